From an optimization exercise on the open Yosys and OpenROAD flow, aimed at small area and a short achievable clock period; shortcuts taken in it are not production practice.
Where RTL was checked, it was by simulation tests only, not by an equivalence proof against the original.
Order is by start time. A run may have started before the one above it ended, and the first run may already hold edits.
The series may have gaps, and a smaller design here may also do less where the tests do not look.
Function not checked in runs 2 to 9, 13 and 18: the RTL went through the layout flow alone.
Power and IR drop assume default switching activity.

### design/flow/design.v
module fetch_dispatch_queue #(
    parameter int ADDRESS_WIDTH = 10,
    parameter int DATA_WIDTH    = 32,
    parameter int IPC           = 4,
    parameter int DEPTH         = 16,
    parameter int PTR_WIDTH     = 4,
    parameter int OPCODE_WIDTH  = 7
) (
    input  logic                      clk,
    input  logic                      rst,
    input  logic [IPC*DATA_WIDTH-1:0] FET_bundle,
    input  logic [IPC-1:0]            FET_validMask,
    input  logic [ADDRESS_WIDTH-1:0]  FET_pc,
    input  logic                      FET_bundleValid,
    output logic                      FET_ready,
    output logic [DATA_WIDTH-1:0]     DEC_data,
    output logic [ADDRESS_WIDTH-1:0]  DEC_pc,
    output logic                      DEC_dataValid,
    input  logic                      DEC_ready,
    input  logic                      flush,
    output logic [PTR_WIDTH:0]        count
    ,output logic [15:0]              rtype_count
);
    localparam int CNT_W = PTR_WIDTH + 1;
    if (DEPTH < 2 * IPC || (1 << PTR_WIDTH) != DEPTH || OPCODE_WIDTH > DATA_WIDTH) begin : g_param_check
        $error("fetch_dispatch_queue: inconsistent parameters");
    end
    logic [DATA_WIDTH-1:0]    mem_data [DEPTH];
    logic [ADDRESS_WIDTH-1:0] mem_pc   [DEPTH];
    logic [PTR_WIDTH-1:0] head;
    logic [PTR_WIDTH-1:0] tail;
    logic [CNT_W-1:0]     n;
    logic [CNT_W-1:0]     push_n;
    logic [PTR_WIDTH-1:0] wr_addr [IPC];
    logic                 push;
    logic                 pop;
    assign FET_ready     = count <= CNT_W'(DEPTH - IPC);
    assign DEC_dataValid = count != '0;
    assign push          = FET_bundleValid && FET_ready && !flush;
    assign pop           = DEC_dataValid && DEC_ready && !flush;
    assign push_n        = push ? n : '0;
    always_comb begin
        n = '0;
        for (int unsigned i = 0; i < IPC; i++) begin
            wr_addr[i] = tail + n[PTR_WIDTH-1:0];
            if (FET_validMask[i]) begin
                n = n + CNT_W'(1);
            end
        end
    end
    always_ff @(posedge clk) begin
        if (push) begin
            for (int unsigned i = 0; i < IPC; i++) begin
                if (FET_validMask[i]) begin
                    mem_data[wr_addr[i]] <= FET_bundle[i*DATA_WIDTH +: DATA_WIDTH];
                    mem_pc[wr_addr[i]]   <= FET_pc + ADDRESS_WIDTH'(i);
                end
            end
        end
    end
    always_ff @(posedge clk or negedge rst) begin
        if (!rst) begin
            head  <= '0;
            tail  <= '0;
            count <= '0;
        end else if (flush) begin
            head  <= '0;
            tail  <= '0;
            count <= '0;
        end else begin
            if (push) begin
                tail <= tail + n[PTR_WIDTH-1:0];
            end
            if (pop) begin
                head <= head + PTR_WIDTH'(1);
            end
            count <= count + push_n - {{PTR_WIDTH{1'b0}}, pop};
        end
    end
    always_comb begin
        DEC_data = '0;
        DEC_pc   = '0;
        if (DEC_dataValid) begin
            DEC_data = mem_data[head];
            DEC_pc   = mem_pc[head];
        end
    end
    localparam logic [OPCODE_WIDTH-1:0] RTYPE_OPCODE = OPCODE_WIDTH'(7'b0110011);
    always_ff @(posedge clk or negedge rst) begin
        if (!rst) begin
            rtype_count <= '0;
        end else if (pop && DEC_data[OPCODE_WIDTH-1:0] == RTYPE_OPCODE) begin
            rtype_count <= rtype_count + 16'd1;
        end
    end
endmodule
### design/flow/run.sh
#!/bin/bash
# synth_recipe.tcl (not shown) runs the flow's synth.tcl, then flattens the netlist and writes it again
# the make line also repeats each setting of config.mk as NAME=value (left out here)
make -C /OpenROAD-flow-scripts/flow DESIGN_CONFIG=/design/flow/config.mk WORK_HOME=/design/flow/orfs CLKGATE_MAP_FILE= SYNTH_SCRIPT=/design/flow/synth_recipe.tcl finish
### design/flow/config.mk
export PLATFORM = sky130hd
export DESIGN_NAME = fetch_dispatch_queue
export DESIGN_NICKNAME = fetch_dispatch_queue
export VERILOG_FILES = /design/flow/design.v
export SDC_FILE = /design/flow/constraint.sdc
export NUM_CORES = 4
export LEC_CHECK = 0
export CAP_MARGIN = 20
export CORE_MARGIN = 2
export CORE_UTILIZATION = 35
export SLEW_MARGIN = 20
### design/flow/constraint.sdc
create_clock -name core_clock -period 4.5 [get_ports {clk}]
set_input_delay 0.9000 -clock core_clock [delete_from_list [all_inputs] [get_ports {clk}]]
set_output_delay 0.9000 -clock core_clock [all_outputs]
set_load 0.01 [all_outputs]
==> results of run 1 <==
per-layer routing:
layer | vias up | track usage
met1 | 22600 | 0.390
met3 | 599 | 0.0514
met4 | 14 | 0.133
li1 | 20500 | -
met5 | - | 0
met2 | 3020 | 0.451
power by group through the flow:
stage	registers [W]	clock network, W	logic [W]
finish	0.00769	0.00681	0.00724
CTS	0.00769	0.00685	0.00722
global placement	0.00785	0	0.00697
global route	0.00771	0.00709	0.00764
detailed placement	0.00785	0	0.00703
floorplan	0.00777	0	0.00390
worst max path at each step:
| stage | cells past startpoint | to | slack [ns] | start |
|---|---|---|---|---|
| global route | 6 | DEC_data[26] | 0.01 | head[1]$_DFFE_PN0P_ |
| global placement | 14 | mem_pc[7][7]$_DFFE_PP_ | -0.23 | FET_validMask[1] |
| CTS | 6 | DEC_pc[3] | 0.003 | head[1]$_DFFE_PN0P_ |
| finish | 8 | DEC_pc[7] | 0.05 | head[2]$_DFFE_PN0P_ |
| detailed placement | 13 | mem_pc[2][2]$_DFFE_PP_ | -0.17 | FET_validMask[1] |
| floorplan | 11 | mem_data[7][0]$_DFFE_PP_ | -0.23 | FET_validMask[0] |
flip-flops by register name, indices dropped and copies added (netlist names):
name         cells
rtype_count     16
tail             4
count            5
head             4
mem_data       512
mem_pc         160
timing repair:
action                                  in CTS  in global routing
resized for setup                            6                  3
gates cloned                                 1                  0
pin swaps                                    0                  0
endpoints found under the setup margin      11                  3
setup buffers                                6                  0
cell families (layout without fill, tap and decap cells):
kind of cell,count (synthesis),count (layout)
adders and majority gates,31,31
buffers and inverters,685,829
muxes,667,667
xor gates and xnor gates,173,173
other,1,4
and+or+nand+nor,1975,1975
AOI/OAI and AO/OA,1387,1387
DFF,701,701
placed cells by master (no fill, tap or decap), types with 11 or more instances in the layout:
cell type / instances
xor2_1: 69
mux2i_1: 573
a211oi_1: 43
o21ai_0: 764
ha_1: 23
edfxtp_1: 672
clkinv_1: 21
nand4_1: 16
nor3_1: 73
o21ai_1: 82
nor2_1: 109
inv_1: 28
buf_4: 277
o211ai_1: 153
a21oi_1: 83
and3_1: 83
dfrtp_1: 25
nor2b_1: 11
clkbuf_1: 22
nand3_1: 106
mux4_2: 85
nand2_1: 1463
clkdlybuf4s50_1: 209
a32oi_1: 11
buf_12: 153
or3_1: 11
clkbuf_16: 88
a221oi_1: 58
o221ai_1: 72
o22ai_1: 42
xnor2_1: 98
final cells by class:
class                           count  area share
Timing Repair Buffer              643       0.121
Antenna cell                        3    0.000124
Multi-Input combinational cell   4234       0.447
Inverter                           33     0.00230
Tap cell                         1890      0.0392
Sequential cell                   701       0.347
Clock buffer                      110      0.0379
Clock inverter                     43     0.00570
stage by stage:
step	power (W)	setup slack, ns	util
final	0.0217	0.0538	0.426
after CTS	0.0218	0.00331	0.426
after global placement	0.0148	-0.228	0.406
after floorplan	0.0117	-0.231	-
after detailed placement	0.0149	-0.173	0.406
after global routing	0.0224	0.0111	0.426
worst register-to-register path: stages, from the launching register on:
cell and delay [ns]:
dfrtp_1 0.94, and3b_1 0.28, o21bai_1 0.70, nand2_1 0.41, nand2_1 0.31, nand4_1 0.23
buf_4 0.31
==> summary.txt, run 1 <==
placed cell area -> 57600 sq um
Nets -> 5878
Cell Chain, Critical Path -> nand2_4 -> buf_12 -> buf_4 -> o221ai_1 -> o22ai_1 -> a211oi_1 -> buf_4 -> clkdlybuf4s50_1
Seq pwr share -> 0.354
setup TNS -> 0 ns
Multi-input gate area -> 27000 sq um
Post-synth EDFFs -> 672
overall routing resource usage -> 0.289
Core Area -> 142000 sq um
xor/xnor cell area share of the yosys netlist -> 0.0304
vias in the first global route -> 43300
slew margin rel. -> 0.237
multiplexer area fraction after synthesis -> 0.157
met2 wire len -> 97.2 mm
# fillers -> 13500
Starting DRT DRC Count -> 6006
Critical Path Fanout Max -> 32
TritonCTS Sinks -> 701
Die W -> 382 microns
complex-gate fraction of the synthesized area -> 0.166
flop2flop setup slack -> 0.98 ns
syn avg cell area -> 8.92 sq um
drt drc -> 0
routability cong. -> 0.981
family with the most delay on the worst path -> buffers and inverters
cell mode on critical path -> buf_4
critical path buffer and inverter count -> 4
Hold Crit Class -> primary input to async pin
total grt overflow -> 0
Die Height -> 382 microns
Final Hold Slack -> 0.246 ns
dpl cells -> 7494
reg2reg path depth -> 6
pin count of the biggest net entering global routing -> 53
unrepaired setup endpoints after global routing -> false
# IOs -> 212
Cell Pwr Density -> 360 nW/um^2
CTS tree -> built
Routed WL -> 217 mm
worst r2r dst -> mem_data[12][9]$_DFFE_PP_
met3 wire len -> 22.1 mm
NetSw -> 0.00725 W
worst-case vdd ir drop -> 268 uV
Critical Path RT -> 3.60 ns
Final Cell Area -> 60400 sq um
Seq/Total Area, Yosys -> 0.417
cells after synthesis -> 5620
Die ar. -> 146000 sq um
Max clock buf depth -> 3
vias -> 46700
Async S/R FF share, synth -> 0.0414
Primary FF master, synth -> edfxtp_1
share of layout cells above drive strength 1 -> 0.130
f_max -> 225 MHz
top post-synthesis cells by area -> edfxtp_1, mux2i_1, nand2_1
Clk pwr share -> 0.313
leakage -> 20.1 nW
minimum clock period -> 4.45 ns
Final Cycle Share -> 0.988
Max-cap violations -> 0
Rows -> 138
proportion of netlist area held by the largest area contributor -> 0.403
Synth cell types -> 86
Post-CTS Hold Fix Bufs -> 0
combinational share of power -> 0.333
clock latency (worst-skew pair) -> 0.71 ns
drt first pass iters -> 6
FF+latch count, synth -> 701
CTS Buf Count -> 87
Final Hold Violating Endpoints -> 0
adder-cell share of the synthesized area -> 0.00834
DRT antenna net count -> 0
Synth-to-Final Area Change -> 20.4%
IO Port Bufs -> 211
sequential standard cell area -> 20900 sq um
post-synthesis simple-gate area fraction -> 0.165
CTS H-Tree Depth -> 3
Crit Path Category -> flop to output pin
Max Slew Vio Count -> 0
Arr. time, crit path -> 3.55 ns
top post-synthesis cells by count -> nand2_1, o21ai_0, edfxtp_1, mux2i_1, clkbuf_1
Post-Synthesis Cell Area -> 50100 sq um
Internal -> 0.0145 W
first-pass GRT wire length -> 312 mm
initial antenna violation count -> 11
max layer used -> met5
Via density -> 6.10
DRT met1 WL -> 86.4 mm
Synth warnings -> 2
Worst-Margin Slew -> 1.14 ns
startpoint types -> flop
Setup violations, final -> 0
clock slew seen by the registers of the worst setup and hold paths -> 0.06 ns
final non-filler cell total -> 7657
most common cell in the netlist -> nand2_1
Avg WL per Cell -> 28.4 microns
Worst path slowest cell -> clkdlybuf4s50_1
largest family of logic cells by synthesized area -> compound AO/OA/AOI/OAI gates
status -> finished clean
Net Sw Frac -> 0.333
post-DP HPWL -> 147 mm
Synth area leader -> edfxtp_1
Reg2Reg Launch Point -> tail[3]$_DFFE_PN0P_
critical path's largest stage delay -> 0.58 ns
CTS Root Cell -> clkbuf_16
Layout Skew -> 0.0327 ns
initial core utilization -> 0.354
Crit. End Element -> output pin
==> run 2: changes to the inputs <==
--- a/design/flow/design.v
+++ b/design/flow/design.v
@@ -22,39 +22,47 @@
     ,output logic [15:0]              rtype_count
 );
     localparam int CNT_W = PTR_WIDTH + 1;
-    if (DEPTH < 2 * IPC || (1 << PTR_WIDTH) != DEPTH || OPCODE_WIDTH > DATA_WIDTH) begin : g_param_check
-        $error("fetch_dispatch_queue: inconsistent parameters");
-    end
+    localparam int LW    = $clog2(IPC);
     logic [DATA_WIDTH-1:0]    mem_data [DEPTH];
     logic [ADDRESS_WIDTH-1:0] mem_pc   [DEPTH];
     logic [PTR_WIDTH-1:0] head;
     logic [PTR_WIDTH-1:0] tail;
     logic [CNT_W-1:0]     n;
-    logic [CNT_W-1:0]     push_n;
-    logic [PTR_WIDTH-1:0] wr_addr [IPC];
     logic                 push;
     logic                 pop;
     assign FET_ready     = count <= CNT_W'(DEPTH - IPC);
     assign DEC_dataValid = count != '0;
     assign push          = FET_bundleValid && FET_ready && !flush;
     assign pop           = DEC_dataValid && DEC_ready && !flush;
-    assign push_n        = push ? n : '0;
+    logic [LW-1:0]            lane_sel  [IPC];
+    logic [DATA_WIDTH-1:0]    lane_data [IPC];
+    logic [ADDRESS_WIDTH-1:0] lane_pc   [IPC];
     always_comb begin
-        n = '0;
-        for (int unsigned i = 0; i < IPC; i++) begin
-            wr_addr[i] = tail + n[PTR_WIDTH-1:0];
+        logic [LW-1:0] pos;
+        n   = '0;
+        pos = tail[LW-1:0];
+        for (int m = 0; m < IPC; m++) lane_sel[m] = '0;
+        for (int i = 0; i < IPC; i++) begin
             if (FET_validMask[i]) begin
-                n = n + CNT_W'(1);
+                lane_sel[pos] = LW'(i);
+                pos = pos + LW'(1);
+                n   = n + CNT_W'(1);
             end
         end
     end
-    always_ff @(posedge clk) begin
-        if (push) begin
-            for (int unsigned i = 0; i < IPC; i++) begin
-                if (FET_validMask[i]) begin
-                    mem_data[wr_addr[i]] <= FET_bundle[i*DATA_WIDTH +: DATA_WIDTH];
-                    mem_pc[wr_addr[i]]   <= FET_pc + ADDRESS_WIDTH'(i);
-                end
+    for (genvar m = 0; m < IPC; m++) begin : g_lane
+        assign lane_data[m] = FET_bundle[lane_sel[m]*DATA_WIDTH +: DATA_WIDTH];
+        assign lane_pc[m]   = FET_pc + ADDRESS_WIDTH'(lane_sel[m]);
+    end
+    for (genvar j = 0; j < DEPTH; j++) begin : g_entry
+        logic [PTR_WIDTH-1:0] off;
+        logic                 we;
+        assign off = PTR_WIDTH'(j) - tail;
+        assign we  = push && (CNT_W'(off) < n);
+        always_ff @(posedge clk) begin
+            if (we) begin
+                mem_data[j] <= lane_data[j % IPC];
+                mem_pc[j]   <= lane_pc[j % IPC];
             end
         end
     end
@@ -74,17 +82,11 @@
             if (pop) begin
                 head <= head + PTR_WIDTH'(1);
             end
-            count <= count + push_n - {{PTR_WIDTH{1'b0}}, pop};
+            count <= count + (push ? n : '0) - {{PTR_WIDTH{1'b0}}, pop};
         end
     end
-    always_comb begin
-        DEC_data = '0;
-        DEC_pc   = '0;
-        if (DEC_dataValid) begin
-            DEC_data = mem_data[head];
-            DEC_pc   = mem_pc[head];
-        end
-    end
+    assign DEC_data = mem_data[head];
+    assign DEC_pc   = mem_pc[head];
     localparam logic [OPCODE_WIDTH-1:0] RTYPE_OPCODE = OPCODE_WIDTH'(7'b0110011);
     always_ff @(posedge clk or negedge rst) begin
         if (!rst) begin
==> summary.txt, run 2 <==
Rows -> 109
vias in the first global route -> 23600
top post-synthesis cells by area -> edfxtp_1, mux2_2, a22oi_1
min-delay src -> rtype_count[10]$_DFFE_PN0P_
cells after synthesis -> 2286
Arr. time, crit path -> 3.54 ns
Starting DRT DRC Count -> 3453
Post-synth EDFFs -> 672
critical path's largest stage delay -> 0.54 ns
Final Cycle Share -> 0.988
initial antenna violation count -> 6
flop2flop setup slack -> 0.28 ns
drt drc -> 0
drt first pass iters -> 8
Via density -> 6.11
Primary FF master, synth -> edfxtp_1
cell mode on critical path -> buf_4
vias -> 23800
TritonCTS Sinks -> 701
Setup violations, final -> 0
routability cong. -> 0.913
CTS H-Tree Depth -> 3
total grt overflow -> 0
most frequent cells in the layout -> edfxtp_1, clkdlybuf4s50_1, nand2_1
most common cell in the netlist -> edfxtp_1
CTS Root Cell -> clkbuf_16
worst setup path endpoint -> DEC_pc[1]
Hold Crit Class -> flop to flop
# fillers -> 7710
leading cell type in the layout, fill and taps excluded -> edfxtp_1
Critical Path RT -> 3.60 ns
first-pass GRT wire length -> 170 mm
unrepaired setup endpoints after global routing -> true
Post-CTS Hold Fix Bufs -> 0
reg2reg path depth -> 14
leakage -> 13.7 nW
pin count of the biggest net entering global routing -> 45
Cell Pwr Density -> 596 nW/um^2
minimum clock period -> 4.44 ns
post-DP HPWL -> 79.7 mm
Crit. End Element -> output pin
proportion of netlist area held by the largest area contributor -> 0.642
Async S/R FF share, synth -> 0.0414
IO Port Bufs -> 211
status -> finished clean
worst-case vdd ir drop -> 301 uV
top post-synthesis cells by count -> edfxtp_1, nand2_1, a22oi_1, o22ai_1, clkbuf_1
slew margin rel. -> 0.383
Max-cap violations -> 0
Synth warnings -> 6
overall routing resource usage -> 0.253
clock slew seen by the registers of the worst setup and hold paths -> 0.06 ns
Worst path slowest cell -> clkdlybuf4s50_1
Die ar. -> 92200 sq um
Seq/Total Area, Yosys -> 0.665
Synth area leader -> edfxtp_1
Reg2Reg Launch Point -> tail[1]$_DFFE_PN0P_
Die W -> 304 microns
Worst-Margin Slew -> 0.926 ns
initial core utilization -> 0.354
max reg flops -> 512
Core Area -> 88600 sq um
Nets -> 2892
clock latency (worst-skew pair) -> 0.63 ns
Post-Synthesis Cell Area -> 31400 sq um
Crit Path Category -> flop to output pin
Avg WL per Cell -> 30.8 microns
DRT antenna net count -> 0
FF+latch count, synth -> 701
final core utilization -> 0.455
Routed WL -> 120 mm
worst setup path start -> head[2]$_DFFE_PN0P_
Layout Skew -> 0.0234 ns
Cell Chain, Critical Path -> buf_6 -> nand2_1 -> nor2_4 -> buf_12 -> buf_4 -> buf_4 -> a22oi_1 -> and3_1 -> a41oi_1 -> buf_4 -> clkdlybuf4s50_1
# IOs -> 212
CTS tree -> built
Synth cell types -> 61
Die Height -> 304 microns
CTS Buf Count -> 74
f_max -> 225 MHz
Synth-to-Final Area Change -> 28.3%
Final Hold Violating Endpoints -> 0
Critical Path Fanout Max -> 20
worst r2r dst -> mem_data[0][12]$_DFFE_PP_
Max Slew Vio Count -> 0
Max clock buf depth -> 3
critical path buffer and inverter count -> 6
syn avg cell area -> 13.7 sq um
family with the most delay on the worst path -> buffers and inverters
setup TNS -> 0 ns
share of layout cells above drive strength 1 -> 0.196
CP Depth -> 11
startpoint types -> flop
## run 2: stage by stage
stage	power [W]	instances	instance area [sq um]	hold slack [ns]	worst slack, ns
2_1_floorplan	0.0130	2302	31700	0.504	0.0208
3_3_place_gp	0.0174	3750	37600	0.474	-0.0686
3_5_place_dp	0.0176	3750	37600	0.483	-0.120
4_1_cts	0.0239	3890	40200	0.497	-0.118
5_1_grt	0.0248	3893	40300	0.513	-0.0317
6_report	0.0240	3897	40300	0.490	0.0550
## run 2: cells by family (layout without fill, tap and decap cells)
logic type / count (synthesis) / in the layout / share of synthesized area
XOR/XNOR: 69 / 69 / 0.0197
AO/OA/AOI/OAI: 659 / 659 / 0.149
buffers and inverters: 226 / 651 / 0.0307
adder cells (fa/ha/maj): 77 / 77 / 0.0321
multiplexers: 107 / 107 / 0.0383
other: 1 / 22 / 0.000119
AND/OR/NAND/NOR: 446 / 446 / 0.0648
flip-flops: 701 / 701 / 0.665
## run 2: power by group
group | leakage (nW) | internal (W) | total, W | switching (W)
combinational | 5.91 | 0.00323 | 0.00857 | 0.00534
sequential | 6.55 | 0.00889 | 0.00919 | 0.000297
clock | 1.20 | 0.00366 | 0.00628 | 0.00262
total | 13.7 | 0.0158 | 0.0240 | 0.00826
## run 2: timing repair
action                     in CTS  in global routing
gates resized for setup        15                 23
setup endpoints to repair      37                 29
setup buffers                   5                  1
cloned                          0                  1
pin swaps                       2                  2
## run 2: per-layer routing
metal | wire [microns] | up-vias | global-route usage
met5 | 38 | - | 0
met4 | 4240 | 6 | 0.0813
met3 | 16300 | 275 | 0.0646
met2 | 52900 | 1866 | 0.387
met1 | 46500 | 11800 | 0.353
li1 | - | 9840 | -
## run 2: worst min path at each step
| stage | end | slack (ns) | cells past startpoint |
|---|---|---|---|
| 4_1_cts | rtype_count[10]$_DFFE_PN0P_ | 0.50 | 1 |
| 5_1_grt | rtype_count[10]$_DFFE_PN0P_ | 0.51 | 1 |
| 3_3_place_gp | rtype_count[15]$_DFFE_PN0P_ | 0.47 | 1 |
| 2_1_floorplan | rtype_count[15]$_DFFE_PN0P_ | 0.50 | 1 |
| 3_5_place_dp | rtype_count[10]$_DFFE_PN0P_ | 0.48 | 1 |
| 6_report | rtype_count[10]$_DFFE_PN0P_ | 0.49 | 1 |
## run 2: area by class of cell
class	instances	area (sq um)	area share
clock buffer	85	1960	0.0485
timing repair buffer	456	5130	0.127
tap	1165	1460	0.0362
multi-input combinational	1375	10100	0.251
clock inverter	50	518	0.0128
antenna	5	12.5	0.000310
inverter	60	225	0.00559
sequential	701	20900	0.519
==> run 3: changes to the inputs <==
--- a/design/flow/design.v
+++ b/design/flow/design.v
@@ -23,20 +23,29 @@
 );
     localparam int CNT_W = PTR_WIDTH + 1;
     localparam int LW    = $clog2(IPC);
-    logic [DATA_WIDTH-1:0]    mem_data [DEPTH];
-    logic [ADDRESS_WIDTH-1:0] mem_pc   [DEPTH];
-    logic [PTR_WIDTH-1:0] head;
-    logic [PTR_WIDTH-1:0] tail;
-    logic [CNT_W-1:0]     n;
-    logic                 push;
-    logic                 pop;
+    localparam int AW    = ADDRESS_WIDTH;
+    logic [DATA_WIDTH-1:0] mem_data [DEPTH];
+    logic [AW-1:0]         mem_pc   [DEPTH];
+    logic [PTR_WIDTH-1:0]  head_nx;    
+    logic [PTR_WIDTH-1:0]  tail;
+    logic [CNT_W-1:0]      n;
+    logic                  push;
+    logic                  pop;
     assign FET_ready     = count <= CNT_W'(DEPTH - IPC);
     assign DEC_dataValid = count != '0;
     assign push          = FET_bundleValid && FET_ready && !flush;
     assign pop           = DEC_dataValid && DEC_ready && !flush;
-    logic [LW-1:0]            lane_sel  [IPC];
-    logic [DATA_WIDTH-1:0]    lane_data [IPC];
-    logic [ADDRESS_WIDTH-1:0] lane_pc   [IPC];
+    logic [AW-LW-1:0] pc_hi_inc;
+    assign pc_hi_inc = FET_pc[AW-1:LW] + (AW-LW)'(1);
+    function automatic logic [AW-1:0] slot_pc(input logic [AW-1:0] pc, input logic [AW-LW-1:0] hi_inc,
+                                              input logic [LW-1:0] sel);
+        logic [LW:0] lo;
+        lo = {1'b0, pc[LW-1:0]} + {1'b0, sel};
+        slot_pc = {lo[LW] ? hi_inc : pc[AW-1:LW], lo[LW-1:0]};
+    endfunction
+    logic [LW-1:0]         lane_sel  [IPC];
+    logic [DATA_WIDTH-1:0] lane_data [IPC];
+    logic [AW-1:0]         lane_pc   [IPC];
     always_comb begin
         logic [LW-1:0] pos;
         n   = '0;
@@ -52,7 +61,7 @@
     end
     for (genvar m = 0; m < IPC; m++) begin : g_lane
         assign lane_data[m] = FET_bundle[lane_sel[m]*DATA_WIDTH +: DATA_WIDTH];
-        assign lane_pc[m]   = FET_pc + ADDRESS_WIDTH'(lane_sel[m]);
+        assign lane_pc[m]   = slot_pc(FET_pc, pc_hi_inc, lane_sel[m]);
     end
     for (genvar j = 0; j < DEPTH; j++) begin : g_entry
         logic [PTR_WIDTH-1:0] off;
@@ -68,25 +77,47 @@
     end
     always_ff @(posedge clk or negedge rst) begin
         if (!rst) begin
-            head  <= '0;
-            tail  <= '0;
-            count <= '0;
+            head_nx <= PTR_WIDTH'(1);
+            tail    <= '0;
+            count   <= '0;
         end else if (flush) begin
-            head  <= '0;
-            tail  <= '0;
-            count <= '0;
+            head_nx <= PTR_WIDTH'(1);
+            tail    <= '0;
+            count   <= '0;
         end else begin
             if (push) begin
                 tail <= tail + n[PTR_WIDTH-1:0];
             end
             if (pop) begin
-                head <= head + PTR_WIDTH'(1);
+                head_nx <= head_nx + PTR_WIDTH'(1);
             end
             count <= count + (push ? n : '0) - {{PTR_WIDTH{1'b0}}, pop};
         end
     end
-    assign DEC_data = mem_data[head];
-    assign DEC_pc   = mem_pc[head];
+    logic [LW-1:0] first_sel;
+    always_comb begin
+        first_sel = LW'(IPC - 1);
+        for (int i = IPC - 2; i >= 0; i--) begin
+            if (FET_validMask[i]) first_sel = LW'(i);
+        end
+    end
+    logic [DATA_WIDTH-1:0] out_data;
+    logic [AW-1:0]         out_pc;
+    logic                  take_next;
+    logic                  take_new;
+    assign take_next = pop && count != CNT_W'(1);
+    assign take_new  = count == '0 || (pop && count == CNT_W'(1));
+    always_ff @(posedge clk) begin
+        if (take_new) begin
+            out_data <= FET_bundle[first_sel*DATA_WIDTH +: DATA_WIDTH];
+            out_pc   <= slot_pc(FET_pc, pc_hi_inc, first_sel);
+        end else if (take_next) begin
+            out_data <= mem_data[head_nx];
+            out_pc   <= mem_pc[head_nx];
+        end
+    end
+    assign DEC_data = out_data;
+    assign DEC_pc   = out_pc;
     localparam logic [OPCODE_WIDTH-1:0] RTYPE_OPCODE = OPCODE_WIDTH'(7'b0110011);
     always_ff @(posedge clk or negedge rst) begin
         if (!rst) begin
==> summary.txt, run 3 <==
status -> finished clean
share of layout cells above drive strength 1 -> 0.157
Final Hold Violating Endpoints -> 0
Max clock buf depth -> 3
vias in the first global route -> 25600
post-CTS setup buffer count -> 0
CTS tree -> built
CTS Root Cell -> clkbuf_16
Synth-to-Final Area Change -> 23.6%
Post-synth EDFFs -> 714
Final Hold Slack -> 0.467 ns
top post-synthesis cells by count -> edfxtp_1, mux2i_1, o22ai_1, clkbuf_1, nor2_1
pre-CTS setup slack -> -0.390 ns
Net Sw Frac -> 0.361
CTS Buf Count -> 77
critical path buffer and inverter count -> 5
IO Port Bufs -> 211
sequential standard cell area -> 22200 sq um
unrepaired setup endpoints after global routing -> false
NetSw -> 0.00984 W
most common cell in the netlist -> edfxtp_1
routability cong. -> 0.885
startpoint types -> primary input
most frequent cells in the layout -> edfxtp_1, mux2i_1, clkdlybuf4s50_1
Internal -> 0.0174 W
Gates resized, CTS repair -> 0
clock latency (worst-skew pair) -> 0.65 ns
drt first pass iters -> 7
DRT antenna net count -> 0
worst-case vdd ir drop -> 339 uV
syn avg cell area -> 14.1 sq um
Multi-input gate area -> 12300 sq um
Max Slew Vio Count -> 0
Die Height -> 321 microns
Starting DRT DRC Count -> 3722
cells after synthesis -> 2489
Nets -> 3032
initial antenna violation count -> 9
first-pass GRT wire length -> 180 mm
f_max -> 234 MHz
post-DP HPWL -> 79.6 mm
combinational share of power -> 0.385
Worst path slowest cell -> clkdlybuf4s50_1
Final Cycle Share -> 0.949
family with the most delay on the worst path -> buffers and inverters
drt drc -> 0
pin count of the biggest net entering global routing -> 73
vias -> 25400
overall routing resource usage -> 0.240
Clk pwr share -> 0.245
Routed WL -> 126 mm
Setup violations, final -> 0
Cell Chain, Critical Path -> clkdlybuf4s50_1 -> mux2_2 -> ha_1 -> nand2b_1 -> a21boi_1 -> ha_1 -> nand2b_1 -> o311ai_0 -> buf_4 -> a31oi_4 -> inv_1 -> ha_1 -> inv_1 -> fa_1 -> buf_4 -> nor2_1 -> xor2_1
Avg WL per Cell -> 30.2 microns
Die ar. -> 103000 sq um
slew margin rel. -> 0.307
clock slew seen by the registers of the worst setup and hold paths -> 0.06 ns
Synth warnings -> 6
minimum clock period -> 4.27 ns
Worst-Margin Slew -> 1.04 ns
Seq pwr share -> 0.370
Via density -> 6.08
Hold Crit Class -> flop to flop
Core Area -> 99900 sq um
Synth cell types -> 76
Rows -> 116
Seq/Total Area, Yosys -> 0.631
Critical Path Fanout Max -> 8
final setup margin -> 0.231 ns
leading cell type in the layout, fill and taps excluded -> edfxtp_1
TritonCTS Sinks -> 743
FF+latch count, synth -> 743
Synth area leader -> edfxtp_1
# IOs -> 212
max reg flops -> 512
Primary FF master, synth -> edfxtp_1
Crit Path Category -> primary input to flop
CTS H-Tree Depth -> 3
Post-Synthesis Cell Area -> 35100 sq um
cell mode on critical path -> ha_1
critical path's largest stage delay -> 0.64 ns
Crit. End Element -> flop
total grt overflow -> 0
Max-cap violations -> 0
Cell Pwr Density -> 627 nW/um^2
top post-synthesis cells by area -> edfxtp_1, mux2i_1, o22ai_1
# fillers -> 8857
Post-CTS Hold Fix Bufs -> 0
proportion of netlist area held by the largest area contributor -> 0.610
Layout Skew -> 0.0247 ns
initial core utilization -> 0.352
setup TNS -> 0 ns
Die W -> 321 microns
Critical Path RT -> 4.93 ns
leakage -> 15.1 nW
Async S/R FF share, synth -> 0.0390
Arr. time, crit path -> 4.70 ns
run 3: path summary, 6_finish.rpt:
check,startpoint,to,slack [ns],depth (start not counted)
worst min register to register,rtype_count[15]$_DFFE_PN0P_,rtype_count[15]$_DFFE_PN0P_,0.47,1
worst max register to register,tail[1]$_DFFE_PN0P_,mem_pc[0][7]$_DFFE_PP_,0.26,18
max in group asynchronous,rst,head_nx[3]$_DFFE_PN0P_,3.52,2
worst max-delay path,FET_validMask[0],mem_pc[0][7]$_DFFE_PP_,0.23,17
min in group asynchronous,rst,tail[3]$_DFFE_PN0P_,0.66,2
worst min-delay path,rtype_count[15]$_DFFE_PN0P_,rtype_count[15]$_DFFE_PN0P_,0.47,1
run 3: worst reg2reg max path, stage by stage (launching register included):
cell and delay [ns]:
dfrtp_1 0.38, inv_1 0.23, ha_1 0.36, mux2_2 0.31, ha_1 0.30, nand2b_1 0.10, a21boi_1 0.20, ha_1 0.27
nand2b_1 0.16, o311ai_0 0.12, buf_4 0.21, a31oi_4 0.09, inv_1 0.09, ha_1 0.14, inv_1 0.06, fa_1 0.38
buf_4 0.20, nor2_1 0.14, xor2_1 0.29
run 3: cell families (layout without fill, tap and decap cells):
kind of cell	Yosys count	count (layout)	synth area share
flops	743	743	0.631
compound gates	630	630	0.128
mux	349	349	0.115
simple gates	341	341	0.0446
buf+inv	275	642	0.0344
fa+ha+maj	76	76	0.0286
xor+xnor	74	74	0.0193
other cells	1	25	0.000107
run 3: per-stage QoR:
stage	area, sq um	total power, W	utilization	cells
6_report	43400	0.0272	0.435	4178
3_5_place_dp	40800	0.0206	0.409	4028
3_3_place_gp	40800	0.0203	0.409	4028
2_1_floorplan	35500	0.0157	-	2505
5_1_grt	43400	0.0282	0.435	4177
4_1_cts	43400	0.0272	0.435	4170
run 3: final cells by class:
class                           count  share of cell area
Inverter                           72             0.00645
Multi-Input combinational cell   1487               0.284
Antenna cell                        8            0.000461
Sequential cell                   743               0.510
Tap cell                         1298              0.0374
Clock buffer                       98              0.0476
Clock inverter                     44              0.0122
Timing Repair Buffer              428               0.102
run 3: routing by layer:
metal	up-vias	GRT usage	share of wire	wire length (microns)
li1	10600	-	-	-
met1	12900	0.306	0.38	48200
met2	1583	0.402	0.49	61400
met3	287	0.0430	0.091	11400
met4	2	0.104	0.041	5240
met5	-	0	0.000095	12
run 3: power groups by stage:
stage,Clock (W),Combinational (W),Sequential [W]
floorplan,0,0.00546,0.0102
global placement,0,0.0101,0.0102
detailed placement,0,0.0103,0.0102
CTS,0.00674,0.0104,0.0101
global route,0.00699,0.0110,0.0102
finish,0.00668,0.0105,0.0101
==> run 4: changes to the inputs <==
--- a/design/flow/config.mk
+++ b/design/flow/config.mk
@@ -5,7 +5,9 @@
 export SDC_FILE = /design/flow/constraint.sdc
 export NUM_CORES = 4
 export LEC_CHECK = 0
+export ABC_CLOCK_PERIOD_IN_PS = 2700
 export CAP_MARGIN = 20
 export CORE_MARGIN = 2
 export CORE_UTILIZATION = 35
+export SETUP_SLACK_MARGIN = 1.8
 export SLEW_MARGIN = 20
==> summary.txt, run 4 <==
vias -> 28800
Synth warnings -> 6
status -> finished clean
Crit Path Category -> flop to flop
Post-synth EDFFs -> 714
Avg WL per Cell -> 35.9 microns
CTS H-Tree Depth -> 3
Async S/R FF share, synth -> 0.0390
top post-synthesis cells by area -> edfxtp_1, mux2i_1, o22ai_1
Core Area -> 99900 sq um
max reg flops -> 512
most common cell in the netlist -> edfxtp_1
Synth area leader -> edfxtp_1
CTS tree -> built
first-pass GRT wire length -> 212 mm
Die ar. -> 103000 sq um
leakage -> 17.9 nW
drt drc -> 0
Routed WL -> 160 mm
share of layout cells above drive strength 1 -> 0.358
Cell Pwr Density -> 628 nW/um^2
DRT antenna net count -> 0
minimum clock period -> 3.88 ns
TritonCTS Sinks -> 743
IO Port Bufs -> 211
initial antenna violation count -> 10
Hold Crit Class -> flop to flop
CTS Buf Count -> 74
total grt overflow -> 0
initial core utilization -> 0.352
drt first pass iters -> 7
CTS Root Cell -> clkbuf_16
Setup violations, final -> 0
proportion of netlist area held by the largest area contributor -> 0.610
slew margin rel. -> 0.392
Critical Path Fanout Max -> 8
Synth cell types -> 76
Critical Path RT -> 4.88 ns
Via density -> 6.47
Final Hold Slack -> 0.481 ns
Post-Synthesis Cell Area -> 35100 sq um
Die Height -> 321 microns
top post-synthesis cells by count -> edfxtp_1, mux2i_1, o22ai_1, clkbuf_1, nor2_1
Post-CTS Hold Fix Bufs -> 0
Synth-to-Final Area Change -> 47.8%
Primary FF master, synth -> edfxtp_1
clock slew seen by the registers of the worst setup and hold paths -> 0.06 ns
routability cong. -> 0.875
Layout Skew -> 0.0288 ns
post-DP HPWL -> 81.5 mm
Rows -> 116
Max clock buf depth -> 3
pin count of the biggest net entering global routing -> 106
Crit. End Element -> flop
Nets -> 3308
Arr. time, crit path -> 4.26 ns
worst-case vdd ir drop -> 528 uV
Max-cap violations -> 0
Final Cycle Share -> 0.862
syn avg cell area -> 14.1 sq um
# IOs -> 212
vias in the first global route -> 27900
f_max -> 258 MHz
most frequent cells in the layout -> edfxtp_1, clkdlybuf4s50_1, buf_12
final core utilization -> 0.520
startpoint types -> flop
Seq/Total Area, Yosys -> 0.631
cells after synthesis -> 2489
leading cell type in the layout, fill and taps excluded -> edfxtp_1
Final Hold Violating Endpoints -> 0
FF+latch count, synth -> 743
Die W -> 321 microns
Starting DRT DRC Count -> 4676
Worst-Margin Slew -> 0.912 ns
Total Power -> 0.0326 W
unrepaired setup endpoints after global routing -> true
clock latency (worst-skew pair) -> 0.67 ns
overall routing resource usage -> 0.291
Max Slew Vio Count -> 0
[run 4: worst max-delay path, stage by stage, from the launching register on]
cell	delay, ns
dfrtp_1	0.39
inv_2	0.09
ha_4	0.23
mux2_4	0.28
ha_4	0.22
nand2b_4	0.13
a21boi_4	0.14
ha_4	0.27
nand2b_4	0.14
o311ai_4	0.10
buf_6	0.14
buf_6	0.11
a31oi_4	0.20
buf_6	0.13
buf_8	0.10
buf_16	0.18
buf_16	0.22
buf_12	0.14
mux2i_2	0.22
mux2i_2	0.14
[run 4: worst paths after layout]
path | from | to | slack, ns | depth (start not counted)
min reg2reg | rtype_count[15]$_DFFE_PN0P_ | rtype_count[15]$_DFFE_PN0P_ | 0.48 | 1
max reg2reg | tail[0]$_DFFE_PN0P_ | mem_data[8][4]$_DFFE_PP_ | 0.62 | 19
max in group asynchronous | rst | head_nx[3]$_DFFE_PN0P_ | 3.51 | 2
min | rtype_count[15]$_DFFE_PN0P_ | rtype_count[15]$_DFFE_PN0P_ | 0.48 | 1
max | tail[0]$_DFFE_PN0P_ | mem_data[8][4]$_DFFE_PP_ | 0.62 | 19
min in group asynchronous | rst | count[4]$_DFF_PN0_ | 0.66 | 2
[run 4: area by class of cell]
cell class	instances	area, sq um
fillers	7753	47900
flip-flops and latches	743	22200
multi-input cells	1487	15000
repair buffers	707	10400
clock buffers	90	1950
well taps	1298	1620
clock inverters	47	485
inverters	72	295
diodes	4	10.0
[run 4: where the power goes]
group	internal (W)	switching (W)
logic	0.00707	0.00897
registers	0.00970	0.000495
clock network	0.00359	0.00280
total	0.0203	0.0123
[run 4: what timing repair did]
item                       in CTS  in global routing
setup buffers                 156                 51
pin swaps                      55                 51
cloned                         74                 11
setup endpoints to repair    1431               1384
resized for setup             479                349
[run 4: kinds of logic (layout without fill, tap and decap cells)]
family	Yosys count	count (layout)	share of synthesized area
fa+ha+maj	76	76	0.0286
buf+inv	275	916	0.0344
xor+xnor	74	74	0.0193
compound gates	630	630	0.128
simple gates	341	341	0.0446
mux	349	349	0.115
other cells	1	21	0.000107
flops	743	743	0.631
[run 4: metal layers]
layer  GRT usage  share of wire
met3      0.0778           0.13
met4       0.198          0.084
met5           0        0.00032
met2       0.455           0.45
met1       0.353           0.33
[run 4: metrics by stage]
step                      area [sq um]  cells  TNS [ns]  setup WS, ns
after global routing             51900   4445         0         0.572
after detailed placement         41100   4015    -14.60        -0.158
after CTS                        49400   4382         0         0.805
after floorplan                  35500   2505    -25.46       -0.0827
final                            52000   4448         0         0.619
after global placement           41100   4015    -10.22        -0.170
==> run 5: changes to the inputs <==
==> design/flow/design.v (replaced) <==
module fetch_dispatch_queue #(
    parameter int ADDRESS_WIDTH = 10,
    parameter int DATA_WIDTH    = 32,
    parameter int IPC           = 4,
    parameter int DEPTH         = 16,
    parameter int PTR_WIDTH     = 4,
    parameter int OPCODE_WIDTH  = 7
) (
    input  logic                      clk,
    input  logic                      rst,
    input  logic [IPC*DATA_WIDTH-1:0] FET_bundle,
    input  logic [IPC-1:0]            FET_validMask,
    input  logic [ADDRESS_WIDTH-1:0]  FET_pc,
    input  logic                      FET_bundleValid,
    output logic                      FET_ready,
    output logic [DATA_WIDTH-1:0]     DEC_data,
    output logic [ADDRESS_WIDTH-1:0]  DEC_pc,
    output logic                      DEC_dataValid,
    input  logic                      DEC_ready,
    input  logic                      flush,
    output logic [PTR_WIDTH:0]        count
    ,output logic [15:0]              rtype_count
);
    localparam int CNT_W = PTR_WIDTH + 1;
    localparam int LW    = $clog2(IPC);
    localparam int AW    = ADDRESS_WIDTH;
    localparam int DW    = DATA_WIDTH;
    function automatic logic [PTR_WIDTH-1:0] ptr_add(input logic [PTR_WIDTH-1:0] a, input int k);
        ptr_add = '0;
        for (int v = 0; v < (1 << PTR_WIDTH); v++) begin
            if (a == PTR_WIDTH'(v)) ptr_add = PTR_WIDTH'(v + k);
        end
    endfunction
    function automatic logic [CNT_W-1:0] cnt_add(input logic [CNT_W-1:0] a, input int k);
        cnt_add = '0;
        for (int v = 0; v < (1 << CNT_W); v++) begin
            if (a == CNT_W'(v)) cnt_add = CNT_W'(v + k);
        end
    endfunction
    function automatic logic [15:0] inc16(input logic [15:0] a);
        logic c;
        for (int i = 0; i < 16; i++) begin
            c = 1'b1;
            for (int k = i - 1; k >= 0; k--) c = c & a[k];
            inc16[i] = a[i] ^ c;
        end
    endfunction
    logic [DW-1:0] mem_data [DEPTH];
    logic [AW-1:0] mem_pc   [DEPTH];
    logic [PTR_WIDTH-1:0] head;
    logic [PTR_WIDTH-1:0] tail;
    logic                 push;
    logic                 pop;
    assign FET_ready     = count <= CNT_W'(DEPTH - IPC);
    assign DEC_dataValid = count != '0;
    assign push          = FET_bundleValid && FET_ready && !flush;
    assign pop           = DEC_dataValid && DEC_ready && !flush;
    function automatic logic [IPC-1:0] f_nge(input logic [IPC-1:0] mask);
        int cnt;
        f_nge = '0;
        for (int mv = 0; mv < (1 << IPC); mv++) begin
            cnt = 0;
            for (int i = 0; i < IPC; i++) cnt = cnt + ((mv >> i) & 1);
            if (mask == IPC'(mv)) begin
                for (int k = 0; k < IPC; k++) f_nge[k] = cnt > k;
            end
        end
    endfunction
    function automatic logic [IPC-1:0] f_hit(input logic [IPC-1:0] mask, input logic [LW-1:0] tl, input int m);
        int pos;
        f_hit = '0;
        for (int mv = 0; mv < (1 << IPC); mv++) begin
            for (int t = 0; t < IPC; t++) begin
                pos = t;
                for (int i = 0; i < IPC; i++) begin
                    if (((mv >> i) & 1) != 0) begin
                        if (pos % IPC == m && mask == IPC'(mv) && tl == LW'(t)) f_hit[i] = 1'b1;
                        pos = pos + 1;
                    end
                end
            end
        end
    endfunction
    function automatic logic [AW-1:0] f_slot_pc(input logic [AW-1:0] pc, input int s);
        logic [AW-LW-1:0] hi_inc;
        logic             c;
        for (int b = 0; b < AW - LW; b++) begin
            c = 1'b1;
            for (int k = b - 1; k >= 0; k--) c = c & pc[LW+k];
            hi_inc[b] = pc[LW+b] ^ c;
        end
        f_slot_pc = '0;
        for (int lo = 0; lo < IPC; lo++) begin
            if (pc[LW-1:0] == LW'(lo)) begin
                f_slot_pc = {(lo + s >= IPC) ? hi_inc : pc[AW-1:LW], LW'(lo + s)};
            end
        end
    endfunction
    logic [IPC-1:0] nge;
    logic [IPC-1:0] hit     [IPC];
    logic [AW-1:0]  slot_pc [IPC];
    assign nge = f_nge(FET_validMask);
    for (genvar m = 0; m < IPC; m++) begin : g_hit
        assign hit[m]     = f_hit(FET_validMask, tail[LW-1:0], m);
        assign slot_pc[m] = f_slot_pc(FET_pc, m);
    end
    logic [DW-1:0] lane_data [IPC];
    logic [AW-1:0] lane_pc   [IPC];
    for (genvar m = 0; m < IPC; m++) begin : g_lane
        logic [DW-1:0] d_terms [IPC];
        logic [AW-1:0] p_terms [IPC];
        for (genvar i = 0; i < IPC; i++) begin : g_term
            assign d_terms[i] = {DW{hit[m][i]}} & FET_bundle[i*DW +: DW];
            assign p_terms[i] = {AW{hit[m][i]}} & slot_pc[i];
        end
        assign lane_data[m] = d_terms[0] | d_terms[1] | d_terms[2] | d_terms[3];
        assign lane_pc[m]   = p_terms[0] | p_terms[1] | p_terms[2] | p_terms[3];
    end
    logic [DEPTH-1:0] tail_oh;
    for (genvar j = 0; j < DEPTH; j++) begin : g_tail_oh
        assign tail_oh[j] = tail == PTR_WIDTH'(j);
    end
    for (genvar j = 0; j < DEPTH; j++) begin : g_entry
        logic we;
        assign we = push && ((tail_oh[j] && nge[0]) || (tail_oh[(j + DEPTH - 1) % DEPTH] && nge[1]) ||
                             (tail_oh[(j + DEPTH - 2) % DEPTH] && nge[2]) || (tail_oh[(j + DEPTH - 3) % DEPTH] && nge[3]));
        always_ff @(posedge clk) begin
            if (we) begin
                mem_data[j] <= lane_data[j % IPC];
                mem_pc[j]   <= lane_pc[j % IPC];
            end
        end
    end
    logic [PTR_WIDTH-1:0] tail_nx;
    logic [CNT_W-1:0]     count_nx;
    assign tail_nx = nge[3] ? ptr_add(tail, 4) : nge[2] ? ptr_add(tail, 3) : nge[1] ? ptr_add(tail, 2) :
                     nge[0] ? ptr_add(tail, 1) : tail;
    logic [CNT_W-1:0] count_push;
    logic [CNT_W-1:0] count_push_pop;
    assign count_push     = nge[3] ? cnt_add(count, 4) : nge[2] ? cnt_add(count, 3) : nge[1] ? cnt_add(count, 2) :
                            nge[0] ? cnt_add(count, 1) : count;
    assign count_push_pop = nge[3] ? cnt_add(count, 3) : nge[2] ? cnt_add(count, 2) : nge[1] ? cnt_add(count, 1) :
                            nge[0] ? count : cnt_add(count, -1);
    assign count_nx = push ? (pop ? count_push_pop : count_push) : (pop ? cnt_add(count, -1) : count);
    always_ff @(posedge clk or negedge rst) begin
        if (!rst) begin
            head  <= '0;
            tail  <= '0;
            count <= '0;
        end else if (flush) begin
            head  <= '0;
            tail  <= '0;
            count <= '0;
        end else begin
            if (push) begin
                tail <= tail_nx;
            end
            if (pop) begin
                head <= ptr_add(head, 1);
            end
            count <= count_nx;
        end
    end
    assign DEC_data = mem_data[head];
    assign DEC_pc   = mem_pc[head];
    localparam logic [OPCODE_WIDTH-1:0] RTYPE_OPCODE = OPCODE_WIDTH'(7'b0110011);
    always_ff @(posedge clk or negedge rst) begin
        if (!rst) begin
            rtype_count <= '0;
        end else if (pop && DEC_data[OPCODE_WIDTH-1:0] == RTYPE_OPCODE) begin
            rtype_count <= inc16(rtype_count);
        end
    end
endmodule
--- a/design/flow/config.mk
+++ b/design/flow/config.mk
@@ -5,9 +5,7 @@
 export SDC_FILE = /design/flow/constraint.sdc
 export NUM_CORES = 4
 export LEC_CHECK = 0
-export ABC_CLOCK_PERIOD_IN_PS = 2700
 export CAP_MARGIN = 20
 export CORE_MARGIN = 2
 export CORE_UTILIZATION = 35
-export SETUP_SLACK_MARGIN = 1.8
 export SLEW_MARGIN = 20
==> summary.txt, run 5 <==
minimum clock period -> 4.41 ns
Starting DRT DRC Count -> 4823
Nets -> 2836
Crit. End Element -> output pin
Core Area -> 89900 sq um
Max clock buf depth -> 3
Seq/Total Area, Yosys -> 0.660
Synth warnings -> 15
startpoint types -> flop
flop2flop setup slack -> 0.75 ns
syn avg cell area -> 13.0 sq um
min-delay src -> rtype_count[15]$_DFFE_PN0P_
Layout Skew -> 0.0168 ns
Cell Chain, Critical Path -> buf_4 -> buf_4 -> nor2_1 -> nand2_2 -> buf_12 -> o22a_1 -> clkdlybuf4s50_1
Async S/R FF share, synth -> 0.0414
n_diodes -> 0
Final Hold Violating Endpoints -> 0
CTS Buf Count -> 73
Max Slew Vio Count -> 0
sequential standard cell area -> 20900 sq um
Arr. time, crit path -> 3.51 ns
cells after synthesis -> 2445
Hold Crit Class -> flop to flop
leakage -> 13.0 nW
Worst path slowest cell -> clkdlybuf4s50_1
most common cell in the netlist -> edfxtp_1
Max-cap violations -> 0
f_max -> 227 MHz
unrepaired setup endpoints after global routing -> false
Routed WL -> 122 mm
hold depth -> 1
Post-Synthesis Cell Area -> 31700 sq um
CTS Root Cell -> clkbuf_16
DRT antenna net count -> 0
CTS H-Tree Depth -> 3
Via density -> 6.45
Final Cycle Share -> 0.981
reg2reg path depth -> 8
max reg flops -> 512
post-DP HPWL -> 75.0 mm
critical path's largest stage delay -> 0.53 ns
worst-case vdd ir drop -> 270 uV
clock slew seen by the registers of the worst setup and hold paths -> 0.06 ns
Synth cell types -> 85
top post-synthesis cells by area -> edfxtp_1, a222oi_1, nand2_1
Reg2Reg Launch Point -> count[3]$_DFFE_PN0P_
drt first pass iters -> 12
slew margin rel. -> 0.282
Final Hold Slack -> 0.475 ns
Cell Pwr Density -> 521 nW/um^2
Die W -> 305 microns
vias in the first global route -> 24400
Avg WL per Cell -> 31.3 microns
cell mode on critical path -> buf_4
drt drc -> 0
overall routing resource usage -> 0.255
Critical Path Fanout Max -> 27
Primary FF master, synth -> edfxtp_1
setup TNS -> 0 ns
worst r2r dst -> mem_data[3][17]$_DFFE_PP_
vias -> 25200
Post-CTS Hold Fix Bufs -> 0
initial core utilization -> 0.352
TritonCTS Sinks -> 701
final non-filler cell total -> 3910
share of layout cells above drive strength 1 -> 0.124
Setup violations, final -> 0
Multi-input gate area -> 10200 sq um
most frequent cells in the layout -> edfxtp_1, nand2_1, clkdlybuf4s50_1
Synth-to-Final Area Change -> 22.0%
Total Power -> 0.0201 W
status -> finished clean
# fillers -> 8037
Critical Path RT -> 3.60 ns
dpl cells -> 3768
IO Port Bufs -> 211
Crit Path Category -> flop to output pin
Rows -> 110
clock latency (worst-skew pair) -> 0.63 ns
Post-synth EDFFs -> 672
pin count of the biggest net entering global routing -> 51
first-pass GRT wire length -> 173 mm
# IOs -> 212
FF+latch count, synth -> 701
proportion of netlist area held by the largest area contributor -> 0.637
routability cong. -> 0.914
Hold Path End -> rtype_count[15]$_DFFE_PN0P_
Worst-Margin Slew -> 1.07 ns
CTS tree -> built
final core utilization -> 0.430
initial antenna violation count -> 1
total grt overflow -> 0
leading cell type in the layout, fill and taps excluded -> edfxtp_1
Die ar. -> 92900 sq um
Synth area leader -> edfxtp_1
top post-synthesis cells by count -> edfxtp_1, nand2_1, a22oi_1, clkbuf_1, a222oi_1
Die Height -> 305 microns
run 5: cell types whose count changed in the layout (fill, tap and decap cells not counted), moves of 42 or more:
| cell | before | now |
|---|---|---|
| mux2i_2 | 128 | 0 |
| a222oi_1 | 54 | 137 |
| a22oi_1 | 73 | 161 |
| buf_16 | 95 | 0 |
| buf_6 | 93 | 0 |
| mux2i_1 | 88 | 20 |
| edfxtp_1 | 714 | 672 |
| nand2_1 | 81 | 339 |
| o22ai_1 | 98 | 13 |
| buf_12 | 156 | 36 |
| mux2i_4 | 76 | 0 |
| a22o_1 | 19 | 62 |
run 5: kinds of logic (layout without fill, tap and decap cells):
| family | count (synthesis) | count (layout) | synth area share |
|---|---|---|---|
| buf+inv | 224 | 513 | 0.0297 |
| flops | 701 | 701 | 0.660 |
| xor+xnor | 34 | 34 | 0.00964 |
| simple gates | 704 | 704 | 0.103 |
| compound gates | 741 | 741 | 0.183 |
| mux | 30 | 30 | 0.00999 |
| fa+ha+maj | 11 | 11 | 0.00427 |
run 5: power by group:
group	internal (W)	total [W]	leakage, nW	switching [W]
logic	0.00207	0.00594	5.25	0.00386
registers	0.00802	0.00820	6.57	0.000180
clock network	0.00343	0.00599	1.14	0.00256
total	0.0135	0.0201	13.0	0.00661
run 5: how the worst max path moves through the flow:
stage / slack, ns / endpoint / from / cells past startpoint
finish: 0.09 / DEC_pc[0] / head[1]$_DFFE_PN0P_ / 7
global route: 0.05 / DEC_pc[3] / head[3]$_DFFE_PN0P_ / 8
CTS: 0.05 / DEC_pc[3] / head[0]$_DFFE_PN0P_ / 9
detailed placement: 0.32 / mem_pc[15][3]$_DFFE_PP_ / FET_pc[0] / 7
global placement: 0.41 / mem_data[0][4]$_DFFE_PP_ / FET_validMask[0] / 8
floorplan: -0.12 / mem_data[7][0]$_DFFE_PP_ / FET_validMask[1] / 9
run 5: repair_timing:
action,in CTS,in global routing
resized for setup,1,3
setup endpoints to repair,12,2
setup buffers,12,0
pin swaps,5,0
run 5: layout make-up:
cell class                      count  area share
Multi-Input combinational cell   1520       0.263
Tap cell                         1176      0.0381
Sequential cell                   701       0.541
Timing Repair Buffer              360      0.0953
Inverter                           23     0.00223
Clock buffer                       86      0.0488
Clock inverter                     44      0.0116
run 5: metal layers:
metal  vias up  part of all wire  wire (microns)  track usage
li1      10400                 -               -            -
met1     12500              0.38           46100        0.345
met2      2092              0.46           56400        0.410
met3       289              0.13           16300       0.0531
met4         2             0.030            3660       0.0779
met5         -           0.00011              13            0
run 5: through the flow:
stage          worst slack, ns  area [sq um]
4_1_cts                 0.0480         38600
3_3_place_gp             0.410         36200
5_1_grt                 0.0483         38600
3_5_place_dp             0.320         36200
6_report                0.0856         38600
2_1_floorplan           -0.117         31700
run 5: critical path: cells and delay by family (launching register included):
| kind | cells | cell delay [ns] |
|---|---|---|
| buffers and inverters | 4 | 1.27 |
| and+or+nand+nor | 2 | 0.73 |
| DFF | 1 | 0.51 |
| AOI/OAI and AO/OA | 1 | 0.35 |
==> run 6: changes to the inputs <==
--- a/design/flow/design.v
+++ b/design/flow/design.v
@@ -47,7 +47,7 @@
     endfunction
     logic [DW-1:0] mem_data [DEPTH];
     logic [AW-1:0] mem_pc   [DEPTH];
-    logic [PTR_WIDTH-1:0] head;
+    logic [PTR_WIDTH-1:0] head_nx;    
     logic [PTR_WIDTH-1:0] tail;
     logic                 push;
     logic                 pop;
@@ -144,25 +144,55 @@
     assign count_nx = push ? (pop ? count_push_pop : count_push) : (pop ? cnt_add(count, -1) : count);
     always_ff @(posedge clk or negedge rst) begin
         if (!rst) begin
-            head  <= '0;
-            tail  <= '0;
+            head_nx <= PTR_WIDTH'(1);
+            tail    <= '0;
             count <= '0;
         end else if (flush) begin
-            head  <= '0;
-            tail  <= '0;
+            head_nx <= PTR_WIDTH'(1);
+            tail    <= '0;
             count <= '0;
         end else begin
             if (push) begin
                 tail <= tail_nx;
             end
             if (pop) begin
-                head <= ptr_add(head, 1);
+                head_nx <= ptr_add(head_nx, 1);
             end
             count <= count_nx;
         end
     end
-    assign DEC_data = mem_data[head];
-    assign DEC_pc   = mem_pc[head];
+    logic [IPC-1:0] first_oh;
+    logic [DW-1:0]  first_data;
+    logic [AW-1:0]  first_pc;
+    assign first_oh[0] = FET_validMask[0];
+    for (genvar i = 1; i < IPC; i++) begin : g_first
+        assign first_oh[i] = FET_validMask[i] && FET_validMask[i-1:0] == '0;
+    end
+    always_comb begin
+        first_data = '0;
+        first_pc   = '0;
+        for (int i = 0; i < IPC; i++) begin
+            first_data = first_data | ({DW{first_oh[i]}} & FET_bundle[i*DW +: DW]);
+            first_pc   = first_pc   | ({AW{first_oh[i]}} & slot_pc[i]);
+        end
+    end
+    logic [DW-1:0] out_data;
+    logic [AW-1:0] out_pc;
+    logic          take_next;
+    logic          take_new;
+    assign take_next = pop && count != CNT_W'(1);
+    assign take_new  = count == '0 || (pop && count == CNT_W'(1));
+    always_ff @(posedge clk) begin
+        if (take_new) begin
+            out_data <= first_data;
+            out_pc   <= first_pc;
+        end else if (take_next) begin
+            out_data <= mem_data[head_nx];
+            out_pc   <= mem_pc[head_nx];
+        end
+    end
+    assign DEC_data = out_data;
+    assign DEC_pc   = out_pc;
     localparam logic [OPCODE_WIDTH-1:0] RTYPE_OPCODE = OPCODE_WIDTH'(7'b0110011);
     always_ff @(posedge clk or negedge rst) begin
         if (!rst) begin
==> summary.txt, run 6 <==
status -> finished clean
f_max -> 276 MHz
Via density -> 6.62
Routed WL -> 149 mm
Crit Path Category -> primary input to flop
Die W -> 321 microns
multiplexer area fraction after synthesis -> 0.0253
pin count of the biggest net entering global routing -> 55
Synth-to-Final Area Change -> 20.8%
routability cong. -> 0.908
setup TNS -> 0 ns
Setup violations, final -> 0
Crit. End Element -> flop
cells after synthesis -> 2787
post-synthesis simple-gate area fraction -> 0.102
Total Power -> 0.0227 W
drt first pass iters -> 13
complex-gate fraction of the synthesized area -> 0.194
Max clock buf depth -> 3
top post-synthesis cells by count -> edfxtp_1, nand2_1, a22oi_1, a222oi_1, nor2_1
Post-Synthesis Cell Area -> 35100 sq um
adder-cell share of the synthesized area -> 0.00342
IO Port Bufs -> 211
placed cell area -> 39800 sq um
vias in the first global route -> 27500
syn avg cell area -> 12.6 sq um
TritonCTS Sinks -> 743
flop2flop setup slack -> 0.95 ns
Primary FF master, synth -> edfxtp_1
worst setup path start -> FET_pc[1]
initial antenna violation count -> 2
Cell Pwr Density -> 535 nW/um^2
Final Cycle Share -> 0.804
CTS tree -> built
overall routing resource usage -> 0.282
Critical Path RT -> 4.84 ns
FF+latch count, synth -> 743
Hold Crit Class -> flop to flop
critical path buffer and inverter count -> 1
Starting DRT DRC Count -> 5542
Worst path slowest cell -> a2111oi_0
Nets -> 3168
min-delay src -> rtype_count[15]$_DFFE_PN0P_
critical path's largest stage delay -> 0.73 ns
Hold Path End -> rtype_count[15]$_DFFE_PN0P_
unrepaired setup endpoints after global routing -> false
worst-case vdd ir drop -> 274 uV
post-CTS setup buffer count -> 0
share of layout cells above drive strength 1 -> 0.132
Arr. time, crit path -> 3.96 ns
vias -> 28900
hold depth -> 1
Die ar. -> 103000 sq um
Post-CTS Hold Fix Bufs -> 0
clock latency (worst-skew pair) -> 0.67 ns
Synth warnings -> 15
CTS H-Tree Depth -> 3
Avg WL per Cell -> 34.1 microns
max reg flops -> 512
drt drc -> 0
Max Slew Vio Count -> 0
most common cell in the netlist -> edfxtp_1
post-DP HPWL -> 96.8 mm
reg2reg path depth -> 8
CTS Buf Count -> 81
Cell Chain, Critical Path -> clkdlybuf4s50_1 -> ha_1 -> or3_1 -> o21ai_1 -> nor2_1 -> a2111oi_0 -> o21ai_0
Final Cell Area -> 42400 sq um
CTS Root Cell -> clkbuf_16
proportion of netlist area held by the largest area contributor -> 0.611
Post-synth EDFFs -> 714
most frequent cells in the layout -> edfxtp_1, nand2_1, clkdlybuf4s50_1
Seq/Total Area, Yosys -> 0.632
leakage -> 14.2 nW
first-pass GRT wire length -> 207 mm
family with the most delay on the worst path -> compound AO/OA/AOI/OAI gates
DRT antenna net count -> 0
largest family of logic cells by synthesized area -> compound AO/OA/AOI/OAI gates
worst r2r dst -> out_data[7]$_DFFE_PP_
top post-synthesis cells by area -> edfxtp_1, a222oi_1, nand2_1
total grt overflow -> 0
clock slew seen by the registers of the worst setup and hold paths -> 0.06 ns
Worst-Margin Slew -> 1.22 ns
startpoint types -> primary input
Rows -> 116
xor/xnor cell area share of the yosys netlist -> 0.00849
minimum clock period -> 3.62 ns
Core Area -> 99700 sq um
Die Height -> 321 microns
Gates resized, CTS repair -> 0
slew margin rel. -> 0.185
leading cell type in the layout, fill and taps excluded -> edfxtp_1
Max-cap violations -> 0
Critical Path Fanout Max -> 14
Async S/R FF share, synth -> 0.0390
initial core utilization -> 0.352
Synth cell types -> 99
Final Hold Violating Endpoints -> 0
Layout Skew -> 0.0412 ns
Reg2Reg Launch Point -> head_nx[3]$_DFFE_PN0P_
Synth area leader -> edfxtp_1
# IOs -> 212
-- run 6: cell types whose count changed after synthesis, moves of 20 or more --
cell      change
nand3_1      -20
o221ai_1     +26
mux2i_1      +26
o21ai_0      +48
nor2_1       +26
nand2_1      +55
mux2_2       +25
o22a_1       -32
clkbuf_1     -52
edfxtp_1     +42
buf_2        +86
a222oi_1     +21
-- run 6: how the worst max path moves through the flow --
stage                                           end  depth (start not counted)  slack (ns)
final                           out_pc[2]$_DFFE_PP_                          7        0.88
after global routing            out_pc[2]$_DFFE_PP_                          7        0.76
after CTS                       out_pc[2]$_DFFE_PP_                          7        0.93
after detailed placement        out_pc[2]$_DFFE_PP_                          7        0.26
after global placement          out_pc[2]$_DFFE_PP_                          7        0.33
after floorplan           mem_data[14][0]$_DFFE_PP_                          9        0.14
-- run 6: routing by layer --
metal | track usage | share of wire | up-vias | wire length, microns
met3 | 0.0663 | 0.14 | 432 | 20400
met2 | 0.433 | 0.45 | 2561 | 66500
met1 | 0.375 | 0.37 | 14200 | 54400
met5 | 0 | 0.00018 | - | 27
met4 | 0.136 | 0.051 | 4 | 7580
li1 | - | - | 11700 | -
-- run 6: worst register-to-register path, stage by stage, from the launching register on --
cell and delay [ns]:
dfrtp_4 0.93, buf_4 0.42, nand2b_1 0.43, nor2_2 0.16, buf_4 0.31, a22oi_1 0.27
nand3_1 0.11, o221ai_1 0.49, o21ai_0 0.19
-- run 6: logic make-up after synthesis --
family / count (synthesis)
simple gates: 775
compound gates: 878
flops: 743
fa+ha+maj: 10
xor+xnor: 34
buf+inv: 265
mux: 82
-- run 6: cell type report --
type,count,area [sq um]
antenna,2,5.00
clock buffer,96,2080
clock inverter,44,503
fill,9044,57300
inverter,25,93.8
multi-input combinational,1779,12000
sequential,743,22200
tap,1298,1620
timing repair buffer,383,3890
-- run 6: metrics by stage --
stage | std cells | hold slack [ns] | worst slack [ns] | util
4_1_cts | 4368 | 0.497 | 0.931 | 0.425
3_3_place_gp | 4228 | 0.460 | 0.331 | 0.399
6_report | 4370 | 0.488 | 0.882 | 0.425
2_1_floorplan | 2787 | 0.507 | 0.141 | -
5_1_grt | 4368 | 0.506 | 0.761 | 0.425
3_5_place_dp | 4228 | 0.487 | 0.258 | 0.399
-- run 6: power breakdown --
part	leakage (nW)	internal, W	total, W	switching (W)
clock	1.25	0.00374	0.00659	0.00285
combinational	5.99	0.00228	0.00690	0.00462
sequential	6.96	0.00870	0.00917	0.000461
total	14.2	0.0147	0.0227	0.00793
==> run 7: changes to the inputs <==
==> design/flow/flow/run.sh (new file) <==
#!/bin/bash
# Standard layout, but with plain buffers (not delay cells) on the ports.
set -o pipefail
cp standard.sh standard.sh.txt 2>/dev/null
export BUFFER_PORTS_ARGS="-buffer_cell sky130_fd_sc_hd__buf_2"
bash standard.sh > standard.log 2>&1
==> design/flow/standard.sh (new file) <==
#!/bin/bash
# synth_recipe.tcl (not shown) runs the flow's synth.tcl, then flattens the netlist and writes it again
# the make line also repeats each setting of config.mk as NAME=value (left out here)
make -C /OpenROAD-flow-scripts/flow DESIGN_CONFIG=/design/flow/config.mk WORK_HOME=/design/flow/orfs CLKGATE_MAP_FILE= SYNTH_SCRIPT=/design/flow/synth_recipe.tcl "${@:-finish}"
removed: design/flow/run.sh
==> summary.txt, run 7 <==
status -> finished clean
initial antenna violation count -> 19
CP Depth -> 7
CTS H-Tree Depth -> 3
most common cell in the netlist -> edfxtp_1
Hold Crit Class -> primary input to async pin
Clk pwr share -> 0.307
minimum clock period -> 3.71 ns
Final Cycle Share -> 0.824
cell mode on critical path -> buf_4
post-CTS setup buffer count -> 0
pre-CTS setup slack -> 0.627 ns
Core Area -> 99700 sq um
Worst path slowest cell -> a2111oi_0
Arr. time, crit path -> 4.08 ns
Nets -> 3157
vias -> 29300
Post-Synthesis Cell Area -> 35100 sq um
Total Power -> 0.0227 W
Worst-Margin Slew -> 1.22 ns
combinational share of power -> 0.289
Routed WL -> 151 mm
Rows -> 116
Async S/R FF share, synth -> 0.0390
post-DP HPWL -> 96.4 mm
family with the most delay on the worst path -> compound AO/OA/AOI/OAI gates
Crit Path Category -> flop to flop
critical path buffer and inverter count -> 2
NetSw -> 0.00794 W
vias in the first global route -> 27600
Max clock buf depth -> 3
Die ar. -> 103000 sq um
cells after synthesis -> 2787
Gates resized, CTS repair -> 0
routability cong. -> 0.927
FF+latch count, synth -> 743
pin count of the biggest net entering global routing -> 50
reg2reg path depth -> 7
share of layout cells above drive strength 1 -> 0.205
Max Slew Vio Count -> 0
Net Sw Frac -> 0.350
CTS Root Cell -> clkbuf_16
leading cell type in the layout, fill and taps excluded -> edfxtp_1
Post-synth EDFFs -> 714
TritonCTS Sinks -> 743
Die W -> 321 microns
setup TNS -> 0 ns
IO Port Bufs -> 211
clock slew seen by the registers of the worst setup and hold paths -> 0.06 ns
drt drc -> 0
Avg WL per Cell -> 34.6 microns
Starting DRT DRC Count -> 6049
Critical Path RT -> 4.88 ns
Synth warnings -> 15
proportion of netlist area held by the largest area contributor -> 0.611
Die Height -> 321 microns
Internal -> 0.0148 W
Synth-to-Final Area Change -> 17.9%
final setup margin -> 0.794 ns
worst-case vdd ir drop -> 336 uV
Critical Path Fanout Max -> 39
final core utilization -> 0.415
syn avg cell area -> 12.6 sq um
most frequent cells in the layout -> edfxtp_1, nand2_1, buf_2
first-pass GRT wire length -> 209 mm
Cell Chain, Critical Path -> and2_1 -> buf_4 -> a22oi_1 -> o211ai_1 -> a2111oi_0 -> buf_4 -> o31ai_1
Synth cell types -> 99
CTS tree -> built
Layout Skew -> 0.0233 ns
Synth area leader -> edfxtp_1
drt first pass iters -> 13
initial core utilization -> 0.352
total grt overflow -> 0
# IOs -> 212
Via density -> 6.70
startpoint types -> flop
top post-synthesis cells by count -> edfxtp_1, nand2_1, a22oi_1, a222oi_1, nor2_1
top post-synthesis cells by area -> edfxtp_1, a222oi_1, nand2_1
overall routing resource usage -> 0.286
Primary FF master, synth -> edfxtp_1
Seq/Total Area, Yosys -> 0.632
max reg flops -> 512
Max-cap violations -> 0
slew margin rel. -> 0.184
CTS Buf Count -> 80
Crit. End Element -> flop
DRT antenna net count -> 0
Post-CTS Hold Fix Bufs -> 0
Final Hold Violating Endpoints -> 0
Seq pwr share -> 0.404
Cell Pwr Density -> 549 nW/um^2
Setup violations, final -> 0
clock latency (worst-skew pair) -> 0.66 ns
f_max -> 270 MHz
leakage -> 14.3 nW
critical path's largest stage delay -> 0.92 ns
unrepaired setup endpoints after global routing -> false
## run 7: cell counts after synthesis
No cell type changed its count.
## run 7: logic make-up (layout without fill, tap and decap cells)
| kind of cell | Yosys count | count (layout) | share of synthesized area |
|---|---|---|---|
| mux | 82 | 82 | 0.0253 |
| buf+inv | 265 | 545 | 0.0351 |
| compound gates | 878 | 878 | 0.194 |
| xor+xnor | 34 | 34 | 0.00849 |
| fa+ha+maj | 10 | 10 | 0.00342 |
| simple gates | 775 | 775 | 0.102 |
| flops | 743 | 743 | 0.632 |
| other cells | 0 | 4 | 0 |
## run 7: power groups by stage
stage	clock network [W]	logic, W	registers, W
floorplan	0	0.00337	0.00911
global placement	0	0.00626	0.00932
detailed placement	0	0.00627	0.00932
CTS	0.00697	0.00630	0.00918
global route	0.00724	0.00677	0.00922
finish	0.00696	0.00655	0.00917
## run 7: worst paths after layout
path,startpoint,to,slack [ns]
min,rst,rtype_count[7]$_DFFE_PN0P_,0.32
max in group asynchronous,rst,head_nx[2]$_DFFE_PN0P_,3.64
min in group core_clock,rtype_count[15]$_DFFE_PN0P_,rtype_count[15]$_DFFE_PN0P_,0.47
max,head_nx[3]$_DFFE_PN0P_,out_data[16]$_DFFE_PP_,0.79
max reg2reg,head_nx[3]$_DFFE_PN0P_,out_data[16]$_DFFE_PP_,0.79
min reg2reg,rtype_count[15]$_DFFE_PN0P_,rtype_count[15]$_DFFE_PN0P_,0.47
## run 7: cell type report
class                   instances  area [sq um]
diodes                          4          10.0
clock buffers                  94          2090
clock inverters                53           657
fillers                      9107         58400
inverters                      25          93.8
multi-input cells            1779         12000
flip-flops and latches        743         22200
well taps                    1298          1620
repair buffers                373          2690
## run 7: worst register-to-register path: stages (launching register included)
cell and delay [ns]:
dfrtp_4 0.72, and2_1 0.76, buf_4 0.38, a22oi_1 0.23, o211ai_1 0.12, a2111oi_0 0.92
buf_4 0.25, o31ai_1 0.06
## run 7: per-layer routing
metal  vias up  GRT usage  part of all wire  routed length, microns
li1      11700          -                 -                       -
met1     14200      0.374              0.35                   53600
met2      2751      0.439              0.44                   66800
met3       539     0.0794              0.15                   22700
met4        20      0.138             0.054                    8200
met5         -          0           0.00076                     115
## run 7: metrics by stage
stage          cells  instance area, sq um  hold slack (ns)
2_1_floorplan   2787                 35100            0.507
3_3_place_gp    4218                 38600            0.457
3_5_place_dp    4218                 38600            0.463
4_1_cts         4365                 41300            0.332
5_1_grt         4369                 41300            0.376
6_report        4369                 41300            0.317
==> run 8: changes to the inputs <==
==> design/flow/run.sh (new file) <==
#!/bin/bash
# synth_recipe.tcl (not shown) runs the flow's synth.tcl, then flattens the netlist and writes it again
# the make line also repeats each setting of config.mk as NAME=value (left out here)
make -C /OpenROAD-flow-scripts/flow DESIGN_CONFIG=/design/flow/config.mk WORK_HOME=/design/flow/orfs CLKGATE_MAP_FILE= SYNTH_SCRIPT=/design/flow/synth_recipe.tcl finish
--- a/design/flow/config.mk
+++ b/design/flow/config.mk
@@ -7,5 +7,6 @@
 export LEC_CHECK = 0
 export CAP_MARGIN = 20
 export CORE_MARGIN = 2
-export CORE_UTILIZATION = 35
+export CORE_UTILIZATION = 50
+export SETUP_SLACK_MARGIN = 1.2
 export SLEW_MARGIN = 20
removed: design/flow/flow/run.sh
removed: design/flow/standard.sh
==> summary.txt, run 8 <==
status -> finished clean
top post-synthesis cells by area -> edfxtp_1, a222oi_1, nand2_1
initial core utilization -> 0.503
Final Cell Area -> 42300 sq um
Synth cell types -> 99
Crit Path Category -> flop to flop
Via density -> 7.40
initial antenna violation count -> 9
drt first pass iters -> 12
Critical Path Fanout Max -> 44
unrepaired setup endpoints after global routing -> true
critical path buffer and inverter count -> 1
Async S/R FF share, synth -> 0.0390
Critical Path RT -> 4.89 ns
DRT antenna net count -> 0
Final Hold Slack -> 0.487 ns
Die W -> 269 microns
Core Area -> 69800 sq um
minimum clock period -> 3.32 ns
post-DP HPWL -> 95.3 mm
Worst-Margin Slew -> 1.12 ns
family with the most delay on the worst path -> simple AND/OR/NAND/NOR gates
TritonCTS Sinks -> 743
routability cong. -> 0.954
Routed WL -> 155 mm
proportion of netlist area held by the largest area contributor -> 0.611
Arr. time, crit path -> 3.71 ns
overall routing resource usage -> 0.420
Max Slew Vio Count -> 0
slew margin rel. -> 0.245
f_max -> 301 MHz
Die ar. -> 72300 sq um
Layout Skew -> 0.0237 ns
clock slew seen by the registers of the worst setup and hold paths -> 0.06 ns
Final Cycle Share -> 0.738
Synth-to-Final Area Change -> 20.6%
Die Height -> 269 microns
Rows -> 97
IO Port Bufs -> 211
clock latency (worst-skew pair) -> 0.65 ns
most common cell in the netlist -> edfxtp_1
Seq/Total Area, Yosys -> 0.632
Cell Chain, Critical Path -> buf_12 -> nand2b_1 -> nor2_1 -> a22oi_1 -> o211ai_1 -> o22ai_1 -> a21oi_1
Avg WL per Cell -> 38.4 microns
leading cell type in the layout, fill and taps excluded -> edfxtp_1
pin count of the biggest net entering global routing -> 49
total grt overflow -> 0
Synth area leader -> edfxtp_1
top post-synthesis cells by count -> edfxtp_1, nand2_1, a22oi_1, a222oi_1, nor2_1
Synth warnings -> 15
Final Hold Violating Endpoints -> 0
Nets -> 3195
Crit. End Element -> flop
CTS H-Tree Depth -> 3
startpoint types -> flop
Max-cap violations -> 0
Worst path slowest cell -> nor2_1
share of layout cells above drive strength 1 -> 0.146
most frequent cells in the layout -> edfxtp_1, nand2_1, clkdlybuf4s50_1
# fillers -> 5498
Hold Crit Class -> flop to flop
first-pass GRT wire length -> 212 mm
setup TNS -> 0 ns
Post-synth EDFFs -> 714
Primary FF master, synth -> edfxtp_1
drt drc -> 0
Max clock buf depth -> 3
FF+latch count, synth -> 743
Post-Synthesis Cell Area -> 35100 sq um
Cell Pwr Density -> 536 nW/um^2
CTS Root Cell -> clkbuf_16
placed cell area -> 39500 sq um
worst-case vdd ir drop -> 416 uV
final core utilization -> 0.606
syn avg cell area -> 12.6 sq um
CTS tree -> built
leakage -> 14.4 nW
CTS Buf Count -> 79
Starting DRT DRC Count -> 6436
vias in the first global route -> 28300
vias -> 29900
critical path's largest stage delay -> 0.72 ns
cells after synthesis -> 2787
Setup violations, final -> 0
max reg flops -> 512
# IOs -> 212
## run 8: cell counts after synthesis
No cell type changed its count.
## run 8: path summary, 6_finish.rpt
path	start	endpoint	slack [ns]	cells past startpoint
max in group asynchronous	rst	head_nx[3]$_DFFE_PN0P_	3.49	2
max reg2reg	head_nx[3]$_DFFE_PN0P_	out_pc[5]$_DFFE_PP_	1.18	7
max	head_nx[3]$_DFFE_PN0P_	out_pc[5]$_DFFE_PP_	1.18	7
min	rtype_count[15]$_DFFE_PN0P_	rtype_count[15]$_DFFE_PN0P_	0.49	1
min in group asynchronous	rst	count[2]$_DFFE_PN0P_	0.67	2
min reg2reg	rtype_count[15]$_DFFE_PN0P_	rtype_count[15]$_DFFE_PN0P_	0.49	1
## run 8: routing by layer
metal / wire length [microns] / global-route usage
met1: 54500 / 0.572
met2: 65100 / 0.603
met3: 25100 / 0.126
met4: 10300 / 0.235
met5: 38 / 0
## run 8: cells by family after synthesis
logic type / Yosys count / share of synthesized area
buffers and inverters: 265 / 0.0351
AOI/OAI and AO/OA: 878 / 0.194
DFF: 743 / 0.632
and+or+nand+nor: 775 / 0.102
adders and majority gates: 10 / 0.00342
xor gates and xnor gates: 34 / 0.00849
muxes: 82 / 0.0253
## run 8: worst register-to-register path, stage by stage, from the launching register on
cell,delay [ns]
dfrtp_4,0.60
buf_12,0.25
nand2b_1,0.43
nor2_1,0.72
a22oi_1,0.21
o211ai_1,0.26
o22ai_1,0.20
a21oi_1,0.41
## run 8: what timing repair did
action / in CTS / in global routing
setup endpoints to repair: 263 / 378
pin swaps: 4 / 3
setup buffers: 18 / 7
resized for setup: 10 / 11
hold buffers: 0 / 0
## run 8: cell type report
class                   instances  area, sq um  share of cell area
flip-flops and latches        743        22200               0.524
multi-input cells            1779        12100               0.285
repair buffers                412         4310               0.102
clock buffers                  96         2080              0.0492
well taps                     940         1180              0.0278
clock inverters                41          370             0.00875
inverters                      25         93.8             0.00222
diodes                          7         17.5            0.000414
## run 8: per-stage QoR
| step | power, W | setup WS, ns | cells |
|---|---|---|---|
| 6_report | 0.0227 | 1.18 | 4043 |
| 5_1_grt | 0.0232 | 1.19 | 4040 |
| 4_1_cts | 0.0223 | 1.21 | 4029 |
| 3_5_place_dp | 0.0160 | 0.285 | 3874 |
| 3_3_place_gp | 0.0159 | 0.296 | 3872 |
| 2_1_floorplan | 0.0125 | 0.930 | 2787 |
## run 8: where the power goes
group	leakage, nW	switching (W)	total [W]	internal (W)
Sequential	6.96	0.000447	0.00915	0.00870
Combinational	6.24	0.00479	0.00719	0.00241
Clock	1.21	0.00277	0.00636	0.00359
Total	14.4	0.00800	0.0227	0.0147
==> run 9: changes to the inputs <==
--- a/design/flow/design.v
+++ b/design/flow/design.v
@@ -51,8 +51,6 @@
     logic [PTR_WIDTH-1:0] tail;
     logic                 push;
     logic                 pop;
-    assign FET_ready     = count <= CNT_W'(DEPTH - IPC);
-    assign DEC_dataValid = count != '0;
     assign push          = FET_bundleValid && FET_ready && !flush;
     assign pop           = DEC_dataValid && DEC_ready && !flush;
     function automatic logic [IPC-1:0] f_nge(input logic [IPC-1:0] mask);
@@ -142,16 +140,35 @@
     assign count_push_pop = nge[3] ? cnt_add(count, 3) : nge[2] ? cnt_add(count, 2) : nge[1] ? cnt_add(count, 1) :
                             nge[0] ? count : cnt_add(count, -1);
     assign count_nx = push ? (pop ? count_push_pop : count_push) : (pop ? cnt_add(count, -1) : count);
+    function automatic logic f_ready(input logic [CNT_W-1:0] c, input int k);
+        f_ready = cnt_add(c, k) <= CNT_W'(DEPTH - IPC);
+    endfunction
+    logic ready_push;
+    logic ready_push_pop;
+    logic ready_nx;
+    logic valid_nx;
+    assign ready_push     = nge[3] ? f_ready(count, 4) : nge[2] ? f_ready(count, 3) : nge[1] ? f_ready(count, 2) :
+                            nge[0] ? f_ready(count, 1) : FET_ready;
+    assign ready_push_pop = nge[3] ? f_ready(count, 3) : nge[2] ? f_ready(count, 2) : nge[1] ? f_ready(count, 1) :
+                            nge[0] ? FET_ready : f_ready(count, -1);
+    assign ready_nx = push ? (pop ? ready_push_pop : ready_push) : (pop ? f_ready(count, -1) : FET_ready);
+    assign valid_nx = (push && nge[0]) || (pop ? count != CNT_W'(1) : DEC_dataValid);
     always_ff @(posedge clk or negedge rst) begin
         if (!rst) begin
-            head_nx <= PTR_WIDTH'(1);
-            tail    <= '0;
-            count <= '0;
+            head_nx       <= PTR_WIDTH'(1);
+            tail          <= '0;
+            count         <= '0;
+            FET_ready     <= 1'b1;
+            DEC_dataValid <= 1'b0;
         end else if (flush) begin
-            head_nx <= PTR_WIDTH'(1);
-            tail    <= '0;
-            count <= '0;
+            head_nx       <= PTR_WIDTH'(1);
+            tail          <= '0;
+            count         <= '0;
+            FET_ready     <= 1'b1;
+            DEC_dataValid <= 1'b0;
         end else begin
+            FET_ready     <= ready_nx;
+            DEC_dataValid <= valid_nx;
             if (push) begin
                 tail <= tail_nx;
             end
==> design/flow/flow/run.sh (new file) <==
#!/bin/bash
# Standard layout, but with plain buffers (not delay cells) on the ports.
set -o pipefail
cp standard.sh standard.sh.txt 2>/dev/null
export BUFFER_PORTS_ARGS="-buffer_cell sky130_fd_sc_hd__buf_2"
bash standard.sh > standard.log 2>&1
==> design/flow/standard.sh (new file) <==
#!/bin/bash
# synth_recipe.tcl (not shown) runs the flow's synth.tcl, then flattens the netlist and writes it again
# the make line also repeats each setting of config.mk as NAME=value (left out here)
make -C /OpenROAD-flow-scripts/flow DESIGN_CONFIG=/design/flow/config.mk WORK_HOME=/design/flow/orfs CLKGATE_MAP_FILE= SYNTH_SCRIPT=/design/flow/synth_recipe.tcl "${@:-finish}"
--- a/design/flow/config.mk
+++ b/design/flow/config.mk
@@ -8,5 +8,5 @@
 export CAP_MARGIN = 20
 export CORE_MARGIN = 2
 export CORE_UTILIZATION = 50
-export SETUP_SLACK_MARGIN = 1.2
+export SETUP_SLACK_MARGIN = 2.0
 export SLEW_MARGIN = 20
removed: design/flow/run.sh
==> summary.txt, run 9 <==
Post-synth EDFFs -> 714
drt first pass iters -> 14
Via density -> 7.59
adder-cell share of the synthesized area -> 0.00553
leakage -> 15.9 nW
Seq/Total Area, Yosys -> 0.626
total grt overflow -> 0
Hold Crit Class -> primary input to async pin
clock slew seen by the registers of the worst setup and hold paths -> 0.06 ns
CTS tree -> built
TritonCTS Sinks -> 745
Routed WL -> 169 mm
initial antenna violation count -> 10
Crit Path Category -> flop to flop
critical path buffer and inverter count -> 3
Max clock buf depth -> 3
pre-CTS setup slack -> 0.784 ns
proportion of netlist area held by the largest area contributor -> 0.604
pin count of the biggest net entering global routing -> 52
CTS Root Cell -> clkbuf_16
top post-synthesis cells by area -> edfxtp_1, a222oi_1, nand2_1
xor/xnor cell area share of the yosys netlist -> 0.00810
status -> finished clean
vias in the first global route -> 29900
Final Cycle Share -> 0.594
slew margin rel. -> 0.417
startpoint types -> flop
CTS Buf Count -> 79
drt drc -> 0
critical path's largest stage delay -> 0.59 ns
Cell Pwr Density -> 443 nW/um^2
Max-cap violations -> 0
complex-gate fraction of the synthesized area -> 0.201
post-synthesis simple-gate area fraction -> 0.103
unrepaired setup endpoints after global routing -> true
Core Area -> 70100 sq um
routability cong. -> 0.956
post-DP HPWL -> 96.5 mm
worst-case vdd ir drop -> 321 uV
Max Slew Vio Count -> 0
Primary FF master, synth -> edfxtp_1
Die W -> 271 microns
syn avg cell area -> 12.7 sq um
clock latency (worst-skew pair) -> 0.67 ns
initial core utilization -> 0.506
Critical Path Fanout Max -> 28
CTS H-Tree Depth -> 3
Synth cell types -> 105
Crit. End Element -> flop
Worst-Margin Slew -> 0.874 ns
Worst path slowest cell -> dfrtp_4
multiplexer area fraction after synthesis -> 0.0175
largest family of logic cells by synthesized area -> compound AO/OA/AOI/OAI gates
# IOs -> 212
Avg WL per Cell -> 40.1 microns
Post-Synthesis Cell Area -> 35500 sq um
Setup violations, final -> 0
cells after synthesis -> 2806
Synth-to-Final Area Change -> 26.6%
final setup margin -> 1.83 ns
Nets -> 3374
f_max -> 374 MHz
top post-synthesis cells by count -> edfxtp_1, nand2_1, a22oi_1, a222oi_1, nor2_1
max reg flops -> 512
most common cell in the netlist -> edfxtp_1
Final Hold Violating Endpoints -> 0
family with the most delay on the worst path -> simple AND/OR/NAND/NOR gates
most frequent cells in the layout -> edfxtp_1, nand2_1, buf_2
leading cell type in the layout, fill and taps excluded -> edfxtp_1
share of layout cells above drive strength 1 -> 0.303
Rows -> 97
Synth warnings -> 15
Post-CTS Hold Fix Bufs -> 0
IO Port Bufs -> 211
minimum clock period -> 2.67 ns
first-pass GRT wire length -> 227 mm
Cell Chain, Critical Path -> buf_4 -> nor2_2 -> nand2_2 -> buf_12 -> nor2_1 -> a311o_1 -> o21ai_1 -> buf_4
Synth area leader -> edfxtp_1
Starting DRT DRC Count -> 7315
overall routing resource usage -> 0.441
Arr. time, crit path -> 3.07 ns
cell mode on critical path -> buf_4
vias -> 32100
Async S/R FF share, synth -> 0.0416
Die Height -> 271 microns
setup TNS -> 0 ns
Critical Path RT -> 4.90 ns
FF+latch count, synth -> 745
Layout Skew -> 0.0325 ns
DRT antenna net count -> 0
Die ar. -> 73200 sq um
## run 9: where the power goes
| group | total (W) | internal [W] | switching, W |
|---|---|---|---|
| combinational | 0.00478 | 0.00159 | 0.00319 |
| sequential | 0.00857 | 0.00835 | 0.000228 |
| clock | 0.00656 | 0.00373 | 0.00284 |
| total | 0.0199 | 0.0137 | 0.00625 |
## run 9: timing repair
item	4_1_cts	5_1_grt
gates resized for setup	271	165
pin swaps	65	71
hold endpoints to repair	0	0
endpoints found under the setup margin	1411	1003
gates cloned	13	12
setup buffers	113	64
## run 9: metal layers
layer | vias up | wire [microns] | GRT usage
met5 | - | 103 | 0.00197
met4 | 12 | 13800 | 0.263
met3 | 887 | 29000 | 0.165
met2 | 3399 | 69900 | 0.638
met1 | 15500 | 56400 | 0.565
li1 | 12300 | - | -
## run 9: cell type report
class | instances | area (sq um)
inverters | 22 | 96.3
fillers | 5358 | 25200
well taps | 940 | 1180
multi-input cells | 1793 | 13400
clock buffers | 98 | 2090
repair buffers | 572 | 5480
diodes | 7 | 17.5
flip-flops and latches | 745 | 22200
clock inverters | 44 | 454
## run 9: metrics by stage
| stage | utilization | instances | total power, W | hold slack [ns] | instance area [sq um] |
|---|---|---|---|---|---|
| 4_1_cts | 0.619 | 4138 | 0.0194 | 0.324 | 43400 |
| 6_report | 0.641 | 4221 | 0.0199 | 0.314 | 44900 |
| 2_1_floorplan | - | 2806 | 0.0107 | 0.507 | 35700 |
| 3_5_place_dp | 0.548 | 3870 | 0.0125 | 0.465 | 38400 |
| 5_1_grt | 0.641 | 4217 | 0.0203 | 0.373 | 44900 |
| 3_3_place_gp | 0.548 | 3868 | 0.0125 | 0.463 | 38400 |
## run 9: kinds of logic after synthesis
kind of cell,after synthesis
AOI/OAI and AO/OA,914
xor gates and xnor gates,32
adders and majority gates,16
buffers and inverters,270
DFF,745
muxes,58
and+or+nand+nor,771
## run 9: worst paths after layout
| check | cells after the start | startpoint | slack (ns) | endpoint |
|---|---|---|---|---|
| setup / recovery | 8 | head_nx[2]$_DFFE_PN0P_ | 1.83 | out_data[26]$_DFFE_PP_ |
| hold / removal | 1 | rst | 0.31 | rtype_count[10]$_DFFE_PN0P_ |
| setup reg to reg | 8 | head_nx[2]$_DFFE_PN0P_ | 1.83 | out_data[26]$_DFFE_PP_ |
| hold reg to reg | 1 | rtype_count[15]$_DFFE_PN0P_ | 0.48 | rtype_count[15]$_DFFE_PN0P_ |
| max in group asynchronous | 1 | rst | 3.59 | head_nx[2]$_DFFE_PN0P_ |
| min in group core_clock | 1 | rtype_count[15]$_DFFE_PN0P_ | 0.48 | rtype_count[15]$_DFFE_PN0P_ |
==> run 10: changes to the inputs <==
--- a/design/flow/design.v
+++ b/design/flow/design.v
@@ -22,7 +22,13 @@
     ,output logic [15:0]              rtype_count
 );
     localparam int CNT_W = PTR_WIDTH + 1;
-    localparam int LW    = $clog2(IPC);
+    function automatic int f_log2_ceil(input int v);
+        f_log2_ceil = 0;
+        for (int r = 0; r < 31; r++) begin
+            if ((1 << r) < v) f_log2_ceil = r + 1;
+        end
+    endfunction
+    localparam int LW    = f_log2_ceil(IPC);
     localparam int AW    = ADDRESS_WIDTH;
     localparam int DW    = DATA_WIDTH;
     function automatic logic [PTR_WIDTH-1:0] ptr_add(input logic [PTR_WIDTH-1:0] a, input int k);
@@ -51,6 +57,8 @@
     logic [PTR_WIDTH-1:0] tail;
     logic                 push;
     logic                 pop;
+    assign FET_ready     = count <= CNT_W'(DEPTH - IPC);
+    assign DEC_dataValid = count != '0;
     assign push          = FET_bundleValid && FET_ready && !flush;
     assign pop           = DEC_dataValid && DEC_ready && !flush;
     function automatic logic [IPC-1:0] f_nge(input logic [IPC-1:0] mask);
@@ -140,35 +148,16 @@
     assign count_push_pop = nge[3] ? cnt_add(count, 3) : nge[2] ? cnt_add(count, 2) : nge[1] ? cnt_add(count, 1) :
                             nge[0] ? count : cnt_add(count, -1);
     assign count_nx = push ? (pop ? count_push_pop : count_push) : (pop ? cnt_add(count, -1) : count);
-    function automatic logic f_ready(input logic [CNT_W-1:0] c, input int k);
-        f_ready = cnt_add(c, k) <= CNT_W'(DEPTH - IPC);
-    endfunction
-    logic ready_push;
-    logic ready_push_pop;
-    logic ready_nx;
-    logic valid_nx;
-    assign ready_push     = nge[3] ? f_ready(count, 4) : nge[2] ? f_ready(count, 3) : nge[1] ? f_ready(count, 2) :
-                            nge[0] ? f_ready(count, 1) : FET_ready;
-    assign ready_push_pop = nge[3] ? f_ready(count, 3) : nge[2] ? f_ready(count, 2) : nge[1] ? f_ready(count, 1) :
-                            nge[0] ? FET_ready : f_ready(count, -1);
-    assign ready_nx = push ? (pop ? ready_push_pop : ready_push) : (pop ? f_ready(count, -1) : FET_ready);
-    assign valid_nx = (push && nge[0]) || (pop ? count != CNT_W'(1) : DEC_dataValid);
     always_ff @(posedge clk or negedge rst) begin
         if (!rst) begin
-            head_nx       <= PTR_WIDTH'(1);
-            tail          <= '0;
-            count         <= '0;
-            FET_ready     <= 1'b1;
-            DEC_dataValid <= 1'b0;
+            head_nx <= PTR_WIDTH'(1);
+            tail    <= '0;
+            count <= '0;
         end else if (flush) begin
-            head_nx       <= PTR_WIDTH'(1);
-            tail          <= '0;
-            count         <= '0;
-            FET_ready     <= 1'b1;
-            DEC_dataValid <= 1'b0;
+            head_nx <= PTR_WIDTH'(1);
+            tail    <= '0;
+            count <= '0;
         end else begin
-            FET_ready     <= ready_nx;
-            DEC_dataValid <= valid_nx;
             if (push) begin
                 tail <= tail_nx;
             end
==> design/flow/run.sh (new file) <==
#!/bin/bash
# synth_recipe.tcl (not shown) runs the flow's synth.tcl, then flattens the netlist and writes it again
# the make line also repeats each setting of config.mk as NAME=value (left out here)
make -C /OpenROAD-flow-scripts/flow DESIGN_CONFIG=/design/flow/config.mk WORK_HOME=/design/flow/orfs CLKGATE_MAP_FILE= SYNTH_SCRIPT=/design/flow/synth_recipe.tcl finish
--- a/design/flow/config.mk
+++ b/design/flow/config.mk
@@ -8,5 +8,5 @@
 export CAP_MARGIN = 20
 export CORE_MARGIN = 2
 export CORE_UTILIZATION = 50
-export SETUP_SLACK_MARGIN = 2.0
+export SETUP_SLACK_MARGIN = 1.2
 export SLEW_MARGIN = 20
removed: design/flow/flow/run.sh
removed: design/flow/standard.sh
==> summary.txt, run 10 <==
Final Hold Violating Endpoints -> 0
clock latency (worst-skew pair) -> 0.65 ns
vias -> 29900
status -> finished clean
critical path buffer and inverter count -> 1
Max clock buf depth -> 3
M1 GR Usage -> 0.572
DRT antenna net count -> 0
Post-CTS Hold Fix Bufs -> 0
first-pass GRT wire length -> 212 mm
f_max -> 301 MHz
Arr. time, crit path -> 3.71 ns
Max Slew Vio Count -> 0
Die ar. -> 72300 sq um
Synth cell types -> 99
startpoint types -> flop
post-DP HPWL -> 95.3 mm
Max-cap violations -> 0
cells after synthesis -> 2787
family with the most delay on the worst path -> simple AND/OR/NAND/NOR gates
max reg flops -> 512
most common cell in the netlist -> edfxtp_1
top post-synthesis cells by count -> edfxtp_1, nand2_1, a22oi_1, a222oi_1, nor2_1
Setup violations, final -> 0
Synth-to-Final Area Change -> 20.6%
TritonCTS Sinks -> 743
proportion of netlist area held by the largest area contributor -> 0.611
Clk pwr share -> 0.280
Avg WL per Cell -> 38.4 microns
Die Height -> 269 microns
unrepaired setup endpoints after global routing -> true
Post-synth EDFFs -> 714
CTS H-Tree Depth -> 3
# IOs -> 212
initial antenna violation count -> 9
drt first pass iters -> 12
Routed WL -> 155 mm
critical path's largest stage delay -> 0.72 ns
grt met2 use -> 0.603
IO Port Bufs -> 211
Internal -> 0.0147 W
Net Sw Frac -> 0.352
Post-Synthesis Cell Area -> 35100 sq um
combinational share of power -> 0.317
Hold Crit Class -> flop to flop
setup TNS -> 0 ns
Async S/R FF share, synth -> 0.0390
Seq/Total Area, Yosys -> 0.632
Synth warnings -> 15
Primary FF master, synth -> edfxtp_1
Rows -> 97
overall routing resource usage -> 0.420
Seq pwr share -> 0.403
vias in the first global route -> 28300
Die W -> 269 microns
slew margin rel. -> 0.245
clock slew seen by the registers of the worst setup and hold paths -> 0.06 ns
hold depth -> 1
Synth area leader -> edfxtp_1
final setup margin -> 1.18 ns
leading cell type in the layout, fill and taps excluded -> edfxtp_1
pre-CTS setup slack -> 0.285 ns
worst-case vdd ir drop -> 416 uV
CTS tree -> built
share of layout cells above drive strength 1 -> 0.146
Core Area -> 69800 sq um
Critical Path Fanout Max -> 44
initial core utilization -> 0.503
CTS Buf Count -> 79
leakage -> 14.4 nW
syn avg cell area -> 12.6 sq um
CTS Root Cell -> clkbuf_16
CP Depth -> 7
Critical Path RT -> 4.89 ns
Cell Chain, Critical Path -> buf_12 -> nand2b_1 -> nor2_1 -> a22oi_1 -> o211ai_1 -> o22ai_1 -> a21oi_1
routability cong. -> 0.954
Layout Skew -> 0.0237 ns
minimum clock period -> 3.32 ns
Crit. End Element -> flop
drt drc -> 0
Nets -> 3195
Worst path slowest cell -> nor2_1
reg2reg path depth -> 7
total grt overflow -> 0
Via density -> 7.40
NetSw -> 0.00800 W
top post-synthesis cells by area -> edfxtp_1, a222oi_1, nand2_1
busiest layer in global routing -> met2
pin count of the biggest net entering global routing -> 49
Worst-Margin Slew -> 1.12 ns
most frequent cells in the layout -> edfxtp_1, nand2_1, clkdlybuf4s50_1
met3 usage -> 0.126
Crit Path Category -> flop to flop
FF+latch count, synth -> 743
Starting DRT DRC Count -> 6436
Cell Pwr Density -> 536 nW/um^2
Final Cycle Share -> 0.738
==> run 10: cell types whose count changed after synthesis, sizes merged, moves of 11 or more <==
cell / before / now
a22oi: 182 / 169
mux2i: 26 / 46
nand2: 378 / 396
a22o: 67 / 49
buf: 174 / 136
a21oi: 93 / 81
o21ai: 108 / 127
clkbuf: 74 / 104
nand2b: 26 / 15
==> run 10: worst register-to-register path, stage by stage, from the launching register on <==
cell      delay [ns]
dfrtp_4         0.60
buf_12          0.25
nand2b_1        0.43
nor2_1          0.72
a22oi_1         0.21
o211ai_1        0.26
o22ai_1         0.20
a21oi_1         0.41
==> run 10: cells by family (layout without fill, tap and decap cells) <==
logic type	after synthesis	after routing	synth area share
flip-flops	743	743	0.632
buffers and inverters	265	574	0.0351
AND/OR/NAND/NOR	775	775	0.102
adder cells (fa/ha/maj)	10	10	0.00342
other	0	7	0
AO/OA/AOI/OAI	878	878	0.194
multiplexers	82	82	0.0253
XOR/XNOR	34	34	0.00849
==> run 10: path summary, 6_finish.rpt <==
path	from	to	slack, ns
max reg2reg	head_nx[3]$_DFFE_PN0P_	out_pc[5]$_DFFE_PP_	1.18
min	rtype_count[15]$_DFFE_PN0P_	rtype_count[15]$_DFFE_PN0P_	0.49
max	head_nx[3]$_DFFE_PN0P_	out_pc[5]$_DFFE_PP_	1.18
min in group asynchronous	rst	count[2]$_DFFE_PN0P_	0.67
max in group asynchronous	rst	head_nx[3]$_DFFE_PN0P_	3.49
min reg2reg	rtype_count[15]$_DFFE_PN0P_	rtype_count[15]$_DFFE_PN0P_	0.49
==> run 10: through the flow <==
stage / instance area (sq um) / utilization / hold slack (ns) / power, W / std cells
floorplan: 35300 / - / 0.507 / 0.0125 / 2787
global placement: 39500 / 0.565 / 0.469 / 0.0159 / 3872
detailed placement: 39500 / 0.566 / 0.475 / 0.0160 / 3874
CTS: 42200 / 0.604 / 0.488 / 0.0223 / 4029
global route: 42300 / 0.606 / 0.509 / 0.0232 / 4040
finish: 42300 / 0.606 / 0.487 / 0.0227 / 4043
==> run 10: timing repair <==
action,4_1_cts,5_1_grt
resized for setup,10,11
pin swaps,4,3
endpoints found under the setup margin,263,378
setup buffers,18,7
==> run 10: power by group through the flow <==
stage / sequential, W / clock, W / combinational (W)
after global routing: 0.00920 / 0.00664 / 0.00735
after global placement: 0.00931 / 0 / 0.00658
final: 0.00915 / 0.00636 / 0.00719
after detailed placement: 0.00932 / 0 / 0.00667
after CTS: 0.00915 / 0.00637 / 0.00682
after floorplan: 0.00910 / 0 / 0.00341
==> run 10: area by class of cell <==
cell class              count  area (sq um)
diodes                      7          17.5
clock buffers              96          2080
clock inverters            41           370
fillers                  5498         27500
inverters                  25          93.8
multi-input cells        1779         12100
flip-flops and latches    743         22200
well taps                 940          1180
repair buffers            412          4310
==> run 10: routing by layer <==
metal	share of wire	vias to the layer above
li1	-	11800
met1	0.35	14500
met2	0.42	2998
met3	0.16	636
met4	0.066	6
met5	0.00025	-
==> run 11: changes to the inputs <==
--- a/design/flow/design.v
+++ b/design/flow/design.v
@@ -53,12 +53,10 @@
     endfunction
     logic [DW-1:0] mem_data [DEPTH];
     logic [AW-1:0] mem_pc   [DEPTH];
-    logic [PTR_WIDTH-1:0] head_nx;    
+    logic [DEPTH-1:0]     head_nx;    
     logic [PTR_WIDTH-1:0] tail;
     logic                 push;
     logic                 pop;
-    assign FET_ready     = count <= CNT_W'(DEPTH - IPC);
-    assign DEC_dataValid = count != '0;
     assign push          = FET_bundleValid && FET_ready && !flush;
     assign pop           = DEC_dataValid && DEC_ready && !flush;
     function automatic logic [IPC-1:0] f_nge(input logic [IPC-1:0] mask);
@@ -148,39 +146,48 @@
     assign count_push_pop = nge[3] ? cnt_add(count, 3) : nge[2] ? cnt_add(count, 2) : nge[1] ? cnt_add(count, 1) :
                             nge[0] ? count : cnt_add(count, -1);
     assign count_nx = push ? (pop ? count_push_pop : count_push) : (pop ? cnt_add(count, -1) : count);
+    function automatic logic f_ready(input logic [CNT_W-1:0] c, input int k);
+        f_ready = cnt_add(c, k) <= CNT_W'(DEPTH - IPC);
+    endfunction
+    logic ready_push;
+    logic ready_push_pop;
+    logic ready_nx;
+    logic valid_nx;
+    assign ready_push     = nge[3] ? f_ready(count, 4) : nge[2] ? f_ready(count, 3) : nge[1] ? f_ready(count, 2) :
+                            nge[0] ? f_ready(count, 1) : FET_ready;
+    assign ready_push_pop = nge[3] ? f_ready(count, 3) : nge[2] ? f_ready(count, 2) : nge[1] ? f_ready(count, 1) :
+                            nge[0] ? FET_ready : f_ready(count, -1);
+    assign ready_nx = push ? (pop ? ready_push_pop : ready_push) : (pop ? f_ready(count, -1) : FET_ready);
+    assign valid_nx = (push && nge[0]) || (pop ? count != CNT_W'(1) : DEC_dataValid);
     always_ff @(posedge clk or negedge rst) begin
         if (!rst) begin
-            head_nx <= PTR_WIDTH'(1);
-            tail    <= '0;
-            count <= '0;
+            head_nx       <= DEPTH'(2);
+            tail          <= '0;
+            count         <= '0;
+            FET_ready     <= 1'b1;
+            DEC_dataValid <= 1'b0;
         end else if (flush) begin
-            head_nx <= PTR_WIDTH'(1);
-            tail    <= '0;
-            count <= '0;
+            head_nx       <= DEPTH'(2);
+            tail          <= '0;
+            count         <= '0;
+            FET_ready     <= 1'b1;
+            DEC_dataValid <= 1'b0;
         end else begin
+            FET_ready     <= ready_nx;
+            DEC_dataValid <= valid_nx;
             if (push) begin
                 tail <= tail_nx;
             end
             if (pop) begin
-                head_nx <= ptr_add(head_nx, 1);
+                head_nx <= {head_nx[DEPTH-2:0], head_nx[DEPTH-1]};
             end
             count <= count_nx;
         end
     end
     logic [IPC-1:0] first_oh;
-    logic [DW-1:0]  first_data;
-    logic [AW-1:0]  first_pc;
     assign first_oh[0] = FET_validMask[0];
     for (genvar i = 1; i < IPC; i++) begin : g_first
         assign first_oh[i] = FET_validMask[i] && FET_validMask[i-1:0] == '0;
-    end
-    always_comb begin
-        first_data = '0;
-        first_pc   = '0;
-        for (int i = 0; i < IPC; i++) begin
-            first_data = first_data | ({DW{first_oh[i]}} & FET_bundle[i*DW +: DW]);
-            first_pc   = first_pc   | ({AW{first_oh[i]}} & slot_pc[i]);
-        end
     end
     logic [DW-1:0] out_data;
     logic [AW-1:0] out_pc;
@@ -188,13 +195,24 @@
     logic          take_new;
     assign take_next = pop && count != CNT_W'(1);
     assign take_new  = count == '0 || (pop && count == CNT_W'(1));
+    logic [DW-1:0] out_data_nx;
+    logic [AW-1:0] out_pc_nx;
+    always_comb begin
+        out_data_nx = '0;
+        out_pc_nx   = '0;
+        for (int i = 0; i < IPC; i++) begin
+            out_data_nx = out_data_nx | ({DW{take_new && first_oh[i]}} & FET_bundle[i*DW +: DW]);
+            out_pc_nx   = out_pc_nx   | ({AW{take_new && first_oh[i]}} & slot_pc[i]);
+        end
+        for (int j = 0; j < DEPTH; j++) begin
+            out_data_nx = out_data_nx | ({DW{take_next && head_nx[j]}} & mem_data[j]);
+            out_pc_nx   = out_pc_nx   | ({AW{take_next && head_nx[j]}} & mem_pc[j]);
+        end
+    end
     always_ff @(posedge clk) begin
-        if (take_new) begin
-            out_data <= first_data;
-            out_pc   <= first_pc;
-        end else if (take_next) begin
-            out_data <= mem_data[head_nx];
-            out_pc   <= mem_pc[head_nx];
+        if (take_new || take_next) begin
+            out_data <= out_data_nx;
+            out_pc   <= out_pc_nx;
         end
     end
     assign DEC_data = out_data;
==> design/flow/flow/run.sh (new file) <==
#!/bin/bash
# Standard layout, but with plain buffers (not delay cells) on the ports.
set -o pipefail
cp standard.sh standard.sh.txt 2>/dev/null
export BUFFER_PORTS_ARGS="-buffer_cell sky130_fd_sc_hd__buf_2"
bash standard.sh > standard.log 2>&1
==> design/flow/standard.sh (new file) <==
#!/bin/bash
# synth_recipe.tcl (not shown) runs the flow's synth.tcl, then flattens the netlist and writes it again
# the make line also repeats each setting of config.mk as NAME=value (left out here)
make -C /OpenROAD-flow-scripts/flow DESIGN_CONFIG=/design/flow/config.mk WORK_HOME=/design/flow/orfs CLKGATE_MAP_FILE= SYNTH_SCRIPT=/design/flow/synth_recipe.tcl "${@:-finish}"
--- a/design/flow/config.mk
+++ b/design/flow/config.mk
@@ -8,5 +8,6 @@
 export CAP_MARGIN = 20
 export CORE_MARGIN = 2
 export CORE_UTILIZATION = 50
-export SETUP_SLACK_MARGIN = 1.2
+export CTS_BUF_LIST = sky130_fd_sc_hd__clkbuf_4 sky130_fd_sc_hd__clkbuf_8
+export SETUP_SLACK_MARGIN = 2.0
 export SLEW_MARGIN = 20
removed: design/flow/run.sh
==> summary.txt, run 11 <==
startpoint types -> flop
proportion of netlist area held by the largest area contributor -> 0.624
slew margin rel. -> 0.371
Via density -> 7.46
vias -> 29200
Final Hold Violating Endpoints -> 0
Synth cell types -> 87
clock latency (worst-skew pair) -> 0.81 ns
setup TNS -> 0 ns
CTS Root Cell -> clkbuf_8
top post-synthesis cells by count -> edfxtp_1, nand2_1, a222oi_1, clkbuf_1, a22oi_1
initial core utilization -> 0.503
vias in the first global route -> 27800
Core Area -> 68300 sq um
post-DP HPWL -> 80.3 mm
most frequent cells in the layout -> edfxtp_1, nand2_1, buf_2
Die W -> 266 microns
syn avg cell area -> 13.0 sq um
Arr. time, crit path -> 3.20 ns
first-pass GRT wire length -> 196 mm
Synth-to-Final Area Change -> 19.7%
Crit Path Category -> flop to flop
Max clock buf depth -> 3
most common cell in the netlist -> edfxtp_1
CTS H-Tree Depth -> 4
CTS Buf Count -> 131
routability cong. -> 0.965
f_max -> 395 MHz
leakage -> 14.4 nW
Rows -> 96
Async S/R FF share, synth -> 0.0568
worst-case vdd ir drop -> 295 uV
Worst-Margin Slew -> 0.934 ns
total grt overflow -> 0
Primary FF master, synth -> edfxtp_1
pin count of the biggest net entering global routing -> 43
Crit. End Element -> flop
Final Cycle Share -> 0.563
Post-Synthesis Cell Area -> 34400 sq um
Avg WL per Cell -> 37.2 microns
Seq/Total Area, Yosys -> 0.655
# IOs -> 212
sequential standard cell area -> 22600 sq um
TritonCTS Sinks -> 757
share of layout cells above drive strength 1 -> 0.248
CTS tree -> built
Max Slew Vio Count -> 0
Setup violations, final -> 0
DRT antenna net count -> 0
clock slew seen by the registers of the worst setup and hold paths -> 0.06 ns
Synth warnings -> 15
Max-cap violations -> 0
Nets -> 3089
leading cell type in the layout, fill and taps excluded -> edfxtp_1
FF+latch count, synth -> 757
Synth area leader -> edfxtp_1
dpl cells -> 3596
Hold Crit Class -> primary input to async pin
IO Port Bufs -> 211
cells after synthesis -> 2644
status -> finished clean
top post-synthesis cells by area -> edfxtp_1, a222oi_1, nand2_1
# fillers -> 5262
initial antenna violation count -> 2
Post-CTS Hold Fix Bufs -> 0
Layout Skew -> 0.0470 ns
Die ar. -> 70900 sq um
unrepaired setup endpoints after global routing -> true
overall routing resource usage -> 0.390
Post-synth EDFFs -> 714
minimum clock period -> 2.53 ns
Starting DRT DRC Count -> 6231
Cell Pwr Density -> 471 nW/um^2
drt drc -> 0
Critical Path Fanout Max -> 4
Routed WL -> 146 mm
Die Height -> 266 microns
final non-filler cell total -> 3913
Multi-input gate area -> 11400 sq um
max reg flops -> 512
Critical Path RT -> 5.17 ns
drt first pass iters -> 10
==> run 11: repair_timing <==
| action | CTS | global route |
|---|---|---|
| pin swaps | 15 | 16 |
| setup endpoints to repair | 1281 | 1133 |
| setup buffers | 38 | 34 |
| cloned | 2 | 6 |
| gates resized for setup | 91 | 85 |
==> run 11: cell type report <==
| cell class | instances | share of cell area |
|---|---|---|
| antenna | 4 | 0.000243 |
| clock buffer | 171 | 0.0522 |
| clock inverter | 62 | 0.0119 |
| inverter | 23 | 0.00213 |
| multi-input combinational | 1621 | 0.277 |
| sequential | 757 | 0.549 |
| tap | 882 | 0.0268 |
| timing repair buffer | 393 | 0.0810 |
==> run 11: final timing paths <==
path	start	end	slack [ns]	depth (start not counted)
max in group asynchronous	rst	rtype_count[4]$_DFFE_PN0P_	3.82	2
hold / removal	rst	count[3]$_DFFE_PN0P_	0.10	1
setup reg to reg	out_data[4]$_DFFE_PP_	rtype_count[15]$_DFFE_PN0P_	1.97	7
min in group core_clock	FET_bundle[69]	out_data[5]$_DFFE_PP_	0.47	3
hold reg to reg	rtype_count[8]$_DFFE_PN0P_	rtype_count[8]$_DFFE_PN0P_	0.48	1
setup / recovery	out_data[4]$_DFFE_PP_	rtype_count[15]$_DFFE_PN0P_	1.97	7
==> run 11: where the power goes <==
part / internal [W] / total (W) / leakage [nW] / switching [W]
Combinational: 0.00132 / 0.00420 / 5.80 / 0.00289
Clock: 0.00349 / 0.00644 / 1.38 / 0.00295
Sequential: 0.00852 / 0.00875 / 7.20 / 0.000233
==> run 11: logic make-up (layout without fill, tap and decap cells) <==
group / after synthesis / count (layout) / share of synthesized area
AOI/OAI and AO/OA: 903 / 903 / 0.208
DFF: 757 / 757 / 0.655
and+or+nand+nor: 661 / 664 / 0.0864
buffers and inverters: 269 / 649 / 0.0338
xor gates and xnor gates: 29 / 29 / 0.00826
adders and majority gates: 16 / 16 / 0.00579
muxes: 9 / 9 / 0.00273
other: 0 / 4 / 0
==> run 11: through the flow <==
step	util	setup slack, ns	area [sq um]	hold WS [ns]	power (W)
2_1_floorplan	-	0.809	34600	0.508	0.0108
3_3_place_gp	0.540	0.655	36900	0.456	0.0124
3_5_place_dp	0.541	0.583	37000	0.481	0.0125
4_1_cts	0.590	1.94	40300	0.0702	0.0191
5_1_grt	0.602	1.96	41200	0.113	0.0199
6_report	0.602	1.97	41200	0.101	0.0194
==> run 11: metal layers <==
layer / vias to the layer above / wire length (microns) / global-route usage
li1: 11500 / - / -
met1: 14200 / 50600 / 0.513
met2: 2867 / 64400 / 0.589
met3: 563 / 21600 / 0.103
met4: 4 / 9130 / 0.218
met5: - / 108 / 0.00554
==> run 11: worst max-delay path, stage by stage (launching register included) <==
cell and delay [ns]:
edfxtp_1 0.49, nand4b_1 0.58, nor4_4 0.38, buf_6 0.20, and4_4 0.23, and4_4 0.25
nand4_1 0.12, xnor2_1 0.16
==> run 12: changes to the inputs <==
--- a/design/flow/config.mk
+++ b/design/flow/config.mk
@@ -8,6 +8,5 @@
 export CAP_MARGIN = 20
 export CORE_MARGIN = 2
 export CORE_UTILIZATION = 50
-export CTS_BUF_LIST = sky130_fd_sc_hd__clkbuf_4 sky130_fd_sc_hd__clkbuf_8
 export SETUP_SLACK_MARGIN = 2.0
 export SLEW_MARGIN = 20
==> summary.txt, run 12 <==
unrepaired setup endpoints after global routing -> true
CTS H-Tree Depth -> 3
pin count of the biggest net entering global routing -> 43
Post-Synthesis Cell Area -> 34400 sq um
clock latency (worst-skew pair) -> 0.66 ns
Die ar. -> 70900 sq um
Cell Chain, Critical Path -> buf_8 -> maj3_2 -> a21oi_2 -> o22a_1 -> nor2_1 -> a21oi_1 -> nor2_4 -> buf_12 -> buf_12
Primary FF master, synth -> edfxtp_1
syn avg cell area -> 13.0 sq um
Avg WL per Cell -> 37.7 microns
Core Area -> 68300 sq um
Setup violations, final -> 0
IO Port Bufs -> 211
Hold Crit Class -> primary input to async pin
vias -> 29000
top post-synthesis cells by area -> edfxtp_1, a222oi_1, nand2_1
Rows -> 96
CTS tree -> built
Async S/R FF share, synth -> 0.0568
worst-case vdd ir drop -> 331 uV
Cell Pwr Density -> 472 nW/um^2
Starting DRT DRC Count -> 6200
initial core utilization -> 0.503
CTS Buf Count -> 80
worst setup path endpoint -> mem_data[8][25]$_DFFE_PP_
Max-cap violations -> 0
Max clock buf depth -> 3
Final Hold Slack -> 0.236 ns
f_max -> 392 MHz
reg2reg path depth -> 6
Synth-to-Final Area Change -> 20.3%
Layout Skew -> 0.0287 ns
leading cell type in the layout, fill and taps excluded -> edfxtp_1
critical path's largest stage delay -> 0.47 ns
Post-synth EDFFs -> 714
worst setup path start -> FET_validMask[0]
Final Cycle Share -> 0.567
post-DP HPWL -> 80.3 mm
setup TNS -> 0 ns
most common cell in the netlist -> edfxtp_1
slew margin rel. -> 0.415
most frequent cells in the layout -> edfxtp_1, nand2_1, buf_2
Synth cell types -> 87
TritonCTS Sinks -> 757
placed cell area -> 37000 sq um
critical path buffer and inverter count -> 3
drt first pass iters -> 17
# fillers -> 5232
worst r2r dst -> out_pc[0]$_DFFE_PP_
Critical Path Fanout Max -> 26
Reg2Reg Launch Point -> head_nx[8]$_DFFE_PN0P_
drt drc -> 0
cell mode on critical path -> buf_12
Via density -> 7.56
# IOs -> 212
leakage -> 14.3 nW
routability cong. -> 0.965
first-pass GRT wire length -> 197 mm
Synth area leader -> edfxtp_1
startpoint types -> primary input
proportion of netlist area held by the largest area contributor -> 0.624
Seq/Total Area, Yosys -> 0.655
Max Slew Vio Count -> 0
Crit Path Category -> primary input to flop
share of layout cells above drive strength 1 -> 0.233
Die W -> 266 microns
Worst path slowest cell -> a21oi_2
Arr. time, crit path -> 2.94 ns
family with the most delay on the worst path -> compound AO/OA/AOI/OAI gates
top post-synthesis cells by count -> edfxtp_1, nand2_1, a222oi_1, clkbuf_1, a22oi_1
status -> finished clean
Final Cell Area -> 41400 sq um
minimum clock period -> 2.55 ns
Die Height -> 266 microns
Routed WL -> 144 mm
Synth warnings -> 15
Critical Path RT -> 4.89 ns
CTS Root Cell -> clkbuf_16
CP Depth -> 9
Worst-Margin Slew -> 0.871 ns
clock slew seen by the registers of the worst setup and hold paths -> 0.07 ns
n_diodes -> 0
total grt overflow -> 0
Total Power -> 0.0195 W
overall routing resource usage -> 0.390
FF+latch count, synth -> 757
Crit. End Element -> flop
cells after synthesis -> 2644
max reg flops -> 512
DRT antenna net count -> 0
initial antenna violation count -> 2
Final Hold Violating Endpoints -> 0
flop2flop setup slack -> 1.99 ns
Nets -> 3051
vias in the first global route -> 27500
## run 12: cell families after synthesis
group / Yosys count / synth area share
muxes: 9 / 0.00273
adders and majority gates: 16 / 0.00579
AOI/OAI and AO/OA: 903 / 0.208
and+or+nand+nor: 661 / 0.0864
xor gates and xnor gates: 29 / 0.00826
DFF: 757 / 0.655
buffers and inverters: 269 / 0.0338
## run 12: how the worst min path moves through the flow
stage,to,depth (start not counted)
2_1_floorplan,rtype_count[15]$_DFFE_PN0P_,1
3_3_place_gp,rtype_count[15]$_DFFE_PN0P_,1
3_5_place_dp,rtype_count[8]$_DFFE_PN0P_,1
4_1_cts,count[3]$_DFFE_PN0P_,1
5_1_grt,count[3]$_DFFE_PN0P_,1
6_report,count[3]$_DFFE_PN0P_,1
## run 12: layout make-up
cell class                 count  area (sq um)  share of cell area
clock buffer                 101          2090              0.0506
clock inverter                44           464              0.0112
inverter                      23          92.6             0.00224
multi-input combinational   1620         11500               0.278
sequential                   757         22600               0.546
tap                          882          1100              0.0267
timing repair buffer         407          3550              0.0858
## run 12: metrics by stage
stage               worst slack, ns  cells   util
floorplan                     0.809   2644      -
global placement              0.655   3594  0.540
detailed placement            0.583   3596  0.541
CTS                            1.94   3787  0.592
global route                   1.94   3834  0.605
finish                         1.95   3834  0.605
## run 12: worst register-to-register path, stage by stage, from the launching register on
cell	delay [ns]
dfrtp_4	0.63
buf_6	0.31
a22o_1	0.24
a221oi_1	0.28
nand4_1	0.32
a21oi_1	0.26
o21ai_0	0.17
## run 12: metal layers
| metal | track usage | vias to the layer above | wire (microns) |
|---|---|---|---|
| met5 | 0 | - | 27 |
| met4 | 0.209 | 4 | 8230 |
| met3 | 0.103 | 543 | 21200 |
| met2 | 0.594 | 2829 | 64600 |
| met1 | 0.514 | 14200 | 50300 |
| li1 | - | 11400 | - |
## run 12: where the power goes
part	switching (W)	internal (W)	leakage (nW)
Clock	0.00287	0.00363	1.23
Combinational	0.00288	0.00136	5.92
Sequential	0.000241	0.00851	7.20
Total	0.00600	0.0135	14.3
## run 12: what timing repair did
item | CTS | global route
hold buffers | 0 | 0
gates cloned | 4 | 4
gates resized for setup | 111 | 86
endpoints found under the setup margin | 1411 | 918
setup buffers | 42 | 43
pin swaps | 18 | 19
hold endpoints to repair | 0 | 0
==> run 13: changes to the inputs <==
--- a/design/flow/design.v
+++ b/design/flow/design.v
@@ -70,19 +70,13 @@
             end
         end
     endfunction
-    function automatic logic [IPC-1:0] f_hit(input logic [IPC-1:0] mask, input logic [LW-1:0] tl, input int m);
-        int pos;
-        f_hit = '0;
+    function automatic logic [IPC-1:0] f_rank_eq(input logic [IPC-1:0] mask, input int i);
+        int cnt;
+        f_rank_eq = '0;
         for (int mv = 0; mv < (1 << IPC); mv++) begin
-            for (int t = 0; t < IPC; t++) begin
-                pos = t;
-                for (int i = 0; i < IPC; i++) begin
-                    if (((mv >> i) & 1) != 0) begin
-                        if (pos % IPC == m && mask == IPC'(mv) && tl == LW'(t)) f_hit[i] = 1'b1;
-                        pos = pos + 1;
-                    end
-                end
-            end
+            cnt = 0;
+            for (int b = 0; b < i; b++) cnt = cnt + ((mv >> b) & 1);
+            if (mask == IPC'(mv)) f_rank_eq[cnt] = 1'b1;
         end
     endfunction
     function automatic logic [AW-1:0] f_slot_pc(input logic [AW-1:0] pc, input int s);
@@ -104,8 +98,16 @@
     logic [IPC-1:0] hit     [IPC];
     logic [AW-1:0]  slot_pc [IPC];
     assign nge = f_nge(FET_validMask);
+    logic [IPC-1:0] rank_eq  [IPC];
+    logic [IPC-1:0] lane_off [IPC];
     for (genvar m = 0; m < IPC; m++) begin : g_hit
-        assign hit[m]     = f_hit(FET_validMask, tail[LW-1:0], m);
+        assign rank_eq[m] = f_rank_eq(FET_validMask, m);
+        for (genvar k = 0; k < IPC; k++) begin : g_off
+            assign lane_off[m][k] = tail[LW-1:0] == LW'((m - k + IPC) % IPC);
+        end
+        for (genvar i = 0; i < IPC; i++) begin : g_slot
+            assign hit[m][i] = FET_validMask[i] && (rank_eq[i] & lane_off[m]) != '0;
+        end
         assign slot_pc[m] = f_slot_pc(FET_pc, m);
     end
     logic [DW-1:0] lane_data [IPC];
==> summary.txt, run 13 <==
top post-synthesis cells by area -> edfxtp_1, a22oi_1, nand2_1
Async S/R FF share, synth -> 0.0568
Rows -> 95
clock latency (worst-skew pair) -> 0.64 ns
total grt overflow -> 0
Arr. time, crit path -> 2.87 ns
Multi-input gate area -> 11600 sq um
Core Area -> 67400 sq um
CTS Buf Count -> 80
Total Power -> 0.0192 W
CTS tree -> built
clock slew seen by the registers of the worst setup and hold paths -> 0.06 ns
startpoint types -> flop
Critical Path RT -> 4.80 ns
adder-cell share of the synthesized area -> 0.00553
Via density -> 7.36
DRT antenna net count -> 0
slew margin rel. -> 0.369
Final Cycle Share -> 0.570
Worst-Margin Slew -> 0.947 ns
# IOs -> 212
TritonCTS Sinks -> 757
Seq/Total Area, Yosys -> 0.659
Synth-to-Final Area Change -> 22.6%
routability cong. -> 0.868
Setup violations, final -> 0
Nets -> 3095
leading cell type in the layout, fill and taps excluded -> edfxtp_1
sequential standard cell area -> 22600 sq um
Die Height -> 265 microns
Layout Skew -> 0.0335 ns
status -> finished clean
Crit. End Element -> flop
minimum clock period -> 2.56 ns
complex-gate fraction of the synthesized area -> 0.202
Synth cell types -> 78
proportion of netlist area held by the largest area contributor -> 0.627
post-DP HPWL -> 72.4 mm
worst-case vdd ir drop -> 279 uV
vias -> 28500
overall routing resource usage -> 0.368
Synth warnings -> 17
family with the most delay on the worst path -> compound AO/OA/AOI/OAI gates
Starting DRT DRC Count -> 6237
Hold Crit Class -> primary input to async pin
multiplexer area fraction after synthesis -> 0.00538
xor/xnor cell area share of the yosys netlist -> 0.00666
Synth area leader -> edfxtp_1
critical path buffer and inverter count -> 3
Die W -> 265 microns
largest family of logic cells by synthesized area -> compound AO/OA/AOI/OAI gates
Avg WL per Cell -> 36.3 microns
initial antenna violation count -> 3
Cell Chain, Critical Path -> inv_2 -> ha_4 -> buf_6 -> mux2i_4 -> nor2_2 -> o21a_4 -> clkbuf_16 -> a222oi_1 -> nand2_1
first-pass GRT wire length -> 187 mm
share of layout cells above drive strength 1 -> 0.243
drt first pass iters -> 12
critical path's largest stage delay -> 0.41 ns
drt drc -> 0
setup TNS -> 0 ns
flop2flop setup slack -> 1.94 ns
CTS H-Tree Depth -> 3
top post-synthesis cells by count -> edfxtp_1, nand2_1, a22oi_1, clkbuf_1, a222oi_1
post-synthesis simple-gate area fraction -> 0.0918
f_max -> 390 MHz
Max Slew Vio Count -> 0
vias in the first global route -> 26600
CTS Root Cell -> clkbuf_16
Post-CTS Hold Fix Bufs -> 0
Critical Path Fanout Max -> 10
FF+latch count, synth -> 757
Post-synth EDFFs -> 714
unrepaired setup endpoints after global routing -> true
most common cell in the netlist -> edfxtp_1
max reg flops -> 512
Die ar. -> 70500 sq um
initial core utilization -> 0.507
leakage -> 14.7 nW
Cell Pwr Density -> 458 nW/um^2
Worst path slowest cell -> dfrtp_1
Max-cap violations -> 0
Routed WL -> 141 mm
cells after synthesis -> 2648
Crit Path Category -> flop to flop
Post-Synthesis Cell Area -> 34200 sq um
most frequent cells in the layout -> edfxtp_1, nand2_1, a22oi_1
Max clock buf depth -> 3
pin count of the biggest net entering global routing -> 44
Final Hold Violating Endpoints -> 0
syn avg cell area -> 12.9 sq um
final core utilization -> 0.622
Primary FF master, synth -> edfxtp_1
IO Port Bufs -> 211
# fillers -> 5055
==> run 13: final timing paths <==
kind,startpoint,to,cells past startpoint
min in group core_clock,rtype_count[15]$_DFFE_PN0P_,rtype_count[15]$_DFFE_PN0P_,1
worst min-delay path,rst,count[4]$_DFFE_PN0P_,2
worst max register to register,tail[0]$_DFFE_PN0P_,mem_data[7][3]$_DFFE_PP_,9
max in group asynchronous,rst,head_nx[9]$_DFFE_PN0P_,2
worst min register to register,rtype_count[15]$_DFFE_PN0P_,rtype_count[15]$_DFFE_PN0P_,1
worst max-delay path,tail[0]$_DFFE_PN0P_,mem_data[7][3]$_DFFE_PP_,9
==> run 13: per-layer routing <==
layer | track usage | vias up | part of all wire
li1 | - | 11400 | -
met1 | 0.497 | 13900 | 0.35
met2 | 0.561 | 2657 | 0.44
met3 | 0.0915 | 511 | 0.15
met4 | 0.176 | 2 | 0.062
met5 | 0 | - | 0.000085
==> run 13: final cells by class <==
class,instances,share of cell area
Multi-Input combinational cell,1646,0.278
Antenna cell,5,0.000299
Timing Repair Buffer,437,0.0944
Tap cell,873,0.0261
Clock inverter,42,0.0110
Inverter,12,0.00122
Sequential cell,757,0.539
Clock buffer,104,0.0507
==> run 13: power breakdown <==
part	total [W]	switching, W	internal [W]
combinational	0.00396	0.00261	0.00135
sequential	0.00863	0.000185	0.00845
clock	0.00660	0.00279	0.00381
==> run 13: timing repair <==
| action | CTS | global route |
|---|---|---|
| pin swaps | 24 | 94 |
| hold endpoints to repair | 0 | 0 |
| setup buffers | 61 | 53 |
| cloned | 8 | 21 |
| resized for setup | 119 | 137 |
| setup endpoints to repair | 1433 | 1236 |
==> run 13: logic make-up after synthesis <==
family / after synthesis
compound gates: 884
xor+xnor: 26
fa+ha+maj: 15
buf+inv: 251
flops: 757
mux: 18
simple gates: 697
==> run 13: stage by stage <==
stage	hold WS (ns)	instance area [sq um]	cells	setup slack, ns
floorplan	0.508	34600	2648	1.53
global placement	0.456	36700	3582	0.730
detailed placement	0.480	36700	3582	0.734
CTS	0.417	40500	3797	1.94
global route	0.456	41900	3871	1.90
finish	0.405	41900	3876	1.94
==> run 14: changes to the inputs <==
--- a/design/flow/design.v
+++ b/design/flow/design.v
@@ -70,13 +70,19 @@
             end
         end
     endfunction
-    function automatic logic [IPC-1:0] f_rank_eq(input logic [IPC-1:0] mask, input int i);
-        int cnt;
-        f_rank_eq = '0;
+    function automatic logic [IPC-1:0] f_hit(input logic [IPC-1:0] mask, input logic [LW-1:0] tl, input int m);
+        int pos;
+        f_hit = '0;
         for (int mv = 0; mv < (1 << IPC); mv++) begin
-            cnt = 0;
-            for (int b = 0; b < i; b++) cnt = cnt + ((mv >> b) & 1);
-            if (mask == IPC'(mv)) f_rank_eq[cnt] = 1'b1;
+            for (int t = 0; t < IPC; t++) begin
+                pos = t;
+                for (int i = 0; i < IPC; i++) begin
+                    if (((mv >> i) & 1) != 0) begin
+                        if (pos % IPC == m && mask == IPC'(mv) && tl == LW'(t)) f_hit[i] = 1'b1;
+                        pos = pos + 1;
+                    end
+                end
+            end
         end
     endfunction
     function automatic logic [AW-1:0] f_slot_pc(input logic [AW-1:0] pc, input int s);
@@ -98,16 +104,8 @@
     logic [IPC-1:0] hit     [IPC];
     logic [AW-1:0]  slot_pc [IPC];
     assign nge = f_nge(FET_validMask);
-    logic [IPC-1:0] rank_eq  [IPC];
-    logic [IPC-1:0] lane_off [IPC];
     for (genvar m = 0; m < IPC; m++) begin : g_hit
-        assign rank_eq[m] = f_rank_eq(FET_validMask, m);
-        for (genvar k = 0; k < IPC; k++) begin : g_off
-            assign lane_off[m][k] = tail[LW-1:0] == LW'((m - k + IPC) % IPC);
-        end
-        for (genvar i = 0; i < IPC; i++) begin : g_slot
-            assign hit[m][i] = FET_validMask[i] && (rank_eq[i] & lane_off[m]) != '0;
-        end
+        assign hit[m]     = f_hit(FET_validMask, tail[LW-1:0], m);
         assign slot_pc[m] = f_slot_pc(FET_pc, m);
     end
     logic [DW-1:0] lane_data [IPC];
--- a/design/flow/config.mk
+++ b/design/flow/config.mk
@@ -8,5 +8,7 @@
 export CAP_MARGIN = 20
 export CORE_MARGIN = 2
 export CORE_UTILIZATION = 50
+export CTS_CLUSTER_DIAMETER = 100
+export CTS_CLUSTER_SIZE = 30
 export SETUP_SLACK_MARGIN = 2.0
 export SLEW_MARGIN = 20
==> summary.txt, run 14 <==
Nets -> 3020
leakage -> 13.8 nW
CTS Buf Count -> 35
Max-cap violations -> 0
minimum clock period -> 2.55 ns
Setup violations, final -> 0
final core utilization -> 0.588
adder-cell share of the synthesized area -> 0.00579
Seq/Total Area, Yosys -> 0.655
Synth cell types -> 87
Core Area -> 68300 sq um
busiest layer in global routing -> met2
cells after synthesis -> 2644
Routed WL -> 145 mm
Die Height -> 266 microns
Via density -> 7.64
multiplexer area fraction after synthesis -> 0.00273
Async S/R FF share, synth -> 0.0568
met3 usage -> 0.0899
vias -> 28700
CTS Root Cell -> clkbuf_16
f_max -> 393 MHz
Die ar. -> 70900 sq um
total grt overflow -> 0
Layout Skew -> 0.0632 ns
Starting DRT DRC Count -> 6325
status -> finished clean
post-DP HPWL -> 80.3 mm
# fillers -> 5362
max reg flops -> 512
IO Port Bufs -> 211
Post-Synthesis Cell Area -> 34400 sq um
pin count of the biggest net entering global routing -> 43
FF+latch count, synth -> 757
Multi-input gate area -> 11600 sq um
clock slew seen by the registers of the worst setup and hold paths -> 0.12 ns
Primary FF master, synth -> edfxtp_1
initial antenna violation count -> 4
Arr. time, crit path -> 2.84 ns
startpoint types -> primary input
slew margin rel. -> 0.431
clock latency (worst-skew pair) -> 0.64 ns
share of layout cells above drive strength 1 -> 0.222
Max clock buf depth -> 3
Avg WL per Cell -> 38.5 microns
Hold Crit Class -> primary input to async pin
Die W -> 266 microns
sequential standard cell area -> 22600 sq um
Post-CTS Hold Fix Bufs -> 0
M1 GR Usage -> 0.524
leading cell type in the layout, fill and taps excluded -> edfxtp_1
Cell Pwr Density -> 424 nW/um^2
complex-gate fraction of the synthesized area -> 0.208
first-pass GRT wire length -> 196 mm
Final Cycle Share -> 0.566
xor/xnor cell area share of the yosys netlist -> 0.00826
routability cong. -> 0.965
drt drc -> 0
syn avg cell area -> 13.0 sq um
top post-synthesis cells by area -> edfxtp_1, a222oi_1, nand2_1
unrepaired setup endpoints after global routing -> true
initial core utilization -> 0.503
proportion of netlist area held by the largest area contributor -> 0.624
Crit. End Element -> flop
Synth-to-Final Area Change -> 16.9%
grt met2 use -> 0.590
post-synthesis simple-gate area fraction -> 0.0864
CTS H-Tree Depth -> 2
drt first pass iters -> 14
top post-synthesis cells by count -> edfxtp_1, nand2_1, a222oi_1, clkbuf_1, a22oi_1
Synth area leader -> edfxtp_1
largest family of logic cells by synthesized area -> compound AO/OA/AOI/OAI gates
TritonCTS Sinks -> 757
worst-case vdd ir drop -> 268 uV
Final Hold Violating Endpoints -> 0
Critical Path Fanout Max -> 26
Rows -> 96
DRT antenna net count -> 0
Synth warnings -> 15
vias in the first global route -> 26900
CTS tree -> built
Crit Path Category -> primary input to flop
setup TNS -> 0 ns
Worst-Margin Slew -> 0.847 ns
most common cell in the netlist -> edfxtp_1
# IOs -> 212
overall routing resource usage -> 0.388
Critical Path RT -> 4.79 ns
Max Slew Vio Count -> 0
Post-synth EDFFs -> 714
most frequent cells in the layout -> edfxtp_1, nand2_1, buf_2
-- run 14: logic make-up after synthesis --
| family | count (synthesis) |
|---|---|
| mux | 9 |
| flops | 757 |
| simple gates | 661 |
| buf+inv | 269 |
| fa+ha+maj | 16 |
| compound gates | 903 |
| xor+xnor | 29 |
-- run 14: cell type report --
cell class / instances / share of cell area
Inverter: 23 / 0.00218
Sequential cell: 757 / 0.562
Tap cell: 882 / 0.0275
Clock inverter: 11 / 0.00520
Antenna cell: 2 / 0.000125
Multi-Input combinational cell: 1620 / 0.288
Timing Repair Buffer: 421 / 0.0929
Clock buffer: 38 / 0.0226
-- run 14: where the power goes --
group,internal (W),switching [W],leakage (nW),total (W)
Clock,0.00155,0.00238,0.533,0.00394
Combinational,0.00142,0.00292,6.04,0.00434
Sequential,0.00850,0.000245,7.20,0.00874
-- run 14: worst paths after layout --
check                                           startpoint                    endpoint  slack [ns]  cells after the start
worst max-delay path                      FET_validMask[0]  mem_data[10][16]$_DFFE_PP_        1.95                      7
worst min-delay path                                   rst     head_nx[14]$_DFFE_PN0P_        0.28                      1
worst max register to register         tail[2]$_DFFE_PN0P_  mem_data[10][16]$_DFFE_PP_        1.99                      6
worst min register to register  rtype_count[8]$_DFFE_PN0P_  rtype_count[8]$_DFFE_PN0P_        0.50                      1
max in group asynchronous                              rst         tail[1]$_DFFE_PN0P_        3.63                      2
min in group core_clock         rtype_count[8]$_DFFE_PN0P_  rtype_count[8]$_DFFE_PN0P_        0.50                      1
-- run 14: metrics by stage --
step	instance area (sq um)	hold slack, ns	cells	power, W	setup WS [ns]
after floorplan	34600	0.508	2644	0.0108	0.809
after global placement	36900	0.456	3594	0.0124	0.655
after detailed placement	37000	0.481	3596	0.0125	0.583
after CTS	39200	0.282	3695	0.0166	1.96
after global routing	40200	0.296	3753	0.0174	1.90
final	40200	0.276	3754	0.0170	1.95
-- run 14: timing repair --
action / in CTS / in global routing
pin swaps: 21 / 30
setup buffers: 43 / 51
endpoints found under the setup margin: 1408 / 919
gates cloned: 7 / 6
resized for setup: 117 / 84
-- run 14: per-layer routing --
layer,vias to the layer above,share of wire,routed length [microns]
met1,14000,0.35,50100
li1,11300,-,-
met3,550,0.15,21400
met4,0,0.063,9160
met5,-,0,0
met2,2800,0.44,64000
-- run 14: critical path: stages --
cell	delay, ns
buf_8	0.20
maj3_2	0.31
a21o_4	0.23
a21oi_1	0.09
or3_1	0.38
a21oi_4	0.37
buf_12	0.30
==> run 15: changes to the inputs <==
--- a/design/flow/config.mk
+++ b/design/flow/config.mk
@@ -8,7 +8,7 @@
 export CAP_MARGIN = 20
 export CORE_MARGIN = 2
 export CORE_UTILIZATION = 50
-export CTS_CLUSTER_DIAMETER = 100
-export CTS_CLUSTER_SIZE = 30
-export SETUP_SLACK_MARGIN = 2.0
+export CTS_CLUSTER_DIAMETER = 60
+export CTS_CLUSTER_SIZE = 24
+export SETUP_SLACK_MARGIN = 1.9
 export SLEW_MARGIN = 20
==> summary.txt, run 15 <==
critical path buffer and inverter count -> 2
Post-synth EDFFs -> 714
Max Slew Vio Count -> 0
Worst-Margin Slew -> 1.18 ns
Worst path slowest cell -> a222oi_1
Critical Path Fanout Max -> 30
drt drc -> 0
f_max -> 367 MHz
# IOs -> 212
Max clock buf depth -> 3
Crit Path Category -> flop to flop
unrepaired setup endpoints after global routing -> true
Setup violations, final -> 0
minimum clock period -> 2.72 ns
most frequent cells in the layout -> edfxtp_1, nand2_1, buf_2
CTS tree -> built
Max-cap violations -> 0
Final Hold Slack -> 0.282 ns
Post-Synthesis Cell Area -> 34400 sq um
Core Area -> 68300 sq um
syn avg cell area -> 13.0 sq um
Die ar. -> 70900 sq um
post-synthesis simple-gate area fraction -> 0.0864
Die Height -> 266 microns
share of layout cells above drive strength 1 -> 0.208
leading cell type in the layout, fill and taps excluded -> edfxtp_1
family with the most delay on the worst path -> compound AO/OA/AOI/OAI gates
initial antenna violation count -> 2
Final Hold Violating Endpoints -> 0
Via density -> 7.57
CTS H-Tree Depth -> 2
complex-gate fraction of the synthesized area -> 0.208
routability cong. -> 0.925
adder-cell share of the synthesized area -> 0.00579
cells after synthesis -> 2644
largest family of logic cells by synthesized area -> compound AO/OA/AOI/OAI gates
TritonCTS Sinks -> 757
Synth area leader -> edfxtp_1
leakage -> 13.7 nW
Starting DRT DRC Count -> 6506
worst-case vdd ir drop -> 474 uV
DRT antenna net count -> 0
Cell Pwr Density -> 464 nW/um^2
clock slew seen by the registers of the worst setup and hold paths -> 0.08 ns
IO Port Bufs -> 211
proportion of netlist area held by the largest area contributor -> 0.624
Hold Crit Class -> primary input to async pin
top post-synthesis cells by area -> edfxtp_1, a222oi_1, nand2_1
CTS Buf Count -> 55
Synth cell types -> 87
Die W -> 266 microns
clock latency (worst-skew pair) -> 0.69 ns
multiplexer area fraction after synthesis -> 0.00273
max reg flops -> 512
Avg WL per Cell -> 37.9 microns
xor/xnor cell area share of the yosys netlist -> 0.00826
top post-synthesis cells by count -> edfxtp_1, nand2_1, a222oi_1, clkbuf_1, a22oi_1
Layout Skew -> 0.0645 ns
FF+latch count, synth -> 757
post-DP HPWL -> 81.7 mm
status -> finished clean
pin count of the biggest net entering global routing -> 45
Arr. time, crit path -> 3.07 ns
Crit. End Element -> flop
Final Cycle Share -> 0.605
Cell Chain, Critical Path -> buf_6 -> mux2i_1 -> nor2_1 -> o21a_4 -> buf_12 -> a222oi_1 -> nand2_1
Rows -> 96
Nets -> 2969
setup TNS -> 0 ns
Primary FF master, synth -> edfxtp_1
startpoint types -> flop
Critical Path RT -> 4.85 ns
CTS Root Cell -> clkbuf_16
overall routing resource usage -> 0.388
first-pass GRT wire length -> 196 mm
Synth-to-Final Area Change -> 15.9%
Routed WL -> 142 mm
critical path's largest stage delay -> 0.58 ns
initial core utilization -> 0.503
Post-CTS Hold Fix Bufs -> 0
Synth warnings -> 15
drt first pass iters -> 17
total grt overflow -> 0
Seq/Total Area, Yosys -> 0.655
vias in the first global route -> 27100
most common cell in the netlist -> edfxtp_1
slew margin rel. -> 0.205
vias -> 28300
Async S/R FF share, synth -> 0.0568
[run 15: changes by cell type in the layout (fill, tap and decap cells not counted), moves of 8 or more]
cell and delta:
buf_12 -9, buf_4 -36, clkbuf_16 +14, dfrtp_4 -8
[run 15: through the flow]
| step | power (W) | area [sq um] | instances | setup slack [ns] | util |
|---|---|---|---|---|---|
| after floorplan | 0.0108 | 34600 | 2644 | 0.809 | - |
| after global placement | 0.0125 | 36900 | 3602 | 0.618 | 0.540 |
| after detailed placement | 0.0126 | 37000 | 3603 | 0.589 | 0.541 |
| after CTS | 0.0182 | 39500 | 3724 | 1.80 | 0.577 |
| after global routing | 0.0189 | 39900 | 3735 | 1.80 | 0.583 |
| final | 0.0185 | 39900 | 3736 | 1.78 | 0.583 |
[run 15: logic make-up after synthesis]
group / count (synthesis)
compound gates: 903
fa+ha+maj: 16
xor+xnor: 29
simple gates: 661
flops: 757
buf+inv: 269
mux: 9
[run 15: cell type report]
type / instances / area, sq um
inverter: 23 / 88.8
timing repair buffer: 348 / 2720
sequential: 757 / 22600
multi-input combinational: 1622 / 11300
tap: 882 / 1100
antenna: 2 / 5.00
clock buffer: 58 / 1410
clock inverter: 44 / 633
fill: 5444 / 28500
[run 15: final timing paths]
check	from	end	slack, ns	cells after the start
max	tail[0]$_DFFE_PN0P_	mem_data[14][21]$_DFFE_PP_	1.78	7
min	rst	rtype_count[8]$_DFFE_PN0P_	0.28	1
max reg2reg	tail[0]$_DFFE_PN0P_	mem_data[14][21]$_DFFE_PP_	1.78	7
min reg2reg	rtype_count[15]$_DFFE_PN0P_	rtype_count[15]$_DFFE_PN0P_	0.48	1
max in group asynchronous	rst	head_nx[2]$_DFFE_PN0P_	3.74	1
min in group core_clock	rtype_count[15]$_DFFE_PN0P_	rtype_count[15]$_DFFE_PN0P_	0.48	1
[run 15: report_power, final]
group / switching [W] / leakage, nW / internal (W) / total, W
logic: 0.00285 / 5.49 / 0.00125 / 0.00410
clock network: 0.00284 / 0.987 / 0.00278 / 0.00563
registers: 0.000270 / 7.20 / 0.00850 / 0.00877
[run 15: worst reg2reg max path: cells and delay by family, from the launching register on]
| kind | cells | cell delay (ns) |
|---|---|---|
| buffers and inverters | 2 | 0.50 |
| flip-flops | 1 | 0.38 |
| multiplexers | 1 | 0.28 |
| AND/OR/NAND/NOR | 2 | 0.36 |
| AO/OA/AOI/OAI | 2 | 0.92 |
[run 15: what timing repair did]
action	in CTS	in global routing
pin swaps	10	7
gates cloned	4	3
gates resized for setup	69	63
setup buffers	15	7
setup endpoints to repair	1401	845
[run 15: metal layers]
layer / global-route usage / share of wire / vias up
li1: - / - / 11200
met5: 0 / 0 / -
met1: 0.533 / 0.35 / 13800
met4: 0.179 / 0.058 / 0
met2: 0.591 / 0.44 / 2710
met3: 0.0845 / 0.15 / 523
==> run 16: changes to the inputs <==
--- a/design/flow/config.mk
+++ b/design/flow/config.mk
@@ -10,5 +10,5 @@
 export CORE_UTILIZATION = 50
 export CTS_CLUSTER_DIAMETER = 60
 export CTS_CLUSTER_SIZE = 24
-export SETUP_SLACK_MARGIN = 1.9
+export SETUP_SLACK_MARGIN = 2.0
 export SLEW_MARGIN = 20
==> summary.txt, run 16 <==
Async S/R FF share, synth -> 0.0568
Max Slew Vio Count -> 0
post-DP HPWL -> 80.3 mm
CTS tree -> built
worst r2r dst -> out_pc[0]$_DFFE_PP_
overall routing resource usage -> 0.386
Primary FF master, synth -> edfxtp_1
minimum clock period -> 2.51 ns
status -> finished clean
# IOs -> 212
syn avg cell area -> 13.0 sq um
drt drc -> 0
Layout Skew -> 0.0355 ns
most common cell in the netlist -> edfxtp_1
Seq/Total Area, Yosys -> 0.655
critical path's largest stage delay -> 0.48 ns
worst-case vdd ir drop -> 392 uV
clock latency (worst-skew pair) -> 0.67 ns
Via density -> 7.53
Max-cap violations -> 0
worst setup path start -> FET_validMask[0]
critical path buffer and inverter count -> 2
max layer used -> met5
Max clock buf depth -> 3
Arr. time, crit path -> 2.88 ns
Critical Path Fanout Max -> 34
Synth area leader -> edfxtp_1
Total Power -> 0.0183 W
FF+latch count, synth -> 757
Synth warnings -> 15
startpoint types -> primary input
Reg2Reg Launch Point -> head_nx[8]$_DFFE_PN0P_
initial core utilization -> 0.503
TritonCTS Sinks -> 757
met3 wire len -> 20.2 mm
Post-Synthesis Cell Area -> 34400 sq um
met2 wire len -> 63.5 mm
top post-synthesis cells by area -> edfxtp_1, a222oi_1, nand2_1
CTS H-Tree Depth -> 2
clock slew seen by the registers of the worst setup and hold paths -> 0.09 ns
Post-CTS Hold Fix Bufs -> 0
pin count of the biggest net entering global routing -> 43
worst setup path endpoint -> mem_data[0][24]$_DFFE_PP_
f_max -> 399 MHz
Synth cell types -> 87
Core Area -> 68300 sq um
Avg WL per Cell -> 37.6 microns
Crit. End Element -> flop
Worst-Margin Slew -> 0.874 ns
total grt overflow -> 0
most frequent cells in the layout -> edfxtp_1, nand2_1, buf_2
Cell Pwr Density -> 451 nW/um^2
leakage -> 14.0 nW
max reg flops -> 512
reg2reg path depth -> 6
Routed WL -> 142 mm
CTS Root Cell -> clkbuf_16
unrepaired setup endpoints after global routing -> true
CTS Buf Count -> 55
DRT antenna net count -> 0
initial antenna violation count -> 2
Cell Chain, Critical Path -> buf_6 -> xor2_4 -> mux2i_2 -> nor2_1 -> o21a_2 -> buf_12 -> a222oi_1 -> nand2_1
# fillers -> 5315
CP Depth -> 8
Rows -> 96
Die ar. -> 70900 sq um
Post-synth EDFFs -> 714
Critical Path RT -> 4.87 ns
Starting DRT DRC Count -> 6040
IO Port Bufs -> 211
Crit Path Category -> primary input to flop
Final Hold Violating Endpoints -> 0
DRT met1 WL -> 49.8 mm
Hold Crit Class -> primary input to async pin
flop2flop setup slack -> 1.99 ns
first-pass GRT wire length -> 195 mm
Final Cycle Share -> 0.557
routability cong. -> 0.965
vias -> 28400
top post-synthesis cells by count -> edfxtp_1, nand2_1, a222oi_1, clkbuf_1, a22oi_1
drt first pass iters -> 15
slew margin rel. -> 0.413
vias in the first global route -> 27100
Die W -> 266 microns
Setup violations, final -> 0
leading cell type in the layout, fill and taps excluded -> edfxtp_1
proportion of netlist area held by the largest area contributor -> 0.624
Synth-to-Final Area Change -> 18.1%
Die Height -> 266 microns
family with the most delay on the worst path -> compound AO/OA/AOI/OAI gates
final non-filler cell total -> 3779
Nets -> 3016
share of layout cells above drive strength 1 -> 0.227
setup TNS -> 0 ns
cells after synthesis -> 2644
Worst path slowest cell -> a222oi_1
dpl cells -> 3596
[run 16: cell counts after synthesis]
Identical to the previous run, type by type.
[run 16: repair_timing]
| item | 4_1_cts | 5_1_grt |
|---|---|---|
| setup buffers | 42 | 35 |
| endpoints found under the setup margin | 1410 | 1053 |
| resized for setup | 114 | 68 |
| pin swaps | 19 | 18 |
| gates cloned | 3 | 3 |
[run 16: worst register-to-register path: cells and delay by family (launching register included)]
kind            cells  cell delay [ns]
compound gates      4             0.93
buf+inv             1             0.31
flops               1             0.64
simple gates        1             0.32
[run 16: worst min path at each step]
stage | to | cells past startpoint | slack [ns]
after floorplan | rtype_count[15]$_DFFE_PN0P_ | 1 | 0.51
after global placement | rtype_count[15]$_DFFE_PN0P_ | 1 | 0.46
after detailed placement | rtype_count[8]$_DFFE_PN0P_ | 1 | 0.48
after CTS | head_nx[15]$_DFFE_PN0P_ | 1 | 0.24
after global routing | head_nx[6]$_DFFE_PN0P_ | 1 | 0.25
final | head_nx[6]$_DFFE_PN0P_ | 1 | 0.24
[run 16: metal layers]
layer,GRT usage,up-vias
met3,0.0963,541
met1,0.516,13900
li1,-,11300
met2,0.588,2699
met5,0,-
met4,0.195,2
[run 16: through the flow]
step | util | hold slack, ns | setup slack, ns | cell area [sq um]
after floorplan | - | 0.508 | 0.809 | 34600
after global placement | 0.540 | 0.456 | 0.655 | 36900
after detailed placement | 0.541 | 0.481 | 0.583 | 37000
after CTS | 0.583 | 0.241 | 1.97 | 39800
after global routing | 0.594 | 0.254 | 1.97 | 40600
final | 0.594 | 0.237 | 1.99 | 40600
[run 16: kinds of logic after synthesis]
kind of cell	after synthesis	share of synthesized area
fa+ha+maj	16	0.00579
compound gates	903	0.208
mux	9	0.00273
xor+xnor	29	0.00826
simple gates	661	0.0864
flops	757	0.655
buf+inv	269	0.0338
[run 16: layout make-up]
class                           count  area (sq um)  share of cell area
Tap cell                          882          1100              0.0272
Sequential cell                   757         22600               0.556
Multi-Input combinational cell   1620         11500               0.282
Inverter                           23          87.6             0.00216
Clock buffer                       60          1420              0.0349
Antenna cell                        1          2.50           0.0000616
Clock inverter                     39           520              0.0128
Timing Repair Buffer              397          3450              0.0850
[run 16: power by group]
| group | switching, W | internal [W] |
|---|---|---|
| logic | 0.00287 | 0.00135 |
| registers | 0.000236 | 0.00850 |
| clock network | 0.00289 | 0.00248 |
| total | 0.00599 | 0.0123 |
==> run 17: changes to the inputs <==
--- a/design/flow/config.mk
+++ b/design/flow/config.mk
@@ -7,7 +7,7 @@
 export LEC_CHECK = 0
 export CAP_MARGIN = 20
 export CORE_MARGIN = 2
-export CORE_UTILIZATION = 50
+export CORE_UTILIZATION = 45
 export CTS_CLUSTER_DIAMETER = 60
 export CTS_CLUSTER_SIZE = 24
 export SETUP_SLACK_MARGIN = 2.0
==> summary.txt, run 17 <==
multiplexer area fraction after synthesis -> 0.00273
clock latency (worst-skew pair) -> 0.66 ns
initial core utilization -> 0.453
FF+latch count, synth -> 757
Critical Path RT -> 4.91 ns
first-pass GRT wire length -> 200 mm
leading cell type in the layout, fill and taps excluded -> edfxtp_1
adder-cell share of the synthesized area -> 0.00579
xor/xnor cell area share of the yosys netlist -> 0.00826
routability cong. -> 0.915
Arr. time, crit path -> 2.95 ns
max reg flops -> 512
complex-gate fraction of the synthesized area -> 0.208
Final Hold Violating Endpoints -> 0
Primary FF master, synth -> edfxtp_1
Cell Pwr Density -> 447 nW/um^2
# fillers -> 6178
CTS Root Cell -> clkbuf_16
total grt overflow -> 0
pre-CTS setup slack -> 0.621 ns
Worst path slowest cell -> maj3_2
status -> finished clean
drt first pass iters -> 14
Routed WL -> 144 mm
Die Height -> 280 microns
Die W -> 280 microns
leakage -> 14.2 nW
vias -> 28800
Post-CTS Hold Fix Bufs -> 0
post-DP HPWL -> 79.8 mm
proportion of netlist area held by the largest area contributor -> 0.624
syn avg cell area -> 13.0 sq um
final core utilization -> 0.543
Die ar. -> 78600 sq um
Via density -> 7.37
Synth cell types -> 87
Max clock buf depth -> 3
cells after synthesis -> 2644
Multi-input gate area -> 11400 sq um
Layout Skew -> 0.0436 ns
Async S/R FF share, synth -> 0.0568
family with the most delay on the worst path -> buffers and inverters
flop2flop setup slack -> 1.99 ns
vias in the first global route -> 27400
cell mode on critical path -> buf_12
DRT antenna net count -> 0
Worst-Margin Slew -> 0.943 ns
most common cell in the netlist -> edfxtp_1
Synth area leader -> edfxtp_1
Post-Synthesis Cell Area -> 34400 sq um
slew margin rel. -> 0.372
Core Area -> 75800 sq um
critical path buffer and inverter count -> 6
Avg WL per Cell -> 37.0 microns
clock slew seen by the registers of the worst setup and hold paths -> 0.08 ns
Synth warnings -> 15
startpoint types -> primary input
Max Slew Vio Count -> 0
# IOs -> 212
Synth-to-Final Area Change -> 19.7%
drt drc -> 0
sequential standard cell area -> 22600 sq um
f_max -> 392 MHz
TritonCTS Sinks -> 757
minimum clock period -> 2.55 ns
final setup margin -> 1.95 ns
Critical Path Fanout Max -> 7
Rows -> 101
Final Hold Slack -> 0.286 ns
Setup violations, final -> 0
CTS tree -> built
top post-synthesis cells by count -> edfxtp_1, nand2_1, a222oi_1, clkbuf_1, a22oi_1
Crit. End Element -> flop
Final Cycle Share -> 0.566
CTS H-Tree Depth -> 2
Crit Path Category -> primary input to flop
most frequent cells in the layout -> edfxtp_1, nand2_1, buf_2
largest family of logic cells by synthesized area -> compound AO/OA/AOI/OAI gates
worst-case vdd ir drop -> 301 uV
Seq/Total Area, Yosys -> 0.655
setup TNS -> 0 ns
IO Port Bufs -> 211
CTS Buf Count -> 53
Post-synth EDFFs -> 714
initial antenna violation count -> 6
share of layout cells above drive strength 1 -> 0.235
Nets -> 3047
Hold Crit Class -> primary input to async pin
pin count of the biggest net entering global routing -> 45
top post-synthesis cells by area -> edfxtp_1, a222oi_1, nand2_1
overall routing resource usage -> 0.355
Max-cap violations -> 0
Starting DRT DRC Count -> 6826
post-synthesis simple-gate area fraction -> 0.0864
unrepaired setup endpoints after global routing -> true
Cell Chain, Critical Path -> buf_16 -> buf_8 -> maj3_2 -> a21o_4 -> mux2i_2 -> o22ai_2 -> buf_4 -> a22oi_2 -> nor2_4 -> buf_12 -> buf_12 -> clkbuf_16
critical path's largest stage delay -> 0.36 ns
[run 17: final cells by class]
type	count	share of cell area
Clock inverter	40	0.0125
Inverter	23	0.00228
Multi-Input combinational cell	1618	0.278
Sequential cell	757	0.549
Antenna cell	3	0.000182
Clock buffer	57	0.0326
Tap cell	978	0.0297
Timing Repair Buffer	432	0.0964
[run 17: worst reg2reg max path, delay by kind of cell, from the launching register on]
| kind | cells | cell delay (ns) |
|---|---|---|
| and+or+nand+nor | 3 | 0.92 |
| DFF | 1 | 0.48 |
| AOI/OAI and AO/OA | 2 | 0.45 |
| buffers and inverters | 2 | 0.34 |
| adders and majority gates | 1 | 0.21 |
[run 17: routing by layer]
metal,up-vias,share of wire,GRT usage
li1,11400,-,-
met1,14200,0.35,0.473
met2,2690,0.44,0.546
met3,564,0.15,0.0852
met4,4,0.061,0.177
met5,-,0.00039,0
[run 17: report_power, final]
group	switching [W]	total [W]	leakage, nW	internal [W]
sequential	0.000270	0.00877	7.20	0.00850
clock	0.00280	0.00526	0.903	0.00246
combinational	0.00293	0.00438	6.12	0.00144
[run 17: what timing repair did]
| action | CTS | global route |
|---|---|---|
| gates resized for setup | 123 | 74 |
| cloned | 12 | 4 |
| pin swaps | 27 | 21 |
| setup endpoints to repair | 1343 | 728 |
| setup buffers | 70 | 36 |
[run 17: path summary, 6_finish.rpt]
kind / startpoint / endpoint / cells after the start
worst max-delay path: FET_validMask[0] / mem_pc[14][4]$_DFFE_PP_ / 12
worst min-delay path: rst / count[3]$_DFFE_PN0P_ / 1
worst max register to register: count[2]$_DFFE_PN0P_ / out_data[20]$_DFFE_PP_ / 8
worst min register to register: rtype_count[15]$_DFFE_PN0P_ / rtype_count[15]$_DFFE_PN0P_ / 1
max in group asynchronous: rst / head_nx[9]$_DFFE_PN0P_ / 1
min in group core_clock: rtype_count[15]$_DFFE_PN0P_ / rtype_count[15]$_DFFE_PN0P_ / 1
[run 17: cells by family (layout without fill, tap and decap cells)]
kind of cell / Yosys count / after routing
AOI/OAI and AO/OA: 903 / 903
DFF: 757 / 757
and+or+nand+nor: 661 / 661
buffers and inverters: 269 / 552
xor gates and xnor gates: 29 / 29
adders and majority gates: 16 / 16
muxes: 9 / 9
other: 0 / 3
[run 17: metrics by stage]
stage	instance area, sq um	std cells	total power, W
after floorplan	34600	2644	0.0108
after global placement	37000	3684	0.0125
after detailed placement	37000	3686	0.0126
after CTS	40400	3865	0.0180
after global routing	41200	3908	0.0188
final	41200	3908	0.0184
==> run 18: changes to the inputs <==
--- a/design/flow/design.v
+++ b/design/flow/design.v
@@ -70,19 +70,13 @@
             end
         end
     endfunction
-    function automatic logic [IPC-1:0] f_hit(input logic [IPC-1:0] mask, input logic [LW-1:0] tl, input int m);
-        int pos;
-        f_hit = '0;
+    function automatic logic [IPC-1:0] f_rank_eq(input logic [IPC-1:0] mask, input int i);
+        int cnt;
+        f_rank_eq = '0;
         for (int mv = 0; mv < (1 << IPC); mv++) begin
-            for (int t = 0; t < IPC; t++) begin
-                pos = t;
-                for (int i = 0; i < IPC; i++) begin
-                    if (((mv >> i) & 1) != 0) begin
-                        if (pos % IPC == m && mask == IPC'(mv) && tl == LW'(t)) f_hit[i] = 1'b1;
-                        pos = pos + 1;
-                    end
-                end
-            end
+            cnt = 0;
+            for (int b = 0; b < i; b++) cnt = cnt + ((mv >> b) & 1);
+            if (mask == IPC'(mv)) f_rank_eq[cnt] = 1'b1;
         end
     endfunction
     function automatic logic [AW-1:0] f_slot_pc(input logic [AW-1:0] pc, input int s);
@@ -104,8 +98,16 @@
     logic [IPC-1:0] hit     [IPC];
     logic [AW-1:0]  slot_pc [IPC];
     assign nge = f_nge(FET_validMask);
+    logic [IPC-1:0] rank_eq  [IPC];
+    logic [IPC-1:0] lane_off [IPC];
     for (genvar m = 0; m < IPC; m++) begin : g_hit
-        assign hit[m]     = f_hit(FET_validMask, tail[LW-1:0], m);
+        assign rank_eq[m] = f_rank_eq(FET_validMask, m);
+        for (genvar k = 0; k < IPC; k++) begin : g_off
+            assign lane_off[m][k] = tail[LW-1:0] == LW'((m - k + IPC) % IPC);
+        end
+        for (genvar i = 0; i < IPC; i++) begin : g_slot
+            assign hit[m][i] = FET_validMask[i] && (rank_eq[i] & lane_off[m]) != '0;
+        end
         assign slot_pc[m] = f_slot_pc(FET_pc, m);
     end
     logic [DW-1:0] lane_data [IPC];
--- a/design/flow/config.mk
+++ b/design/flow/config.mk
@@ -7,7 +7,7 @@
 export LEC_CHECK = 0
 export CAP_MARGIN = 20
 export CORE_MARGIN = 2
-export CORE_UTILIZATION = 45
+export CORE_UTILIZATION = 50
 export CTS_CLUSTER_DIAMETER = 60
 export CTS_CLUSTER_SIZE = 24
 export SETUP_SLACK_MARGIN = 2.0
==> summary.txt, run 18 <==
status -> finished clean
Avg WL per Cell -> 36.8 microns
drt drc -> 0
startpoint types -> flop
Hold Crit Class -> primary input to async pin
CTS Root Cell -> clkbuf_16
initial antenna violation count -> 3
Synth warnings -> 17
Die W -> 265 microns
# IOs -> 212
top post-synthesis cells by count -> edfxtp_1, nand2_1, a22oi_1, clkbuf_1, a222oi_1
syn avg cell area -> 12.9 sq um
Seq pwr share -> 0.485
final setup margin -> 1.82 ns
Routed WL -> 141 mm
Crit Path Category -> flop to flop
Critical Path Fanout Max -> 6
worst-case vdd ir drop -> 304 uV
Post-Synthesis Cell Area -> 34200 sq um
NetSw -> 0.00555 W
total grt overflow -> 0
CTS Buf Count -> 52
Synth cell types -> 78
combinational share of power -> 0.228
vias in the first global route -> 26500
Max Slew Vio Count -> 0
clock slew seen by the registers of the worst setup and hold paths -> 0.09 ns
pre-CTS setup slack -> 0.734 ns
leakage -> 14.5 nW
FF+latch count, synth -> 757
routability cong. -> 0.868
Primary FF master, synth -> edfxtp_1
drt first pass iters -> 13
overall routing resource usage -> 0.374
TritonCTS Sinks -> 757
Die ar. -> 70500 sq um
Seq/Total Area, Yosys -> 0.659
CTS H-Tree Depth -> 2
cell mode on critical path -> buf_12
initial core utilization -> 0.507
clock latency (worst-skew pair) -> 0.65 ns
setup TNS -> 0 ns
max reg flops -> 512
Cell Chain, Critical Path -> buf_6 -> ha_4 -> buf_12 -> mux2i_4 -> nor2_2 -> o21a_4 -> buf_12 -> a222oi_1 -> nand2_1
minimum clock period -> 2.68 ns
Cell Pwr Density -> 428 nW/um^2
Max-cap violations -> 0
Synth-to-Final Area Change -> 21.5%
Clk pwr share -> 0.288
IO Port Bufs -> 211
Worst path slowest cell -> a222oi_1
Die Height -> 265 microns
top post-synthesis cells by area -> edfxtp_1, a22oi_1, nand2_1
Max clock buf depth -> 3
Critical Path RT -> 4.83 ns
share of layout cells above drive strength 1 -> 0.249
Reg2Reg Launch Point -> tail[0]$_DFFE_PN0P_
worst r2r dst -> mem_data[1][29]$_DFFE_PP_
flop2flop setup slack -> 1.82 ns
slew margin rel. -> 0.356
Setup violations, final -> 0
Rows -> 95
Internal -> 0.0122 W
reg2reg path depth -> 9
proportion of netlist area held by the largest area contributor -> 0.627
CTS tree -> built
pin count of the biggest net entering global routing -> 44
Synth area leader -> edfxtp_1
Nets -> 3091
Arr. time, crit path -> 3.01 ns
unrepaired setup endpoints after global routing -> true
Starting DRT DRC Count -> 5943
Crit. End Element -> flop
Final Cycle Share -> 0.595
Async S/R FF share, synth -> 0.0568
Layout Skew -> 0.0366 ns
Final Hold Violating Endpoints -> 0
Core Area -> 67400 sq um
Net Sw Frac -> 0.312
Worst-Margin Slew -> 0.967 ns
cells after synthesis -> 2648
DRT antenna net count -> 0
most frequent cells in the layout -> edfxtp_1, nand2_1, a22oi_1
Via density -> 7.40
f_max -> 374 MHz
first-pass GRT wire length -> 189 mm
most common cell in the netlist -> edfxtp_1
Post-synth EDFFs -> 714
vias -> 28400
post-DP HPWL -> 72.4 mm
Post-CTS Hold Fix Bufs -> 0
leading cell type in the layout, fill and taps excluded -> edfxtp_1
critical path's largest stage delay -> 0.48 ns
[run 18: power groups by stage]
stage               Sequential, W  Clock (W)  Combinational (W)
global placement          0.00877          0            0.00315
detailed placement        0.00877          0            0.00320
global route              0.00865    0.00536            0.00420
CTS                       0.00862    0.00513            0.00364
finish                    0.00862    0.00512            0.00405
floorplan                 0.00881          0            0.00174
[run 18: cell type report]
class                      count  area (sq um)
fill                        5080         25900
sequential                   757         22600
multi-input combinational   1645         11700
timing repair buffer         462          4330
clock buffer                  56          1320
tap                          873          1090
clock inverter                36           452
inverter                      12          52.6
antenna                        4          10.0
[run 18: cells by family (layout without fill, tap and decap cells)]
group / count (synthesis) / in the layout / synth area share
muxes: 18 / 18 / 0.00538
adders and majority gates: 15 / 15 / 0.00553
other: 0 / 4 / 0
and+or+nand+nor: 697 / 701 / 0.0918
AOI/OAI and AO/OA: 884 / 885 / 0.202
DFF: 757 / 757 / 0.659
xor gates and xnor gates: 26 / 26 / 0.00666
buffers and inverters: 251 / 566 / 0.0299
[run 18: worst max-delay path: cells and delay by family, from the launching register on]
kind	cells	cell delay, ns
AO/OA/AOI/OAI	2	0.76
adder cells (fa/ha/maj)	1	0.20
buffers and inverters	3	0.46
flip-flops	1	0.41
multiplexers	1	0.20
AND/OR/NAND/NOR	2	0.33
[run 18: per-layer routing]
metal / share of wire / global-route usage / up-vias
met5: 0.00021 / 0 / -
met1: 0.35 / 0.498 / 14000
met3: 0.16 / 0.107 / 469
met4: 0.056 / 0.182 / 4
met2: 0.44 / 0.566 / 2624
li1: - / - / 11400
[run 18: how the worst max path moves through the flow]
stage                     slack [ns]  depth (start not counted)                start                         end
after floorplan                 1.53                          7     FET_validMask[0]    mem_data[1][0]$_DFFE_PP_
after global placement          0.73                          7     FET_validMask[2]    mem_data[5][8]$_DFFE_PP_
after detailed placement        0.73                          6     FET_validMask[2]  mem_data[10][14]$_DFFE_PP_
after CTS                       1.88                          9  tail[0]$_DFFE_PN0P_   mem_data[1][29]$_DFFE_PP_
after global routing            1.83                         10  tail[0]$_DFFE_PN0P_   mem_data[6][28]$_DFFE_PP_
final                           1.82                          9  tail[0]$_DFFE_PN0P_   mem_data[1][29]$_DFFE_PP_
[run 18: stage by stage]
stage                     power, W  cells  utilization  hold slack, ns  area (sq um)
after floorplan             0.0105   2648            -           0.508         34600
after global placement      0.0119   3582        0.544           0.456         36700
after CTS                   0.0174   3759        0.595           0.407         40100
final                       0.0178   3845        0.616           0.391         41500
after detailed placement    0.0120   3582        0.544           0.480         36700
after global routing        0.0182   3841        0.616           0.441         41500
[run 18: repair_timing]
| action | CTS | global route |
|---|---|---|
| setup endpoints to repair | 1428 | 1246 |
| setup buffers | 71 | 66 |
| pin swaps | 44 | 140 |
| gates resized for setup | 151 | 125 |
| cloned | 14 | 16 |
==> run 19: changes to the inputs <==
--- a/design/flow/design.v
+++ b/design/flow/design.v
@@ -70,13 +70,19 @@
             end
         end
     endfunction
-    function automatic logic [IPC-1:0] f_rank_eq(input logic [IPC-1:0] mask, input int i);
-        int cnt;
-        f_rank_eq = '0;
+    function automatic logic [IPC-1:0] f_hit(input logic [IPC-1:0] mask, input logic [LW-1:0] tl, input int m);
+        int pos;
+        f_hit = '0;
         for (int mv = 0; mv < (1 << IPC); mv++) begin
-            cnt = 0;
-            for (int b = 0; b < i; b++) cnt = cnt + ((mv >> b) & 1);
-            if (mask == IPC'(mv)) f_rank_eq[cnt] = 1'b1;
+            for (int t = 0; t < IPC; t++) begin
+                pos = t;
+                for (int i = 0; i < IPC; i++) begin
+                    if (((mv >> i) & 1) != 0) begin
+                        if (pos % IPC == m && mask == IPC'(mv) && tl == LW'(t)) f_hit[i] = 1'b1;
+                        pos = pos + 1;
+                    end
+                end
+            end
         end
     endfunction
     function automatic logic [AW-1:0] f_slot_pc(input logic [AW-1:0] pc, input int s);
@@ -98,16 +104,8 @@
     logic [IPC-1:0] hit     [IPC];
     logic [AW-1:0]  slot_pc [IPC];
     assign nge = f_nge(FET_validMask);
-    logic [IPC-1:0] rank_eq  [IPC];
-    logic [IPC-1:0] lane_off [IPC];
     for (genvar m = 0; m < IPC; m++) begin : g_hit
-        assign rank_eq[m] = f_rank_eq(FET_validMask, m);
-        for (genvar k = 0; k < IPC; k++) begin : g_off
-            assign lane_off[m][k] = tail[LW-1:0] == LW'((m - k + IPC) % IPC);
-        end
-        for (genvar i = 0; i < IPC; i++) begin : g_slot
-            assign hit[m][i] = FET_validMask[i] && (rank_eq[i] & lane_off[m]) != '0;
-        end
+        assign hit[m]     = f_hit(FET_validMask, tail[LW-1:0], m);
         assign slot_pc[m] = f_slot_pc(FET_pc, m);
     end
     logic [DW-1:0] lane_data [IPC];
--- a/design/flow/config.mk
+++ b/design/flow/config.mk
@@ -8,7 +8,7 @@
 export CAP_MARGIN = 20
 export CORE_MARGIN = 2
 export CORE_UTILIZATION = 50
-export CTS_CLUSTER_DIAMETER = 60
-export CTS_CLUSTER_SIZE = 24
+export CTS_CLUSTER_DIAMETER = 80
+export CTS_CLUSTER_SIZE = 28
 export SETUP_SLACK_MARGIN = 2.0
 export SLEW_MARGIN = 20
==> summary.txt, run 19 <==
most frequent cells in the layout -> edfxtp_1, nand2_1, buf_2
final setup margin -> 1.94 ns
Critical Path Fanout Max -> 26
Post-synth EDFFs -> 714
Final Hold Violating Endpoints -> 0
post-DP HPWL -> 80.3 mm
CTS Root Cell -> clkbuf_16
Cell Pwr Density -> 431 nW/um^2
FF+latch count, synth -> 757
DRT antenna net count -> 0
Routed WL -> 142 mm
setup TNS -> 0 ns
IO Port Bufs -> 211
# fillers -> 5380
vias -> 28500
Primary FF master, synth -> edfxtp_1
cells after synthesis -> 2644
unrepaired setup endpoints after global routing -> true
n_diodes -> 0
CTS H-Tree Depth -> 2
initial antenna violation count -> 2
Seq/Total Area, Yosys -> 0.655
Max Slew Vio Count -> 0
Core Area -> 68300 sq um
final non-filler cell total -> 3746
Nets -> 3000
status -> finished clean
clock slew seen by the registers of the worst setup and hold paths -> 0.10 ns
clock latency (worst-skew pair) -> 0.64 ns
syn avg cell area -> 13.0 sq um
Max clock buf depth -> 3
total grt overflow -> 0
Synth-to-Final Area Change -> 16.5%
Async S/R FF share, synth -> 0.0568
share of layout cells above drive strength 1 -> 0.220
Die Height -> 266 microns
CTS Buf Count -> 40
placed cell area -> 37000 sq um
initial core utilization -> 0.503
Die ar. -> 70900 sq um
pin count of the biggest net entering global routing -> 43
Arr. time, crit path -> 2.95 ns
Post-CTS Hold Fix Bufs -> 0
Synth cell types -> 87
pre-CTS setup slack -> 0.583 ns
Hold Crit Class -> primary input to async pin
Starting DRT DRC Count -> 6164
Layout Skew -> 0.0613 ns
Die W -> 266 microns
# IOs -> 212
proportion of netlist area held by the largest area contributor -> 0.624
minimum clock period -> 2.56 ns
Via density -> 7.61
top post-synthesis cells by area -> edfxtp_1, a222oi_1, nand2_1
CTS tree -> built
leakage -> 13.7 nW
leading cell type in the layout, fill and taps excluded -> edfxtp_1
Avg WL per Cell -> 38.0 microns
drt drc -> 0
Synth warnings -> 15
slew margin rel. -> 0.408
Rows -> 96
f_max -> 391 MHz
Post-Synthesis Cell Area -> 34400 sq um
Worst-Margin Slew -> 0.881 ns
Critical Path RT -> 4.89 ns
Synth area leader -> edfxtp_1
Final Cycle Share -> 0.569
dpl cells -> 3596
Max-cap violations -> 0
vias in the first global route -> 26900
Crit Path Category -> primary input to flop
overall routing resource usage -> 0.387
max reg flops -> 512
Total Power -> 0.0173 W
Crit. End Element -> flop
Final Cell Area -> 40100 sq um
top post-synthesis cells by count -> edfxtp_1, nand2_1, a222oi_1, clkbuf_1, a22oi_1
drt first pass iters -> 14
Setup violations, final -> 0
worst-case vdd ir drop -> 254 uV
first-pass GRT wire length -> 195 mm
startpoint types -> primary input
routability cong. -> 0.965
most common cell in the netlist -> edfxtp_1
TritonCTS Sinks -> 757
[run 19: cell types whose count changed after synthesis, moves of 17 or more]
cell      before  now
a222oi_1     135  188
clkbuf_1     168  151
buf_2         45   68
a31oi_1        9   37
a22oi_1      235  138
nand3_1      120   72
a21oi_1       66  102
[run 19: final cells by class]
class | instances | area [sq um] | area share
flip-flops and latches | 757 | 22600 | 0.564
multi-input cells | 1620 | 11500 | 0.287
clock inverters | 23 | 332 | 0.00828
inverters | 23 | 87.6 | 0.00219
well taps | 882 | 1100 | 0.0275
repair buffers | 396 | 3430 | 0.0856
clock buffers | 45 | 1030 | 0.0257
[run 19: cells by family after synthesis]
| group | synth area share |
|---|---|
| compound gates | 0.208 |
| flops | 0.655 |
| simple gates | 0.0864 |
| buf+inv | 0.0338 |
| xor+xnor | 0.00826 |
| fa+ha+maj | 0.00579 |
| mux | 0.00273 |
[run 19: layer usage]
layer / wire length, microns / vias up / GRT usage / share of wire
li1: - / 11300 / - / -
met1: 50100 / 14000 / 0.518 / 0.35
met2: 63400 / 2687 / 0.590 / 0.45
met3: 20500 / 542 / 0.0976 / 0.14
met4: 8270 / 6 / 0.189 / 0.058
met5: 46 / - / 0 / 0.00032
[run 19: worst paths after layout]
kind                                            start  slack (ns)                     endpoint  cells after the start
setup reg to reg                out_data[4]$_DFFE_PP_        2.00  rtype_count[15]$_DFFE_PN0P_                      7
min in group core_clock    rtype_count[8]$_DFFE_PN0P_        0.49   rtype_count[8]$_DFFE_PN0P_                      1
hold reg to reg            rtype_count[8]$_DFFE_PN0P_        0.49   rtype_count[8]$_DFFE_PN0P_                      1
hold / removal                                    rst        0.27       head_nx[8]$_DFFE_PN0P_                      1
max in group asynchronous                         rst        3.62          tail[0]$_DFFE_PN0P_                      2
setup / recovery                     FET_validMask[0]        1.94       mem_pc[8][6]$_DFFE_PP_                      9
[run 19: power by group]
group / switching [W] / internal (W)
clock network: 0.00251 / 0.00184
logic: 0.00287 / 0.00132
registers: 0.000245 / 0.00850
[run 19: repair_timing]
item                        CTS  global route
resized for setup           117            68
setup endpoints to repair  1410           938
gates cloned                  4             2
hold endpoints to repair      0             0
pin swaps                    24            24
setup buffers                44            32
[run 19: per-stage QoR]
step / hold slack (ns) / util
6_report: 0.267 / 0.586
3_5_place_dp: 0.481 / 0.541
3_3_place_gp: 0.456 / 0.540
2_1_floorplan: 0.508 / -
4_1_cts: 0.265 / 0.576
5_1_grt: 0.290 / 0.586
[run 19: worst max-delay path, stage by stage]
cell	delay (ns)
buf_6	0.17
maj3_2	0.38
a21oi_2	0.47
o22a_1	0.26
nor2_1	0.05
a21oi_1	0.28
nor2_4	0.10
buf_12	0.17
buf_12	0.15
==> run 20: changes to the inputs <==
--- a/design/flow/config.mk
+++ b/design/flow/config.mk
@@ -8,7 +8,8 @@
 export CAP_MARGIN = 20
 export CORE_MARGIN = 2
 export CORE_UTILIZATION = 50
-export CTS_CLUSTER_DIAMETER = 80
-export CTS_CLUSTER_SIZE = 28
+export CTS_CLUSTER_DIAMETER = 60
+export CTS_CLUSTER_SIZE = 24
+export PLACE_DENSITY = 0.7
 export SETUP_SLACK_MARGIN = 2.0
 export SLEW_MARGIN = 20
==> summary.txt, run 20 <==
Max clock buf depth -> 3
CP Depth -> 9
Crit Path Category -> primary input to flop
flop2flop setup slack -> 1.98 ns
proportion of netlist area held by the largest area contributor -> 0.624
family with the most delay on the worst path -> simple AND/OR/NAND/NOR gates
# IOs -> 212
largest family of logic cells by synthesized area -> compound AO/OA/AOI/OAI gates
Reg2Reg Launch Point -> tail[1]$_DFFE_PN0P_
first-pass GRT wire length -> 193 mm
pin count of the biggest net entering global routing -> 45
adder-cell share of the synthesized area -> 0.00579
cells after synthesis -> 2644
worst setup path start -> FET_validMask[0]
Starting DRT DRC Count -> 6978
Max-cap violations -> 0
routability cong. -> 0.911
post-synthesis simple-gate area fraction -> 0.0864
Layout Skew -> 0.0505 ns
Cell Pwr Density -> 448 nW/um^2
complex-gate fraction of the synthesized area -> 0.208
CTS H-Tree Depth -> 2
CTS Buf Count -> 49
Worst-Margin Slew -> 1.15 ns
Cell Chain, Critical Path -> buf_8 -> buf_4 -> nor4_1 -> a211oi_1 -> a21oi_1 -> and2_2 -> buf_12 -> nand2_1 -> nand2_1
final non-filler cell total -> 3755
Primary FF master, synth -> edfxtp_1
unrepaired setup endpoints after global routing -> true
DRT antenna net count -> 0
Arr. time, crit path -> 3.09 ns
Avg WL per Cell -> 37.1 microns
Setup violations, final -> 0
initial antenna violation count -> 15
critical path's largest stage delay -> 0.49 ns
status -> finished clean
share of layout cells above drive strength 1 -> 0.213
Die ar. -> 70900 sq um
dpl cells -> 3593
reg2reg path depth -> 7
cell mode on critical path -> nand2_1
Post-synth EDFFs -> 714
drt drc -> 0
f_max -> 387 MHz
clock latency (worst-skew pair) -> 0.68 ns
post-DP HPWL -> 77.2 mm
vias in the first global route -> 27600
CTS Root Cell -> clkbuf_16
most common cell in the netlist -> edfxtp_1
Die Height -> 266 microns
Critical Path Fanout Max -> 32
top post-synthesis cells by count -> edfxtp_1, nand2_1, a222oi_1, clkbuf_1, a22oi_1
Synth warnings -> 15
Worst path slowest cell -> nor4_1
Final Hold Slack -> 0.276 ns
Final Hold Violating Endpoints -> 0
startpoint types -> primary input
leakage -> 13.8 nW
Rows -> 96
worst-case vdd ir drop -> 380 uV
xor/xnor cell area share of the yosys netlist -> 0.00826
minimum clock period -> 2.58 ns
Final Cell Area -> 40100 sq um
final core utilization -> 0.587
Routed WL -> 139 mm
Synth-to-Final Area Change -> 16.7%
setup TNS -> 0 ns
slew margin rel. -> 0.222
top post-synthesis cells by area -> edfxtp_1, a222oi_1, nand2_1
Crit. End Element -> flop
max reg flops -> 512
total grt overflow -> 0
Synth area leader -> edfxtp_1
Critical Path RT -> 5.01 ns
multiplexer area fraction after synthesis -> 0.00273
CTS tree -> built
critical path buffer and inverter count -> 3
Seq/Total Area, Yosys -> 0.655
Nets -> 2990
TritonCTS Sinks -> 757
most frequent cells in the layout -> edfxtp_1, nand2_1, buf_2
IO Port Bufs -> 211
Hold Crit Class -> primary input to async pin
drt first pass iters -> 13
initial core utilization -> 0.503
Synth cell types -> 87
worst r2r dst -> mem_data[10][28]$_DFFE_PP_
vias -> 28900
Final Cycle Share -> 0.574
clock slew seen by the registers of the worst setup and hold paths -> 0.08 ns
Via density -> 7.71
Core Area -> 68300 sq um
overall routing resource usage -> 0.376
syn avg cell area -> 13.0 sq um
placed cell area -> 36900 sq um
Post-Synthesis Cell Area -> 34400 sq um
leading cell type in the layout, fill and taps excluded -> edfxtp_1
worst setup path endpoint -> mem_data[8][24]$_DFFE_PP_
Max Slew Vio Count -> 0
FF+latch count, synth -> 757
Die W -> 266 microns
Async S/R FF share, synth -> 0.0568
Post-CTS Hold Fix Bufs -> 0
-- run 20: metrics by stage --
step | setup slack (ns) | power [W]
after floorplan | 0.809 | 0.0108
after global placement | 0.593 | 0.0124
after detailed placement | 0.584 | 0.0125
after CTS | 1.96 | 0.0175
after global routing | 1.85 | 0.0184
final | 1.92 | 0.0180
-- run 20: report_power, final --
part           internal [W]  total, W  switching (W)
clock network       0.00240   0.00507        0.00267
registers           0.00850   0.00876       0.000257
logic               0.00127   0.00414        0.00287
-- run 20: kinds of logic after synthesis --
logic type | after synthesis
AOI/OAI and AO/OA | 903
DFF | 757
and+or+nand+nor | 661
buffers and inverters | 269
xor gates and xnor gates | 29
adders and majority gates | 16
muxes | 9
-- run 20: timing repair --
| action | 4_1_cts | 5_1_grt |
|---|---|---|
| endpoints found under the hold margin | 0 | 0 |
| gates cloned | 1 | 6 |
| resized for setup | 76 | 88 |
| setup buffers | 27 | 32 |
| pin swaps | 20 | 55 |
| setup endpoints to repair | 1398 | 967 |
-- run 20: how the worst min path moves through the flow --
stage	start	to	slack, ns	cells past startpoint
3_5_place_dp	rtype_count[15]$_DFFE_PN0P_	rtype_count[15]$_DFFE_PN0P_	0.47	1
6_report	rst	count[2]$_DFFE_PN0P_	0.28	1
2_1_floorplan	rtype_count[15]$_DFFE_PN0P_	rtype_count[15]$_DFFE_PN0P_	0.51	1
4_1_cts	rtype_count[15]$_DFFE_PN0P_	rtype_count[15]$_DFFE_PN0P_	0.48	1
5_1_grt	rst	count[2]$_DFFE_PN0P_	0.31	1
3_3_place_gp	rtype_count[15]$_DFFE_PN0P_	rtype_count[15]$_DFFE_PN0P_	0.46	1
-- run 20: layout make-up --
| class | count | area (sq um) |
|---|---|---|
| Clock inverter | 33 | 467 |
| Clock buffer | 53 | 1260 |
| Sequential cell | 757 | 22600 |
| Timing Repair Buffer | 379 | 3250 |
| Antenna cell | 10 | 25.0 |
| Fill cell | 5260 | 28200 |
| Multi-Input combinational cell | 1618 | 11400 |
| Tap cell | 882 | 1100 |
| Inverter | 23 | 88.8 |
-- run 20: metal layers --
layer / global-route usage / vias to the layer above / routed length [microns]
met1: 0.492 / 13800 / 45300
li1: - / 11300 / -
met4: 0.215 / 8 / 10500
met2: 0.564 / 3143 / 60200
met3: 0.107 / 679 / 23400
met5: 0 / - / 48

[static timing again, ports no longer ideal]
Ports are ideal in the flow. The routed layouts listed here were re-timed in OpenROAD. Step 1 sets driving cells, clkbuf_16 on the clock port and buf_2 on the other inputs (assumed; they add their load-dependent delay and slew). Step 2 adds t to the input delays and takes it off the output delays; t is the mean of the earliest and latest rising clock arrival at the registers after step 1. Input paths then give back, and output paths get back, about the clock's delay inside the block. Three values: ideal ports, drivers, drivers and shift; two values: the first two.
run | t (ns) | setup slack, ns | latest minus earliest clock arrival (ns) | worst data-port slew with drivers (ns)
run 1 | 0.776 | 0.054 / -0.023 / -0.270 | 0.036 / 0.036 | 0.15
run 2 | 0.684 | 0.055 / -0.010 / -0.215 | 0.023 / 0.024 | 0.11
run 3 | 0.710 | 0.231 / 0.258 / -0.435 | 0.031 / 0.031 | 0.18
run 4 | 0.718 | 0.619 / 0.619 / 0.106 | 0.042 / 0.043 | 0.15
run 5 | 0.676 | 0.086 / 0.025 / 0.220 | 0.025 / 0.026 | 0.14
run 6 | 0.718 | 0.882 / 0.914 / 0.197 | 0.052 / 0.053 | 0.08
run 7 | 0.717 | 0.794 / 0.794 / 0.560 | 0.036 / 0.036 | 0.12
run 8 | 0.704 | 1.177 / 1.177 / 0.575 | 0.027 / 0.026 | 0.11
run 9 | 0.724 | 1.829 / 1.829 / 1.251 | 0.033 / 0.033 | 0.08
run 10 | 0.704 | 1.177 / 1.177 / 0.575 | 0.027 / 0.026 | 0.11
run 11 | 0.855 | 1.966 / 1.966 / 1.180 | 0.048 / 0.048 | 0.12
run 12 | 0.713 | 1.950 / 1.978 / 1.265 | 0.036 / 0.036 | 0.13
run 13 | 0.695 | 1.936 / 1.936 / 1.297 | 0.037 / 0.037 | 0.06
run 14 | 0.672 | 1.952 / 1.967 / 1.294 | 0.064 / 0.063 | 0.13
run 15 | 0.731 | 1.777 / 1.777 / 1.094 | 0.064 / 0.064 | 0.10
run 16 | 0.723 | 1.995 / 1.998 / 1.307 | 0.035 / 0.036 | 0.13
run 17 | 0.709 | 1.951 / 1.961 / 1.252 | 0.043 / 0.044 | 0.14
run 18 | 0.703 | 1.824 / 1.824 / 1.217 | 0.037 / 0.037 | 0.06
run 19 | 0.679 | 1.941 / 1.977 / 1.297 | 0.061 / 0.061 | 0.10
run 20 | 0.716 | 1.918 / 1.939 / 1.222 | 0.053 / 0.053 | 0.17
With both steps, setup timing fails in run 1, run 2 and run 3, where it was met with ideal ports. The setup slack of run 11, which loses most, moves by 0.000 ns with the drivers and by -0.786 ns with both steps.
